Background: an optimization exercise with open tools, aiming at small area, a short achievable clock period and few clock cycles per item. Do not read the settings as production practice.
At most, simulation tests tie the RTL to the original design; equivalence was not proved.
Order is by start time. A run may have started before the one above it ended, and the first run may already hold edits.
Not every run is shown, and edits may drop behaviour that the tests do not exercise.
The RTL of runs 5 to 12, 15, 17 to 19, 23 and 26 was laid out without a check of its function.
Power and IR drop assume default switching activity.

$ cat flow/run.sh
#!/bin/bash
# synth_recipe.tcl (not shown) runs the flow's synth.tcl, then flattens the netlist and writes it again
# the make line also repeats each setting of config.mk as NAME=value (left out here)
make -C /OpenROAD-flow-scripts/flow DESIGN_CONFIG=/design/flow/config.mk WORK_HOME=/design/flow/orfs CLKGATE_MAP_FILE= SYNTH_SCRIPT=/design/flow/synth_recipe.tcl finish
$ cat flow/config.mk
export PLATFORM = sky130hd
export DESIGN_NAME = mem_ctrl_top
export DESIGN_NICKNAME = mem_ctrl_top
export VERILOG_FILES = /design/flow/design.v
export SDC_FILE = /design/flow/constraint.sdc
export NUM_CORES = 4
export LEC_CHECK = 0
export CAP_MARGIN = 20
export CORE_MARGIN = 2
export CORE_UTILIZATION = 40
export SLEW_MARGIN = 20
$ cat flow/constraint.sdc
create_clock -name core_clock -period 4.0 [get_ports {clk}]
set_input_delay 0.8000 -clock core_clock [delete_from_list [all_inputs] [get_ports {clk}]]
set_output_delay 0.8000 -clock core_clock [all_outputs]
set_load 0.01 [all_outputs]
$ cat flow/design.v
package mem_ctrl_pkg;
	localparam int AWID  = 32;        
	localparam int DWID  = 64;        
	localparam int TID_W = 4;         
	localparam int SEL_W = DWID / 8;  
	typedef enum logic [1:0] {
		FN_LOAD   = 2'd0,   
		FN_LOADZ  = 2'd1,   
		FN_STORE  = 2'd2,
		FN_SETSEG = 2'd3    
	} mem_func_e;
	typedef enum logic [1:0] {
		SZ_B = 2'd0,   
		SZ_W = 2'd1,   
		SZ_T = 2'd2,   
		SZ_O = 2'd3    
	} mem_size_e;
	typedef enum logic [7:0] {
		FLT_NONE = 8'h00,
		FLT_SGB  = 8'h31   
	} fault_e;
	typedef struct packed {
		logic [AWID-1:0] base;
		logic [AWID-1:0] limit;
	} seg_desc_t;
	typedef union packed {
		logic [DWID-1:0] sdat;
		seg_desc_t       desc;
	} req_payload_u;
	typedef struct packed {
		logic [TID_W-1:0] tid;
		mem_func_e        func;
		mem_size_e        size;
		logic [AWID-1:0]  adr;       
		req_payload_u     payload;
	} mem_req_t;
	typedef struct packed {
		logic [TID_W-1:0] tid;
		fault_e           cause;
		logic [DWID-1:0]  res;
		logic [AWID-1:0]  bad_addr;
	} mem_resp_t;
	typedef struct packed {
		logic             cyc;
		logic             stb;
		logic             we;
		logic [SEL_W-1:0] sel;
		logic [AWID-1:0]  adr;
		logic [DWID-1:0]  dat;
	} bus_req_t;
endpackage
`timescale 1ns/1ps
module req_fifo #(
	parameter int DEPTH = 4,
	parameter int WIDTH = 8
) (
	input  logic             clk,
	input  logic             rst,
	input  logic             wr_i,
	input  logic [WIDTH-1:0] din_i,
	input  logic             rd_i,
	output logic [WIDTH-1:0] dout_o,
	output logic             empty_o,
	output logic             full_o
);
	localparam int PW = (DEPTH > 1) ? $clog2(DEPTH) : 1;
	localparam int CW = $clog2(DEPTH + 1);
	logic [WIDTH-1:0] mem [DEPTH];
	logic [PW-1:0]    wr_ptr;
	logic [PW-1:0]    rd_ptr;
	logic [CW-1:0]    count;
	logic             do_wr;
	logic             do_rd;
	function automatic logic [PW-1:0] next_ptr(input logic [PW-1:0] p);
		if (p == PW'(DEPTH - 1))
			next_ptr = '0;
		else
			next_ptr = p + 1'b1;
	endfunction
	assign do_wr   = wr_i && !full_o;    
	assign do_rd   = rd_i && !empty_o;
	assign empty_o = (count == '0);
	assign full_o  = (count == CW'(DEPTH));
	assign dout_o  = mem[rd_ptr];        
	always_ff @(posedge clk) begin
		if (rst) begin
			wr_ptr <= '0;
			rd_ptr <= '0;
			count  <= '0;
		end else begin
			if (do_wr)
				wr_ptr <= next_ptr(wr_ptr);
			if (do_rd)
				rd_ptr <= next_ptr(rd_ptr);
			case ({do_wr, do_rd})
			2'b10:   count <= count + 1'b1;
			2'b01:   count <= count - 1'b1;
			default: count <= count;
			endcase
		end
	end
	always_ff @(posedge clk) begin
		if (do_wr)
			mem[wr_ptr] <= din_i;
	end
endmodule
`timescale 1ns/1ps
module load_align (
	input  logic [mem_ctrl_pkg::DWID-1:0] rdata_i,
	input  logic [2:0]                    lane_i,
	input  mem_ctrl_pkg::mem_size_e       size_i,
	input  logic                          zext_i,
	output logic [mem_ctrl_pkg::DWID-1:0] res_o
);
	logic [mem_ctrl_pkg::DWID-1:0] shifted;
	logic            fill;
	assign shifted = rdata_i >> {lane_i, 3'b000};
	always_comb begin
		fill = 1'b0;
		case (size_i)
		mem_ctrl_pkg::SZ_B: begin
			fill  = shifted[7] & ~zext_i;
			res_o = {{(mem_ctrl_pkg::DWID-8){fill}}, shifted[7:0]};
		end
		mem_ctrl_pkg::SZ_W: begin
			fill  = shifted[15] & ~zext_i;
			res_o = {{(mem_ctrl_pkg::DWID-16){fill}}, shifted[15:0]};
		end
		mem_ctrl_pkg::SZ_T: begin
			fill  = shifted[31] & ~zext_i;
			res_o = {{(mem_ctrl_pkg::DWID-32){fill}}, shifted[31:0]};
		end
		default: begin
			res_o = shifted;   
		end
		endcase
	end
endmodule
`timescale 1ns/1ps
module mem_seq (
	input  logic                          clk,
	input  logic                          rst,
	input  mem_ctrl_pkg::mem_req_t        req_i,
	input  logic                          req_empty_i,
	output logic                          req_pop_o,
	output mem_ctrl_pkg::mem_resp_t       resp_o,
	output logic                          resp_push_o,
	input  logic                          resp_full_i,
	output mem_ctrl_pkg::bus_req_t        bus_o,
	input  logic                          ack_i,
	input  logic [mem_ctrl_pkg::DWID-1:0] dat_i
);
	typedef enum logic [1:0] {
		ST_IDLE,
		ST_CAPTURE,
		ST_ACCESS,
		ST_RESPOND
	} state_e;
	state_e           state;
	mem_ctrl_pkg::mem_req_t         req_r;       
	mem_ctrl_pkg::seg_desc_t        desc_r;
	logic             flt_r;       
	logic             cyc_r;
	logic             stb_r;
	logic             we_r;
	logic [mem_ctrl_pkg::SEL_W-1:0] sel_r;
	logic [mem_ctrl_pkg::AWID-1:0]  adr_r;
	logic [mem_ctrl_pkg::DWID-1:0]  dat_r;
	logic [mem_ctrl_pkg::DWID-1:0]  rdata_r;     
	logic [2:0]       lo_mask;
	logic [mem_ctrl_pkg::SEL_W-1:0] sz_sel;
	logic [mem_ctrl_pkg::AWID-1:0]  reloc;
	logic [mem_ctrl_pkg::AWID-1:0]  phys;
	logic [2:0]       lane;
	logic             over_lim;
	logic             is_load;
	logic [mem_ctrl_pkg::DWID-1:0]  ld_res;
	always_comb begin
		case (req_r.size)
		mem_ctrl_pkg::SZ_B: begin
			lo_mask = 3'b000;
			sz_sel  = 8'h01;
		end
		mem_ctrl_pkg::SZ_W: begin
			lo_mask = 3'b001;
			sz_sel  = 8'h03;
		end
		mem_ctrl_pkg::SZ_T: begin
			lo_mask = 3'b011;
			sz_sel  = 8'h0f;
		end
		default: begin
			lo_mask = 3'b111;
			sz_sel  = 8'hff;
		end
		endcase
	end
	assign reloc    = desc_r.base + req_r.adr;
	assign phys     = {reloc[mem_ctrl_pkg::AWID-1:3], reloc[2:0] & ~lo_mask};   
	assign lane     = phys[2:0];
	assign over_lim = req_r.adr > desc_r.limit;
	assign is_load  = (req_r.func == mem_ctrl_pkg::FN_LOAD) || (req_r.func == mem_ctrl_pkg::FN_LOADZ);
	assign req_pop_o   = (state == ST_IDLE) && !req_empty_i;
	assign resp_push_o = (state == ST_RESPOND) && !resp_full_i;
	always_ff @(posedge clk) begin
		if (rst) begin
			state  <= ST_IDLE;
			desc_r <= {{mem_ctrl_pkg::AWID{1'b0}}, {mem_ctrl_pkg::AWID{1'b1}}};   
			flt_r  <= 1'b0;
			cyc_r  <= 1'b0;
			stb_r  <= 1'b0;
			we_r   <= 1'b0;
			sel_r  <= '0;
		end else begin
			case (state)
			ST_IDLE:
				if (req_pop_o)
					state <= ST_CAPTURE;
			ST_CAPTURE: begin
				flt_r <= 1'b0;
				if (req_r.func == mem_ctrl_pkg::FN_SETSEG) begin
					desc_r <= req_r.payload.desc;
					state  <= ST_RESPOND;
				end else if (over_lim) begin
					flt_r <= 1'b1;    
					state <= ST_RESPOND;
				end else begin
					cyc_r <= 1'b1;
					stb_r <= 1'b1;
					we_r  <= (req_r.func == mem_ctrl_pkg::FN_STORE);
					sel_r <= sz_sel << lane;
					state <= ST_ACCESS;
				end
			end
			ST_ACCESS:
				if (ack_i) begin
					cyc_r <= 1'b0;
					stb_r <= 1'b0;
					we_r  <= 1'b0;
					sel_r <= '0;
					state <= ST_RESPOND;
				end
			ST_RESPOND:
				if (!resp_full_i)
					state <= ST_IDLE;   
			default:
				state <= ST_IDLE;
			endcase
		end
	end
	always_ff @(posedge clk) begin
		if (req_pop_o)
			req_r <= req_i;
		if (state == ST_CAPTURE) begin
			adr_r <= phys;
			dat_r <= req_r.payload.sdat << {lane, 3'b000};   
		end
		if (state == ST_ACCESS && ack_i)
			rdata_r <= dat_i;
	end
	assign bus_o = {cyc_r, stb_r, we_r, sel_r, adr_r, dat_r};
	load_align u_align (
		.rdata_i (rdata_r),
		.lane_i  (adr_r[2:0]),
		.size_i  (req_r.size),
		.zext_i  (req_r.func == mem_ctrl_pkg::FN_LOADZ),
		.res_o   (ld_res)
	);
	always_comb begin
		resp_o.tid      = req_r.tid;
		resp_o.cause    = flt_r ? mem_ctrl_pkg::FLT_SGB : mem_ctrl_pkg::FLT_NONE;
		resp_o.res      = (is_load && !flt_r) ? ld_res : '0;
		resp_o.bad_addr = flt_r ? req_r.adr : '0;
	end
endmodule
`timescale 1ns/1ps
module mem_ctrl_top #(
	parameter int REQ_DEPTH  = 4,
	parameter int RESP_DEPTH = 4
) (
	input  logic                          clk,
	input  logic                          rst,
	input  mem_ctrl_pkg::mem_req_t        req_i,
	input  logic                          req_wr_i,
	output logic                          req_full_o,
	output mem_ctrl_pkg::mem_resp_t       resp_o,
	output logic                          resp_valid_o,
	input  logic                          resp_rd_i,
	output mem_ctrl_pkg::bus_req_t        bus_o,
	input  logic                          ack_i,
	input  logic [mem_ctrl_pkg::DWID-1:0] dat_i
);
	mem_ctrl_pkg::mem_req_t  req_head;     
	logic      req_empty;
	logic      req_pop;
	mem_ctrl_pkg::mem_resp_t resp_new;
	logic      resp_push;
	logic      resp_full;
	logic      resp_empty;
	assign resp_valid_o = ~resp_empty;
	req_fifo #(
		.DEPTH (REQ_DEPTH),
		.WIDTH ($bits(req_i))
	) u_req_q (
		.clk     (clk),
		.rst     (rst),
		.wr_i    (req_wr_i),
		.din_i   (req_i),
		.rd_i    (req_pop),
		.dout_o  (req_head),
		.empty_o (req_empty),
		.full_o  (req_full_o)
	);
	mem_seq u_seq (
		.clk         (clk),
		.rst         (rst),
		.req_i       (req_head),
		.req_empty_i (req_empty),
		.req_pop_o   (req_pop),
		.resp_o      (resp_new),
		.resp_push_o (resp_push),
		.resp_full_i (resp_full),
		.bus_o       (bus_o),
		.ack_i       (ack_i),
		.dat_i       (dat_i)
	);
	req_fifo #(
		.DEPTH (RESP_DEPTH),
		.WIDTH ($bits(resp_o))
	) u_resp_q (
		.clk     (clk),
		.rst     (rst),
		.wr_i    (resp_push),
		.din_i   (resp_new),
		.rd_i    (resp_rd_i),
		.dout_o  (resp_o),
		.empty_o (resp_empty),
		.full_o  (resp_full)
	);
endmodule
==> results.txt, run 1 <==
core area=118000 um^2; Mapped Cells=2781; Ys Warns=4; WL final=133000 um; post-route ant nets=0; RSZ-0062 raised after global routing=false; Leak Pwr=19.6 nW; worst rel slew slack=28.3%; switching portion of total power=33.1%; CTS Buf Count=120; worst min path class=input pin to flip-flop; H-tree levels=3; share of Yosys cell area claimed by the top area cell type=68.5%; CTS tree=built; number of cells on the critical path=3; antenna violations before repair=4; CTS-repair resized insts=0; EDFF count, synth=1084; Top FF cell, synth=edfxtp_1; clk_skew=0.0332 ns; Hold Vio Cnt, Final=0; routability cong.=0.895; CP peak stage delay=0.61 ns; Comb pwr share=29.8%; Avg WL per Cell=27.3 um; Cell Area, Synth=47500 um^2; # port buffers=384; Cell Pwr Density=728 nW/um^2; Die Height=349 um; Sequential Power Share=43.9%; Worst EP required=3.20 ns; Crit. End Element=output port; # hold bufs at CTS=0; postcts setup bufs=0; DRT iter0 DRCs=2665; via-per-instance ratio=5.51; Synth Register Bits=1177; worst-margin pin slew=1.07 ns; hold path depth=2; I/O pin cnt=390; insertion delay to the later sink of the worst-skew pair=0.72 ns; die area=121000 um^2; routed via count=26757; status=finished clean; maximum vdd drop=644 uV; Internal=28.0 mW; CP Launch Type=flip-flop; PnR worst setup slack=0.356 ns; Slew Limit Fails=0; initial core utilization=40.3%; drt first pass iters=6; Post-route DRC=0; final worst path period need=3.64 ns; Layout area overhead=21.2%; clock sinks=1177; Synth Area per Inst=17.1 um^2; layout cell share with drive strength beyond 1=15.8%; Multi-input gate area=12300 um^2; Core Rows=126; Die Width=349 um; Clk pwr share=26.4%; CP cell instances=buf_12, mux4_2, clkdlybuf4s50_1; post-synthesis sequential area ratio=72.5%; Psw=13.9 mW; Synth cell types=65; first-pass GRT wire length=191000 um; top post-synthesis cells by area=edfxtp_1, mux4_2, dfxtp_1, ha_1, nand2_1; grt ovf=0; Fmax achieved=274 MHz; DP Wirelength=94100 um; All-Layer GR Usage=21.7%; Setup CP Type=flip-flop to output port; slowest cell on the critical path=mux4_2; Clock transition at path regs=0.06 ns; # fillers=9838; most frequent cells in the layout=edfxtp_1, clkdlybuf4s50_1, nand2_1; post-synth top area cell=edfxtp_1; largest net degree at the start of global routing=105; worst reg2reg path depth=9; Synth async-reset ratio=0%; worst slack at placement=0.744 ns; vias in the first global route=27202; Final Cycle Share=91.1%; family with the most delay on the worst path=buffers and inverters; Sequential cell area=34400 um^2; maximum fanout along the worst path=38; commonest non-fill, non-tap cell in the layout=edfxtp_1; TNS Setup=0 ns; clock tree buffer depth=3; CP Buf/Inv Count=2; fin nets=3475; crit path DAT=2.84 ns; max cap viols=0; CTS root buf=clkbuf_16; Setup Viol. Count Final=0
==> power groups by stage <==
stage                     Sequential, mW  Clock, mW  Combinational (mW)
after floorplan                     17.6          0                7.26
after global placement              18.5          0                12.4
after detailed placement            18.6          0                12.5
after CTS                           18.4       11.3                12.6
after global routing                18.5       11.7                13.4
final                               18.4       11.0                12.5
==> state kept, by name (all words and copies together), names as in the netlist, 3 cells and up, named ones only <==
register	count
u_seq.adr_r	32
u_seq.sel_r	8
u_seq.req_r	104
u_req_q.mem	416
u_seq.desc_r	64
u_resp_q.mem	404
u_resp_q.count	3
u_seq.dat_r	64
u_req_q.count	3
u_seq.rdata_r	64
==> metal layers <==
metal	share of wire (%)	vias to the layer above	track usage, %
met5	0.0098	-	0
met4	3.3	2	7.42
met3	6.2	185	3.59
met2	50	1001	36.4
met1	41	13831	28.6
li1	-	11738	-
==> synthesized netlist by cell type (5+ instances only) <==
master	number
a31o_2	8
mux2_2	24
a31oi_1	5
buf_4	11
nand2_1	249
mux4_2	215
a211oi_1	23
a21oi_1	177
xnor2_1	14
mux2i_1	79
or3_1	5
or2_2	6
edfxtp_1	1084
ha_1	80
a21o_1	25
nand3_1	19
dfxtp_1	93
nor3_1	13
xor2_1	13
nor2b_1	14
inv_1	63
buf_1	41
o211ai_1	34
and2_1	51
nand4_1	11
and3_1	18
nor2_1	155
clkbuf_1	94
nand2b_1	26
o21a_1	8
o21ai_0	61
a32o_1	14
==> worst paths after layout <==
path                                        from  slack [ns]                end
worst min-delay path                         rst        0.41  u_resp_q.count[0]
worst max-delay path                   flip-flop        0.36         resp_o[94]
worst min register to register  u_seq.desc_r[46]        0.46   u_seq.desc_r[46]
worst max register to register   u_seq.req_r[71]        0.65    u_seq.adr_r[30]
==> layout make-up <==
cell class / instances / area share (%)
multi-input cells: 1398 / 21.4
clock inverters: 78 / 1.35
diodes: 2 / 0.00870
well taps: 1536 / 3.34
inverters: 63 / 0.418
clock buffers: 147 / 5.43
flip-flops and latches: 1177 / 59.8
repair buffers: 459 / 8.19
==> cell families (layout without fill, tap and decap cells) <==
| family | after synthesis | count (layout) | synth area share, % |
|---|---|---|---|
| other | 1 | 7 | 0.00790 |
| XOR/XNOR | 27 | 27 | 0.498 |
| flip-flops | 1177 | 1177 | 72.5 |
| multiplexers | 318 | 318 | 12.4 |
| AO/OA/AOI/OAI | 383 | 383 | 5.02 |
| buffers and inverters | 210 | 747 | 1.75 |
| adder cells (fa/ha/maj) | 83 | 83 | 2.23 |
| AND/OR/NAND/NOR | 582 | 582 | 5.59 |
==> per-stage QoR <==
step,std cells,hold WS (ns),area [um^2],util [%],power [mW]
global placement,4633,0.455,53600,45.5,30.9
finish,4860,0.415,57500,48.8,41.9
floorplan,2785,0.441,47500,-,24.9
global route,4859,0.400,57500,48.8,43.7
CTS,4858,0.382,57500,48.8,42.2
detailed placement,4633,0.458,53600,45.5,31.1
Testbench counts, summed over its fixed seeds: cycles 20,232, items 3,200.
==> run 2: changes to the inputs <==
==> flow/design.v (replaced) <==
package mem_ctrl_pkg;
	localparam int AWID  = 32;        
	localparam int DWID  = 64;        
	localparam int TID_W = 4;         
	localparam int SEL_W = DWID / 8;  
	typedef enum logic [1:0] {
		FN_LOAD   = 2'd0,   
		FN_LOADZ  = 2'd1,   
		FN_STORE  = 2'd2,
		FN_SETSEG = 2'd3    
	} mem_func_e;
	typedef enum logic [1:0] {
		SZ_B = 2'd0,   
		SZ_W = 2'd1,   
		SZ_T = 2'd2,   
		SZ_O = 2'd3    
	} mem_size_e;
	typedef enum logic [7:0] {
		FLT_NONE = 8'h00,
		FLT_SGB  = 8'h31   
	} fault_e;
	typedef struct packed {
		logic [AWID-1:0] base;
		logic [AWID-1:0] limit;
	} seg_desc_t;
	typedef union packed {
		logic [DWID-1:0] sdat;
		seg_desc_t       desc;
	} req_payload_u;
	typedef struct packed {
		logic [TID_W-1:0] tid;
		mem_func_e        func;
		mem_size_e        size;
		logic [AWID-1:0]  adr;       
		req_payload_u     payload;
	} mem_req_t;
	typedef struct packed {
		logic [TID_W-1:0] tid;
		fault_e           cause;
		logic [DWID-1:0]  res;
		logic [AWID-1:0]  bad_addr;
	} mem_resp_t;
	typedef struct packed {
		logic             cyc;
		logic             stb;
		logic             we;
		logic [SEL_W-1:0] sel;
		logic [AWID-1:0]  adr;
		logic [DWID-1:0]  dat;
	} bus_req_t;
endpackage
`timescale 1ns/1ps
module load_align (
	input  logic [mem_ctrl_pkg::DWID-1:0] rdata_i,
	input  logic [2:0]                    lane_i,
	input  mem_ctrl_pkg::mem_size_e       size_i,
	input  logic                          zext_i,
	output logic [mem_ctrl_pkg::DWID-1:0] res_o
);
	logic [7:0]  b0;
	logic [7:0]  b1;
	logic [15:0] b23;
	logic        fill;
	assign b0  = rdata_i[{lane_i, 3'b000} +: 8];
	assign b1  = rdata_i[{lane_i[2:1], 4'b1000} +: 8];
	assign b23 = rdata_i[{lane_i[2], 5'b10000} +: 16];
	always_comb begin
		case (size_i)
		mem_ctrl_pkg::SZ_B: fill = b0[7] & ~zext_i;
		mem_ctrl_pkg::SZ_W: fill = b1[7] & ~zext_i;
		default:            fill = b23[15] & ~zext_i;
		endcase
		case (size_i)
		mem_ctrl_pkg::SZ_B: res_o = {{56{fill}}, b0};
		mem_ctrl_pkg::SZ_W: res_o = {{48{fill}}, b1, b0};
		mem_ctrl_pkg::SZ_T: res_o = {{32{fill}}, b23, b1, b0};
		default:            res_o = {rdata_i[63:32], b23, b1, b0};
		endcase
	end
endmodule
`timescale 1ns/1ps
module mem_ctrl_top #(
	parameter int REQ_DEPTH  = 4,
	parameter int RESP_DEPTH = 4
) (
	input  logic                          clk,
	input  logic                          rst,
	input  mem_ctrl_pkg::mem_req_t        req_i,
	input  logic                          req_wr_i,
	output logic                          req_full_o,
	output mem_ctrl_pkg::mem_resp_t       resp_o,
	output logic                          resp_valid_o,
	input  logic                          resp_rd_i,
	output mem_ctrl_pkg::bus_req_t        bus_o,
	input  logic                          ack_i,
	input  logic [mem_ctrl_pkg::DWID-1:0] dat_i
);
	logic [31:0] seg_base;
	logic [31:0] seg_limit;
	logic        st_v;       
	logic        st_cyc;     
	logic        st_we;      
	logic        st_ld;      
	logic        st_zx;      
	logic        st_flt;     
	logic [1:0]  st_sz;
	logic [3:0]  st_tid;
	logic [31:0] st_adr;     
	logic [63:0] st_dat;     
	logic        r_v;
	logic        r_flt;
	logic [3:0]  r_tid;
	logic [63:0] r_res;
	logic [31:0] r_bad;
	logic rfree;
	logic leave;
	logic acc;
	logic ack;
	assign ack        = st_cyc & ack_i;
	assign rfree      = ~r_v | resp_rd_i;
	assign leave      = st_v & (~st_cyc | ack_i) & rfree;
	assign req_full_o = st_v & ~leave;
	assign acc        = req_wr_i & ~req_full_o;
	logic [1:0]  q_fn;
	logic [1:0]  q_sz;
	logic [31:0] q_adr;
	logic [63:0] q_pay;
	logic        q_set;
	logic        q_over;
	logic [31:0] q_reloc;
	logic [2:0]  q_lo;
	logic [63:0] q_rep;
	assign q_fn    = req_i.func;
	assign q_sz    = req_i.size;
	assign q_adr   = req_i.adr;
	assign q_pay   = req_i.payload;
	assign q_set   = (q_fn == mem_ctrl_pkg::FN_SETSEG);
	assign q_over  = q_adr > seg_limit;
	assign q_reloc = seg_base + q_adr;
	always_comb begin
		case (q_sz)
		mem_ctrl_pkg::SZ_B: q_lo = 3'b000;
		mem_ctrl_pkg::SZ_W: q_lo = 3'b001;
		mem_ctrl_pkg::SZ_T: q_lo = 3'b011;
		default:            q_lo = 3'b111;
		endcase
	end
	always_comb begin
		for (int k = 0; k < 8; k++) begin
			case (q_sz)
			mem_ctrl_pkg::SZ_B: q_rep[8*k +: 8] = q_pay[7:0];
			mem_ctrl_pkg::SZ_W: q_rep[8*k +: 8] = q_pay[8*(k % 2) +: 8];
			mem_ctrl_pkg::SZ_T: q_rep[8*k +: 8] = q_pay[8*(k % 4) +: 8];
			default:            q_rep[8*k +: 8] = q_pay[8*k +: 8];
			endcase
		end
	end
	always_ff @(posedge clk) begin
		if (rst) begin
			seg_base  <= '0;
			seg_limit <= '1;
			st_v      <= 1'b0;
			st_cyc    <= 1'b0;
			r_v       <= 1'b0;
		end else begin
			if (acc && q_set)
				{seg_base, seg_limit} <= q_pay;
			if (acc) begin
				st_v   <= 1'b1;
				st_cyc <= ~q_set & ~q_over;
			end else begin
				if (leave)
					st_v <= 1'b0;
				if (ack_i)
					st_cyc <= 1'b0;
			end
			r_v <= leave | (r_v & ~resp_rd_i);
		end
	end
	always_ff @(posedge clk) begin
		if (acc) begin
			st_tid <= req_i.tid;
			st_sz  <= q_sz;
			st_we  <= (q_fn == mem_ctrl_pkg::FN_STORE);
			st_ld  <= ~q_fn[1] & ~q_over;
			st_zx  <= (q_fn == mem_ctrl_pkg::FN_LOADZ);
			st_flt <= ~q_set & q_over;
			st_adr <= q_over ? q_adr : {q_reloc[31:3], q_reloc[2:0] & ~q_lo};
			st_dat <= q_rep;
		end else if (ack) begin
			st_dat <= dat_i;
		end
	end
	logic [63:0] ld_res;
	load_align u_align (
		.rdata_i (st_cyc ? dat_i : st_dat),
		.lane_i  (st_adr[2:0]),
		.size_i  (mem_ctrl_pkg::mem_size_e'(st_sz)),
		.zext_i  (st_zx),
		.res_o   (ld_res)
	);
	always_ff @(posedge clk) begin
		if (leave) begin
			r_tid <= st_tid;
			r_flt <= st_flt;
			r_res <= st_ld ? ld_res : '0;
			r_bad <= st_flt ? st_adr : '0;
		end
	end
	assign resp_valid_o    = r_v;
	assign resp_o.tid      = r_tid;
	assign resp_o.cause    = r_flt ? mem_ctrl_pkg::FLT_SGB : mem_ctrl_pkg::FLT_NONE;
	assign resp_o.res      = r_res;
	assign resp_o.bad_addr = r_bad;
	logic [7:0] sel;
	always_comb begin
		for (int k = 0; k < 8; k++)
			sel[k] = st_cyc & ((st_sz == 2'd3)
				| ((k[2] == st_adr[2]) & ((st_sz == 2'd2)
				| ((k[1] == st_adr[1]) & ((st_sz == 2'd1)
				| (k[0] == st_adr[0]))))));
	end
	assign bus_o.cyc = st_cyc;
	assign bus_o.stb = st_cyc;
	assign bus_o.we  = st_cyc & st_we;
	assign bus_o.sel = sel;
	assign bus_o.adr = st_adr;
	assign bus_o.dat = st_dat;
endmodule
==> results.txt, run 2 <==
status=finished clean; Crit. End Element=flip-flop; grt ovf=0 (unchanged); WL final=59000 um (-56%); clock sinks=274 (-77%); routed via count=13555 (-49%); Worst EP required=4.29 ns (+1.09 ns); Top FF cell, synth=edfxtp_1; Cell Pwr Density=404 nW/um^2 (-44%); crit path DAT=3.67 ns (+0.83 ns); FF-to-FF setup slack=0.97 ns (+0.32 ns); Synth Register Bits=274 (-77%); Synth Area per Inst=10.5 um^2 (-38%); layout cell share with drive strength beyond 1=9.96% (-5.8 points); worst-margin pin slew=0.709 ns (-0.365 ns); CTS Buf Count=34 (-72%); Synth async-reset ratio=0% (unchanged); TNS Setup=0 ns (unchanged); worst slack at placement=0.0848 ns (-0.659 ns); postcts setup bufs=0 (unchanged); final worst path period need=3.39 ns (-0.257 ns); # fillers=3482 (-65%); Setup Viol. Count Final=0 (unchanged); Final Cycle Share=84.7% (-6.4 points); post-route ant nets=0 (unchanged); initial core utilization=40.8% (+0.49 points); PnR worst setup slack=0.613 ns (+0.257 ns); CTS tree=built; hold path depth=0 (-2); Post-Layout Cell Count=2418 (-50%); clk_skew=0.0163 ns (-0.0169 ns); worst rel slew slack=52.7% (+24 points); count leader, synth=nand2_1; RSZ-0062 raised after global routing=false; hold_ws=0.421 ns (+0.00604 ns); share of Yosys cell area claimed by the top area cell type=39.2% (-29 points); Clock transition at path regs=0.06 ns (about the same); DP Wirelength=45200 um (-52%); Core Rows=72 (-43%); Fmax achieved=295 MHz (+7.6%); CTS root buf=clkbuf_16; Post-route DRC=0 (unchanged); vias in the first global route=13357 (-51%); Hold Vio Cnt, Final=0 (unchanged); maximum vdd drop=306 uV (-52%); Layout area overhead=35.6%; hold wc startpoint=st_tid[2]; top cells by count, synth=nand2_1, edfxtp_1, a21oi_1, clkbuf_1, ha_1; Inst Count DP=2354 (-49%); Slew Limit Fails=0 (unchanged); clock tree buffer depth=3 (unchanged); insertion delay to the later sink of the worst-skew pair=0.55 ns (-0.17 ns); Die Height=203 um (-42%); # port buffers=384 (unchanged); Avg WL per Cell=24.4 um (-11%); Ys Warns=2 (-2); Setup CP Type=input pin to flip-flop; post-synth top area cell=edfxtp_1; via-per-instance ratio=5.61 (+1.8%); H-tree levels=2 (-1); first-pass GRT wire length=86800 um (-55%); Leak Pwr=8.33 nW (-57%); routability cong.=0.916 (+2.3%); commonest non-fill, non-tap cell in the layout=clkdlybuf4s50_1; top post-synthesis cells by area=edfxtp_1, mux4_2, dfxtp_1, nand2_1, ha_1; reg-to-reg endpoint=st_adr[29]; CTS-repair resized insts=0 (unchanged); largest net degree at the start of global routing=68 (-35%); fin nets=2114 (-39%); worst r2r src=seg_limit[27]; worst reg2reg path depth=9 (unchanged); EDFF count, synth=207 (-81%); most frequent cells in the layout=clkdlybuf4s50_1, nand2_1, edfxtp_1; antenna violations before repair=4 (unchanged); drt first pass iters=5 (-1); DRT iter0 DRCs=1035 (-61%); die area=41300 um^2 (-66%); # hold bufs at CTS=0 (unchanged); CP Launch Type=input pin; maximum fanout along the worst path=4 (-89%); Mapped Cells=1508 (-46%); I/O pin cnt=390 (unchanged); core area=38900 um^2 (-67%); max cap viols=0 (unchanged); post-synthesis sequential area ratio=47.6% (-25 points); Die Width=203 um (-42%); All-Layer GR Usage=28.2% (+6.6 points); top flop regs=r_res x64, st_dat x64; Hold EP=r_tid[2]; Cell Area, Synth=15900 um^2 (-67%); Synth cell types=67 (+3.1%); worst min path class=flip-flop to flip-flop
## run 2: cell types whose count changed after synthesis, moves of 20 or more
cell / delta
nand2_1: +32
dfxtp_1: -26
nor2_1: -88
nand3b_1: +31
mux4_2: -153
buf_1: -38
edfxtp_1: -877
nand2b_1: -20
o211ai_1: -32
mux2i_1: -23
clkbuf_1: -25
## run 2: power by group
group	switching (mW)	internal, mW
Sequential	0.170	3.36
Combinational	0.979	0.957
Clock	1.25	1.98
## run 2: cell families after synthesis
family | after synthesis | synth area share [%]
buffers and inverters | 151 | 4.00
adder cells (fa/ha/maj) | 69 | 5.49
AND/OR/NAND/NOR | 505 | 14.6
other | 1 | 0.0236
AO/OA/AOI/OAI | 353 | 13.7
flip-flops | 274 | 47.6
multiplexers | 131 | 13.3
XOR/XNOR | 24 | 1.33
## run 2: cell type report
cell class	instances	area [um^2]	area share, %
antenna	3	7.51	0.0349
inverter	49	186	0.866
tap	518	648	3.01
sequential	274	7560	35.1
timing repair buffer	426	4260	19.8
multi-input combinational	1087	7710	35.8
clock buffer	40	895	4.16
clock inverter	21	250	1.16
## run 2: worst max-delay path by stage
| stage | cells after the start | startpoint | to |
|---|---|---|---|
| 3_5_place_dp | 10 | req_i[67] | st_adr[31] |
| 6_report | 10 | req_i[67] | st_adr[31] |
| 3_3_place_gp | 9 | req_i[91] | st_adr[26] |
| 4_1_cts | 4 | st_adr[1] | bus_o[100] |
| 5_1_grt | 9 | req_i[91] | st_adr[29] |
| 2_1_floorplan | 7 | ack_i | st_dat[0] |
## run 2: metal layers
layer  GRT usage (%)  part of all wire, %  vias to the layer above
met4            13.3                  4.8                        0
met5               0                    0                        -
met3            5.15                  8.5                      122
met2            42.9                   44                      684
li1                -                    -                     6243
met1            39.2                   43                     6506
## run 2: worst max-delay path, stage by stage
cell	delay [ns]
clkdlybuf4s50_1	0.46
ha_1	0.39
o211ai_2	0.11
o21bai_2	0.22
o2111ai_2	0.21
a2111o_1	0.49
a2111oi_4	0.47
nor2_2	0.09
o221a_1	0.24
and4_1	0.19
## run 2: stage by stage
| step | util [%] | area [um^2] | total power [mW] |
|---|---|---|---|
| 6_report | 55.3 | 21500 | 8.70 |
| 5_1_grt | 55.3 | 21500 | 9.01 |
| 4_1_cts | 55.3 | 21500 | 8.75 |
| 3_5_place_dp | 52.3 | 20400 | 5.51 |
| 3_3_place_gp | 52.3 | 20300 | 5.49 |
| 2_1_floorplan | - | 15900 | 4.51 |
Testbench counts for the RTL of run 2, summed over its fixed seeds: cycles 10,823, items 3,200.
==> run 3: changes to the inputs <==
==> flow/flow/run.sh (new file) <==
#!/bin/bash
# standard layout, with plain buf_1 cells as the port buffers instead of the
# default delay buffers; each step's own log is kept by ORFS under orfs/logs
set -euo pipefail
export BUFFER_PORTS_ARGS="-buffer_cell sky130_fd_sc_hd__buf_1"
bash standard.sh MATCH_CELL_FOOTPRINT=0 finish > standard_make.log 2>&1
==> flow/standard.sh (new file) <==
#!/bin/bash
# synth_recipe.tcl (not shown) runs the flow's synth.tcl, then flattens the netlist and writes it again
# the make line also repeats each setting of config.mk as NAME=value (left out here)
make -C /OpenROAD-flow-scripts/flow DESIGN_CONFIG=/design/flow/config.mk WORK_HOME=/design/flow/orfs CLKGATE_MAP_FILE= SYNTH_SCRIPT=/design/flow/synth_recipe.tcl "${@:-finish}"
--- a/flow/config.mk
+++ b/flow/config.mk
@@ -8,4 +8,5 @@
 export CAP_MARGIN = 20
 export CORE_MARGIN = 2
 export CORE_UTILIZATION = 40
+export SETUP_SLACK_MARGIN = 1.2
 export SLEW_MARGIN = 20
removed: flow/run.sh
==> results.txt, run 3 <==
EDFF count, synth=207 (unchanged); fin nets=2142 (+1.3%); worst rel slew slack=25.7% (-27 points); clk_skew=0.0200 ns (+0.00368 ns); core area=38900 um^2 (unchanged); worst slack at placement=0.493 ns (+0.408 ns); # port buffers=384 (unchanged); CTS root buf=clkbuf_16; WL final=58200 um (-1.3%); Fmax achieved=351 MHz (+19%); DP Wirelength=43500 um (-3.9%); status=finished clean; clock tree buffer depth=3 (unchanged); worst-margin pin slew=1.11 ns (+0.401 ns); Avg WL per Cell=23.8 um (-2.4%); maximum vdd drop=220 uV (-28%); first-pass GRT wire length=83800 um (-3.5%); share of Yosys cell area claimed by the top area cell type=39.2% (unchanged); Leak Pwr=7.56 nW (-9.3%); # hold bufs at CTS=0 (unchanged); RSZ-0062 raised after global routing=true; TNS Setup=0 ns (unchanged); commonest non-fill, non-tap cell in the layout=buf_1; layout cell share with drive strength beyond 1=17.5% (+7.5 points); CP Buf/Inv Count=2 (+1); worst min path class=flip-flop to flip-flop; post-synth top area cell=edfxtp_1; CP peak stage delay=0.51 ns (+0.02 ns); CP cell instances=clkbuf_2, ha_4, o21ai_0, nand2b_1, o2111ai_2, a2111o_1, a2111oi_4, buf_4, nor3_2, xor2_1, a21oi_2; CTS tree=built; hold_ws=0.420 ns (-0.00125 ns); family with the most delay on the worst path=compound AO/OA/AOI/OAI gates; Crit. End Element=flip-flop; Cell Pwr Density=417 nW/um^2 (+3.2%); Top FF cell, synth=edfxtp_1; DRT iter0 DRCs=1122 (+8.4%); largest net degree at the start of global routing=108 (+59%); CP Launch Type=input pin; Synth cell types=67 (unchanged); max cap viols=0 (unchanged); final worst path period need=2.85 ns (-0.536 ns); top post-synthesis cells by area=edfxtp_1, mux4_2, dfxtp_1, nand2_1, ha_1; Worst EP required=4.28 ns (about the same); clock sinks=274 (unchanged); Setup CP Type=input pin to flip-flop; slowest cell on the critical path=a2111o_1; top cells by count, synth=nand2_1, edfxtp_1, a21oi_1, clkbuf_1, ha_1; H-tree levels=2 (unchanged); Die Height=203 um (unchanged); Die Width=203 um (unchanged); post-synthesis sequential area ratio=47.6% (unchanged); Slew Limit Fails=0 (unchanged); top flop regs=r_res x64, st_dat x64; Final Cycle Share=71.3% (-13 points); initial core utilization=40.8% (unchanged); Synth async-reset ratio=0% (unchanged); I/O pin cnt=390 (unchanged); FF-to-FF setup slack=1.20 ns (+0.23 ns); Setup Viol. Count Final=0 (unchanged); Clock transition at path regs=0.06 ns (about the same); PnR worst setup slack=1.15 ns (+0.536 ns); routed via count=13652 (+0.72%); vias in the first global route=12963 (-2.9%); Mapped Cells=1508 (unchanged); post-route ant nets=0 (unchanged); drt first pass iters=5 (unchanged); most frequent cells in the layout=buf_1, nand2_1, edfxtp_1; routability cong.=0.925 (+1.0%); total chip power=8.40 mW (-3.4%); via-per-instance ratio=5.58 (-0.44%); Hold Vio Cnt, Final=0 (unchanged); insertion delay to the later sink of the worst-skew pair=0.54 ns (about the same); maximum fanout along the worst path=5 (+1); Post-route DRC=0 (unchanged); Synth Register Bits=274 (unchanged); Core Rows=72 (unchanged); crit path DAT=3.13 ns (-0.54 ns); die area=41300 um^2 (unchanged); CTS Buf Count=34 (unchanged); Synth Area per Inst=10.5 um^2 (unchanged); Layout area overhead=26.9%; antenna violations before repair=5 (+1); All-Layer GR Usage=27.5% (-0.75 points); Ys Warns=2 (unchanged); count leader, synth=nand2_1; grt ovf=0 (unchanged); Cell Area, Synth=15900 um^2 (unchanged)
run 3: cell counts after synthesis:
Identical to the previous run, type by type.
run 3: worst reg2reg max path, cell delays in order (launching register included):
cell and delay [ns]:
dfxtp_2 0.34, ha_4 0.30, a21o_1 0.16, o21bai_4 0.14, o2111ai_2 0.15, a2111o_1 0.51
a2111oi_4 0.46, buf_4 0.20, nor3_2 0.04, xor2_1 0.18, a21oi_2 0.07
run 3: repair_timing:
action                     in CTS  in global routing
setup endpoints to repair     109                128
resized for setup              48                 90
hold endpoints to repair        0                  0
pin swaps                      16                 25
setup buffers                  30                  9
gates cloned                    4                  0
run 3: layout make-up:
type                       count  area (um^2)
clock inverter                10          161
multi-input combinational   1087         8420
timing repair buffer         454         2170
tap                          518          648
clock buffer                  51          956
antenna                        3         7.51
sequential                   274         7580
fill                        3622        18800
inverter                      49          193
run 3: path summary, 6_finish.rpt:
check	from	end	cells after the start
setup / recovery	req_i[69]	st_adr[27]	11
hold / removal	st_tid[2]	r_tid[2]	0
setup reg to reg	seg_base[4]	st_adr[27]	10
hold reg to reg	st_tid[2]	r_tid[2]	0
run 3: kinds of logic (layout without fill, tap and decap cells):
family / Yosys count / in the layout / share of synthesized area [%]
fa+ha+maj: 69 / 69 / 5.49
mux: 131 / 131 / 13.3
flops: 274 / 274 / 47.6
simple gates: 505 / 505 / 14.6
compound gates: 353 / 353 / 13.7
other cells: 1 / 8 / 0.0236
xor+xnor: 24 / 24 / 1.33
buf+inv: 151 / 564 / 4.00
run 3: stage by stage:
stage / instances / util, % / area, um^2
after floorplan: 1512 / - / 16200
after detailed placement: 2339 / 46.5 / 18100
after global placement: 2339 / 46.5 / 18100
after CTS: 2434 / 50.6 / 19700
final: 2446 / 51.7 / 20100
after global routing: 2443 / 51.7 / 20100
run 3: metal layers:
layer | up-vias | GRT usage (%) | part of all wire, %
li1 | 6304 | - | -
met1 | 6728 | 37.1 | 42
met2 | 534 | 45.7 | 49
met3 | 80 | 4.79 | 6.7
met4 | 6 | 7.69 | 2.5
met5 | - | 0 | 0.062
run 3: power by group:
| group | leakage (nW) | switching [mW] | internal [mW] |
|---|---|---|---|
| registers | 2.55 | 0.162 | 3.36 |
| logic | 4.48 | 1.03 | 0.708 |
| clock network | 0.532 | 1.23 | 1.92 |
==> run 4: changes to the inputs <==
--- a/flow/config.mk
+++ b/flow/config.mk
@@ -8,5 +8,5 @@
 export CAP_MARGIN = 20
 export CORE_MARGIN = 2
 export CORE_UTILIZATION = 40
-export SETUP_SLACK_MARGIN = 1.2
+export SETUP_SLACK_MARGIN = 1.8
 export SLEW_MARGIN = 20
==> results.txt, run 4 <==
status=finished clean; Hold Vio Cnt, Final=0 (unchanged); Final Cycle Share=70.1% (-1.2 points); routability cong.=0.970 (+4.8%); Synth Register Bits=274 (unchanged); Synth async-reset ratio=0% (unchanged); Core Rows=72 (unchanged); largest family of logic cells by synthesized area=simple AND/OR/NAND/NOR gates; count leader, synth=nand2_1; commonest non-fill, non-tap cell in the layout=buf_1; die area=41300 um^2 (unchanged); Slew Limit Fails=0 (unchanged); Clock transition at path regs=0.06 ns (about the same); final worst path period need=2.80 ns (-0.0467 ns); Die Width=203 um (unchanged); Fmax achieved=357 MHz (+1.7%); maximum fanout along the worst path=5 (unchanged); DP Wirelength=43400 um (-0.11%); Cell Pwr Density=397 nW/um^2 (-4.9%); CTS root buf=clkbuf_16; vias in the first global route=13700 (+5.7%); Leak Pwr=8.10 nW (+7.2%); worst-margin pin slew=0.971 ns (-0.139 ns); Setup Viol. Count Final=0 (unchanged); maximum vdd drop=248 uV (+13%); Setup CP Type=input pin to flip-flop; Compound-Gate Fraction of Synth Area=13.7% (unchanged); Ys Warns=2 (unchanged); # hold bufs at CTS=0 (unchanged); initial core utilization=40.8% (unchanged); insertion delay to the later sink of the worst-skew pair=0.59 ns (+0.05 ns); Top FF cell, synth=edfxtp_1; antenna violations before repair=13 (+8); CP Launch Type=input pin; top flop regs=r_res x64, st_dat x64; TNS Setup=0 ns (unchanged); Mapped Cells=1508 (unchanged); crit path DAT=3.12 ns (about the same); Synth cell types=67 (unchanged); worst min path class=input pin to flip-flop; Worst EP required=4.32 ns (+0.04 ns); layout cell share with drive strength beyond 1=24.8% (+7.3 points); CTS tree=built; clock tree buffer depth=3 (unchanged); Crit. End Element=flip-flop; max cap viols=0 (unchanged); first-pass GRT wire length=87200 um (+4.0%); most frequent cells in the layout=buf_1, nand2_1, edfxtp_1; simple-gate area share of the yosys netlist=14.6% (unchanged); post-synth top area cell=edfxtp_1; RSZ-0062 raised after global routing=true; WL final=61100 um (+5.0%); drt first pass iters=6 (+1); I/O pin cnt=390 (unchanged); routed via count=13992 (+2.5%); All-Layer GR Usage=28.6% (+1.1 points); Synth Area per Inst=10.5 um^2 (unchanged); # port buffers=384 (unchanged); share of Yosys cell area claimed by the top area cell type=39.2% (unchanged); core area=38900 um^2 (unchanged); top post-synthesis cells by area=edfxtp_1, mux4_2, dfxtp_1, nand2_1, ha_1; clk_skew=0.0275 ns (+0.00751 ns); worst rel slew slack=35.3% (+9.5 points); DRT iter0 DRCs=976 (-13%); post-route ant nets=0 (unchanged); Layout area overhead=34.2%; Post-route DRC=0 (unchanged); # fillers=3513 (-3.0%); Avg WL per Cell=24.5 um (+2.9%); top cells by count, synth=nand2_1, edfxtp_1, a21oi_1, clkbuf_1, ha_1; grt ovf=0 (unchanged); clock sinks=274 (unchanged); post-synthesis sequential area ratio=47.6% (unchanged); xor/xnor share of the synthesized area=1.33% (unchanged); Die Height=203 um (unchanged); largest net degree at the start of global routing=102 (-5.6%); Cell Area, Placed=18200 um^2 (+0.70%); H-tree levels=1 (-1); CTS Buf Count=31 (-8.8%); fin nets=2189 (+2.2%); post-route cell area=21300 um^2 (+5.7%); EDFF count, synth=207 (unchanged); via-per-instance ratio=5.61 (+0.44%); adder-cell share of the synthesized area=5.49% (unchanged); mux share of post-synthesis cell area=13.3% (unchanged); Cell Area, Synth=15900 um^2 (unchanged)
-- run 4: cell types whose count changed in the layout (fill, tap and decap cells not counted), sizes merged --
| cell | change |
|---|---|
| inv | -1 |
| clkbuf | +5 |
| clkinvlp | -2 |
| a21o | +1 |
| clkinv | +13 |
| bufinv | -1 |
| diode | +4 |
| buf | +31 |
-- run 4: repair_timing --
item | CTS | global route
cloned | 15 | 2
gates resized for setup | 186 | 87
endpoints found under the setup margin | 194 | 162
pin swaps | 40 | 16
setup buffers | 64 | 16
-- run 4: per-layer routing --
| metal | part of all wire, % | track usage [%] | vias up |
|---|---|---|---|
| met5 | 0.15 | 0 | - |
| met4 | 3.3 | 9.98 | 12 |
| met2 | 48 | 46.8 | 646 |
| met1 | 39 | 36.2 | 6801 |
| li1 | - | - | 6404 |
| met3 | 10 | 8.25 | 129 |
-- run 4: where the power goes --
group / total (mW) / switching (mW) / internal [mW] / leakage (nW)
combinational: 2.05 / 1.18 / 0.870 / 5.04
clock: 2.88 / 1.22 / 1.66 / 0.503
sequential: 3.51 / 0.156 / 3.36 / 2.55
total: 8.44 / 2.55 / 5.89 / 8.10
-- run 4: cell type report --
cell class | count | area (um^2) | area share (%)
Inverter | 49 | 203 | 0.952
Clock inverter | 19 | 176 | 0.829
Tap cell | 518 | 648 | 3.05
Clock buffer | 38 | 832 | 3.91
Timing Repair Buffer | 503 | 2940 | 13.8
Antenna cell | 7 | 17.5 | 0.0823
Sequential cell | 274 | 7580 | 35.6
Multi-Input combinational cell | 1088 | 8890 | 41.8
-- run 4: kinds of logic after synthesis --
group / Yosys count
AND/OR/NAND/NOR: 505
flip-flops: 274
AO/OA/AOI/OAI: 353
other: 1
multiplexers: 131
buffers and inverters: 151
adder cells (fa/ha/maj): 69
XOR/XNOR: 24
-- run 4: metrics by stage --
stage / util, % / worst slack (ns) / hold WS (ns) / cells / power [mW]
2_1_floorplan: - / 0.972 / 0.400 / 1512 / 4.60
3_3_place_gp: 46.9 / 0.571 / 0.401 / 2335 / 5.21
3_5_place_dp: 46.9 / 0.491 / 0.405 / 2335 / 5.23
4_1_cts: 53.3 / 1.20 / 0.376 / 2471 / 8.35
5_1_grt: 54.7 / 1.12 / 0.373 / 2496 / 8.75
6_report: 54.7 / 1.20 / 0.407 / 2496 / 8.44
-- run 4: worst paths after layout --
check / slack (ns) / cells after the start / to / start
worst max-delay path: 1.20 / 10 / st_adr[24] / req_i[88]
worst min-delay path: 0.41 / 1 / st_tid[0] / req_i[100]
worst max register to register: 1.20 / 10 / st_adr[24] / seg_limit[26]
worst min register to register: 0.42 / 0 / r_tid[1] / st_tid[1]
-- run 4: critical path: stages --
cell and delay (ns):
clkbuf_2 0.14, ha_4 0.27, nand4_1 0.17, or4_4 0.62, nor3_4 0.24, a21oi_4 0.09
a21oi_4 0.18, buf_6 0.16, clkbuf_16 0.16, mux2_4 0.29
==> run 5: changes to the inputs <==
--- a/flow/design.v
+++ b/flow/design.v
@@ -110,8 +110,7 @@
 	logic        r_v;
 	logic        r_flt;
 	logic [3:0]  r_tid;
-	logic [63:0] r_res;
-	logic [31:0] r_bad;
+	logic [63:0] r_dat;      
 	logic rfree;
 	logic leave;
 	logic acc;
@@ -203,15 +202,15 @@
 		if (leave) begin
 			r_tid <= st_tid;
 			r_flt <= st_flt;
-			r_res <= st_ld ? ld_res : '0;
-			r_bad <= st_flt ? st_adr : '0;
+			r_dat[63:32] <= st_ld ? ld_res[63:32] : '0;
+			r_dat[31:0]  <= st_ld ? ld_res[31:0] : st_flt ? st_adr : '0;
 		end
 	end
 	assign resp_valid_o    = r_v;
 	assign resp_o.tid      = r_tid;
 	assign resp_o.cause    = r_flt ? mem_ctrl_pkg::FLT_SGB : mem_ctrl_pkg::FLT_NONE;
-	assign resp_o.res      = r_res;
-	assign resp_o.bad_addr = r_bad;
+	assign resp_o.res      = {r_dat[63:32], r_flt ? 32'h0 : r_dat[31:0]};
+	assign resp_o.bad_addr = r_flt ? r_dat[31:0] : 32'h0;
 	logic [7:0] sel;
 	always_comb begin
 		for (int k = 0; k < 8; k++)
--- a/flow/config.mk
+++ b/flow/config.mk
@@ -5,6 +5,7 @@
 export SDC_FILE = /design/flow/constraint.sdc
 export NUM_CORES = 4
 export LEC_CHECK = 0
+export ABC_CLOCK_PERIOD_IN_PS = 1500
 export CAP_MARGIN = 20
 export CORE_MARGIN = 2
 export CORE_UTILIZATION = 40
==> results.txt, run 5 <==
Synth cell types=69 (+3.0%); Sequential Power Share=39.1% (-2.5 points); post-synth top area cell=edfxtp_1; switching portion of total power=31.1% (+0.89 points); Post-Layout Cell Count=2455 (-1.6%); DRT iter0 DRCs=1333 (+37%); Top FF cell, synth=edfxtp_1; fin util=56.8% (+2.1 points); Setup CP Type=input pin to flip-flop; clock tree buffer depth=3 (unchanged); Worst EP required=4.33 ns (about the same); Mapped Cells=1506 (-0.13%); Synth async-reset ratio=0% (unchanged); worst rel slew slack=34.8% (-0.43 points); top cells by count, synth=nand2_1, edfxtp_1, a21oi_1, nor2_1, ha_1; Clock transition at path regs=0.06 ns (about the same); CP cell instances=clkbuf_2, inv_2, fa_2, and2b_1, o21a_1, a31o_4, a41oi_2, nand2b_4, a31oi_4, a41oi_2, xnor2_1, mux2_4; antenna violations before repair=1 (-12); most frequent cells in the layout=buf_1, nand2_1, edfxtp_1; die area=39900 um^2 (-3.4%); clk_skew=0.0100 ns (-0.0175 ns); crit path DAT=3.15 ns (+0.03 ns); All-Layer GR Usage=33.1% (+4.5 points); insertion delay to the later sink of the worst-skew pair=0.58 ns (about the same); Fmax achieved=355 MHz (-0.59%); layout cell share with drive strength beyond 1=33.0% (+8.2 points); H-tree levels=1 (unchanged); total chip power=8.00 mW (-5.3%); commonest non-fill, non-tap cell in the layout=buf_1; Final Cycle Share=70.5% (+0.42 points); Synth Area per Inst=10.2 um^2 (-3.3%); vias in the first global route=13578 (-0.89%); WL final=68100 um (+11%); Setup Viol. Count Final=0 (unchanged); final worst path period need=2.82 ns (+0.0166 ns); CTS tree=built; Inst Count DP=2287 (-2.1%); grt ovf=0 (unchanged); Most Frequent Cell on Critical Path=a41oi_2; top post-synthesis cells by area=edfxtp_1, mux4_2, dfxtp_1, ha_1, a21oi_1; first-pass GRT wire length=93700 um (+7.6%); Post-route DRC=0 (unchanged); status=finished clean; Clk pwr share=34.6% (+0.5 points); fin nets=2160 (-1.3%); CTS Buf Count=30 (-3.2%); hold_ws=0.406 ns (-0.00121 ns); Psw=2.49 mW (-2.5%); Die Width=200 um (-1.7%); clock sinks=242 (-12%); worst-margin pin slew=0.978 ns (+0.00639 ns); Layout area overhead=39.6%; CP peak stage delay=0.39 ns (-0.23 ns); PnR worst setup slack=1.18 ns (-0.0166 ns); routability cong.=0.949 (-2.2%); # fillers=3299 (-6.1%); Sequential cell area=6610 um^2 (-13%); worst slack at placement=0.272 ns (-0.219 ns); maximum fanout along the worst path=4 (-1); TNS Setup=0 ns (unchanged); # port buffers=384 (unchanged); RSZ-0062 raised after global routing=true; via-per-instance ratio=5.83 (+4.1%); core area=37700 um^2 (-3.2%); I/O pin cnt=390 (unchanged); share of Yosys cell area claimed by the top area cell type=34.3% (-4.9 points); post-route cell area=21400 um^2 (+0.48%); top flop regs=r_dat x64, st_dat x64; CP Launch Type=input pin; Crit. End Element=flip-flop; DP Wirelength=48500 um (+12%); CTS root buf=clkbuf_16; Multi-input gate area=9280 um^2 (+4.4%); Leak Pwr=8.26 nW (+2.0%); Synth Register Bits=242 (-12%); Cell Area, Placed=17500 um^2 (-4.3%); Die Height=200 um (-1.7%); EDFF count, synth=175 (-15%); FF-to-FF setup slack=1.20 ns (about the same); initial core utilization=40.7% (-0.098 points); maximum vdd drop=382 uV (+54%); Ys Warns=2 (unchanged); Avg WL per Cell=27.7 um (+13%); slowest cell on the critical path=fa_2; post-synthesis sequential area ratio=43.1% (-4.6 points); Core Rows=71 (-1.4%); Slew Limit Fails=0 (unchanged); max cap viols=0 (unchanged); post-route ant nets=0 (unchanged); drt first pass iters=5 (-1); Comb pwr share=26.4% (+2.2 points); worst min path class=input pin to flip-flop; Hold Vio Cnt, Final=0 (unchanged); Internal=5.51 mW (-6.5%); count leader, synth=nand2_1; Cell Pwr Density=374 nW/um^2 (-5.7%); largest net degree at the start of global routing=105 (+2.9%); Cell Area, Synth=15300 um^2 (-3.4%); routed via count=14324 (+2.4%)
## run 5: cells by family after synthesis
group           Yosys count  share of synthesized area, %
flops                   242                          43.1
xor+xnor                 29                          1.66
fa+ha+maj                69                          5.69
buf+inv                 190                          6.04
mux                     127                          13.3
simple gates            463                          14.0
compound gates          385                          16.2
other cells               1                        0.0245
## run 5: worst paths after layout
kind,startpoint,endpoint,cells past startpoint
setup / recovery,req_i[65],st_adr[20],12
hold / removal,req_i[103],st_tid[3],1
setup reg to reg,seg_base[0],st_adr[20],12
hold reg to reg,st_tid[2],r_tid[2],0
## run 5: area by class of cell
class,instances,area share (%)
timing repair buffer,516,17.0
multi-input combinational,1080,43.4
antenna,2,0.0234
tap,511,2.99
sequential,242,30.9
inverter,48,0.942
clock inverter,6,0.170
clock buffer,50,4.55
## run 5: repair_timing
action                     4_1_cts  5_1_grt
gates cloned                    27        1
setup buffers                   63       19
resized for setup              320      234
pin swaps                       44       40
hold buffers                     0        0
setup endpoints to repair      460      209
## run 5: worst max-delay path, delay by kind of cell
kind,cells,cell delay [ns]
compound gates,5,0.87
simple gates,2,0.41
mux,1,0.26
xor+xnor,1,0.15
buf+inv,2,0.26
fa+ha+maj,1,0.39
## run 5: layer usage
metal  track usage, %  up-vias  share of wire (%)  wire length, um
li1                 -     6317                  -                -
met1             43.2     7040                 39            26600
met2             56.1      828                 48            32900
met3             5.25      139                9.0             6160
met4             10.8        0                3.6             2430
met5                0        -                  0                0
## run 5: power groups by stage
stage / Clock [mW] / Sequential (mW) / Combinational, mW
3_5_place_dp: 0 / 3.17 / 1.64
6_report: 2.76 / 3.12 / 2.11
3_3_place_gp: 0 / 3.16 / 1.62
2_1_floorplan: 0 / 3.12 / 1.04
5_1_grt: 2.88 / 3.13 / 2.22
4_1_cts: 2.79 / 3.11 / 1.95
==> run 6: changes to the inputs <==
--- a/flow/config.mk
+++ b/flow/config.mk
@@ -5,7 +5,7 @@
 export SDC_FILE = /design/flow/constraint.sdc
 export NUM_CORES = 4
 export LEC_CHECK = 0
-export ABC_CLOCK_PERIOD_IN_PS = 1500
+export ABC_CLOCK_PERIOD_IN_PS = 1000
 export CAP_MARGIN = 20
 export CORE_MARGIN = 2
 export CORE_UTILIZATION = 40
==> results.txt, run 6 <==
Setup Viol. Count Final=0 (unchanged); post-route cell area=21400 um^2 (unchanged); largest net degree at the start of global routing=105 (unchanged); # hold bufs at CTS=0 (unchanged); top flop regs=r_dat x64, st_dat x64; Top FF cell, synth=edfxtp_1; CP Buf/Inv Count=2 (unchanged); Psw=2.49 mW (unchanged); Post-Layout Cell Count=2455 (unchanged); CP peak stage delay=0.39 ns (about the same); top cells by count, synth=nand2_1, edfxtp_1, a21oi_1, nor2_1, ha_1; Layout area overhead=39.6% (unchanged); post-route ant nets=0 (unchanged); TNS Setup=0 ns (unchanged); maximum vdd drop=382 uV (unchanged); Cell Area, Placed=17500 um^2 (unchanged); slowest cell on the critical path=fa_2; Die Width=200 um (unchanged); count leader, synth=nand2_1; CP Launch Type=input pin; hold_ws=0.406 ns (unchanged); CTS Buf Count=30 (unchanged); final worst path period need=2.82 ns (unchanged); Synth async-reset ratio=0% (unchanged); DRT iter0 DRCs=1333 (unchanged); status=finished clean; top post-synthesis cells by area=edfxtp_1, mux4_2, dfxtp_1, ha_1, a21oi_1; clk_skew=0.0100 ns (unchanged); post-synthesis sequential area ratio=43.1% (unchanged); insertion delay to the later sink of the worst-skew pair=0.58 ns (about the same); post-synth top area cell=edfxtp_1; Post-route DRC=0 (unchanged); Cell Pwr Density=374 nW/um^2 (unchanged); Ys Warns=2 (unchanged); Synth cell types=69 (unchanged); die area=39900 um^2 (unchanged); core area=37700 um^2 (unchanged); Slew Limit Fails=0 (unchanged); EDFF count, synth=175 (unchanged); CTS tree=built; Avg WL per Cell=27.7 um (unchanged); Die Height=200 um (unchanged); routability cong.=0.949 (unchanged); Sequential Power Share=39.1% (about the same); I/O pin cnt=390 (unchanged); Most Frequent Cell on Critical Path=a41oi_2; Clock transition at path regs=0.06 ns (about the same); max cap viols=0 (unchanged); CTS root buf=clkbuf_16; Internal=5.51 mW (unchanged); # port buffers=384 (unchanged); CP cell instances=clkbuf_2, inv_2, fa_2, and2b_1, o21a_1, a31o_4, a41oi_2, nand2b_4, a31oi_4, a41oi_2, xnor2_1, mux2_4; most frequent cells in the layout=buf_1, nand2_1, edfxtp_1; Setup CP Type=input pin to flip-flop; worst min path class=input pin to flip-flop; first-pass GRT wire length=93700 um (unchanged); clock tree buffer depth=3 (unchanged); share of Yosys cell area claimed by the top area cell type=34.3% (unchanged); Hold Vio Cnt, Final=0 (unchanged); Worst EP required=4.33 ns (about the same); Clk pwr share=34.6% (about the same); antenna violations before repair=1 (unchanged); grt ovf=0 (unchanged); All-Layer GR Usage=33.1% (unchanged); # fillers=3299 (unchanged); clock sinks=242 (unchanged); Final Cycle Share=70.5% (unchanged); Inst Count DP=2287 (unchanged); Cell Area, Synth=15300 um^2 (unchanged); via-per-instance ratio=5.83 (unchanged); RSZ-0062 raised after global routing=true; fin nets=2160 (unchanged); worst rel slew slack=34.8% (unchanged); Core Rows=71 (unchanged); commonest non-fill, non-tap cell in the layout=buf_1; layout cell share with drive strength beyond 1=33.0% (unchanged); worst-margin pin slew=0.978 ns (unchanged); Leak Pwr=8.26 nW (unchanged); DP Wirelength=48500 um (unchanged); maximum fanout along the worst path=4 (unchanged); Fmax achieved=355 MHz (unchanged); Comb pwr share=26.4% (about the same); Mapped Cells=1506 (unchanged); WL final=68100 um (unchanged); Synth Register Bits=242 (unchanged); Crit. End Element=flip-flop; drt first pass iters=5 (unchanged); Synth Area per Inst=10.2 um^2 (unchanged); vias in the first global route=13578 (unchanged); crit path DAT=3.15 ns (about the same); family with the most delay on the worst path=compound AO/OA/AOI/OAI gates; initial core utilization=40.7% (unchanged); H-tree levels=1 (unchanged); switching portion of total power=31.1% (unchanged); routed via count=14324 (unchanged)
[run 6: cell counts in the layout (fill, tap and decap cells not counted)]
Identical to the previous run, type by type.
[run 6: area by class of cell]
type	count	area [um^2]	share of cell area, %
Timing Repair Buffer	516	3630	17.0
Antenna cell	2	5.00	0.0234
Inverter	48	201	0.942
Sequential cell	242	6610	30.9
Multi-Input combinational cell	1080	9280	43.4
Clock inverter	6	36.3	0.170
Clock buffer	50	973	4.55
Tap cell	511	639	2.99
[run 6: timing repair]
item | 4_1_cts | 5_1_grt
setup endpoints to repair | 460 | 209
pin swaps | 44 | 40
resized for setup | 320 | 234
cloned | 27 | 1
setup buffers | 63 | 19
[run 6: cells by family (layout without fill, tap and decap cells)]
family / Yosys count / count (layout) / share of synthesized area (%)
xor+xnor: 29 / 29 / 1.66
simple gates: 463 / 463 / 14.0
compound gates: 385 / 387 / 16.2
mux: 127 / 127 / 13.3
buf+inv: 190 / 620 / 6.04
other cells: 1 / 7 / 0.0245
fa+ha+maj: 69 / 69 / 5.69
flops: 242 / 242 / 43.1
[run 6: worst reg2reg max path: cells and delay by family (launching register included)]
| kind | cells | cell delay (ns) |
|---|---|---|
| xor gates and xnor gates | 1 | 0.15 |
| and+or+nand+nor | 2 | 0.41 |
| adders and majority gates | 2 | 0.46 |
| buffers and inverters | 1 | 0.03 |
| muxes | 1 | 0.26 |
| DFF | 1 | 0.37 |
| AOI/OAI and AO/OA | 5 | 0.88 |
[run 6: power by group through the flow]
stage          logic [mW]  clock network [mW]  registers [mW]
2_1_floorplan        1.04                   0            3.12
3_3_place_gp         1.62                   0            3.16
3_5_place_dp         1.64                   0            3.17
4_1_cts              1.95                2.79            3.11
5_1_grt              2.22                2.88            3.13
6_report             2.11                2.76            3.12
[run 6: worst paths after layout]
check / from / end / slack [ns] / cells after the start
min: req_i[103] / st_tid[3] / 0.41 / 1
max: req_i[65] / st_adr[20] / 1.18 / 12
max reg2reg: seg_base[0] / st_adr[20] / 1.20 / 12
min reg2reg: st_tid[2] / r_tid[2] / 0.42 / 0
[run 6: metrics by stage]
stage | setup slack, ns | util (%) | power, mW
floorplan | 0.906 | - | 4.17
global placement | 0.422 | 46.3 | 4.79
detailed placement | 0.272 | 46.3 | 4.81
CTS | 1.15 | 54.2 | 7.85
global route | 1.13 | 56.8 | 8.24
finish | 1.18 | 56.8 | 8.00
[run 6: routing by layer]
metal | share of wire (%) | global-route usage (%) | vias up
li1 | - | - | 6317
met1 | 39 | 43.2 | 7040
met2 | 48 | 56.1 | 828
met3 | 9.0 | 5.25 | 139
met4 | 3.6 | 10.8 | 0
met5 | 0 | 0 | -
==> run 7: changes to the inputs <==
==> flow/flow/run.sh (replaced) <==
#!/bin/bash
# standard layout, with plain buf_1 cells as the port buffers instead of the
# default delay buffers, and adders left to abc instead of the adder cells;
# make's output goes to standard_make.log, each step's log to orfs/logs
set -euo pipefail
export BUFFER_PORTS_ARGS="-buffer_cell sky130_fd_sc_hd__buf_1"
bash standard.sh MATCH_CELL_FOOTPRINT=0 ADDER_MAP_FILE= finish > standard_make.log 2>&1
--- a/flow/config.mk
+++ b/flow/config.mk
@@ -5,7 +5,6 @@
 export SDC_FILE = /design/flow/constraint.sdc
 export NUM_CORES = 4
 export LEC_CHECK = 0
-export ABC_CLOCK_PERIOD_IN_PS = 1000
 export CAP_MARGIN = 20
 export CORE_MARGIN = 2
 export CORE_UTILIZATION = 40
==> results.txt, run 7 <==
share of Yosys cell area claimed by the top area cell type=33.7% (-0.58 points); max cap viols=0 (unchanged); Slew Limit Fails=0 (unchanged); H-tree levels=1 (unchanged); Setup CP Type=input pin to flip-flop; status=finished clean; TNS Setup=0 ns (unchanged); CP Launch Type=input pin; final worst path period need=3.26 ns (+0.441 ns); WL final=65200 um (-4.3%); Sequential Power Share=39.7% (+0.6 points); met3 wire len=5470 um (-11%); switching portion of total power=31.2% (+0.12 points); All-Layer GR Usage=30.7% (-2.4 points); initial core utilization=40.4% (-0.26 points); most frequent cells in the layout=buf_1, nand2_1, edfxtp_1; Ys Warns=2 (unchanged); fin nets=2142 (-0.83%); clk_skew=0.0329 ns (+0.0229 ns); post-route ant nets=0 (unchanged); vias in the first global route=13389 (-1.4%); largest net degree at the start of global routing=70 (-33%); die area=40500 um^2 (+1.7%); routed wl met2=31700 um (-3.8%); top cells by count, synth=nand2_1, edfxtp_1, a21oi_1, o21ai_0, clkbuf_1; # port buffers=384 (unchanged); DP Wirelength=47200 um (-2.7%); I/O pin cnt=390 (unchanged); Avg WL per Cell=25.9 um (-6.6%); crit path DAT=3.58 ns (+0.43 ns); Synth async-reset ratio=0% (unchanged); Hold Vio Cnt, Final=0 (unchanged); via-per-instance ratio=5.64 (-3.3%); count leader, synth=nand2_1; Clk pwr share=34.6% (about the same); Leak Pwr=7.81 nW (-5.5%); CTS tree=built; Layout area overhead=34.9%; hold path depth=1 (unchanged); antenna violations before repair=5 (+4); grt ovf=0 (unchanged); DRT iter0 DRCs=1574 (+18%); core area=38600 um^2 (+2.4%); Fmax achieved=307 MHz (-14%); DR top layer=met5; Worst EP required=4.32 ns (about the same); RSZ-0062 raised after global routing=true; post-synth top area cell=edfxtp_1; clock sinks=242 (unchanged); CTS root buf=clkbuf_16; DRT met1 WL=25600 um (-3.9%); Post-route DRC=0 (unchanged); Internal=5.46 mW (-0.88%); worst rel slew slack=33.6% (-1.2 points); Final Cycle Share=81.5% (+11 points); Top FF cell, synth=edfxtp_1; Die Width=201 um (+0.84%); routability cong.=0.936 (-1.4%); routed via count=14186 (-0.96%); layout cell share with drive strength beyond 1=28.9% (-4.2 points); Synth cell types=80 (+16%); total chip power=7.94 mW (-0.71%); hold_ws=0.375 ns (-0.0315 ns); worst reg2reg path depth=12 (unchanged); post-synthesis sequential area ratio=42.3% (-0.73 points); drt first pass iters=5 (unchanged); worst min path class=input pin to flip-flop; Synth Register Bits=242 (unchanged); Mapped Cells=1545 (+2.6%); Synth Area per Inst=10.1 um^2 (-0.85%); Comb pwr share=25.7% (-0.7 points); Die Height=201 um (+0.84%); Clock transition at path regs=0.06 ns (about the same); top flop regs=r_dat x64, st_dat x64; Cell Area, Synth=15600 um^2 (+1.7%); maximum fanout along the worst path=7 (+3); commonest non-fill, non-tap cell in the layout=buf_1; top post-synthesis cells by area=edfxtp_1, mux4_2, dfxtp_1, nand2_1, mux2i_1; worst-margin pin slew=0.996 ns (+0.0187 ns); Core Rows=72 (+1.4%); first-pass GRT wire length=91300 um (-2.6%); Cell Pwr Density=378 nW/um^2 (+1.0%); Psw=2.48 mW (-0.34%); maximum vdd drop=378 uV (-1.1%); CTS Buf Count=30 (unchanged); clock tree buffer depth=3 (unchanged); insertion delay to the later sink of the worst-skew pair=0.60 ns (+0.02 ns); Setup Viol. Count Final=0 (unchanged); Crit. End Element=flip-flop; EDFF count, synth=175 (unchanged)
## run 7: cell count changes in the layout (fill, tap and decap cells not counted), moves of 19 or more
cell | previous run | this run
a21oi_1 | 86 | 67
nand2_1 | 190 | 273
ha_1 | 38 | 0
nand3b_1 | 1 | 28
ha_4 | 23 | 0
nor2_1 | 90 | 56
a211o_1 | 31 | 6
buf_6 | 101 | 69
nor2_4 | 8 | 28
a21oi_2 | 65 | 32
xnor2_1 | 15 | 45
maj3_1 | 0 | 19
buf_4 | 52 | 79
o21ai_0 | 49 | 82
## run 7: area by class of cell
type | instances | area [um^2]
inverters | 37 | 151
multi-input cells | 1122 | 8830
repair buffers | 536 | 3770
diodes | 4 | 10.0
flip-flops and latches | 242 | 6610
well taps | 518 | 648
clock inverters | 19 | 170
clock buffers | 37 | 828
fillers | 3453 | 17500
## run 7: logic make-up after synthesis
group                      Yosys count  synth area share [%]
AOI/OAI and AO/OA                  300                  12.5
xor gates and xnor gates            91                  5.79
adders and majority gates           28                  1.86
buffers and inverters              188                  6.07
DFF                                242                  42.3
muxes                              133                  13.4
other                                1                0.0241
and+or+nand+nor                    562                  18.0
## run 7: power groups by stage
stage,Sequential (mW),Combinational (mW),Clock [mW]
after floorplan,3.14,1.04,0
after global placement,3.20,1.57,0
after detailed placement,3.21,1.59,0
after CTS,3.14,1.89,2.78
after global routing,3.17,2.15,2.86
final,3.15,2.04,2.74
## run 7: repair_timing
action / CTS / global route
setup buffers: 66 / 22
pin swaps: 16 / 8
resized for setup: 287 / 134
hold buffers: 0 / 0
cloned: 17 / 6
endpoints found under the setup margin: 401 / 341
## run 7: layer usage
layer  vias to the layer above  global-route usage, %
met5                         -                      0
met4                         4                   9.32
met3                       131                   5.41
met2                       749                   51.8
met1                      6979                   40.2
li1                       6323                      -
## run 7: per-stage QoR
stage	utilization (%)	instance area, um^2	setup slack [ns]	std cells
4_1_cts	52.5	20200	0.731	2483
3_5_place_dp	45.5	17600	0.0684	2344
2_1_floorplan	-	16000	0.720	1549
3_3_place_gp	45.5	17600	0.164	2344
5_1_grt	54.5	21000	0.591	2513
6_report	54.5	21000	0.738	2515
## run 7: path summary, 6_finish.rpt
check,slack (ns),start,end
hold / removal,0.37,req_i[100],st_tid[0]
hold reg to reg,0.43,st_tid[0],r_tid[0]
setup reg to reg,0.78,seg_limit[26],st_adr[20]
setup / recovery,0.74,req_i[81],st_adr[20]
## run 7: critical path: stages
cell       delay (ns)
buf_1            0.18
inv_1            0.11
maj3_2           0.32
maj3_2           0.30
maj3_2           0.30
maj3_2           0.30
o21ai_1          0.20
nand2_1          0.15
a21oi_4          0.46
clkbuf_16        0.28
nor2_4           0.05
xnor2_1          0.12
==> run 8: changes to the inputs <==
--- a/flow/design.v
+++ b/flow/design.v
@@ -77,6 +77,53 @@
 		default:            res_o = {rdata_i[63:32], b23, b1, b0};
 		endcase
 	end
+endmodule
+`timescale 1ns/1ps
+module ks_add32 (
+	input  logic [31:0] a_i,
+	input  logic [31:0] b_i,
+	output logic [31:0] s_o
+);
+	logic [5:0][31:0] g;
+	logic [5:0][31:0] p;
+	assign g[0] = a_i & b_i;
+	assign p[0] = a_i ^ b_i;
+	for (genvar l = 1; l < 6; l++) begin : g_lvl
+		localparam int D = 1 << (l - 1);
+		for (genvar i = 0; i < 32; i++) begin : g_bit
+			if (i >= D) begin : g_op
+				assign g[l][i] = g[l-1][i] | (p[l-1][i] & g[l-1][i-D]);
+				assign p[l][i] = p[l-1][i] & p[l-1][i-D];
+			end else begin : g_pass
+				assign g[l][i] = g[l-1][i];
+				assign p[l][i] = p[l-1][i];
+			end
+		end
+	end
+	assign s_o = p[0] ^ {g[5][30:0], 1'b0};
+endmodule
+module ks_gt32 (
+	input  logic [31:0] a_i,
+	input  logic [31:0] b_i,
+	output logic        gt_o
+);
+	logic [5:0][31:0] g;
+	logic [5:0][31:0] e;
+	assign g[0] = a_i & ~b_i;
+	assign e[0] = ~(a_i ^ b_i);
+	for (genvar l = 1; l < 6; l++) begin : g_lvl
+		localparam int D = 1 << (l - 1);
+		for (genvar i = 0; i < 32; i++) begin : g_bit
+			if (i >= D) begin : g_op
+				assign g[l][i] = g[l-1][i] | (e[l-1][i] & g[l-1][i-D]);
+				assign e[l][i] = e[l-1][i] & e[l-1][i-D];
+			end else begin : g_pass
+				assign g[l][i] = g[l-1][i];
+				assign e[l][i] = e[l-1][i];
+			end
+		end
+	end
+	assign gt_o = g[5][31];
 endmodule
 `timescale 1ns/1ps
 module mem_ctrl_top #(
@@ -134,8 +181,16 @@
 	assign q_adr   = req_i.adr;
 	assign q_pay   = req_i.payload;
 	assign q_set   = (q_fn == mem_ctrl_pkg::FN_SETSEG);
-	assign q_over  = q_adr > seg_limit;
-	assign q_reloc = seg_base + q_adr;
+	ks_gt32 u_over (
+		.a_i  (q_adr),
+		.b_i  (seg_limit),
+		.gt_o (q_over)
+	);
+	ks_add32 u_reloc (
+		.a_i (seg_base),
+		.b_i (q_adr),
+		.s_o (q_reloc)
+	);
 	always_comb begin
 		case (q_sz)
 		mem_ctrl_pkg::SZ_B: q_lo = 3'b000;
==> results.txt, run 8 <==
crit path DAT=3.22 ns (-0.36 ns); core area=37500 um^2 (-2.8%); reg-to-reg endpoint=st_adr[24]; Layout area overhead=39.0%; Top FF cell, synth=edfxtp_1; Cell Area, Synth=15200 um^2 (-2.6%); WL final=66300 um (+1.7%); Avg WL per Cell=26.3 um (+1.3%); post-route ant nets=0 (unchanged); Setup CP Type=input pin to flip-flop; # port buffers=384 (unchanged); antenna violations before repair=17 (+12); die area=39500 um^2 (-2.6%); post-synth top area cell=edfxtp_1; worst-margin pin slew=1.15 ns (+0.149 ns); routability cong.=0.932 (-0.40%); first-pass GRT wire length=91100 um (-0.22%); met2 usage=52.8% (+1.0 points); via-per-instance ratio=5.71 (+1.3%); FF-to-FF setup slack=1.10 ns (+0.32 ns); clock tree buffer depth=3 (unchanged); drt first pass iters=5 (unchanged); Hold EP=st_tid[1]; share of Yosys cell area claimed by the top area cell type=34.6% (+0.91 points); All-Layer GR Usage=32.0% (+1.4 points); hold wc startpoint=req_i[101]; vias in the first global route=13643 (+1.9%); top post-synthesis cells by area=edfxtp_1, dfxtp_1, mux4_2, nand2_1, mux2i_1; Slew Limit Fails=0 (unchanged); post-synthesis sequential area ratio=43.5% (+1.1 points); CTS root buf=clkbuf_16; clock sinks=242 (unchanged); worst reg2reg path depth=13 (+1); maximum vdd drop=292 uV (-23%); top cells by count, synth=nand2_1, edfxtp_1, nor2_1, a21oi_1, o21ai_0; worst r2r src=seg_base[15]; Ys Warns=2 (unchanged); Leak Pwr=7.98 nW (+2.2%); count leader, synth=nand2_1; maximum fanout along the worst path=4 (-3); grt ovf=0 (unchanged); Hold Vio Cnt, Final=0 (unchanged); initial core utilization=40.5% (+0.060 points); Synth async-reset ratio=0% (unchanged); Cell Pwr Density=376 nW/um^2 (-0.47%); Clock transition at path regs=0.06 ns (about the same); Mapped Cells=1570 (+1.6%); most used routing layer in global routing=met2; Final Cycle Share=72.8% (-8.7 points); Synth Area per Inst=9.66 um^2 (-4.2%); DRT iter0 DRCs=1252 (-20%); TNS Setup=0 ns (unchanged); fin nets=2156 (+0.65%); CTS tree=built; final worst path period need=2.91 ns (-0.349 ns); DP Wirelength=46600 um (-1.4%); Crit. End Element=flip-flop; commonest non-fill, non-tap cell in the layout=nand2_1; GRT met1 Usage=41.2% (+1.0 points); CP Launch Type=input pin; status=finished clean; Die Height=199 um (-1.3%); max cap viols=0 (unchanged); worst min path class=input pin to flip-flop; EDFF count, synth=175 (unchanged); worst rel slew slack=23.6% (-10 points); Synth cell types=75 (-6.3%); routed via count=14422 (+1.7%); total chip power=7.93 mW (-0.13%); Die Width=199 um (-1.3%); Fmax achieved=343 MHz (+12%); RSZ-0062 raised after global routing=true; I/O pin cnt=390 (unchanged); largest net degree at the start of global routing=76 (+8.6%); Post-route DRC=0 (unchanged); Synth Register Bits=242 (unchanged); Setup Viol. Count Final=0 (unchanged); most frequent cells in the layout=nand2_1, buf_1, edfxtp_1; CTS Buf Count=30 (unchanged); # hold bufs at CTS=0 (unchanged); top flop regs=r_dat x64, st_dat x64; layout cell share with drive strength beyond 1=30.5% (+1.6 points); met3 GRT Util=7.05% (+1.6 points); hold path depth=1 (unchanged); Worst EP required=4.31 ns (about the same); Core Rows=71 (-1.4%); H-tree levels=1 (unchanged); insertion delay to the later sink of the worst-skew pair=0.58 ns (-0.02 ns); clk_skew=0.0174 ns (-0.0155 ns)
[run 8: logic make-up after synthesis]
group | count (synthesis) | synth area share (%)
buffers and inverters | 193 | 6.08
other | 1 | 0.0247
XOR/XNOR | 81 | 4.68
flip-flops | 242 | 43.5
adder cells (fa/ha/maj) | 34 | 2.29
AND/OR/NAND/NOR | 596 | 18.0
multiplexers | 128 | 13.3
AO/OA/AOI/OAI | 295 | 12.1
[run 8: what timing repair did]
item,4_1_cts,5_1_grt
setup buffers,71,21
pin swaps,84,47
gates resized for setup,370,233
gates cloned,19,7
endpoints found under the setup margin,285,289
[run 8: per-layer routing]
metal	share of wire (%)	vias to the layer above
met4	3.8	20
li1	-	6390
met2	48	790
met3	9.6	147
met5	0.20	-
met1	39	7075
[run 8: through the flow]
stage	hold slack (ns)	utilization [%]	cells	setup slack [ns]	instance area [um^2]
after CTS	0.381	53.5	2490	1.05	20000
after global placement	0.401	45.5	2344	0.149	17000
after floorplan	0.400	-	1574	0.762	15600
after detailed placement	0.407	45.5	2344	0.125	17000
after global routing	0.391	56.2	2524	0.987	21100
final	0.400	56.2	2525	1.09	21100
[run 8: how the worst max path moves through the flow]
stage | startpoint | depth (start not counted) | endpoint | slack (ns)
after global placement | req_i[72] | 12 | st_adr[18] | 0.15
after floorplan | req_i[79] | 12 | st_adr[28] | 0.76
after CTS | req_i[71] | 14 | st_adr[27] | 1.05
after detailed placement | req_i[72] | 12 | st_adr[18] | 0.12
after global routing | req_i[71] | 14 | st_adr[27] | 0.99
final | req_i[71] | 14 | st_adr[27] | 1.09
[run 8: final cells by class]
class,count,area [um^2]
inverters,39,180
fillers,3408,16400
multi-input cells,1140,8850
diodes,7,17.5
repair buffers,530,3820
well taps,511,639
flip-flops and latches,242,6630
clock buffers,41,823
clock inverters,15,124
[run 8: power breakdown]
group	internal, mW	total, mW	leakage [nW]	switching, mW
combinational	0.917	2.08	5.28	1.16
sequential	2.95	3.16	2.24	0.205
clock	1.56	2.69	0.451	1.13
total	5.43	7.93	7.98	2.50
[run 8: critical path: stages]
cell and delay, ns:
buf_8 0.10, buf_6 0.12, xnor2_4 0.14, a2111oi_4 0.30
o2111ai_1 0.17, a32o_2 0.30, a21oi_4 0.21, nor2_4 0.08
a2111oi_4 0.34, buf_4 0.19, nor3_2 0.04, xor2_1 0.19
nor2_1 0.08, xor2_1 0.14
==> run 9: changes to the inputs <==
--- a/flow/design.v
+++ b/flow/design.v
@@ -77,53 +77,6 @@
 		default:            res_o = {rdata_i[63:32], b23, b1, b0};
 		endcase
 	end
-endmodule
-`timescale 1ns/1ps
-module ks_add32 (
-	input  logic [31:0] a_i,
-	input  logic [31:0] b_i,
-	output logic [31:0] s_o
-);
-	logic [5:0][31:0] g;
-	logic [5:0][31:0] p;
-	assign g[0] = a_i & b_i;
-	assign p[0] = a_i ^ b_i;
-	for (genvar l = 1; l < 6; l++) begin : g_lvl
-		localparam int D = 1 << (l - 1);
-		for (genvar i = 0; i < 32; i++) begin : g_bit
-			if (i >= D) begin : g_op
-				assign g[l][i] = g[l-1][i] | (p[l-1][i] & g[l-1][i-D]);
-				assign p[l][i] = p[l-1][i] & p[l-1][i-D];
-			end else begin : g_pass
-				assign g[l][i] = g[l-1][i];
-				assign p[l][i] = p[l-1][i];
-			end
-		end
-	end
-	assign s_o = p[0] ^ {g[5][30:0], 1'b0};
-endmodule
-module ks_gt32 (
-	input  logic [31:0] a_i,
-	input  logic [31:0] b_i,
-	output logic        gt_o
-);
-	logic [5:0][31:0] g;
-	logic [5:0][31:0] e;
-	assign g[0] = a_i & ~b_i;
-	assign e[0] = ~(a_i ^ b_i);
-	for (genvar l = 1; l < 6; l++) begin : g_lvl
-		localparam int D = 1 << (l - 1);
-		for (genvar i = 0; i < 32; i++) begin : g_bit
-			if (i >= D) begin : g_op
-				assign g[l][i] = g[l-1][i] | (e[l-1][i] & g[l-1][i-D]);
-				assign e[l][i] = e[l-1][i] & e[l-1][i-D];
-			end else begin : g_pass
-				assign g[l][i] = g[l-1][i];
-				assign e[l][i] = e[l-1][i];
-			end
-		end
-	end
-	assign gt_o = g[5][31];
 endmodule
 `timescale 1ns/1ps
 module mem_ctrl_top #(
@@ -181,16 +134,8 @@
 	assign q_adr   = req_i.adr;
 	assign q_pay   = req_i.payload;
 	assign q_set   = (q_fn == mem_ctrl_pkg::FN_SETSEG);
-	ks_gt32 u_over (
-		.a_i  (q_adr),
-		.b_i  (seg_limit),
-		.gt_o (q_over)
-	);
-	ks_add32 u_reloc (
-		.a_i (seg_base),
-		.b_i (q_adr),
-		.s_o (q_reloc)
-	);
+	assign q_over  = q_adr > seg_limit;
+	assign q_reloc = seg_base + q_adr;
 	always_comb begin
 		case (q_sz)
 		mem_ctrl_pkg::SZ_B: q_lo = 3'b000;
==> flow/flow/run.sh (replaced) <==
#!/bin/bash
# standard layout, with plain buf_1 cells as the port buffers instead of the
# default delay buffers; each step's own log is kept by ORFS under orfs/logs
set -euo pipefail
export BUFFER_PORTS_ARGS="-buffer_cell sky130_fd_sc_hd__buf_1"
bash standard.sh MATCH_CELL_FOOTPRINT=0 finish > standard_make.log 2>&1
--- a/flow/config.mk
+++ b/flow/config.mk
@@ -10,3 +10,4 @@
 export CORE_UTILIZATION = 40
 export SETUP_SLACK_MARGIN = 1.8
 export SLEW_MARGIN = 20
+export TNS_END_PERCENT = 0
==> results.txt, run 9 <==
status=finished clean; slowest cell on the critical path=edfxtp_1; core area=37700 um^2 (+0.47%); Synth Area per Inst=10.2 um^2 (+5.3%); simple-gate area share of the yosys netlist=14.0% (-4.0 points); family with the most delay on the worst path=flip-flops; clock tree buffer depth=3 (unchanged); routability cong.=0.946 (+1.5%); CTS Buf Count=30 (unchanged); number of cells on the critical path=4 (-10); Cell Area, Synth=15300 um^2 (+0.96%); WL final=60800 um (-8.4%); switching portion of total power=31.3% (-0.29 points); die area=39900 um^2 (+0.94%); Clk pwr share=35.8% (+1.8 points); post-route ant nets=0 (unchanged); largest family of logic cells by synthesized area=compound AO/OA/AOI/OAI gates; All-Layer GR Usage=29.9% (-2.1 points); post-synth top area cell=edfxtp_1; top post-synthesis cells by area=edfxtp_1, mux4_2, dfxtp_1, ha_1, a21oi_1; Post-Layout Cell Count=2375 (-5.9%); worst rel slew slack=43.5% (+20 points); count leader, synth=nand2_1; maximum fanout along the worst path=15 (+11); Ys Warns=2 (unchanged); Die Height=200 um (+0.47%); RSZ-0062 raised after global routing=true; Mapped Cells=1506 (-4.1%); grt ovf=0 (unchanged); Inst Count DP=2293 (-2.2%); Core Rows=71 (unchanged); CP Buf/Inv Count=1 (-2); Psw=2.32 mW (-7.2%); hold path depth=1 (unchanged); worst min path class=input pin to flip-flop; crit path DAT=2.02 ns (-1.20 ns); adder-cell share of the synthesized area=5.69% (+3.4 points); vias in the first global route=12599 (-7.7%); Slew Limit Fails=0 (unchanged); Worst EP required=3.20 ns (-1.11 ns); drt first pass iters=7 (+2); I/O pin cnt=390 (unchanged); Leak Pwr=6.99 nW (-12%); CP peak stage delay=0.59 ns (+0.25 ns); post-synthesis sequential area ratio=43.1% (-0.42 points); hold_ws=0.423 ns (+0.0230 ns); most used routing layer in global routing=met2; Internal=5.11 mW (-5.9%); total chip power=7.43 mW (-6.3%); Compound-Gate Fraction of Synth Area=16.2% (+4.0 points); GRT met1 Usage=39.0% (-2.2 points); CTS tree=built; DRT iter0 DRCs=1215 (-3.0%); clock sinks=242 (unchanged); Final Cycle Share=70.6% (-2.2 points); commonest non-fill, non-tap cell in the layout=buf_1; # hold bufs at CTS=0 (unchanged); TNS Setup=0 ns (unchanged); Comb pwr share=22.3% (-3.9 points); Setup Viol. Count Final=0 (unchanged); share of Yosys cell area claimed by the top area cell type=34.3% (-0.33 points); Top FF cell, synth=edfxtp_1; Clock transition at path regs=0.06 ns (about the same); # port buffers=384 (unchanged); Crit. End Element=output port; maximum vdd drop=351 uV (+20%); worst reg2reg path depth=8 (-5); met3 GRT Util=5.45% (-1.6 points); via-per-instance ratio=5.66 (-0.84%); antenna violations before repair=8 (-9); Layout area overhead=19.5%; Post-route DRC=0 (unchanged); DP Wirelength=47900 um (+2.8%); fin nets=2080 (-3.5%); Fmax achieved=354 MHz (+3.1%); final worst path period need=2.82 ns (-0.0878 ns); CP Launch Type=flip-flop; Avg WL per Cell=25.6 um (-2.6%); EDFF count, synth=175 (unchanged); Die Width=200 um (+0.47%); Setup CP Type=flip-flop to output port; largest net degree at the start of global routing=107 (+41%); max cap viols=0 (unchanged); clk_skew=0.0281 ns (+0.0107 ns); CP cell instances=and2_1, o21ai_1, nor2_1, buf_1; insertion delay to the later sink of the worst-skew pair=0.59 ns (about the same); mux share of post-synthesis cell area=13.3% (+0.020 points); worst-margin pin slew=0.847 ns (-0.299 ns); H-tree levels=1 (unchanged); Cell Pwr Density=406 nW/um^2 (+7.9%); xor/xnor share of the synthesized area=1.66% (-3.0 points); Sequential Power Share=41.9% (+2.1 points); met2 usage=48.7% (-4.1 points); CTS root buf=clkbuf_16; top cells by count, synth=nand2_1, edfxtp_1, a21oi_1, nor2_1, ha_1; most frequent cells in the layout=buf_1, nand2_1, edfxtp_1; routed via count=13451 (-6.7%); first-pass GRT wire length=84700 um (-6.9%); Synth Register Bits=242 (unchanged); top flop regs=r_dat x64, st_dat x64; Hold Vio Cnt, Final=0 (unchanged); Synth async-reset ratio=0% (unchanged); Synth cell types=69 (-8.0%); layout cell share with drive strength beyond 1=11.8% (-19 points); initial core utilization=40.7% (+0.20 points)
## run 9: changes by cell type in the layout (fill, tap and decap cells not counted), sizes merged, moves of 17 or more
cell | before | now
o21ai | 89 | 72
clkbuf | 68 | 41
maj3 | 34 | 0
ha | 0 | 68
nand2 | 301 | 201
a21oi | 106 | 162
xor2 | 32 | 13
xnor2 | 49 | 16
nor2 | 126 | 107
buf | 503 | 433
nand3b | 34 | 1
a22o | 14 | 36
a211o | 1 | 31
## run 9: power groups by stage
stage,combinational [mW],clock (mW),sequential [mW]
floorplan,0.951,0,3.13
global placement,1.55,0,3.18
detailed placement,1.57,0,3.18
CTS,1.63,2.69,3.11
global route,1.78,2.78,3.13
finish,1.66,2.66,3.12
## run 9: per-layer routing
| metal | part of all wire, % | routed length (um) |
|---|---|---|
| met1 | 40 | 24200 |
| met2 | 46 | 28000 |
| met3 | 9.1 | 5540 |
| met4 | 4.7 | 2880 |
| met5 | 0.079 | 48 |
## run 9: stage by stage
stage               area [um^2]  setup slack [ns]  utilization (%)
global route              18300              1.09             48.6
CTS                       18200              1.14             48.4
finish                    18300              1.18             48.6
floorplan                 15300             0.851                -
detailed placement        17000             0.377             45.1
global placement          17000             0.454             45.1
## run 9: timing repair
| action | in CTS | in global routing |
|---|---|---|
| gates cloned | 1 | 0 |
| setup buffers | 19 | 4 |
| endpoints found under the hold margin | 0 | 0 |
| pin swaps | 15 | 12 |
| endpoints found under the setup margin | 484 | 428 |
| gates resized for setup | 27 | 12 |
## run 9: layout make-up
| type | instances | area (um^2) |
|---|---|---|
| inverter | 48 | 180 |
| sequential | 242 | 6600 |
| clock inverter | 20 | 133 |
| antenna | 2 | 5.00 |
| fill | 3595 | 19400 |
| tap | 511 | 639 |
| clock buffer | 36 | 826 |
| multi-input combinational | 1078 | 7930 |
| timing repair buffer | 438 | 2000 |
## run 9: cells by family (layout without fill, tap and decap cells)
| logic type | Yosys count | after routing |
|---|---|---|
| adders and majority gates | 69 | 69 |
| AOI/OAI and AO/OA | 385 | 385 |
| muxes | 127 | 127 |
| buffers and inverters | 190 | 542 |
| other | 1 | 7 |
| xor gates and xnor gates | 29 | 29 |
| and+or+nand+nor | 463 | 463 |
| DFF | 242 | 242 |
## run 9: final timing paths
path | from | to | slack (ns)
worst min register to register | st_tid[3] | r_tid[3] | 0.43
worst max register to register | st_cyc | r_dat[15] | 1.20
worst max-delay path | st_sz[1] | bus_o[98] | 1.18
worst min-delay path | req_i[101] | st_tid[1] | 0.42
==> run 10: changes to the inputs <==
--- a/flow/config.mk
+++ b/flow/config.mk
@@ -8,6 +8,5 @@
 export CAP_MARGIN = 20
 export CORE_MARGIN = 2
 export CORE_UTILIZATION = 40
-export SETUP_SLACK_MARGIN = 1.8
+export SETUP_SLACK_MARGIN = 0
 export SLEW_MARGIN = 20
-export TNS_END_PERCENT = 0
==> results.txt, run 10 <==
status=finished clean; worst rel slew slack=45.9% (+2.4 points); CP cell instances=buf_4, inv_1, o21ai_0, nor2_1, buf_1; PnR worst setup slack=0.709 ns (-0.466 ns); DP Wirelength=48300 um (+0.92%); # hold bufs at CTS=0 (unchanged); final worst path period need=3.29 ns (+0.466 ns); Synth Register Bits=242 (unchanged); WL final=60500 um (-0.41%); worst min path class=input pin to flip-flop; postcts setup bufs=0 (-19); drt first pass iters=5 (-2); FF-to-FF setup slack=0.89 ns (-0.31 ns); maximum vdd drop=282 uV (-20%); Leak Pwr=6.83 nW (-2.3%); All-Layer GR Usage=29.9% (about the same); Ys Warns=2 (unchanged); fin nets=2053 (-1.3%); Synth Area per Inst=10.2 um^2 (unchanged); CP Launch Type=flip-flop; Die Width=200 um (unchanged); slowest cell on the critical path=edfxtp_1; commonest non-fill, non-tap cell in the layout=buf_1; Synth async-reset ratio=0% (unchanged); grt ovf=0 (unchanged); EDFF count, synth=175 (unchanged); Avg WL per Cell=25.7 um (+0.65%); antenna violations before repair=11 (+3); post-route cell area=18000 um^2 (-1.7%); post-route ant nets=0 (unchanged); via-per-instance ratio=5.68 (+0.25%); first-pass GRT wire length=84600 um (-0.15%); Final Cycle Share=82.3% (+12 points); top cells by count, synth=nand2_1, edfxtp_1, a21oi_1, nor2_1, ha_1; CTS Buf Count=30 (unchanged); Cell Area, Placed=17000 um^2 (about the same); core area=37700 um^2 (unchanged); post-synthesis sequential area ratio=43.1% (unchanged); CTS-repair resized insts=0 (-100%); family with the most delay on the worst path=buffers and inverters; initial core utilization=40.7% (unchanged); largest net degree at the start of global routing=96 (-10%); Crit. End Element=output port; top post-synthesis cells by area=edfxtp_1, mux4_2, dfxtp_1, ha_1, a21oi_1; Inst Count DP=2290 (-0.13%); worst slack at placement=0.325 ns (-0.0517 ns); Core Rows=71 (unchanged); Hold Vio Cnt, Final=0 (unchanged); Post-Layout Cell Count=2350 (-1.1%); count leader, synth=nand2_1; Fmax achieved=304 MHz (-14%); insertion delay to the later sink of the worst-skew pair=0.58 ns (about the same); clock sinks=242 (unchanged); RSZ-0062 raised after global routing=false; Synth cell types=69 (unchanged); vias in the first global route=12456 (-1.1%); TNS Setup=0 ns (unchanged); Cell Pwr Density=421 nW/um^2 (+3.9%); # fillers=3669 (+2.1%); CP Buf/Inv Count=3 (+2); clk_skew=0.00989 ns (-0.0182 ns); share of Yosys cell area claimed by the top area cell type=34.3% (unchanged); Worst EP required=3.20 ns (about the same); most frequent cells in the layout=buf_1, nand2_1, edfxtp_1; layout cell share with drive strength beyond 1=9.32% (-2.5 points); Top FF cell, synth=edfxtp_1; DRT iter0 DRCs=1339 (+10%); Slew Limit Fails=0 (unchanged); Post-route DRC=0 (unchanged); fin util=47.8% (-0.80 points); Setup CP Type=flip-flop to output port; Die Height=200 um (unchanged); Cell Area, Synth=15300 um^2 (unchanged); top flop regs=r_dat x64, st_dat x64; CP peak stage delay=0.57 ns (-0.02 ns); Mapped Cells=1506 (unchanged); CTS tree=built; worst-margin pin slew=0.811 ns (-0.0360 ns); Layout area overhead=17.6%; maximum fanout along the worst path=25 (+10); I/O pin cnt=390 (unchanged); # port buffers=384 (unchanged); crit path DAT=2.49 ns (+0.47 ns); H-tree levels=1 (unchanged); routability cong.=0.964 (+1.9%); routed via count=13343 (-0.80%); clock tree buffer depth=3 (unchanged); Setup Viol. Count Final=0 (unchanged); post-synth top area cell=edfxtp_1; Clock transition at path regs=0.06 ns (about the same); max cap viols=0 (unchanged); CTS root buf=clkbuf_16; die area=39900 um^2 (unchanged)
## run 10: metrics by stage
step / hold WS [ns] / total power [mW]
after floorplan: 0.400 / 4.08
after global placement: 0.409 / 4.74
after detailed placement: 0.408 / 4.76
after CTS: 0.381 / 7.60
after global routing: 0.379 / 7.87
final: 0.398 / 7.59
## run 10: final timing paths
path                to       start  cells after the start
max          bus_o[97]   st_adr[2]                      5
min          st_tid[2]  req_i[102]                      1
max reg2reg  r_dat[40]      st_cyc                      9
min reg2reg   r_tid[1]   st_tid[1]                      0
## run 10: final cells by class
cell class | count | area [um^2] | area share [%]
multi-input cells | 1078 | 7830 | 43.5
flip-flops and latches | 242 | 6600 | 36.7
repair buffers | 411 | 1730 | 9.62
clock buffers | 45 | 858 | 4.77
well taps | 511 | 639 | 3.55
inverters | 48 | 180 | 1.00
clock inverters | 11 | 160 | 0.889
diodes | 4 | 10.0 | 0.0556
## run 10: cells by family after synthesis
group           count (synthesis)  share of synthesized area, %
compound gates                385                          16.2
simple gates                  463                          14.0
xor+xnor                       29                          1.66
fa+ha+maj                      69                          5.69
other cells                     1                        0.0245
mux                           127                          13.3
flops                         242                          43.1
buf+inv                       190                          6.04
## run 10: power by group
group	internal [mW]	switching [mW]	total (mW)
registers	2.95	0.173	3.12
logic	0.600	1.01	1.61
clock network	1.73	1.13	2.86
## run 10: layer usage
metal / up-vias / routed length, um / global-route usage, %
met2: 761 / 27400 / 47.3
met4: 6 / 2790 / 13.3
li1: 6078 / - / -
met3: 113 / 5860 / 6.60
met5: - / 41 / 0
met1: 6385 / 24400 / 39.4
==> run 11: changes to the inputs <==
--- a/flow/design.v
+++ b/flow/design.v
@@ -77,6 +77,53 @@
 		default:            res_o = {rdata_i[63:32], b23, b1, b0};
 		endcase
 	end
+endmodule
+`timescale 1ns/1ps
+module ks_add32 (
+	input  logic [31:0] a_i,
+	input  logic [31:0] b_i,
+	output logic [31:0] s_o
+);
+	logic [5:0][31:0] g;
+	logic [5:0][31:0] p;
+	assign g[0] = a_i & b_i;
+	assign p[0] = a_i ^ b_i;
+	for (genvar l = 1; l < 6; l++) begin : g_lvl
+		localparam int D = 1 << (l - 1);
+		for (genvar i = 0; i < 32; i++) begin : g_bit
+			if (i >= D) begin : g_op
+				assign g[l][i] = g[l-1][i] | (p[l-1][i] & g[l-1][i-D]);
+				assign p[l][i] = p[l-1][i] & p[l-1][i-D];
+			end else begin : g_pass
+				assign g[l][i] = g[l-1][i];
+				assign p[l][i] = p[l-1][i];
+			end
+		end
+	end
+	assign s_o = p[0] ^ {g[5][30:0], 1'b0};
+endmodule
+module ks_gt32 (
+	input  logic [31:0] a_i,
+	input  logic [31:0] b_i,
+	output logic        gt_o
+);
+	logic [5:0][31:0] g;
+	logic [5:0][31:0] e;
+	assign g[0] = a_i & ~b_i;
+	assign e[0] = ~(a_i ^ b_i);
+	for (genvar l = 1; l < 6; l++) begin : g_lvl
+		localparam int D = 1 << (l - 1);
+		for (genvar i = 0; i < 32; i++) begin : g_bit
+			if (i >= D) begin : g_op
+				assign g[l][i] = g[l-1][i] | (e[l-1][i] & g[l-1][i-D]);
+				assign e[l][i] = e[l-1][i] & e[l-1][i-D];
+			end else begin : g_pass
+				assign g[l][i] = g[l-1][i];
+				assign e[l][i] = e[l-1][i];
+			end
+		end
+	end
+	assign gt_o = g[5][31];
 endmodule
 `timescale 1ns/1ps
 module mem_ctrl_top #(
@@ -134,8 +181,16 @@
 	assign q_adr   = req_i.adr;
 	assign q_pay   = req_i.payload;
 	assign q_set   = (q_fn == mem_ctrl_pkg::FN_SETSEG);
-	assign q_over  = q_adr > seg_limit;
-	assign q_reloc = seg_base + q_adr;
+	ks_gt32 u_over (
+		.a_i  (q_adr),
+		.b_i  (seg_limit),
+		.gt_o (q_over)
+	);
+	ks_add32 u_reloc (
+		.a_i (seg_base),
+		.b_i (q_adr),
+		.s_o (q_reloc)
+	);
 	always_comb begin
 		case (q_sz)
 		mem_ctrl_pkg::SZ_B: q_lo = 3'b000;
@@ -176,8 +231,14 @@
 			r_v <= leave | (r_v & ~resp_rd_i);
 		end
 	end
+	logic st_load;
+	logic dat_hold;
+	logic dat_catch;
+	assign st_load   = ~req_full_o;
+	assign dat_hold  = (st_cyc & st_we & ~ack_i) | (st_v & ~st_cyc & ~rfree);
+	assign dat_catch = st_cyc & ~rfree;
 	always_ff @(posedge clk) begin
-		if (acc) begin
+		if (st_load) begin
 			st_tid <= req_i.tid;
 			st_sz  <= q_sz;
 			st_we  <= (q_fn == mem_ctrl_pkg::FN_STORE);
@@ -185,10 +246,9 @@
 			st_zx  <= (q_fn == mem_ctrl_pkg::FN_LOADZ);
 			st_flt <= ~q_set & q_over;
 			st_adr <= q_over ? q_adr : {q_reloc[31:3], q_reloc[2:0] & ~q_lo};
-			st_dat <= q_rep;
-		end else if (ack) begin
-			st_dat <= dat_i;
-		end
+		end
+		if (!dat_hold)
+			st_dat <= dat_catch ? dat_i : q_rep;
 	end
 	logic [63:0] ld_res;
 	load_align u_align (
@@ -199,7 +259,7 @@
 		.res_o   (ld_res)
 	);
 	always_ff @(posedge clk) begin
-		if (leave) begin
+		if (rfree) begin
 			r_tid <= st_tid;
 			r_flt <= st_flt;
 			r_dat[63:32] <= st_ld ? ld_res[63:32] : '0;
--- a/flow/config.mk
+++ b/flow/config.mk
@@ -8,5 +8,6 @@
 export CAP_MARGIN = 20
 export CORE_MARGIN = 2
 export CORE_UTILIZATION = 40
-export SETUP_SLACK_MARGIN = 0
+export SETUP_SLACK_MARGIN = 2.0
 export SLEW_MARGIN = 20
+export TNS_END_PERCENT = 0
==> results.txt, run 11 <==
vias in the first global route=13061 (+4.9%); adder-cell share of the synthesized area=5.61% (-0.076 points); Sequential cell area=6600 um^2 (about the same); TNS Setup=0 ns (unchanged); Top FF cell, synth=edfxtp_1; largest family of logic cells by synthesized area=simple AND/OR/NAND/NOR gates; post-route cell area=18400 um^2 (+2.0%); top flop regs=r_dat x64, st_dat x64; insertion delay to the later sink of the worst-skew pair=0.58 ns (about the same); Synth Register Bits=242 (unchanged); # hold bufs at CTS=0 (unchanged); H-tree levels=1 (unchanged); Ys Warns=2 (unchanged); largest net degree at the start of global routing=69 (-28%); # port buffers=384 (unchanged); Core Rows=71 (unchanged); CP Launch Type=flip-flop; Cell Area, Synth=15300 um^2 (-0.11%); via-per-instance ratio=5.70 (+0.32%); fin nets=2116 (+3.1%); Clk pwr share=35.5% (-2.2 points); clk_skew=0.0290 ns (+0.0191 ns); Synth Area per Inst=9.92 um^2 (-2.5%); clock sinks=242 (unchanged); worst-margin pin slew=1.02 ns (+0.212 ns); Post-route DRC=0 (unchanged); status=finished clean; xor/xnor share of the synthesized area=1.37% (-0.28 points); Avg WL per Cell=26.0 um (+0.93%); post-synth top area cell=edfxtp_1; crit path DAT=3.25 ns (+0.76 ns); first-pass GRT wire length=88700 um (+4.9%); Crit. End Element=flip-flop; mux share of post-synthesis cell area=12.6% (-0.79 points); switching portion of total power=31.5% (+1.1 points); All-Layer GR Usage=30.9% (+0.96 points); Slew Limit Fails=0 (unchanged); hold_ws=0.408 ns (+0.0105 ns); Mapped Cells=1543 (+2.5%); Setup Viol. Count Final=0 (unchanged); Psw=2.55 mW (+10%); top post-synthesis cells by area=edfxtp_1, mux4_2, dfxtp_1, nand2_1, ha_1; CTS Buf Count=28 (-6.7%); Comb pwr share=23.8% (+2.6 points); Sequential Power Share=40.7% (-0.4 points); CTS root buf=clkbuf_16; DRT iter0 DRCs=1511 (+13%); share of Yosys cell area claimed by the top area cell type=34.3% (+0.036 points); Worst EP required=4.31 ns (+1.11 ns); Die Width=200 um (about the same); fin util=48.8% (+0.96 points); Setup CP Type=flip-flop to flip-flop; worst rel slew slack=31.2% (-15 points); clock tree buffer depth=3 (unchanged); layout cell share with drive strength beyond 1=10.7% (+1.4 points); Layout area overhead=20.1%; maximum fanout along the worst path=3 (-88%); grt ovf=0 (unchanged); Synth cell types=68 (-1.4%); CTS tree=built; Fmax achieved=339 MHz (+12%); Hold Vio Cnt, Final=0 (unchanged); Final Cycle Share=73.7% (-8.6 points); DP Wirelength=49000 um (+1.5%); routed via count=13728 (+2.9%); Synth async-reset ratio=0% (unchanged); # fillers=3663 (-0.16%); maximum vdd drop=315 uV (+12%); drt first pass iters=5 (unchanged); simple-gate area share of the yosys netlist=16.4% (+2.4 points); Compound-Gate Fraction of Synth Area=15.1% (-1.1 points); Leak Pwr=7.36 nW (+7.7%); Internal=5.53 mW (+4.8%); count leader, synth=nand2_1; core area=37700 um^2 (unchanged); initial core utilization=40.6% (-0.043 points); commonest non-fill, non-tap cell in the layout=buf_1; die area=39800 um^2 (-0.11%); WL final=62600 um (+3.5%); RSZ-0062 raised after global routing=true; post-route ant nets=0 (unchanged); top cells by count, synth=nand2_1, edfxtp_1, a21oi_1, o21ai_0, clkbuf_1; Clock transition at path regs=0.06 ns (about the same); final worst path period need=2.95 ns (-0.344 ns); routability cong.=0.984 (+2.0%); Cell Pwr Density=440 nW/um^2 (+4.3%); Die Height=200 um (about the same); EDFF count, synth=175 (unchanged); Cell Area, Placed=17100 um^2 (+0.72%); post-synthesis sequential area ratio=43.1% (+0.046 points); max cap viols=0 (unchanged); I/O pin cnt=390 (unchanged); Multi-input gate area=7950 um^2 (+1.6%); most frequent cells in the layout=buf_1, nand2_1, edfxtp_1; antenna violations before repair=7 (-4); worst min path class=input pin to flip-flop
[run 11: power by group through the flow]
stage / combinational, mW / sequential (mW) / clock [mW]
3_3_place_gp: 1.85 / 3.33 / 0
5_1_grt: 2.07 / 3.32 / 2.98
6_report: 1.92 / 3.29 / 2.87
3_5_place_dp: 1.86 / 3.34 / 0
2_1_floorplan: 1.12 / 3.27 / 0
4_1_cts: 1.91 / 3.29 / 2.89
[run 11: final timing paths]
kind | start | to | slack (ns) | depth (start not counted)
max | seg_base[0] | st_adr[26] | 1.05 | 10
min | req_i[102] | st_tid[2] | 0.41 | 1
min reg2reg | st_tid[3] | r_tid[3] | 0.42 | 0
max reg2reg | seg_base[0] | st_adr[26] | 1.05 | 10
[run 11: metrics by stage]
stage | power (mW) | worst slack, ns | std cells
floorplan | 4.39 | 0.699 | 1547
global placement | 5.19 | 0.318 | 2343
detailed placement | 5.20 | 0.302 | 2343
CTS | 8.08 | 1.11 | 2407
global route | 8.37 | 0.990 | 2408
finish | 8.08 | 1.05 | 2410
[run 11: worst max-delay path, stage by stage, from the launching register on]
cell,delay (ns)
dfxtp_2,0.35
ha_4,0.17
fa_2,0.35
a21o_1,0.18
a221o_1,0.40
a21oi_4,0.24
nor4_4,0.07
o2111ai_4,0.24
a21boi_2,0.09
o2111a_1,0.23
or3b_1,0.33
[run 11: what timing repair did]
item                       in CTS  in global routing
gates resized for setup        23                  9
pin swaps                      12                 10
setup endpoints to repair     439                454
cloned                          1                  0
setup buffers                  11                  1
[run 11: logic make-up after synthesis]
family | after synthesis
other | 1
DFF | 242
and+or+nand+nor | 535
adders and majority gates | 68
xor gates and xnor gates | 24
buffers and inverters | 189
muxes | 117
AOI/OAI and AO/OA | 367
[run 11: area by class of cell]
class                   count  share of cell area, %
diodes                      2                 0.0272
clock buffers              36                   4.54
clock inverters            16                   1.12
inverters                  48                  0.994
multi-input cells        1116                   43.3
flip-flops and latches    242                   35.9
well taps                 511                   3.48
repair buffers            439                   10.6
[run 11: routing by layer]
metal | GRT usage [%] | share of wire [%] | routed length [um]
met1 | 42.1 | 42 | 26100
met2 | 49.5 | 46 | 28800
met3 | 5.60 | 9.0 | 5660
met4 | 10.2 | 3.3 | 2070
met5 | 0 | 0.11 | 70
==> run 12: changes to the inputs <==
--- a/flow/config.mk
+++ b/flow/config.mk
@@ -5,6 +5,7 @@
 export SDC_FILE = /design/flow/constraint.sdc
 export NUM_CORES = 4
 export LEC_CHECK = 0
+export ABC_AREA = 1
 export CAP_MARGIN = 20
 export CORE_MARGIN = 2
 export CORE_UTILIZATION = 40
==> results.txt, run 12 <==
Final Cycle Share=68.6% (-5.0 points); clock tree buffer depth=3 (unchanged); vias in the first global route=15519 (+19%); status=finished clean; total chip power=8.50 mW (+5.3%); worst min path class=input pin to flip-flop; top flop regs=r_dat x64, st_dat x64; I/O pin cnt=390 (unchanged); H-tree levels=1 (unchanged); Layout area overhead=17.6%; most frequent cells in the layout=nand2_1, buf_1, inv_1; Die Width=205 um (+2.8%); Synth Area per Inst=7.27 um^2 (-27%); max cap viols=0 (unchanged); routability cong.=0.996 (+1.3%); Ys Warns=2 (unchanged); Slew Limit Fails=0 (unchanged); fin util=47.8% (-0.95 points); Setup Viol. Count Final=0 (unchanged); RSZ-0062 raised after global routing=true; CTS tree=built; DP Wirelength=54400 um (+11%); maximum vdd drop=391 uV (+24%); clock sinks=242 (unchanged); Avg WL per Cell=22.7 um (-13%); Synth Register Bits=242 (unchanged); # fillers=4213 (+15%); CP Launch Type=flip-flop; Post-route DRC=0 (unchanged); grt ovf=0 (unchanged); fin nets=2778 (+31%); # port buffers=384 (unchanged); count leader, synth=nand2_1; Cell Area, Synth=16200 um^2 (+5.8%); post-route ant nets=0 (unchanged); worst-margin pin slew=1.04 ns (+0.0145 ns); Hold Vio Cnt, Final=0 (unchanged); EDFF count, synth=175 (unchanged); die area=42100 um^2 (+5.7%); Top FF cell, synth=edfxtp_1; Clock transition at path regs=0.07 ns (about the same); Crit. End Element=output port; via-per-instance ratio=5.40 (-5.1%); post-synth top area cell=edfxtp_1; post-synthesis sequential area ratio=40.7% (-2.4 points); clk_skew=0.0143 ns (-0.0147 ns); DRT iter0 DRCs=2054 (+36%); TNS Setup=0 ns (unchanged); Die Height=205 um (+2.8%); initial core utilization=40.7% (about the same); Worst EP required=3.20 ns (-1.11 ns); WL final=70100 um (+12%); first-pass GRT wire length=99400 um (+12%); CTS Buf Count=29 (+3.6%); Cell Pwr Density=446 nW/um^2 (+1.5%); Mapped Cells=2228 (+44%); share of Yosys cell area claimed by the top area cell type=32.5% (-1.9 points); maximum fanout along the worst path=4 (+1); Leak Pwr=8.91 nW (+21%); layout cell share with drive strength beyond 1=6.48% (-4.2 points); commonest non-fill, non-tap cell in the layout=nand2_1; All-Layer GR Usage=32.5% (+1.6 points); drt first pass iters=8 (+3); Core Rows=73 (+2.8%); largest net degree at the start of global routing=115 (+67%); routed via count=16678 (+21%); Synth async-reset ratio=0% (unchanged); CTS root buf=clkbuf_16; Synth cell types=50 (-26%); insertion delay to the later sink of the worst-skew pair=0.60 ns (+0.02 ns); top cells by count, synth=nand2_1, inv_1, nor2_1, o21ai_0, edfxtp_1; worst rel slew slack=30.8% (-0.34 points); final worst path period need=2.75 ns (-0.202 ns); antenna violations before repair=2 (-5); crit path DAT=1.95 ns (-1.30 ns); Fmax achieved=364 MHz (+7.4%); core area=39800 um^2 (+5.7%); top post-synthesis cells by area=edfxtp_1, nand2_1, dfxtp_1, o21ai_0, inv_1; Setup CP Type=flip-flop to output port
## run 12: cell count changes in the layout (fill, tap and decap cells not counted), moves of 41 or more
cell	delta
nor2_1	+156
nor2b_1	-41
o211ai_1	+65
inv_1	+217
mux2i_1	-57
nand3_1	+59
o21ai_0	+101
nand2_1	+391
mux4_2	-60
## run 12: what timing repair did
action | 4_1_cts | 5_1_grt
gates cloned | 5 | 0
endpoints found under the setup margin | 502 | 412
setup buffers | 16 | 3
hold buffers | 0 | 0
gates resized for setup | 31 | 23
pin swaps | 2 | 4
## run 12: path summary, 6_finish.rpt
kind                  from         end  slack [ns]  cells past startpoint
max               st_sz[1]   bus_o[96]        1.25                      7
min             req_i[100]   st_tid[0]        0.39                      1
min reg2reg      st_tid[0]    r_tid[0]        0.42                      0
max reg2reg  seg_limit[15]  st_adr[13]        1.46                     11
## run 12: per-layer routing
metal / vias to the layer above / global-route usage [%] / routed length, um
li1: 7852 / - / -
met1: 7755 / 43.5 / 28500
met2: 914 / 51.5 / 31600
met3: 157 / 5.89 / 6490
met4: 0 / 13.8 / 3530
met5: - / 0 / 0
## run 12: worst max-delay path, stage by stage (launching register included)
cell,delay [ns]
edfxtp_1,0.38
buf_4,0.13
buf_4,0.16
nand2_1,0.17
o21ai_2,0.13
nand2_1,0.08
a21oi_1,0.14
buf_2,0.15
## run 12: cells by family (layout without fill, tap and decap cells)
| group | after synthesis | count (layout) | synth area share, % |
|---|---|---|---|
| AO/OA/AOI/OAI | 449 | 449 | 16.2 |
| XOR/XNOR | 16 | 16 | 0.866 |
| adder cells (fa/ha/maj) | 68 | 68 | 5.30 |
| buffers and inverters | 429 | 757 | 11.8 |
| flip-flops | 242 | 242 | 40.7 |
| multiplexers | 1 | 1 | 0.0695 |
| other | 1 | 6 | 0.0232 |
| AND/OR/NAND/NOR | 1022 | 1022 | 25.0 |
## run 12: final cells by class
| cell class | count | area (um^2) | area share, % |
|---|---|---|---|
| repair buffers | 426 | 1860 | 9.77 |
| multi-input cells | 1561 | 7800 | 41.0 |
| clock inverters | 22 | 297 | 1.56 |
| inverters | 274 | 1050 | 5.51 |
| clock buffers | 32 | 757 | 3.97 |
| diodes | 1 | 2.50 | 0.0131 |
| repair inverters | 3 | 22.5 | 0.118 |
| flip-flops and latches | 242 | 6600 | 34.7 |
| well taps | 525 | 657 | 3.45 |
## run 12: metrics by stage
| step | cells | cell area, um^2 | hold WS, ns | worst slack, ns |
|---|---|---|---|---|
| floorplan | 2232 | 16200 | 0.400 | 1.30 |
| global placement | 3007 | 17600 | 0.402 | 0.832 |
| detailed placement | 3007 | 17600 | 0.408 | 0.779 |
| CTS | 3082 | 19000 | 0.359 | 1.32 |
| global route | 3085 | 19000 | 0.371 | 1.21 |
| finish | 3086 | 19000 | 0.386 | 1.25 |
## run 12: power by group
| part | total, mW | switching (mW) | internal, mW |
|---|---|---|---|
| Sequential | 3.33 | 0.261 | 3.07 |
| Combinational | 2.20 | 1.55 | 0.647 |
| Clock | 2.97 | 1.21 | 1.77 |
==> run 13: changes to the inputs <==
--- a/flow/design.v
+++ b/flow/design.v
@@ -147,6 +147,7 @@
 	logic        st_v;       
 	logic        st_cyc;     
 	logic        st_we;      
+	logic [7:0]  st_sel;     
 	logic        st_ld;      
 	logic        st_zx;      
 	logic        st_flt;     
@@ -167,6 +168,12 @@
 	assign leave      = st_v & (~st_cyc | ack_i) & rfree;
 	assign req_full_o = st_v & ~leave;
 	assign acc        = req_wr_i & ~req_full_o;
+	logic st_load;
+	logic dat_hold;
+	logic dat_catch;
+	assign st_load   = ~req_full_o;
+	assign dat_hold  = (st_we & ~ack_i) | (st_v & ~st_cyc & ~rfree);
+	assign dat_catch = st_cyc & ~rfree;
 	logic [1:0]  q_fn;
 	logic [1:0]  q_sz;
 	logic [31:0] q_adr;
@@ -209,12 +216,26 @@
 			endcase
 		end
 	end
+	logic       q_bus;
+	logic [2:0] q_lane;
+	logic [7:0] q_sel;
+	assign q_bus  = req_wr_i & ~q_set & ~q_over;
+	assign q_lane = q_reloc[2:0] & ~q_lo;
+	always_comb begin
+		for (int k = 0; k < 8; k++)
+			q_sel[k] = q_bus & ((q_sz == 2'd3)
+				| ((k[2] == q_lane[2]) & ((q_sz == 2'd2)
+				| ((k[1] == q_lane[1]) & ((q_sz == 2'd1)
+				| (k[0] == q_lane[0]))))));
+	end
 	always_ff @(posedge clk) begin
 		if (rst) begin
 			seg_base  <= '0;
 			seg_limit <= '1;
 			st_v      <= 1'b0;
 			st_cyc    <= 1'b0;
+			st_we     <= 1'b0;
+			st_sel    <= '0;
 			r_v       <= 1'b0;
 		end else begin
 			if (acc && q_set)
@@ -228,24 +249,24 @@
 				if (ack_i)
 					st_cyc <= 1'b0;
 			end
+			if (st_load) begin
+				st_we  <= q_bus & (q_fn == mem_ctrl_pkg::FN_STORE);
+				st_sel <= q_sel;
+			end else if (ack_i) begin
+				st_we  <= 1'b0;
+				st_sel <= '0;
+			end
 			r_v <= leave | (r_v & ~resp_rd_i);
 		end
 	end
-	logic st_load;
-	logic dat_hold;
-	logic dat_catch;
-	assign st_load   = ~req_full_o;
-	assign dat_hold  = (st_cyc & st_we & ~ack_i) | (st_v & ~st_cyc & ~rfree);
-	assign dat_catch = st_cyc & ~rfree;
 	always_ff @(posedge clk) begin
 		if (st_load) begin
 			st_tid <= req_i.tid;
 			st_sz  <= q_sz;
-			st_we  <= (q_fn == mem_ctrl_pkg::FN_STORE);
 			st_ld  <= ~q_fn[1] & ~q_over;
 			st_zx  <= (q_fn == mem_ctrl_pkg::FN_LOADZ);
 			st_flt <= ~q_set & q_over;
-			st_adr <= q_over ? q_adr : {q_reloc[31:3], q_reloc[2:0] & ~q_lo};
+			st_adr <= q_over ? q_adr : {q_reloc[31:3], q_lane};
 		end
 		if (!dat_hold)
 			st_dat <= dat_catch ? dat_i : q_rep;
@@ -271,18 +292,10 @@
 	assign resp_o.cause    = r_flt ? mem_ctrl_pkg::FLT_SGB : mem_ctrl_pkg::FLT_NONE;
 	assign resp_o.res      = {r_dat[63:32], r_flt ? 32'h0 : r_dat[31:0]};
 	assign resp_o.bad_addr = r_flt ? r_dat[31:0] : 32'h0;
-	logic [7:0] sel;
-	always_comb begin
-		for (int k = 0; k < 8; k++)
-			sel[k] = st_cyc & ((st_sz == 2'd3)
-				| ((k[2] == st_adr[2]) & ((st_sz == 2'd2)
-				| ((k[1] == st_adr[1]) & ((st_sz == 2'd1)
-				| (k[0] == st_adr[0]))))));
-	end
 	assign bus_o.cyc = st_cyc;
 	assign bus_o.stb = st_cyc;
-	assign bus_o.we  = st_cyc & st_we;
-	assign bus_o.sel = sel;
+	assign bus_o.we  = st_we;
+	assign bus_o.sel = st_sel;
 	assign bus_o.adr = st_adr;
 	assign bus_o.dat = st_dat;
 endmodule
--- a/flow/config.mk
+++ b/flow/config.mk
@@ -5,7 +5,6 @@
 export SDC_FILE = /design/flow/constraint.sdc
 export NUM_CORES = 4
 export LEC_CHECK = 0
-export ABC_AREA = 1
 export CAP_MARGIN = 20
 export CORE_MARGIN = 2
 export CORE_UTILIZATION = 40
==> results.txt, run 13 <==
status=finished clean; CP cell instances=buf_4, ha_4, a21o_1, a21o_1, a221o_1, or3_4, o21ai_4, buf_12, buf_12, buf_8, mux2_4; EDFF count, synth=174 (-0.57%); max cap viols=0 (unchanged); first-pass GRT wire length=87900 um (-12%); family with the most delay on the worst path=compound AO/OA/AOI/OAI gates; drt first pass iters=8 (unchanged); # hold bufs at CTS=0 (unchanged); Synth cell types=66 (+32%); Top FF cell, synth=edfxtp_1; GRT met1 Usage=38.9% (-4.6 points); die area=40600 um^2 (-3.6%); met2 usage=47.5% (-4.0 points); Clock transition at path regs=0.06 ns (about the same); Synth async-reset ratio=0% (unchanged); Mapped Cells=1521 (-32%); routability cong.=0.936 (-6.1%); layout cell share with drive strength beyond 1=14.4% (+7.9 points); antenna violations before repair=8 (+6); most used routing layer in global routing=met2; Post-Layout Cell Count=2404 (-22%); Synth Area per Inst=10.3 um^2 (+41%); top cells by count, synth=nand2_1, edfxtp_1, a21oi_1, nor2_1, dfxtp_1; Inst Count DP=2319 (-23%); Layout area overhead=20.9%; Setup Viol. Count Final=0 (unchanged); RSZ-0062 raised after global routing=true; slowest cell on the critical path=or3_4; DRT iter0 DRCs=1665 (-19%); Cell Pwr Density=418 nW/um^2 (-6.4%); Die Height=202 um (-1.8%); Post-route DRC=0 (unchanged); clock tree buffer depth=3 (unchanged); Cell Area, Synth=15600 um^2 (-3.6%); clock sinks=250 (+3.3%); Avg WL per Cell=25.6 um (+13%); vias in the first global route=13077 (-16%); core area=38600 um^2 (-3.2%); largest net degree at the start of global routing=71 (-38%); worst rel slew slack=26.2% (-4.7 points); CTS Buf Count=30 (+3.4%); count leader, synth=nand2_1; Slew Limit Fails=0 (unchanged); Leak Pwr=7.31 nW (-18%); FF-to-FF setup slack=1.22 ns (-0.24 ns); share of Yosys cell area claimed by the top area cell type=33.5% (+1.0 points); routed via count=13801 (-17%); Crit. End Element=flip-flop; top flop regs=r_dat x64, st_dat x64; insertion delay to the later sink of the worst-skew pair=0.58 ns (-0.02 ns); maximum vdd drop=356 uV (-9.0%); Setup CP Type=input pin to flip-flop; post-synthesis sequential area ratio=43.2% (+2.5 points); top post-synthesis cells by area=edfxtp_1, dfxtp_1, mux4_2, ha_1, a21oi_1; Hold Vio Cnt, Final=0 (unchanged); Synth Register Bits=250 (+3.3%); met3 GRT Util=4.99% (-0.90 points); most frequent cells in the layout=buf_1, nand2_1, edfxtp_1; I/O pin cnt=390 (unchanged); H-tree levels=1 (unchanged); TNS Setup=0 ns (unchanged); Hold EP=st_tid[0]; Die Width=202 um (-1.8%); crit path DAT=3.11 ns (+1.16 ns); CP Launch Type=input pin; Final Cycle Share=69.8% (+1.2 points); hold path depth=1 (unchanged); All-Layer GR Usage=29.3% (-3.1 points); worst min path class=input pin to flip-flop; clk_skew=0.0203 ns (+0.00601 ns); CP Buf/Inv Count=4 (+1); Fmax achieved=358 MHz (-1.7%); worst-margin pin slew=1.11 ns (+0.0699 ns); total chip power=7.89 mW (-7.2%); final worst path period need=2.79 ns (+0.0485 ns); hold wc startpoint=req_i[100]; CP peak stage delay=0.41 ns (+0.03 ns); CTS root buf=clkbuf_16; Worst EP required=4.32 ns (+1.12 ns); grt ovf=0 (unchanged); via-per-instance ratio=5.74 (+6.2%); WL final=61600 um (-12%); initial core utilization=40.5% (-0.19 points); post-route ant nets=0 (unchanged); Core Rows=72 (-1.4%); Ys Warns=2 (unchanged); hold_ws=0.403 ns (+0.0171 ns); worst reg2reg path depth=11 (unchanged); # port buffers=384 (unchanged); fin nets=2097 (-25%); DP Wirelength=47600 um (-12%); maximum fanout along the worst path=6 (+2); commonest non-fill, non-tap cell in the layout=buf_1; reg-to-reg endpoint=st_adr[23]; CTS tree=built; post-synth top area cell=edfxtp_1; worst r2r src=seg_limit[29]; fin util=48.9% (+1.1 points)
run 13: layout make-up:
cell class	instances	area, um^2
diodes	7	17.5
clock buffers	47	886
clock inverters	9	72.6
fillers	3701	19700
inverters	61	233
multi-input cells	1072	8290
flip-flops and latches	250	6750
well taps	518	648
repair buffers	440	1970
run 13: worst max path at each step:
| stage | from | endpoint | slack (ns) | cells past startpoint |
|---|---|---|---|---|
| after floorplan | req_i[93] | st_adr[27] | 0.93 | 9 |
| after global placement | req_i[64] | st_adr[28] | 0.33 | 12 |
| after detailed placement | req_i[64] | st_adr[28] | 0.28 | 12 |
| after CTS | seg_base[0] | st_adr[28] | 1.23 | 12 |
| after global routing | seg_limit[29] | st_adr[31] | 1.15 | 13 |
| final | req_i[93] | st_adr[23] | 1.21 | 11 |
run 13: routing by layer:
metal / vias up / wire, um
li1: 6213 / -
met1: 6688 / 25000
met2: 769 / 28600
met3: 127 / 5360
met4: 4 / 2650
met5: - / 26
run 13: power breakdown:
group,leakage (nW),internal [mW],total (mW),switching (mW)
Clock,0.473,1.57,2.69,1.12
Combinational,4.31,0.753,1.84,1.09
Sequential,2.53,3.11,3.35,0.249
run 13: worst reg2reg max path, stage by stage (launching register included):
cell and delay (ns):
dfxtp_2 0.32, inv_2 0.07, ha_4 0.19, a21o_1 0.15, a21o_1 0.17, a221o_1 0.32, or3_4 0.41, o21ai_4 0.18
buf_12 0.15, buf_12 0.13, buf_8 0.14, mux2_4 0.30
run 13: metrics by stage:
step	setup slack, ns	instance area (um^2)
after global routing	1.15	18900
after CTS	1.23	18600
after global placement	0.328	17300
after detailed placement	0.282	17300
final	1.21	18900
after floorplan	0.930	15700
run 13: what timing repair did:
| action | CTS | global route |
|---|---|---|
| setup endpoints to repair | 298 | 409 |
| setup buffers | 9 | 12 |
| pin swaps | 13 | 17 |
| resized for setup | 46 | 42 |
| gates cloned | 1 | 0 |
run 13: kinds of logic after synthesis:
| logic type | share of synthesized area (%) |
|---|---|
| compound gates | 15.9 |
| buf+inv | 6.32 |
| flops | 43.2 |
| mux | 14.3 |
| simple gates | 13.3 |
| fa+ha+maj | 5.58 |
| other cells | 0.0240 |
| xor+xnor | 1.40 |
Testbench counts for the RTL of run 13, summed over its fixed seeds: cycles 10,823, items 3,200.
==> run 14: changes to the inputs <==
--- a/flow/config.mk
+++ b/flow/config.mk
@@ -5,6 +5,7 @@
 export SDC_FILE = /design/flow/constraint.sdc
 export NUM_CORES = 4
 export LEC_CHECK = 0
+export ABC_AREA = 1
 export CAP_MARGIN = 20
 export CORE_MARGIN = 2
 export CORE_UTILIZATION = 40
==> results.txt, run 14 <==
max cap viols=0 (unchanged); maximum fanout along the worst path=16 (+10); routed via count=16714 (+21%); worst rel slew slack=39.2% (+13 points); Sequential cell area=6750 um^2 (about the same); most used routing layer in global routing=met2; worst-margin pin slew=0.912 ns (-0.196 ns); Layout area overhead=19.4%; top cells by count, synth=nand2_1, inv_1, o21ai_0, nor2_1, edfxtp_1; die area=42600 um^2 (+5.0%); Die Width=206 um (+2.5%); Core Rows=74 (+2.8%); Inst Count DP=2973 (+28%); final worst path period need=2.34 ns (-0.455 ns); count leader, synth=nand2_1; CTS tree=built; CTS Buf Count=29 (-3.3%); # port buffers=384 (unchanged); drt first pass iters=6 (-2); Setup Viol. Count Final=0 (unchanged); CP Launch Type=flip-flop; Hold Vio Cnt, Final=0 (unchanged); Post-Layout Cell Count=3073 (+28%); clk_skew=0.0252 ns (+0.00490 ns); Die Height=206 um (+2.5%); met3 GRT Util=5.71% (+0.72 points); share of Yosys cell area claimed by the top area cell type=31.9% (-1.6 points); top post-synthesis cells by area=edfxtp_1, nand2_1, dfxtp_1, o21ai_0, inv_1; fin nets=2754 (+31%); FF-to-FF setup slack=1.70 ns (+0.48 ns); clock sinks=250 (unchanged); met2 usage=52.2% (+4.7 points); GRT met1 Usage=44.0% (+5.1 points); switching portion of total power=35.3% (+4.2 points); first-pass GRT wire length=101000 um (+14%); Cell Area, Synth=16400 um^2 (+5.1%); post-synthesis sequential area ratio=41.1% (-2.1 points); worst setup path startpoint=r_flt; Synth async-reset ratio=0% (unchanged); status=finished clean; Internal=5.49 mW (+1.0%); worst min path class=input pin to flip-flop; Synth Area per Inst=7.48 um^2 (-27%); maximum vdd drop=306 uV (-14%); layout cell share with drive strength beyond 1=10.1% (-4.3 points); grt ovf=0 (unchanged); routability cong.=1.03 (+10%); Synth cell types=54 (-18%); commonest non-fill, non-tap cell in the layout=nand2_1; antenna violations before repair=10 (+2); Final Cycle Share=58.5% (-11 points); initial core utilization=40.3% (-0.13 points); total chip power=8.48 mW (+7.5%); WL final=72500 um (+18%); I/O pin cnt=390 (unchanged); CTS root buf=clkbuf_16; core area=40600 um^2 (+5.4%); clock tree buffer depth=3 (unchanged); Post-route DRC=0 (unchanged); Setup CP Type=flip-flop to output port; Mapped Cells=2191 (+44%); H-tree levels=1 (unchanged); Avg WL per Cell=23.6 um (-7.9%); post-synth top area cell=edfxtp_1; Ys Warns=2 (unchanged); worst r2r src=seg_limit[13]; EDFF count, synth=174 (unchanged); RSZ-0062 raised after global routing=true; TNS Setup=0 ns (unchanged); Psw=2.99 mW (+22%); All-Layer GR Usage=32.7% (+3.3 points); Worst EP required=3.20 ns (-1.12 ns); Cell Pwr Density=433 nW/um^2 (+3.6%); post-route ant nets=0 (unchanged); Sequential Power Share=40.0% (-2.5 points); Synth Register Bits=250 (unchanged); via-per-instance ratio=5.44 (-5.3%); Top FF cell, synth=edfxtp_1; Crit. End Element=output port; Slew Limit Fails=0 (unchanged); insertion delay to the later sink of the worst-skew pair=0.58 ns (about the same); DP Wirelength=56400 um (+18%); Clock transition at path regs=0.06 ns (about the same); top flop regs=r_dat x64, st_dat x64; Fmax achieved=428 MHz (+19%); vias in the first global route=15172 (+16%); Comb pwr share=27.2% (+3.9 points); worst slack at placement=0.553 ns (+0.271 ns); # fillers=4128 (+12%); Leak Pwr=8.98 nW (+23%); Multi-input gate area=8060 um^2 (-2.7%); PnR worst setup slack=1.66 ns (+0.455 ns); DRT iter0 DRCs=1759 (+5.6%); hold wc startpoint=req_i[102]; Clk pwr share=32.8% (-1.4 points); largest net degree at the start of global routing=96 (+35%); most frequent cells in the layout=nand2_1, buf_1, inv_1; crit path DAT=1.54 ns (-1.57 ns)
[run 14: layout make-up]
type	count	area share, %
Sequential cell	250	34.5
Timing Repair Buffer	441	10.7
Multi-Input combinational cell	1534	41.2
Inverter	255	5.13
Timing Repair inverter	1	0.0256
Antenna cell	6	0.0767
Clock buffer	40	4.41
Tap cell	532	3.40
Clock inverter	14	0.633
[run 14: per-layer routing]
| metal | part of all wire [%] | vias up |
|---|---|---|
| li1 | - | 7861 |
| met4 | 4.1 | 8 |
| met1 | 43 | 7930 |
| met5 | 0.061 | - |
| met2 | 45 | 783 |
| met3 | 8.0 | 132 |
[run 14: power by group through the flow]
stage | combinational [mW] | clock, mW | sequential [mW]
after global routing | 2.50 | 2.88 | 3.41
after detailed placement | 2.08 | 0 | 3.46
after floorplan | 1.28 | 0 | 3.39
final | 2.31 | 2.78 | 3.39
after CTS | 2.21 | 2.79 | 3.39
after global placement | 2.07 | 0 | 3.46
[run 14: cell families (layout without fill, tap and decap cells)]
logic type / after synthesis / count (layout) / share of synthesized area, %
flops: 250 / 250 / 41.1
compound gates: 474 / 474 / 17.1
mux: 3 / 3 / 0.198
other cells: 1 / 11 / 0.0229
buf+inv: 414 / 751 / 11.5
fa+ha+maj: 69 / 69 / 5.31
xor+xnor: 15 / 15 / 0.801
simple gates: 965 / 968 / 24.0
[run 14: worst max-delay path, stage by stage, from the launching register on]
cell	delay, ns
edfxtp_1	0.38
buf_6	0.16
buf_6	0.16
nor2_1	0.12
clkbuf_2	0.15
[run 14: path summary, 6_finish.rpt]
path | to | cells past startpoint
min | st_tid[2] | 1
max | resp_o[56] | 4
max reg2reg | st_adr[4] | 11
min reg2reg | r_tid[1] | 0
[run 14: stage by stage]
| step | hold WS, ns | utilization, % | instance area [um^2] |
|---|---|---|---|
| 2_1_floorplan | 0.400 | - | 16400 |
| 3_3_place_gp | 0.401 | 43.8 | 17800 |
| 3_5_place_dp | 0.405 | 43.8 | 17800 |
| 4_1_cts | 0.385 | 47.4 | 19300 |
| 5_1_grt | 0.403 | 48.1 | 19600 |
| 6_report | 0.405 | 48.2 | 19600 |
[run 14: repair_timing]
action,4_1_cts,5_1_grt
gates resized for setup,82,64
cloned,8,2
pin swaps,4,6
hold buffers,0,0
endpoints found under the hold margin,0,0
endpoints found under the setup margin,412,389
setup buffers,20,10
==> run 15: changes to the inputs <==
--- a/flow/design.v
+++ b/flow/design.v
@@ -146,6 +146,8 @@
 	logic [31:0] seg_limit;
 	logic        st_v;       
 	logic        st_cyc;     
+	logic        st_ovf;     
+	logic        st_rv;      
 	logic        st_we;      
 	logic [7:0]  st_sel;     
 	logic        st_ld;      
@@ -158,7 +160,8 @@
 	logic        r_v;
 	logic        r_flt;
 	logic [3:0]  r_tid;
-	logic [63:0] r_dat;      
+	logic [63:0] r_res;
+	logic [31:0] r_bad;
 	logic rfree;
 	logic leave;
 	logic acc;
@@ -166,14 +169,18 @@
 	assign ack        = st_cyc & ack_i;
 	assign rfree      = ~r_v | resp_rd_i;
 	assign leave      = st_v & (~st_cyc | ack_i) & rfree;
-	assign req_full_o = st_v & ~leave;
+	assign req_full_o = (st_cyc & ~ack_i) | (st_rv & ~resp_rd_i);
 	assign acc        = req_wr_i & ~req_full_o;
 	logic st_load;
 	logic dat_hold;
 	logic dat_catch;
 	assign st_load   = ~req_full_o;
-	assign dat_hold  = (st_we & ~ack_i) | (st_v & ~st_cyc & ~rfree);
+	assign dat_hold  = (st_we & ~ack_i) | (st_ovf & ~rfree);
 	assign dat_catch = st_cyc & ~rfree;
+	logic st_v_n;
+	logic r_v_n;
+	assign st_v_n = acc | (st_v & ~leave);
+	assign r_v_n  = leave | (r_v & ~resp_rd_i);
 	logic [1:0]  q_fn;
 	logic [1:0]  q_sz;
 	logic [31:0] q_adr;
@@ -234,21 +241,18 @@
 			seg_limit <= '1;
 			st_v      <= 1'b0;
 			st_cyc    <= 1'b0;
+			st_ovf    <= 1'b0;
+			st_rv     <= 1'b0;
 			st_we     <= 1'b0;
 			st_sel    <= '0;
 			r_v       <= 1'b0;
 		end else begin
 			if (acc && q_set)
 				{seg_base, seg_limit} <= q_pay;
-			if (acc) begin
-				st_v   <= 1'b1;
+			if (acc)
 				st_cyc <= ~q_set & ~q_over;
-			end else begin
-				if (leave)
-					st_v <= 1'b0;
-				if (ack_i)
-					st_cyc <= 1'b0;
-			end
+			else if (ack_i)
+				st_cyc <= 1'b0;
 			if (st_load) begin
 				st_we  <= q_bus & (q_fn == mem_ctrl_pkg::FN_STORE);
 				st_sel <= q_sel;
@@ -256,7 +260,10 @@
 				st_we  <= 1'b0;
 				st_sel <= '0;
 			end
-			r_v <= leave | (r_v & ~resp_rd_i);
+			st_v   <= st_v_n;
+			r_v    <= r_v_n;
+			st_rv  <= st_v_n & r_v_n;
+			st_ovf <= ~rfree & (st_ovf | ack);
 		end
 	end
 	always_ff @(posedge clk) begin
@@ -273,7 +280,7 @@
 	end
 	logic [63:0] ld_res;
 	load_align u_align (
-		.rdata_i (st_cyc ? dat_i : st_dat),
+		.rdata_i (st_ovf ? st_dat : dat_i),
 		.lane_i  (st_adr[2:0]),
 		.size_i  (mem_ctrl_pkg::mem_size_e'(st_sz)),
 		.zext_i  (st_zx),
@@ -283,15 +290,15 @@
 		if (rfree) begin
 			r_tid <= st_tid;
 			r_flt <= st_flt;
-			r_dat[63:32] <= st_ld ? ld_res[63:32] : '0;
-			r_dat[31:0]  <= st_ld ? ld_res[31:0] : st_flt ? st_adr : '0;
+			r_res <= st_ld ? ld_res : '0;
+			r_bad <= st_flt ? st_adr : '0;
 		end
 	end
 	assign resp_valid_o    = r_v;
 	assign resp_o.tid      = r_tid;
 	assign resp_o.cause    = r_flt ? mem_ctrl_pkg::FLT_SGB : mem_ctrl_pkg::FLT_NONE;
-	assign resp_o.res      = {r_dat[63:32], r_flt ? 32'h0 : r_dat[31:0]};
-	assign resp_o.bad_addr = r_flt ? r_dat[31:0] : 32'h0;
+	assign resp_o.res      = r_res;
+	assign resp_o.bad_addr = r_bad;
 	assign bus_o.cyc = st_cyc;
 	assign bus_o.stb = st_cyc;
 	assign bus_o.we  = st_we;
==> results.txt, run 15 <==
status=finished clean; DRT iter0 DRCs=1551 (-12%); worst min path class=flip-flop to flip-flop; total chip power=9.01 mW (+6.2%); routability cong.=0.988 (-4.0%); Die Width=207 um (about the same); CTS tree=built; die area=42700 um^2 (about the same); All-Layer GR Usage=32.1% (-0.58 points); worst-margin pin slew=0.773 ns (-0.138 ns); Hold Vio Cnt, Final=0 (unchanged); via-per-instance ratio=5.54 (+1.9%); CP cell instances=buf_4, buf_4, mux2i_1, nand2_1, o211ai_1, a21oi_1; Clock transition at path regs=0.06 ns (about the same); Cell Area, Synth=16400 um^2 (about the same); antenna violations before repair=9 (-1); # fillers=4036 (-2.2%); most used routing layer in global routing=met2; hold path depth=0 (-1); Synth cell types=46 (-15%); initial core utilization=40.4% (about the same); met2 usage=50.2% (-2.1 points); grt ovf=0 (unchanged); post-synth top area cell=edfxtp_1; count leader, synth=nand2_1; GRT met1 Usage=42.8% (-1.3 points); Top FF cell, synth=edfxtp_1; core area=40600 um^2 (unchanged); final worst path period need=2.25 ns (-0.0932 ns); Synth Area per Inst=8.08 um^2 (+7.9%); insertion delay to the later sink of the worst-skew pair=0.56 ns (-0.02 ns); Setup Viol. Count Final=0 (unchanged); CTS root buf=clkbuf_16; clock tree buffer depth=3 (unchanged); fin nets=2669 (-3.1%); top cells by count, synth=nand2_1, o21ai_0, inv_1, edfxtp_1, nor2_1; Cell Area, Placed=18200 um^2 (+2.1%); Layout area overhead=26.5%; EDFF count, synth=206 (+18%); Post-route DRC=0 (unchanged); maximum vdd drop=294 uV (-4.1%); crit path DAT=2.49 ns (+0.95 ns); met3 GRT Util=7.41% (+1.7 points); CTS Buf Count=34 (+17%); Setup CP Type=flip-flop to flip-flop; worst reg2reg path depth=6 (-5); Final Cycle Share=56.1% (-2.3 points); post-route cell area=20800 um^2 (+6.1%); # port buffers=384 (unchanged); Slew Limit Fails=0 (unchanged); H-tree levels=2 (+1); Crit. End Element=flip-flop; Leak Pwr=8.97 nW (-0.16%); TNS Setup=0 ns (unchanged); Synth async-reset ratio=0% (unchanged); max cap viols=0 (unchanged); DP Wirelength=54000 um (-4.3%); post-synthesis sequential area ratio=47.2% (+6.1 points); clock sinks=284 (+14%); I/O pin cnt=390 (unchanged); Fmax achieved=445 MHz (+4.2%); vias in the first global route=15414 (+1.6%); maximum fanout along the worst path=13 (-3); Core Rows=74 (unchanged); drt first pass iters=6 (unchanged); WL final=71100 um (-2.1%); Avg WL per Cell=23.8 um (+0.80%); CP peak stage delay=0.53 ns (+0.15 ns); first-pass GRT wire length=99200 um (-1.3%); slowest cell on the critical path=mux2i_1; worst rel slew slack=48.4% (+9.2 points); share of Yosys cell area claimed by the top area cell type=37.7% (+5.8 points); Multi-input gate area=7980 um^2 (-1.0%); most frequent cells in the layout=nand2_1, buf_1, edfxtp_1; commonest non-fill, non-tap cell in the layout=nand2_1; layout cell share with drive strength beyond 1=14.0% (+3.9 points); RSZ-0062 raised after global routing=true; Ys Warns=2 (unchanged); Synth Register Bits=284 (+14%); Mapped Cells=2032 (-7.3%); # hold bufs at CTS=0 (unchanged); FF-to-FF setup slack=1.75 ns (+0.05 ns); post-route ant nets=0 (unchanged); largest net degree at the start of global routing=96 (unchanged); Worst EP required=4.24 ns (+1.04 ns); Die Height=207 um (about the same); Sequential cell area=7760 um^2 (+15%); CP Launch Type=flip-flop; top flop regs=r_res x64, st_dat x64; clk_skew=0.0313 ns (+0.00610 ns); Most Frequent Cell on Critical Path=buf_4; Cell Pwr Density=434 nW/um^2 (+0.15%); top post-synthesis cells by area=edfxtp_1, nand2_1, dfxtp_1, o21ai_0, ha_1; routed via count=16550 (-0.98%)
[run 15: area by class of cell]
class	count	share of cell area [%]
clock inverter	11	0.440
clock buffer	48	4.77
timing repair buffer	469	11.4
multi-input combinational	1410	38.4
tap	532	3.21
sequential	284	37.4
antenna	4	0.0482
timing repair inverter	3	0.0844
inverter	225	4.31
[run 15: path summary, 6_finish.rpt]
path	to	start
min reg2reg	r_tid[3]	st_tid[3]
max	r_res[21]	st_ovf
min	r_tid[3]	st_tid[3]
max reg2reg	r_res[21]	st_ovf
[run 15: kinds of logic (layout without fill, tap and decap cells)]
group           count (synthesis)  count (layout)  share of synthesized area (%)
simple gates                  796             799                           19.9
compound gates                511             511                           17.4
buf+inv                       345             756                           8.73
flops                         284             284                           47.2
fa+ha+maj                      69              69                           5.31
xor+xnor                       14              14                          0.747
mux                            12              12                          0.732
other cells                     1               9                         0.0229
[run 15: repair_timing]
action	in CTS	in global routing
setup buffers	32	14
setup endpoints to repair	355	375
cloned	8	5
pin swaps	14	28
gates resized for setup	121	145
[run 15: worst max-delay path: cells and delay by family, from the launching register on]
family | cells | cell delay, ns
muxes | 1 | 0.53
and+or+nand+nor | 1 | 0.18
DFF | 1 | 0.50
AOI/OAI and AO/OA | 2 | 0.27
buffers and inverters | 2 | 0.43
[run 15: where the power goes]
part           internal [mW]  switching (mW)
Sequential              3.57           0.207
Combinational          0.678            1.44
Clock                   1.80            1.32
Total                   6.05            2.96
[run 15: metal layers]
metal  vias up  share of wire (%)  routed length [um]
li1       7683                  -                   -
met1      7776                 41               29200
met2       937                 45               31800
met3       152                9.7                6930
met4         2                4.4                3140
met5         -              0.011                   8
[run 15: stage by stage]
step	util [%]	std cells	worst slack, ns	hold WS (ns)
final	51.1	2986	1.75	0.420
after global routing	51.1	2983	1.71	0.408
after CTS	49.2	2963	1.80	0.402
after detailed placement	44.8	2864	0.466	0.406
after global placement	44.8	2864	0.612	0.400
after floorplan	-	2036	-0.0529	0.400
==> run 16: changes to the inputs <==
--- a/flow/design.v
+++ b/flow/design.v
@@ -52,30 +52,46 @@
 `timescale 1ns/1ps
 module load_align (
 	input  logic [mem_ctrl_pkg::DWID-1:0] rdata_i,
-	input  logic [2:0]                    lane_i,
+	input  logic [7:0]                    lane_oh_i,
 	input  mem_ctrl_pkg::mem_size_e       size_i,
 	input  logic                          zext_i,
 	output logic [mem_ctrl_pkg::DWID-1:0] res_o
 );
+	logic        sz_b;
+	logic        sz_w;
+	logic        sz_t;
+	logic        sz_o;
+	logic [7:0]  sgn_sel;    
 	logic [7:0]  b0;
 	logic [7:0]  b1;
 	logic [15:0] b23;
+	logic [31:0] b47;
 	logic        fill;
-	assign b0  = rdata_i[{lane_i, 3'b000} +: 8];
-	assign b1  = rdata_i[{lane_i[2:1], 4'b1000} +: 8];
-	assign b23 = rdata_i[{lane_i[2], 5'b10000} +: 16];
+	assign sz_b = (size_i == mem_ctrl_pkg::SZ_B);
+	assign sz_w = (size_i == mem_ctrl_pkg::SZ_W);
+	assign sz_t = (size_i == mem_ctrl_pkg::SZ_T);
+	assign sz_o = (size_i == mem_ctrl_pkg::SZ_O);
 	always_comb begin
-		case (size_i)
-		mem_ctrl_pkg::SZ_B: fill = b0[7] & ~zext_i;
-		mem_ctrl_pkg::SZ_W: fill = b1[7] & ~zext_i;
-		default:            fill = b23[15] & ~zext_i;
-		endcase
-		case (size_i)
-		mem_ctrl_pkg::SZ_B: res_o = {{56{fill}}, b0};
-		mem_ctrl_pkg::SZ_W: res_o = {{48{fill}}, b1, b0};
-		mem_ctrl_pkg::SZ_T: res_o = {{32{fill}}, b23, b1, b0};
-		default:            res_o = {rdata_i[63:32], b23, b1, b0};
-		endcase
+		b0 = '0;
+		for (int k = 0; k < 8; k++)
+			b0 |= {8{lane_oh_i[k]}} & rdata_i[8*k +: 8];
+		b1 = '0;
+		for (int j = 0; j < 4; j++)
+			b1 |= {8{lane_oh_i[2*j] & ~sz_b}} & rdata_i[16*j + 8 +: 8];
+		b23 = ({16{lane_oh_i[0] & (sz_t | sz_o)}} & rdata_i[31:16])
+		    | ({16{lane_oh_i[4] & sz_t}} & rdata_i[63:48]);
+		b47 = {32{lane_oh_i[0] & sz_o}} & rdata_i[63:32];
+		for (int k = 0; k < 8; k++)
+			sgn_sel[k] = ~zext_i & ((sz_b & lane_oh_i[k])
+				| (sz_w & (k % 2 == 1) & lane_oh_i[k - k % 2])
+				| (sz_t & (k % 4 == 3) & lane_oh_i[k - k % 4]));
+		fill = 1'b0;
+		for (int k = 0; k < 8; k++)
+			fill |= sgn_sel[k] & rdata_i[8*k + 7];
+		res_o = {b47 | {32{fill}},
+		         b23 | {16{fill & (sz_b | sz_w)}},
+		         b1  | {8{fill & sz_b}},
+		         b0};
 	end
 endmodule
 `timescale 1ns/1ps
@@ -150,7 +166,7 @@
 	logic        st_rv;      
 	logic        st_we;      
 	logic [7:0]  st_sel;     
-	logic        st_ld;      
+	logic [7:0]  st_loh;     
 	logic        st_zx;      
 	logic        st_flt;     
 	logic [1:0]  st_sz;
@@ -270,7 +286,7 @@
 		if (st_load) begin
 			st_tid <= req_i.tid;
 			st_sz  <= q_sz;
-			st_ld  <= ~q_fn[1] & ~q_over;
+			st_loh <= {8{q_bus & ~q_fn[1]}} & (8'd1 << q_lane);
 			st_zx  <= (q_fn == mem_ctrl_pkg::FN_LOADZ);
 			st_flt <= ~q_set & q_over;
 			st_adr <= q_over ? q_adr : {q_reloc[31:3], q_lane};
@@ -280,17 +296,17 @@
 	end
 	logic [63:0] ld_res;
 	load_align u_align (
-		.rdata_i (st_ovf ? st_dat : dat_i),
-		.lane_i  (st_adr[2:0]),
-		.size_i  (mem_ctrl_pkg::mem_size_e'(st_sz)),
-		.zext_i  (st_zx),
-		.res_o   (ld_res)
+		.rdata_i   (st_ovf ? st_dat : dat_i),
+		.lane_oh_i (st_loh),
+		.size_i    (mem_ctrl_pkg::mem_size_e'(st_sz)),
+		.zext_i    (st_zx),
+		.res_o     (ld_res)
 	);
 	always_ff @(posedge clk) begin
 		if (rfree) begin
 			r_tid <= st_tid;
 			r_flt <= st_flt;
-			r_res <= st_ld ? ld_res : '0;
+			r_res <= ld_res;
 			r_bad <= st_flt ? st_adr : '0;
 		end
 	end
==> results.txt, run 16 <==
status=finished clean; most frequent cells in the layout=buf_1, nand2_1, o21ai_0; top flop regs=r_res x64, st_dat x64; Comb pwr share=19.5% (-4.0 points); Worst EP required=4.28 ns (+0.04 ns); count leader, synth=nand2_1; Synth Area per Inst=8.55 um^2 (+5.9%); Clk pwr share=36.9% (+2.3 points); WL final=65700 um (-7.5%); fin nets=2495 (-6.5%); Layout area overhead=24.5%; clock sinks=291 (+2.5%); Die Height=204 um (-1.3%); Cell Pwr Density=447 nW/um^2 (+3.0%); Clock transition at path regs=0.06 ns (about the same); Fmax achieved=443 MHz (-0.50%); DRT iter0 DRCs=1503 (-3.1%); Compound-Gate Fraction of Synth Area=17.5% (+0.077 points); largest net degree at the start of global routing=66 (-31%); die area=41600 um^2 (-2.6%); Post-route DRC=0 (unchanged); insertion delay to the later sink of the worst-skew pair=0.55 ns (about the same); CTS root buf=clkbuf_16; Avg WL per Cell=23.4 um (-1.5%); Post-Layout Cell Count=2804 (-6.1%); Sequential cell area=7970 um^2 (+2.7%); Internal=6.17 mW (+2.0%); post-route cell area=19900 um^2 (-4.2%); worst rel slew slack=33.6% (-15 points); maximum vdd drop=221 uV (-25%); Crit. End Element=flip-flop; grt ovf=0 (unchanged); Hold Vio Cnt, Final=0 (unchanged); Synth async-reset ratio=0% (unchanged); Mapped Cells=1868 (-8.1%); Core Rows=73 (-1.4%); # port buffers=384 (unchanged); RSZ-0062 raised after global routing=true; mux share of post-synthesis cell area=1.50% (+0.77 points); maximum fanout along the worst path=8 (-5); Cell Area, Synth=16000 um^2 (-2.6%); Leak Pwr=8.52 nW (-5.0%); first-pass GRT wire length=93500 um (-5.7%); EDFF count, synth=213 (+3.4%); Setup Viol. Count Final=0 (unchanged); # hold bufs at CTS=0 (unchanged); # fillers=3979 (-1.4%); DP Wirelength=50600 um (-6.2%); Top FF cell, synth=edfxtp_1; Sequential Power Share=43.6% (+1.7 points); vias in the first global route=14614 (-5.2%); Synth Register Bits=291 (+2.5%); diodes inserted=0 (-4); worst-margin pin slew=0.996 ns (+0.223 ns); routed via count=15387 (-7.0%); clk_skew=0.0168 ns (-0.0145 ns); top cells by count, synth=nand2_1, o21ai_0, edfxtp_1, nor2_1, inv_1; antenna violations before repair=3 (-6); largest family of logic cells by synthesized area=compound AO/OA/AOI/OAI gates; Final Cycle Share=56.4% (+0.28 points); Die Width=204 um (-1.3%); CTS Buf Count=36 (+5.9%); Synth cell types=52 (+13%); core area=39500 um^2 (-2.7%); xor/xnor share of the synthesized area=1.04% (+0.29 points); CTS tree=built; post-synth top area cell=edfxtp_1; CP Launch Type=flip-flop; post-route ant nets=0 (unchanged); simple-gate area share of the yosys netlist=16.9% (-3.0 points); via-per-instance ratio=5.49 (-0.99%); clock tree buffer depth=3 (unchanged); crit path DAT=2.54 ns (+0.05 ns); initial core utilization=40.4% (about the same); share of Yosys cell area claimed by the top area cell type=40.0% (+2.3 points); post-synthesis sequential area ratio=49.8% (+2.6 points); layout cell share with drive strength beyond 1=11.4% (-2.6 points); Cell Area, Placed=17800 um^2 (-2.3%); I/O pin cnt=390 (unchanged); Ys Warns=2 (unchanged); commonest non-fill, non-tap cell in the layout=buf_1; Multi-input gate area=7370 um^2 (-7.6%); Inst Count DP=2710 (-5.4%); Psw=2.72 mW (-8.1%); routability cong.=0.941 (-4.7%); max cap viols=0 (unchanged); adder-cell share of the synthesized area=5.45% (+0.14 points); final worst path period need=2.26 ns (+0.0112 ns); switching portion of total power=30.6% (-2.3 points); drt first pass iters=5 (-1); worst min path class=flip-flop to flip-flop; All-Layer GR Usage=30.6% (-1.5 points); Setup CP Type=flip-flop to flip-flop; top post-synthesis cells by area=edfxtp_1, dfxtp_1, nand2_1, o21ai_0, ha_1; H-tree levels=2 (unchanged); Slew Limit Fails=0 (unchanged)
==> run 16: cell count changes after synthesis, sizes merged, moves of 18 or more <==
cell	previous run	this run
a21oi	170	106
inv	224	203
nand2	501	369
o211ai	51	16
nor2	158	203
o22ai	6	24
nand3	95	38
o21ai	241	278
clkbuf	68	49
==> run 16: through the flow <==
stage / TNS [ns] / utilization, % / hold WS (ns) / setup WS [ns] / total power, mW
6_report: 0 / 50.3 / 0.419 / 1.74 / 8.89
5_1_grt: 0 / 50.3 / 0.413 / 1.69 / 9.22
4_1_cts: 0 / 49.1 / 0.408 / 1.82 / 8.83
3_5_place_dp: 0 / 45.0 / 0.406 / 0.487 / 5.49
3_3_place_gp: 0 / 45.0 / 0.401 / 0.486 / 5.49
2_1_floorplan: -5.06 / - / 0.400 / -0.0791 / 4.76
==> run 16: worst paths after layout <==
check	startpoint	endpoint	slack (ns)	cells past startpoint
hold / removal	st_tid[0]	r_tid[0]	0.42	0
hold reg to reg	st_tid[0]	r_tid[0]	0.42	0
setup / recovery	st_ovf	r_res[31]	1.74	10
setup reg to reg	st_ovf	r_res[31]	1.74	10
==> run 16: cell families after synthesis <==
logic type               Yosys count
AND/OR/NAND/NOR                  664
AO/OA/AOI/OAI                    501
buffers and inverters            299
flip-flops                       291
adder cells (fa/ha/maj)           69
multiplexers                      24
XOR/XNOR                          19
other                              1
==> run 16: area by class of cell <==
cell class                      instances  area share, %
Sequential cell                       291           40.0
Multi-Input combinational cell       1284           37.1
Clock buffer                           49           5.04
Tap cell                              525           3.30
Timing Repair Buffer                  433           9.73
Inverter                              207           4.07
Clock inverter                         15          0.767
==> run 16: per-layer routing <==
layer  up-vias  track usage (%)  part of all wire (%)
met5         -                0                 0.038
met4         4             9.10                   2.9
met3       111             5.28                   7.5
met2       637             49.4                    46
met1      7466             41.9                    43
li1       7169                -                     -
==> run 16: timing repair <==
action                     4_1_cts  5_1_grt
setup buffers                   13       13
setup endpoints to repair      270      228
cloned                           2        2
resized for setup              114       86
pin swaps                       13       13
==> run 16: power groups by stage <==
stage | sequential [mW] | combinational [mW] | clock [mW]
global placement | 3.93 | 1.56 | 0
floorplan | 4.03 | 0.726 | 0
detailed placement | 3.94 | 1.56 | 0
CTS | 3.88 | 1.64 | 3.31
finish | 3.87 | 1.73 | 3.28
global route | 3.90 | 1.89 | 3.43
==> run 16: worst max-delay path, cell delays in order (launching register included) <==
cell	delay (ns)
dfxtp_4	0.41
buf_8	0.15
or2_0	0.21
o21ai_2	0.13
o22ai_2	0.16
nor3_4	0.26
o21ai_4	0.11
buf_6	0.14
buf_6	0.12
nand3b_4	0.19
nand3_2	0.10
Testbench counts for the RTL of run 16, summed over its fixed seeds: cycles 10,823, items 3,200.
==> run 17: changes to the inputs <==
--- a/flow/design.v
+++ b/flow/design.v
@@ -176,8 +176,7 @@
 	logic        r_v;
 	logic        r_flt;
 	logic [3:0]  r_tid;
-	logic [63:0] r_res;
-	logic [31:0] r_bad;
+	logic [63:0] r_dat;      
 	logic rfree;
 	logic leave;
 	logic acc;
@@ -306,15 +305,14 @@
 		if (rfree) begin
 			r_tid <= st_tid;
 			r_flt <= st_flt;
-			r_res <= ld_res;
-			r_bad <= st_flt ? st_adr : '0;
+			r_dat <= {ld_res[63:32], ld_res[31:0] | (st_flt ? st_adr : '0)};
 		end
 	end
 	assign resp_valid_o    = r_v;
 	assign resp_o.tid      = r_tid;
 	assign resp_o.cause    = r_flt ? mem_ctrl_pkg::FLT_SGB : mem_ctrl_pkg::FLT_NONE;
-	assign resp_o.res      = r_res;
-	assign resp_o.bad_addr = r_bad;
+	assign resp_o.res      = {r_dat[63:32], r_flt ? 32'h0 : r_dat[31:0]};
+	assign resp_o.bad_addr = r_flt ? r_dat[31:0] : 32'h0;
 	assign bus_o.cyc = st_cyc;
 	assign bus_o.stb = st_cyc;
 	assign bus_o.we  = st_we;
==> results.txt, run 17 <==
status=finished clean; Avg WL per Cell=23.6 um (+0.83%); layout cell share with drive strength beyond 1=9.98% (-1.4 points); worst setup path startpoint=req_i[66]; clk_skew=0.0101 ns (-0.00677 ns); core area=38600 um^2 (-2.5%); vias in the first global route=15078 (+3.2%); WL final=67400 um (+2.6%); Fmax achieved=427 MHz (-3.6%); Layout area overhead=21.5%; top cells by count, synth=nand2_1, nor2_1, o21ai_0, inv_1, edfxtp_1; CP Launch Type=input pin; slowest cell on the critical path=ha_4; family with the most delay on the worst path=simple AND/OR/NAND/NOR gates; Comb pwr share=21.7% (+2.2 points); # fillers=3882 (-2.4%); Synth Register Bits=259 (-11%); worst min path class=input pin to flip-flop; Clk pwr share=35.7% (-1.2 points); maximum vdd drop=371 uV (+68%); worst r2r src=st_ovf; drt first pass iters=6 (+1); commonest non-fill, non-tap cell in the layout=nand2_1; post-synth top area cell=edfxtp_1; FF-to-FF setup slack=1.66 ns (-0.08 ns); maximum fanout along the worst path=6 (-2); post-route ant nets=0 (unchanged); Setup CP Type=input pin to flip-flop; Top FF cell, synth=edfxtp_1; fin nets=2552 (+2.3%); routed via count=15669 (+1.8%); routed wl met2=31100 um (+2.1%); clock tree buffer depth=3 (unchanged); Most Frequent Cell on Critical Path=nand2_1; Worst EP required=4.29 ns (about the same); Core Rows=72 (-1.4%); top flop regs=r_dat x64, st_dat x64; Post-Layout Cell Count=2854 (+1.8%); post-synthesis sequential area ratio=44.8% (-5.0 points); worst-margin pin slew=1.22 ns (+0.225 ns); # hold bufs at CTS=0 (unchanged); final worst path period need=2.34 ns (+0.0841 ns); I/O pin cnt=390 (unchanged); CP cell instances=clkbuf_2, ha_4, a21oi_1, o21ai_2, nand2_1, nand2_1, nand3_1, nand2_2, nand2_1, nand2_1, or2_2, nand3_1, nand2_1; DRT met1 WL=27100 um (-4.2%); # port buffers=384 (unchanged); Slew Limit Fails=0 (unchanged); worst rel slew slack=17.7% (-16 points); Setup Viol. Count Final=0 (unchanged); clock sinks=259 (-11%); met3 wire len=5530 um (+12%); share of Yosys cell area claimed by the top area cell type=34.8% (-5.2 points); first-pass GRT wire length=97200 um (+4.0%); Synth cell types=45 (-13%); CP peak stage delay=0.29 ns (-0.12 ns); grt ovf=0 (unchanged); Crit. End Element=flip-flop; via-per-instance ratio=5.49 (about the same); Post-route DRC=0 (unchanged); Mapped Cells=1974 (+5.7%); routability cong.=1.03 (+9.9%); die area=40600 um^2 (-2.3%); initial core utilization=40.5% (+0.063 points); max cap viols=0 (unchanged); Cell Area, Synth=15600 um^2 (-2.4%); Psw=2.69 mW (-1.1%); Sequential cell area=7010 um^2 (-12%); Die Width=202 um (-1.2%); reg-to-reg endpoint=r_dat[19]; EDFF count, synth=181 (-15%); count leader, synth=nand2_1; Cell Pwr Density=445 nW/um^2 (-0.42%); Final Cycle Share=58.5% (+2.1 points); antenna violations before repair=2 (-1); hold path depth=1 (+1); switching portion of total power=31.9% (+1.3 points); DRT iter0 DRCs=1648 (+9.6%); worst reg2reg path depth=8 (-2); DP Wirelength=53300 um (+5.4%); CTS tree=built; Multi-input gate area=7320 um^2 (-0.70%); CTS Buf Count=30 (-17%); Internal=5.74 mW (-6.9%); insertion delay to the later sink of the worst-skew pair=0.57 ns (+0.02 ns); Synth Area per Inst=7.90 um^2 (-7.6%); All-Layer GR Usage=32.4% (+1.9 points); RSZ-0062 raised after global routing=true; largest net degree at the start of global routing=96 (+45%); Leak Pwr=8.35 nW (-2.0%); Sequential Power Share=42.6% (-1.0 points); Die Height=202 um (-1.2%); Hold Vio Cnt, Final=0 (unchanged); CP Buf/Inv Count=1 (-2); top post-synthesis cells by area=edfxtp_1, dfxtp_1, nand2_1, o21ai_0, nor2_1; Inst Count DP=2775 (+2.4%); Synth async-reset ratio=0% (unchanged); crit path DAT=2.63 ns (+0.09 ns); DR top layer=met4; hold wc startpoint=req_i[103]; H-tree levels=1 (-1); total chip power=8.44 mW (-5.1%); most frequent cells in the layout=nand2_1, buf_1, nor2_1; CTS root buf=clkbuf_16; Hold EP=st_tid[3]; TNS Setup=0 ns (unchanged); Ys Warns=2 (unchanged); Clock transition at path regs=0.06 ns (about the same)
==> run 17: cell types whose count changed in the layout (fill, tap and decap cells not counted), moves of 11 or more <==
| cell | before | now |
|---|---|---|
| a21oi_1 | 91 | 120 |
| buf_1 | 369 | 341 |
| buf_2 | 1 | 21 |
| buf_4 | 38 | 27 |
| edfxtp_1 | 213 | 181 |
| inv_1 | 187 | 224 |
| nor2_1 | 185 | 255 |
| o21ai_1 | 28 | 15 |
==> run 17: worst max path at each step <==
| stage | to | slack [ns] | cells after the start |
|---|---|---|---|
| after floorplan | st_dat[0] | 0.41 | 4 |
| after global placement | st_adr[30] | 0.66 | 14 |
| after detailed placement | st_adr[30] | 0.62 | 14 |
| after CTS | resp_o[45] | 1.67 | 4 |
| after global routing | st_adr[23] | 1.60 | 13 |
| final | st_adr[23] | 1.66 | 13 |
==> run 17: cells by family (layout without fill, tap and decap cells) <==
kind of cell / Yosys count / count (layout) / share of synthesized area, %
XOR/XNOR: 20 / 20 / 1.12
buffers and inverters: 366 / 722 / 10.2
AND/OR/NAND/NOR: 735 / 735 / 19.0
other: 1 / 7 / 0.0240
multiplexers: 29 / 29 / 1.86
AO/OA/AOI/OAI: 495 / 495 / 17.4
flip-flops: 259 / 259 / 44.8
adder cells (fa/ha/maj): 69 / 69 / 5.58
==> run 17: area by class of cell <==
cell class	instances	share of cell area (%)
Antenna cell	2	0.0264
Clock buffer	36	4.41
Inverter	238	4.86
Multi-Input combinational cell	1353	38.6
Tap cell	518	3.42
Clock inverter	20	1.34
Timing Repair Buffer	428	10.4
Sequential cell	259	36.9
==> run 17: metrics by stage <==
step | worst slack [ns] | hold WS [ns] | area, um^2 | utilization [%]
3_3_place_gp | 0.656 | 0.401 | 17200 | 44.7
3_5_place_dp | 0.624 | 0.406 | 17200 | 44.7
6_report | 1.66 | 0.409 | 19000 | 49.2
2_1_floorplan | 0.411 | 0.400 | 15600 | -
4_1_cts | 1.67 | 0.394 | 18700 | 48.6
5_1_grt | 1.60 | 0.391 | 19000 | 49.2
==> run 17: timing repair <==
action / 4_1_cts / 5_1_grt
gates resized for setup: 121 / 58
setup endpoints to repair: 418 / 399
pin swaps: 5 / 6
setup buffers: 14 / 2
cloned: 5 / 0
==> run 17: power by group through the flow <==
stage,Clock [mW],Sequential [mW],Combinational [mW]
floorplan,0,3.54,0.987
detailed placement,0,3.64,1.68
CTS,3.06,3.58,1.78
global route,3.16,3.61,2.00
global placement,0,3.63,1.68
finish,3.01,3.60,1.83
==> run 17: per-layer routing <==
metal / global-route usage, % / vias to the layer above
li1: - / 7300
met1: 41.8 / 7340
met2: 53.5 / 859
met3: 4.83 / 170
met4: 15.6 / 0
met5: 0 / -
==> run 18: changes to the inputs <==
--- a/flow/design.v
+++ b/flow/design.v
@@ -173,6 +173,7 @@
 	logic [3:0]  st_tid;
 	logic [31:0] st_adr;     
 	logic [63:0] st_dat;     
+	logic [63:0] ld_res;     
 	logic        r_v;
 	logic        r_flt;
 	logic [3:0]  r_tid;
@@ -291,11 +292,10 @@
 			st_adr <= q_over ? q_adr : {q_reloc[31:3], q_lane};
 		end
 		if (!dat_hold)
-			st_dat <= dat_catch ? dat_i : q_rep;
+			st_dat <= dat_catch ? ld_res : q_rep;
 	end
-	logic [63:0] ld_res;
 	load_align u_align (
-		.rdata_i   (st_ovf ? st_dat : dat_i),
+		.rdata_i   (dat_i),
 		.lane_oh_i (st_loh),
 		.size_i    (mem_ctrl_pkg::mem_size_e'(st_sz)),
 		.zext_i    (st_zx),
@@ -305,7 +305,7 @@
 		if (rfree) begin
 			r_tid <= st_tid;
 			r_flt <= st_flt;
-			r_dat <= {ld_res[63:32], ld_res[31:0] | (st_flt ? st_adr : '0)};
+			r_dat <= st_ovf ? st_dat : {ld_res[63:32], ld_res[31:0] | (st_flt ? st_adr : '0)};
 		end
 	end
 	assign resp_valid_o    = r_v;
==> results.txt, run 18 <==
status=finished clean; routed via count=16242 (+3.7%); DP Wirelength=54200 um (+1.5%); Core Rows=74 (+2.8%); fin nets=2755 (+8.0%); WL final=69300 um (+2.7%); maximum fanout along the worst path=10 (+4); max cap viols=0 (unchanged); xor/xnor share of the synthesized area=1.01% (-0.11 points); Multi-input gate area=7680 um^2 (+4.9%); clock tree buffer depth=3 (unchanged); Compound-Gate Fraction of Synth Area=15.9% (-1.5 points); simple-gate area share of the yosys netlist=22.9% (+3.9 points); # fillers=4187 (+7.9%); maximum vdd drop=357 uV (-3.7%); Sequential Power Share=43.5% (+0.9 points); most frequent cells in the layout=nand2_1, buf_1, inv_1; vias in the first global route=15589 (+3.4%); post-synth top area cell=edfxtp_1; adder-cell share of the synthesized area=5.28% (-0.30 points); core area=40700 um^2 (+5.7%); # hold bufs at CTS=0 (unchanged); initial core utilization=40.5% (about the same); Hold Vio Cnt, Final=0 (unchanged); CTS root buf=clkbuf_16; final worst path period need=2.40 ns (+0.0565 ns); CP Launch Type=flip-flop; Avg WL per Cell=22.6 um (-4.5%); Comb pwr share=24.6% (+2.9 points); Synth Register Bits=259 (unchanged); Cell Area, Placed=18000 um^2 (+4.3%); via-per-instance ratio=5.29 (-3.6%); PnR worst setup slack=1.60 ns (-0.0565 ns); H-tree levels=1 (unchanged); Layout area overhead=17.9%; post-synthesis sequential area ratio=42.4% (-2.4 points); worst slack at placement=0.784 ns (+0.161 ns); routability cong.=0.953 (-7.9%); first-pass GRT wire length=100000 um (+3.1%); switching portion of total power=34.4% (+2.5 points); top cells by count, synth=nand2_1, inv_1, nor2_1, edfxtp_1, o21ai_0; drt first pass iters=5 (-1); insertion delay to the later sink of the worst-skew pair=0.59 ns (+0.02 ns); clk_skew=0.0156 ns (+0.00550 ns); largest net degree at the start of global routing=87 (-9.4%); I/O pin cnt=390 (unchanged); Top FF cell, synth=edfxtp_1; Cell Area, Synth=16500 um^2 (+5.8%); mux share of post-synthesis cell area=0% (-1.9 points); Ys Warns=2 (unchanged); clock sinks=259 (unchanged); Synth cell types=53 (+18%); Post-route DRC=0 (unchanged); Worst EP required=3.20 ns (-1.09 ns); layout cell share with drive strength beyond 1=10.5% (+0.51 points); grt ovf=0 (unchanged); EDFF count, synth=181 (unchanged); Clk pwr share=31.9% (-3.8 points); Setup Viol. Count Final=0 (unchanged); TNS Setup=0 ns (unchanged); Cell Pwr Density=426 nW/um^2 (-4.3%); worst rel slew slack=34.8% (+17 points); Mapped Cells=2179 (+10%); Clock transition at path regs=0.06 ns (about the same); Sequential cell area=7000 um^2 (-0.11%); crit path DAT=1.60 ns (-1.03 ns); All-Layer GR Usage=31.0% (-1.4 points); worst-margin pin slew=0.977 ns (-0.244 ns); largest family of logic cells by synthesized area=simple AND/OR/NAND/NOR gates; Slew Limit Fails=0 (unchanged); Final Cycle Share=59.9% (+1.4 points); total chip power=8.29 mW (-1.7%); Setup CP Type=flip-flop to output port; post-route ant nets=0 (unchanged); Crit. End Element=output port; antenna violations before repair=2 (unchanged); CTS Buf Count=31 (+3.3%); Psw=2.85 mW (+6.1%); Synth Area per Inst=7.57 um^2 (-4.2%); Die Height=207 um (+2.8%); Internal=5.43 mW (-5.4%); share of Yosys cell area claimed by the top area cell type=32.9% (-1.9 points); CTS tree=built; Leak Pwr=9.22 nW (+10%); # port buffers=384 (unchanged); post-route cell area=19500 um^2 (+2.6%); Synth async-reset ratio=0% (unchanged); RSZ-0062 raised after global routing=true; die area=42900 um^2 (+5.6%); top flop regs=r_dat x64, st_dat x64; Fmax achieved=417 MHz (-2.4%); count leader, synth=nand2_1; Die Width=207 um (+2.8%); worst min path class=input pin to flip-flop; commonest non-fill, non-tap cell in the layout=nand2_1; top post-synthesis cells by area=edfxtp_1, nand2_1, dfxtp_1, inv_1, ha_1; DRT iter0 DRCs=1613 (-2.1%)
-- run 18: final cells by class --
| class | instances | share of cell area (%) |
|---|---|---|
| multi-input cells | 1477 | 39.5 |
| flip-flops and latches | 259 | 36.0 |
| repair buffers | 436 | 10.3 |
| inverters | 308 | 6.15 |
| clock buffers | 44 | 4.40 |
| well taps | 532 | 3.42 |
| clock inverters | 12 | 0.289 |
| diodes | 2 | 0.0257 |
-- run 18: path summary, 6_finish.rpt --
check,startpoint,to,slack [ns],depth (start not counted)
worst min register to register,st_tid[1],r_tid[1],0.42,0
worst max-delay path,r_flt,resp_o[40],1.60,4
worst min-delay path,req_i[102],st_tid[2],0.39,1
worst max register to register,st_loh[4],st_dat[47],1.67,8
-- run 18: critical path, stage by stage (launching register included) --
cell	delay [ns]
edfxtp_1	0.42
buf_8	0.18
buf_12	0.15
nor2_1	0.11
clkbuf_2	0.14
-- run 18: cells by family (layout without fill, tap and decap cells) --
logic type	after synthesis	after routing
buffers and inverters	449	800
adder cells (fa/ha/maj)	69	69
AND/OR/NAND/NOR	923	925
XOR/XNOR	19	19
other	1	7
AO/OA/AOI/OAI	459	459
flip-flops	259	259
-- run 18: layer usage --
| layer | wire length (um) | global-route usage [%] | vias up | share of wire (%) |
|---|---|---|---|---|
| met3 | 4980 | 3.74 | 101 | 7.2 |
| li1 | - | - | 7748 | - |
| met2 | 32500 | 51.8 | 743 | 47 |
| met1 | 29500 | 42.2 | 7650 | 43 |
| met5 | 0 | 0 | - | 0 |
| met4 | 2240 | 9.26 | 0 | 3.2 |
-- run 18: per-stage QoR --
| step | util [%] | cells | hold slack, ns |
|---|---|---|---|
| floorplan | - | 2183 | 0.400 |
| global placement | 44.1 | 2980 | 0.402 |
| detailed placement | 44.1 | 2980 | 0.405 |
| CTS | 47.1 | 3049 | 0.368 |
| global route | 47.8 | 3068 | 0.388 |
| finish | 47.8 | 3070 | 0.389 |
-- run 18: timing repair --
item / in CTS / in global routing
endpoints found under the setup margin: 344 / 344
gates cloned: 5 / 2
gates resized for setup: 76 / 45
setup buffers: 8 / 17
pin swaps: 4 / 1
-- run 18: power groups by stage --
stage	Sequential, mW	Combinational (mW)	Clock (mW)
floorplan	3.53	1.17	0
global placement	3.67	1.82	0
detailed placement	3.67	1.84	0
CTS	3.60	1.96	2.67
global route	3.62	2.23	2.77
finish	3.61	2.04	2.64
==> run 19: changes to the inputs <==
==> flow/flow/run.sh (replaced) <==
#!/bin/bash
# standard layout, with plain buf_1 cells as the port buffers instead of the
# default delay buffers, and adders left to abc instead of the adder cells;
# make's output goes to standard_make.log, each step's log to orfs/logs
set -euo pipefail
export BUFFER_PORTS_ARGS="-buffer_cell sky130_fd_sc_hd__buf_1"
bash standard.sh MATCH_CELL_FOOTPRINT=0 ADDER_MAP_FILE= finish > standard_make.log 2>&1
==> results.txt, run 19 <==
Layout area overhead=21.2%; worst slack at placement=0.970 ns (+0.186 ns); Clock transition at path regs=0.06 ns (about the same); die area=41500 um^2 (-3.3%); Die Height=204 um (-1.7%); count leader, synth=nand2_1; Die Width=204 um (-1.7%); Fmax achieved=416 MHz (-0.38%); share of Yosys cell area claimed by the top area cell type=34.1% (+1.1 points); Psw=2.84 mW (-0.35%); Hold Vio Cnt, Final=0 (unchanged); post-synth top area cell=edfxtp_1; CTS root buf=clkbuf_16; top flop regs=r_dat x64, st_dat x64; Synth cell types=48 (-9.4%); # fillers=4095 (-2.2%); worst reg2reg path depth=11 (+3); grt ovf=0 (unchanged); Synth async-reset ratio=0% (unchanged); Internal=5.76 mW (+6.0%); I/O pin cnt=390 (unchanged); initial core utilization=40.3% (-0.18 points); # hold bufs at CTS=0 (unchanged); top post-synthesis cells by area=edfxtp_1, nand2_1, dfxtp_1, inv_1, o21ai_0; routed via count=16894 (+4.0%); core area=39500 um^2 (-2.9%); switching portion of total power=33.1% (-1.4 points); via-per-instance ratio=5.39 (+1.8%); RSZ-0062 raised after global routing=true; Setup CP Type=flip-flop to output port; CTS Buf Count=31 (unchanged); TNS Setup=0 ns (unchanged); clock tree buffer depth=3 (unchanged); maximum fanout along the worst path=5 (-5); hold path depth=1 (unchanged); DP Wirelength=55400 um (+2.2%); crit path DAT=1.61 ns (about the same); Worst EP required=3.20 ns (about the same); clock sinks=259 (unchanged); routability cong.=0.956 (+0.38%); Sequential Power Share=41.6% (-1.9 points); WL final=72300 um (+4.3%); Post-Layout Cell Count=3137 (+2.2%); post-synthesis sequential area ratio=43.9% (+1.5 points); post-route ant nets=0 (unchanged); EDFF count, synth=181 (unchanged); insertion delay to the later sink of the worst-skew pair=0.61 ns (+0.02 ns); Final Cycle Share=60.2% (+0.23 points); H-tree levels=1 (unchanged); Cell Pwr Density=445 nW/um^2 (+4.5%); Clk pwr share=35.8% (+3.9 points); Setup Viol. Count Final=0 (unchanged); final worst path period need=2.41 ns (+0.00909 ns); Ys Warns=2 (unchanged); # port buffers=384 (unchanged); Cell Area, Placed=17600 um^2 (-2.2%); first-pass GRT wire length=100000 um (-0.14%); Sequential cell area=7000 um^2 (about the same); top cells by count, synth=nand2_1, inv_1, nor2_1, o21ai_0, edfxtp_1; Top FF cell, synth=edfxtp_1; Slew Limit Fails=0 (unchanged); Inst Count DP=3044 (+2.1%); CTS tree=built; Core Rows=73 (-1.4%); vias in the first global route=15488 (-0.65%); post-route cell area=19300 um^2 (-0.66%); Comb pwr share=22.6% (-2.0 points); layout cell share with drive strength beyond 1=8.39% (-2.1 points); hold_ws=0.385 ns (-0.00370 ns); All-Layer GR Usage=32.9% (+1.8 points); commonest non-fill, non-tap cell in the layout=nand2_1; Crit. End Element=output port; worst rel slew slack=34.3% (-0.58 points); worst-margin pin slew=0.986 ns (+0.00868 ns); most frequent cells in the layout=nand2_1, buf_1, inv_1; worst min path class=input pin to flip-flop; DRT iter0 DRCs=1834 (+14%); max cap viols=0 (unchanged); Post-route DRC=0 (unchanged); drt first pass iters=6 (+1); CP Launch Type=flip-flop; Synth Register Bits=259 (unchanged); Mapped Cells=2246 (+3.1%); maximum vdd drop=357 uV (about the same); Avg WL per Cell=23.0 um (+2.1%); fin nets=2758 (+0.11%); largest net degree at the start of global routing=90 (+3.4%); Synth Area per Inst=7.10 um^2 (-6.2%); status=finished clean; Multi-input gate area=7170 um^2 (-6.6%); Leak Pwr=9.27 nW (+0.56%); clk_skew=0.0250 ns (+0.00947 ns); antenna violations before repair=9 (+7); Cell Area, Synth=15900 um^2 (-3.3%); PnR worst setup slack=1.59 ns (-0.00909 ns)
run 19: final timing paths:
path         startpoint  slack, ns    endpoint
max reg2reg    st_sz[1]       1.61   r_dat[45]
min reg2reg   st_tid[1]       0.42    r_tid[1]
max               r_flt       1.59  resp_o[36]
min          req_i[100]       0.38   st_tid[0]
run 19: per-stage QoR:
step | total power, mW | utilization, %
2_1_floorplan | 4.55 | -
3_3_place_gp | 5.32 | 44.4
3_5_place_dp | 5.33 | 44.4
4_1_cts | 8.44 | 47.7
5_1_grt | 8.91 | 48.9
6_report | 8.60 | 48.9
run 19: critical path, stage by stage (launching register included):
cell and delay [ns]:
edfxtp_1 0.41, buf_6 0.17, clkbuf_16 0.17, nor2_1 0.11
buf_2 0.14
run 19: final cells by class:
cell class | count | share of cell area [%]
clock buffers | 38 | 4.15
multi-input cells | 1512 | 37.1
repair inverters | 2 | 0.0647
diodes | 2 | 0.0259
flip-flops and latches | 259 | 36.2
inverters | 345 | 6.75
repair buffers | 434 | 10.9
clock inverters | 20 | 1.48
well taps | 525 | 3.40
run 19: power by group through the flow:
stage / Combinational (mW) / Clock, mW / Sequential (mW)
finish: 1.95 / 3.08 / 3.58
global route: 2.12 / 3.20 / 3.59
CTS: 1.79 / 3.10 / 3.56
detailed placement: 1.71 / 0 / 3.62
global placement: 1.70 / 0 / 3.62
floorplan: 1.04 / 0 / 3.51
run 19: cells by family after synthesis:
group | share of synthesized area, %
flip-flops | 43.9
AND/OR/NAND/NOR | 25.6
other | 0.0235
AO/OA/AOI/OAI | 16.3
buffers and inverters | 12.7
multiplexers | 0.502
XOR/XNOR | 1.10
run 19: repair_timing:
item / in CTS / in global routing
gates resized for setup: 55 / 85
pin swaps: 0 / 6
setup buffers: 5 / 13
cloned: 4 / 11
setup endpoints to repair: 450 / 456
run 19: routing by layer:
| metal | vias to the layer above | track usage, % | share of wire [%] |
|---|---|---|---|
| met4 | 10 | 13.6 | 4.9 |
| met3 | 183 | 4.65 | 7.8 |
| met2 | 884 | 54.6 | 47 |
| met5 | - | 0 | 0.10 |
| met1 | 7869 | 42.9 | 41 |
| li1 | 7948 | - | - |
==> run 20: changes to the inputs <==
--- a/flow/design.v
+++ b/flow/design.v
@@ -173,11 +173,11 @@
 	logic [3:0]  st_tid;
 	logic [31:0] st_adr;     
 	logic [63:0] st_dat;     
-	logic [63:0] ld_res;     
 	logic        r_v;
 	logic        r_flt;
 	logic [3:0]  r_tid;
-	logic [63:0] r_dat;      
+	logic [63:0] r_res;
+	logic [31:0] r_bad;
 	logic rfree;
 	logic leave;
 	logic acc;
@@ -292,10 +292,11 @@
 			st_adr <= q_over ? q_adr : {q_reloc[31:3], q_lane};
 		end
 		if (!dat_hold)
-			st_dat <= dat_catch ? ld_res : q_rep;
+			st_dat <= dat_catch ? dat_i : q_rep;
 	end
+	logic [63:0] ld_res;
 	load_align u_align (
-		.rdata_i   (dat_i),
+		.rdata_i   (st_ovf ? st_dat : dat_i),
 		.lane_oh_i (st_loh),
 		.size_i    (mem_ctrl_pkg::mem_size_e'(st_sz)),
 		.zext_i    (st_zx),
@@ -305,14 +306,15 @@
 		if (rfree) begin
 			r_tid <= st_tid;
 			r_flt <= st_flt;
-			r_dat <= st_ovf ? st_dat : {ld_res[63:32], ld_res[31:0] | (st_flt ? st_adr : '0)};
+			r_res <= ld_res;
+			r_bad <= st_flt ? st_adr : '0;
 		end
 	end
 	assign resp_valid_o    = r_v;
 	assign resp_o.tid      = r_tid;
 	assign resp_o.cause    = r_flt ? mem_ctrl_pkg::FLT_SGB : mem_ctrl_pkg::FLT_NONE;
-	assign resp_o.res      = {r_dat[63:32], r_flt ? 32'h0 : r_dat[31:0]};
-	assign resp_o.bad_addr = r_flt ? r_dat[31:0] : 32'h0;
+	assign resp_o.res      = r_res;
+	assign resp_o.bad_addr = r_bad;
 	assign bus_o.cyc = st_cyc;
 	assign bus_o.stb = st_cyc;
 	assign bus_o.we  = st_we;
==> flow/flow/run.sh (replaced) <==
#!/bin/bash
# standard layout, with plain buf_1 cells as the port buffers instead of the
# default delay buffers; each step's own log is kept by ORFS under orfs/logs
set -euo pipefail
export BUFFER_PORTS_ARGS="-buffer_cell sky130_fd_sc_hd__buf_1"
bash standard.sh MATCH_CELL_FOOTPRINT=0 finish > standard_make.log 2>&1
--- a/flow/config.mk
+++ b/flow/config.mk
@@ -11,4 +11,4 @@
 export CORE_UTILIZATION = 40
 export SETUP_SLACK_MARGIN = 2.0
 export SLEW_MARGIN = 20
-export TNS_END_PERCENT = 0
+export TNS_END_PERCENT = 10
==> results.txt, run 20 <==
status=finished clean; grt ovf=0 (unchanged); Ys Warns=2 (unchanged); H-tree levels=2 (+1); Slew Limit Fails=0 (unchanged); EDFF count, synth=213 (+18%); initial core utilization=40.4% (+0.076 points); count leader, synth=nand2_1; worst-margin pin slew=1.00 ns (+0.0143 ns); Core Rows=73 (unchanged); RSZ-0062 raised after global routing=true; TNS Setup=0 ns (unchanged); commonest non-fill, non-tap cell in the layout=buf_1; All-Layer GR Usage=30.9% (-2.0 points); worst reg2reg path depth=4 (-7); Cell Pwr Density=445 nW/um^2 (about the same); Mapped Cells=1868 (-17%); Crit. End Element=flip-flop; hold wc startpoint=st_tid[0]; top flop regs=r_res x64, st_dat x64; DRT iter0 DRCs=1438 (-22%); total chip power=8.92 mW (+3.7%); post-route ant nets=0 (unchanged); Setup Viol. Count Final=0 (unchanged); clock tree buffer depth=3 (unchanged); maximum fanout along the worst path=9 (+4); most frequent cells in the layout=buf_1, nand2_1, o21ai_0; slowest cell on the critical path=mux2i_1; fin util=50.7% (+1.8 points); I/O pin cnt=390 (unchanged); post-synthesis sequential area ratio=49.8% (+5.9 points); Die Width=204 um (about the same); via-per-instance ratio=5.49 (+1.9%); clk_skew=0.0137 ns (-0.0113 ns); core area=39500 um^2 (unchanged); CTS root buf=clkbuf_16; Synth Register Bits=291 (+12%); Cell Area, Synth=16000 um^2 (+0.19%); worst min path class=flip-flop to flip-flop; DP Wirelength=50600 um (-8.6%); CP peak stage delay=0.60 ns (+0.19 ns); Layout area overhead=25.5%; Worst EP required=4.28 ns (+1.08 ns); clock sinks=291 (+12%); Leak Pwr=8.53 nW (-8.0%); Synth Area per Inst=8.55 um^2 (+20%); layout cell share with drive strength beyond 1=12.4% (+4.0 points); Setup CP Type=flip-flop to flip-flop; routability cong.=0.941 (-1.6%); fin nets=2500 (-9.4%); die area=41600 um^2 (+0.19%); Synth cell types=52 (+8.3%); Clock transition at path regs=0.06 ns (about the same); reg-to-reg endpoint=r_res[1]; post-synth top area cell=edfxtp_1; largest net degree at the start of global routing=66 (-27%); share of Yosys cell area claimed by the top area cell type=40.0% (+5.9 points); maximum vdd drop=221 uV (-38%); CP cell instances=buf_6, mux2i_1, o22ai_1, or4_4; CTS Buf Count=36 (+16%); routed via count=15427 (-8.7%); # port buffers=384 (unchanged); Avg WL per Cell=23.6 um (+2.3%); crit path DAT=2.50 ns (+0.89 ns); insertion delay to the later sink of the worst-skew pair=0.55 ns (-0.06 ns); FF-to-FF setup slack=1.78 ns (+0.17 ns); top post-synthesis cells by area=edfxtp_1, dfxtp_1, nand2_1, o21ai_0, ha_1; CP Buf/Inv Count=1 (-2); # hold bufs at CTS=0 (unchanged); Hold EP=r_tid[0]; family with the most delay on the worst path=multiplexers; Post-route DRC=0 (unchanged); top cells by count, synth=nand2_1, o21ai_0, edfxtp_1, nor2_1, inv_1; Top FF cell, synth=edfxtp_1; vias in the first global route=14701 (-5.1%); hold path depth=0 (-1); Hold Vio Cnt, Final=0 (unchanged); Final Cycle Share=55.5% (-4.6 points); WL final=66300 um (-8.3%); max cap viols=0 (unchanged); worst setup path startpoint=st_ovf; drt first pass iters=6 (unchanged); Synth async-reset ratio=0% (unchanged); CTS tree=built; CP Launch Type=flip-flop; worst r2r src=st_ovf; antenna violations before repair=3 (-6); worst rel slew slack=33.3% (-0.95 points); Fmax achieved=450 MHz (+8.3%); final worst path period need=2.22 ns (-0.185 ns); first-pass GRT wire length=94500 um (-5.6%); Die Height=204 um (about the same)
## run 20: how the worst max path moves through the flow
| stage | to | slack, ns | cells past startpoint |
|---|---|---|---|
| 3_5_place_dp | st_sel[2] | 0.49 | 11 |
| 4_1_cts | req_full_o | 1.82 | 5 |
| 3_3_place_gp | st_sel[6] | 0.49 | 11 |
| 5_1_grt | st_sel[2] | 1.72 | 13 |
| 6_report | r_res[1] | 1.78 | 4 |
| 2_1_floorplan | st_dat[0] | -0.08 | 4 |
## run 20: power by group
group / total [mW] / switching (mW) / internal [mW]
Sequential: 3.88 / 0.200 / 3.68
Combinational: 1.76 / 1.20 / 0.560
Clock: 3.28 / 1.33 / 1.95
## run 20: worst register-to-register path, stage by stage (launching register included)
cell	delay [ns]
dfxtp_4	0.47
buf_6	0.19
mux2i_1	0.60
o22ai_1	0.15
or4_4	0.55
## run 20: cell type report
| cell class | instances | area, um^2 |
|---|---|---|
| fillers | 3977 | 19500 |
| flip-flops and latches | 291 | 7970 |
| multi-input cells | 1285 | 7470 |
| repair buffers | 437 | 1990 |
| clock buffers | 49 | 1000 |
| inverters | 207 | 821 |
| well taps | 525 | 657 |
| clock inverters | 15 | 153 |
| diodes | 1 | 2.50 |
## run 20: cells by family (layout without fill, tap and decap cells)
kind of cell             Yosys count  count (layout)  share of synthesized area [%]
AO/OA/AOI/OAI                    501             501                           17.5
XOR/XNOR                          19              19                           1.04
adder cells (fa/ha/maj)           69              69                           5.45
buffers and inverters            299             708                           7.85
flip-flops                       291             291                           49.8
multiplexers                      24              24                           1.50
other                              1               6                         0.0235
AND/OR/NAND/NOR                  664             667                           16.9
## run 20: timing repair
action                                  4_1_cts  5_1_grt
endpoints found under the setup margin      270      228
setup buffers                                23        6
pin swaps                                    23       12
resized for setup                           134       94
gates cloned                                  4        2
## run 20: through the flow
stage | setup WS [ns] | instance area [um^2] | hold WS [ns] | std cells
2_1_floorplan | -0.0791 | 16000 | 0.400 | 1872
3_3_place_gp | 0.486 | 17800 | 0.401 | 2710
3_5_place_dp | 0.487 | 17800 | 0.406 | 2710
4_1_cts | 1.82 | 19600 | 0.408 | 2801
5_1_grt | 1.72 | 20100 | 0.413 | 2809
6_report | 1.78 | 20100 | 0.419 | 2810
## run 20: metal layers
layer	up-vias	routed length (um)	GRT usage [%]
met3	114	4990	5.48
met4	2	1910	8.92
met1	7464	28500	42.5
met5	-	11	0
met2	666	30800	49.9
li1	7181	-	-
Testbench counts for the RTL of run 20, summed over its fixed seeds: cycles 10,823, items 3,200.
==> run 21: changes to the inputs <==
--- a/flow/config.mk
+++ b/flow/config.mk
@@ -8,7 +8,8 @@
 export ABC_AREA = 1
 export CAP_MARGIN = 20
 export CORE_MARGIN = 2
-export CORE_UTILIZATION = 40
+export CORE_UTILIZATION = 55
+export PLACE_DENSITY = 0.65
 export SETUP_SLACK_MARGIN = 2.0
 export SLEW_MARGIN = 20
-export TNS_END_PERCENT = 10
+export TNS_END_PERCENT = 0
==> results.txt, run 21 <==
status=finished clean; Sequential Power Share=45.4% (+2.0 points); Cell Area, Synth=16000 um^2 (unchanged); slowest cell on the critical path=mux2i_1; initial core utilization=55.8% (+15 points); CTS root buf=clkbuf_16; Worst EP required=4.31 ns (+0.03 ns); core area=28600 um^2 (-28%); Internal=5.86 mW (-5.3%); grt ovf=0 (unchanged); via-per-instance ratio=6.05 (+10%); antenna violations before repair=2 (-1); WL final=62900 um (-5.0%); Synth Area per Inst=8.55 um^2 (unchanged); maximum vdd drop=316 uV (+43%); count leader, synth=nand2_1; Synth cell types=52 (unchanged); max cap viols=0 (unchanged); Core Rows=62 (-15%); Crit. End Element=flip-flop; CP cell instances=buf_16, mux2i_1, o22ai_1, or4_1; worst min path class=input pin to flip-flop; routability cong.=0.965 (+2.5%); Synth Register Bits=291 (unchanged); top cells by count, synth=nand2_1, o21ai_0, edfxtp_1, nor2_1, inv_1; die area=30400 um^2 (-27%); maximum fanout along the worst path=16 (+7); clock sinks=291 (unchanged); TNS Setup=0 ns (unchanged); first-pass GRT wire length=90300 um (-4.4%); family with the most delay on the worst path=multiplexers; Setup Viol. Count Final=0 (unchanged); All-Layer GR Usage=39.5% (+8.5 points); layout cell share with drive strength beyond 1=11.9% (-0.54 points); crit path DAT=2.52 ns (+0.02 ns); Hold Vio Cnt, Final=0 (unchanged); Ys Warns=2 (unchanged); EDFF count, synth=213 (unchanged); worst-margin pin slew=1.04 ns (+0.0374 ns); Top FF cell, synth=edfxtp_1; Leak Pwr=8.46 nW (-0.71%); most frequent cells in the layout=buf_1, nand2_1, o21ai_0; commonest non-fill, non-tap cell in the layout=buf_1; Layout area overhead=23.6%; final worst path period need=2.21 ns (-0.00598 ns); switching portion of total power=31.1% (+0.45 points); vias in the first global route=14940 (+1.6%); CP Launch Type=flip-flop; Clock transition at path regs=0.07 ns (about the same); share of Yosys cell area claimed by the top area cell type=40.0% (unchanged); routed via count=16172 (+4.8%); CP peak stage delay=0.72 ns (+0.12 ns); Clk pwr share=33.7% (-3.1 points); Die Height=174 um (-14%); largest net degree at the start of global routing=96 (+45%); insertion delay to the later sink of the worst-skew pair=0.58 ns (+0.03 ns); Inst Count DP=2569 (-5.2%); Die Width=174 um (-14%); Post-Layout Cell Count=2671 (-4.9%); fin nets=2504 (+0.16%); worst rel slew slack=30.7% (-2.6 points); top flop regs=r_res x64, st_dat x64; Synth async-reset ratio=0% (unchanged); Fmax achieved=451 MHz (+0.27%); Slew Limit Fails=0 (unchanged); DRT iter0 DRCs=2123 (+48%); post-synth top area cell=edfxtp_1; CTS Buf Count=31 (-14%); CTS tree=built; CP Buf/Inv Count=1 (unchanged); RSZ-0062 raised after global routing=true; Comb pwr share=20.9% (+1.1 points); clk_skew=0.0132 ns (-0.000552 ns); I/O pin cnt=390 (unchanged); Setup CP Type=flip-flop to flip-flop; H-tree levels=1 (-1); post-route ant nets=0 (unchanged); Post-route DRC=0 (unchanged); Mapped Cells=1868 (unchanged); Avg WL per Cell=23.6 um (about the same); top post-synthesis cells by area=edfxtp_1, dfxtp_1, nand2_1, o21ai_0, ha_1; DP Wirelength=46300 um (-8.4%); post-synthesis sequential area ratio=49.8% (unchanged); Psw=2.65 mW (-3.2%); # port buffers=384 (unchanged); Final Cycle Share=55.4% (-0.15 points); clock tree buffer depth=3 (unchanged); drt first pass iters=6 (unchanged); Cell Pwr Density=431 nW/um^2 (-3.2%)
-- run 21: cell counts after synthesis --
Identical to the previous run, type by type.
-- run 21: cells by family (layout without fill, tap and decap cells) --
kind of cell             Yosys count  after routing  synth area share (%)
flip-flops                       291            291                  49.8
XOR/XNOR                          19             19                  1.04
buffers and inverters            299            709                  7.85
AO/OA/AOI/OAI                    501            501                  17.5
adder cells (fa/ha/maj)           69             69                  5.45
other                              1              6                0.0235
multiplexers                      24             24                  1.50
AND/OR/NAND/NOR                  664            668                  16.9
-- run 21: layer usage --
metal | vias up | share of wire, % | global-route usage [%]
li1 | 7200 | - | -
met1 | 7595 | 39 | 54.4
met2 | 1190 | 44 | 61.0
met3 | 185 | 13 | 8.68
met4 | 2 | 4.2 | 15.3
met5 | - | 0.021 | 0
-- run 21: final cells by class --
type,count,area (um^2)
Clock inverter,22,184
Tap cell,384,480
Timing Repair Buffer,445,2050
Antenna cell,1,2.50
Sequential cell,291,7960
Clock buffer,35,801
Multi-Input combinational cell,1286,7450
Fill cell,2355,8880
Inverter,207,812
-- run 21: worst paths after layout --
| check | start | end | slack [ns] | cells after the start |
|---|---|---|---|---|
| min | req_i[101] | st_tid[1] | 0.40 | 1 |
| min reg2reg | st_tid[2] | r_tid[2] | 0.41 | 0 |
| max | st_ovf | r_res[1] | 1.79 | 4 |
| max reg2reg | st_ovf | r_res[1] | 1.79 | 4 |
-- run 21: worst reg2reg max path, stage by stage (launching register included) --
cell,delay (ns)
dfxtp_4,0.40
buf_16,0.20
mux2i_1,0.72
o22ai_1,0.13
or4_1,0.49
-- run 21: power groups by stage --
stage               Sequential (mW)  Combinational [mW]  Clock [mW]
finish                         3.86                1.78        2.86
global route                   3.89                1.90        2.96
CTS                            3.85                1.66        2.85
detailed placement             3.92                1.53           0
global placement               3.91                1.52           0
floorplan                      4.03               0.726           0
-- run 21: timing repair --
item	in CTS	in global routing
hold buffers	0	0
gates resized for setup	93	105
endpoints found under the hold margin	0	0
endpoints found under the setup margin	325	329
pin swaps	16	22
cloned	5	1
setup buffers	29	9
-- run 21: stage by stage --
step	utilization [%]	instance area, um^2	total power, mW	hold slack (ns)	setup WS [ns]
finish	69.0	19700	8.50	0.396	1.79
global route	69.0	19700	8.75	0.396	1.73
CTS	67.2	19200	8.36	0.388	1.85
detailed placement	61.6	17600	5.45	0.405	0.662
global placement	61.6	17600	5.42	0.401	0.641
floorplan	-	16000	4.76	0.400	-0.0791
==> run 22: changes to the inputs <==
--- a/flow/config.mk
+++ b/flow/config.mk
@@ -8,8 +8,8 @@
 export ABC_AREA = 1
 export CAP_MARGIN = 20
 export CORE_MARGIN = 2
-export CORE_UTILIZATION = 55
-export PLACE_DENSITY = 0.65
+export CORE_UTILIZATION = 40
+export CTS_BUF_LIST = sky130_fd_sc_hd__clkbuf_8 sky130_fd_sc_hd__clkbuf_4
 export SETUP_SLACK_MARGIN = 2.0
 export SLEW_MARGIN = 20
 export TNS_END_PERCENT = 0
==> results.txt, run 22 <==
maximum vdd drop=206 uV (-35%); top flop regs=r_res x64, st_dat x64; Core Rows=73 (+18%); max cap viols=0 (unchanged); simple-gate area share of the yosys netlist=16.9% (unchanged); largest family of logic cells by synthesized area=compound AO/OA/AOI/OAI gates; commonest non-fill, non-tap cell in the layout=buf_1; core area=39500 um^2 (+38%); crit path DAT=2.78 ns (+0.26 ns); family with the most delay on the worst path=compound AO/OA/AOI/OAI gates; top cells by count, synth=nand2_1, o21ai_0, edfxtp_1, nor2_1, inv_1; total chip power=8.46 mW (-0.54%); CP Buf/Inv Count=2 (+1); H-tree levels=2 (+1); Synth cell types=52 (unchanged); routed via count=15488 (-4.2%); Post-route DRC=0 (unchanged); top post-synthesis cells by area=edfxtp_1, dfxtp_1, nand2_1, o21ai_0, ha_1; Die Height=204 um (+17%); die area=41600 um^2 (+37%); I/O pin cnt=390 (unchanged); RSZ-0062 raised after global routing=true; Psw=2.68 mW (+1.2%); final worst path period need=2.27 ns (+0.0597 ns); antenna violations before repair=2 (unchanged); CP cell instances=buf_1, ha_1, clkinvlp_4, o21ai_0, o221ai_1, nand2_1; EDFF count, synth=213 (unchanged); Slew Limit Fails=0 (unchanged); CTS Buf Count=52 (+68%); Synth async-reset ratio=0% (unchanged); Die Width=204 um (+17%); largest net degree at the start of global routing=66 (-31%); Clock transition at path regs=0.06 ns (about the same); Avg WL per Cell=23.1 um (-2.0%); Top FF cell, synth=edfxtp_1; Sequential Power Share=45.8% (+0.4 points); layout cell share with drive strength beyond 1=10.1% (-1.7 points); first-pass GRT wire length=92800 um (+2.7%); worst-margin pin slew=0.986 ns (-0.0520 ns); Synth Area per Inst=8.55 um^2 (unchanged); initial core utilization=40.4% (-15 points); Setup CP Type=input pin to flip-flop; Cell Pwr Density=435 nW/um^2 (+0.89%); post-synthesis sequential area ratio=49.8% (unchanged); WL final=65400 um (+4.0%); CP peak stage delay=0.55 ns (-0.17 ns); worst rel slew slack=34.3% (+3.5 points); slowest cell on the critical path=o21ai_0; Crit. End Element=flip-flop; DP Wirelength=50600 um (+9.2%); Internal=5.78 mW (-1.3%); Clk pwr share=34.4% (+0.7 points); mux share of post-synthesis cell area=1.50% (unchanged); xor/xnor share of the synthesized area=1.04% (unchanged); routability cong.=0.941 (-2.5%); Fmax achieved=440 MHz (-2.6%); CTS tree=built; Synth Register Bits=291 (unchanged); CTS root buf=clkbuf_8; vias in the first global route=14628 (-2.1%); post-route ant nets=0 (unchanged); clk_skew=0.0207 ns (+0.00748 ns); status=finished clean; CP Launch Type=input pin; drt first pass iters=6 (unchanged); Final Cycle Share=56.9% (+1.5 points); fin nets=2505 (+0.040%); worst min path class=input pin to flip-flop; switching portion of total power=31.6% (+0.53 points); TNS Setup=0 ns (unchanged); # port buffers=384 (unchanged); post-synth top area cell=edfxtp_1; Mapped Cells=1868 (unchanged); Layout area overhead=21.8%; clock tree buffer depth=3 (unchanged); Ys Warns=2 (unchanged); clock sinks=291 (unchanged); insertion delay to the later sink of the worst-skew pair=0.65 ns (+0.07 ns); Compound-Gate Fraction of Synth Area=17.5% (unchanged); Worst EP required=4.50 ns (+0.19 ns); All-Layer GR Usage=30.2% (-9.2 points); Comb pwr share=19.8% (-1.1 points); via-per-instance ratio=5.47 (-9.7%); Leak Pwr=8.40 nW (-0.72%); grt ovf=0 (unchanged); diodes inserted=0 (-1); count leader, synth=nand2_1; adder-cell share of the synthesized area=5.45% (unchanged); maximum fanout along the worst path=16 (unchanged); share of Yosys cell area claimed by the top area cell type=40.0% (unchanged); most frequent cells in the layout=buf_1, nand2_1, o21ai_0; Hold Vio Cnt, Final=0 (unchanged); Cell Area, Synth=16000 um^2 (unchanged); DRT iter0 DRCs=1330 (-37%); Setup Viol. Count Final=0 (unchanged)
## run 22: cell count changes in the layout (fill, tap and decap cells not counted), moves of 15 or more
cell / before / now
buf_4: 52 / 37
clkbuf_16: 33 / 1
clkbuf_8: 1 / 55
clkbuf_4: 0 / 21
## run 22: cell type report
class,instances,area [um^2]
clock buffers,76,915
fillers,4039,20100
multi-input cells,1284,7140
well taps,525,657
repair buffers,427,1830
flip-flops and latches,291,7970
inverters,207,808
clock inverters,22,150
## run 22: metrics by stage
step	utilization [%]	cell area, um^2	worst slack (ns)	cells	hold WS, ns
floorplan	-	16000	-0.0791	1872	0.400
global placement	45.0	17800	0.486	2710	0.401
detailed placement	45.0	17800	0.487	2710	0.406
CTS	48.3	19100	1.77	2820	0.305
global route	49.2	19500	1.69	2832	0.311
finish	49.2	19500	1.73	2832	0.349
## run 22: final timing paths
check	startpoint	endpoint	slack [ns]	depth (start not counted)
worst max-delay path	req_i[96]	st_dat[58]	1.73	6
worst min register to register	st_tid[2]	r_tid[2]	0.42	0
worst max register to register	seg_base[0]	st_adr[28]	1.76	12
worst min-delay path	req_i[100]	st_tid[0]	0.35	1
## run 22: timing repair
action | CTS | global route
cloned | 0 | 3
resized for setup | 49 | 66
pin swaps | 6 | 14
setup buffers | 12 | 9
setup endpoints to repair | 367 | 376
hold buffers | 0 | 0
## run 22: per-layer routing
metal | vias to the layer above | wire [um] | GRT usage (%)
met5 | - | 9 | 0
met4 | 2 | 1690 | 8.55
met3 | 101 | 5060 | 5.37
met2 | 707 | 30300 | 49.0
met1 | 7476 | 28400 | 41.4
li1 | 7202 | - | -
## run 22: cells by family (layout without fill, tap and decap cells)
family,Yosys count,in the layout
flops,291,291
simple gates,664,666
other cells,1,5
buf+inv,299,732
mux,24,24
xor+xnor,19,19
fa+ha+maj,69,69
compound gates,501,501
## run 22: power by group through the flow
stage	registers [mW]	clock network [mW]	logic (mW)
after floorplan	4.03	0	0.726
after global placement	3.93	0	1.56
after detailed placement	3.94	0	1.56
after CTS	3.88	2.96	1.60
after global routing	3.91	3.08	1.82
final	3.88	2.91	1.67
==> run 23: changes to the inputs <==
--- a/flow/design.v
+++ b/flow/design.v
@@ -175,9 +175,9 @@
 	logic [63:0] st_dat;     
 	logic        r_v;
 	logic        r_flt;
+	logic        r_nflt;     
 	logic [3:0]  r_tid;
-	logic [63:0] r_res;
-	logic [31:0] r_bad;
+	logic [63:0] r_dat;      
 	logic rfree;
 	logic leave;
 	logic acc;
@@ -306,15 +306,15 @@
 		if (rfree) begin
 			r_tid <= st_tid;
 			r_flt <= st_flt;
-			r_res <= ld_res;
-			r_bad <= st_flt ? st_adr : '0;
+			r_nflt <= ~st_flt;
+			r_dat <= {ld_res[63:32], ld_res[31:0] | (st_flt ? st_adr : '0)};
 		end
 	end
 	assign resp_valid_o    = r_v;
 	assign resp_o.tid      = r_tid;
 	assign resp_o.cause    = r_flt ? mem_ctrl_pkg::FLT_SGB : mem_ctrl_pkg::FLT_NONE;
-	assign resp_o.res      = r_res;
-	assign resp_o.bad_addr = r_bad;
+	assign resp_o.res      = {r_dat[63:32], {32{r_nflt}} & r_dat[31:0]};
+	assign resp_o.bad_addr = {32{r_flt}} & r_dat[31:0];
 	assign bus_o.cyc = st_cyc;
 	assign bus_o.stb = st_cyc;
 	assign bus_o.we  = st_we;
--- a/flow/config.mk
+++ b/flow/config.mk
@@ -8,8 +8,10 @@
 export ABC_AREA = 1
 export CAP_MARGIN = 20
 export CORE_MARGIN = 2
-export CORE_UTILIZATION = 40
-export CTS_BUF_LIST = sky130_fd_sc_hd__clkbuf_8 sky130_fd_sc_hd__clkbuf_4
+export CORE_UTILIZATION = 55
+export CTS_CLUSTER_DIAMETER = 80
+export CTS_CLUSTER_SIZE = 30
+export PLACE_DENSITY = 0.65
 export SETUP_SLACK_MARGIN = 2.0
 export SLEW_MARGIN = 20
 export TNS_END_PERCENT = 0
==> results.txt, run 23 <==
post-synthesis sequential area ratio=44.7% (-5.1 points); clk_skew=0.0198 ns (-0.000867 ns); Mapped Cells=1993 (+6.7%); Hold Vio Cnt, Final=0 (unchanged); worst-margin pin slew=1.21 ns (+0.220 ns); CP peak stage delay=0.51 ns (-0.04 ns); H-tree levels=1 (-1); routability cong.=1.03 (+9.5%); slowest cell on the critical path=o21ai_1; Cell Area, Synth=15700 um^2 (-1.6%); CTS Buf Count=14 (-73%); most used routing layer in global routing=met2; post-synth top area cell=edfxtp_1; commonest non-fill, non-tap cell in the layout=nand2_1; DRT iter0 DRCs=2392 (+80%); FF-to-FF setup slack=1.61 ns (-0.15 ns); DP Wirelength=52100 um (+2.9%); top flop regs=r_dat x64, st_dat x64; Core Rows=61 (-16%); CP Buf/Inv Count=1 (-1); max cap viols=0 (unchanged); CTS root buf=clkbuf_16; CTS tree=built; # fillers=2369 (-41%); clock sinks=260 (-11%); Top FF cell, synth=edfxtp_1; Synth Area per Inst=7.89 um^2 (-7.7%); most frequent cells in the layout=nand2_1, buf_1, nor2_1; die area=30000 um^2 (-28%); largest net degree at the start of global routing=96 (+45%); WL final=68300 um (+4.4%); Layout area overhead=18.0%; Slew Limit Fails=0 (unchanged); initial core utilization=56.2% (+16 points); number of cells on the critical path=5 (-1); # hold bufs at CTS=0 (unchanged); Die Width=173 um (-15%); met3 GRT Util=6.66% (+1.3 points); core area=28000 um^2 (-29%); maximum fanout along the worst path=24 (+8); Crit. End Element=flip-flop; antenna violations before repair=2 (unchanged); worst r2r src=st_ovf; first-pass GRT wire length=97800 um (+5.4%); Avg WL per Cell=25.1 um (+8.8%); top cells by count, synth=nand2_1, nor2_1, o21ai_0, inv_1, edfxtp_1; maximum vdd drop=279 uV (+35%); CP Launch Type=flip-flop; status=finished clean; family with the most delay on the worst path=compound AO/OA/AOI/OAI gates; All-Layer GR Usage=43.8% (+14 points); worst reg2reg path depth=5 (-7); fin nets=2570 (+2.6%); via-per-instance ratio=6.07 (+11%); worst setup path startpoint=st_ovf; CP cell instances=inv_8, o21ai_1, o21ai_0, a2111oi_0, o21ai_1; Setup CP Type=flip-flop to flip-flop; GRT met1 Usage=57.5% (+16 points); hold_ws=0.438 ns (+0.0886 ns); Setup Viol. Count Final=0 (unchanged); worst min path class=input pin to flip-flop; drt first pass iters=7 (+1); Post-route DRC=0 (unchanged); Fmax achieved=418 MHz (-5.0%); TNS Setup=0 ns (unchanged); share of Yosys cell area claimed by the top area cell type=34.7% (-5.3 points); met2 usage=69.7% (+21 points); Clock transition at path regs=0.11 ns (+0.05 ns); grt ovf=0 (unchanged); crit path DAT=2.66 ns (-0.12 ns); Ys Warns=2 (unchanged); final worst path period need=2.39 ns (+0.119 ns); fin util=66.3% (+17 points); RSZ-0062 raised after global routing=true; count leader, synth=nand2_1; Synth Register Bits=260 (-11%); Synth cell types=48 (-7.7%); crit path capture=r_dat[11]; Cell Area, Placed=17300 um^2 (-3.0%); Most Frequent Cell on Critical Path=o21ai_1; post-route ant nets=0 (unchanged); Leak Pwr=8.20 nW (-2.4%); Worst EP required=4.26 ns (-0.24 ns); Cell Pwr Density=389 nW/um^2 (-11%); vias in the first global route=15325 (+4.8%); I/O pin cnt=390 (unchanged); # port buffers=384 (unchanged); layout cell share with drive strength beyond 1=8.73% (-1.4 points); routed via count=16491 (+6.5%); Final Cycle Share=59.8% (+3.0 points); EDFF count, synth=182 (-15%); reg-to-reg endpoint=r_dat[11]; insertion delay to the later sink of the worst-skew pair=0.53 ns (-0.12 ns); post-route cell area=18600 um^2 (-4.6%); Synth async-reset ratio=0% (unchanged); Die Height=173 um (-15%); clock tree buffer depth=3 (unchanged); worst rel slew slack=18.7% (-16 points); top post-synthesis cells by area=edfxtp_1, dfxtp_1, nand2_1, o21ai_0, nor2_1
## run 23: logic make-up after synthesis
kind of cell               after synthesis  share of synthesized area [%]
AOI/OAI and AO/OA                      491                           17.5
xor gates and xnor gates                20                           1.11
adders and majority gates               69                           5.54
buffers and inverters                  372                           10.2
DFF                                    260                           44.7
muxes                                   30                           1.91
other                                    1                         0.0238
and+or+nand+nor                        750                           19.1
## run 23: report_power, final
group          total [mW]  switching [mW]  internal (mW)  leakage (nW)
logic                1.91            1.31          0.609          5.34
clock network        1.72           0.993          0.723         0.223
registers            3.58           0.286           3.30          2.64
## run 23: metrics by stage
stage | instances | setup WS [ns] | total power [mW]
after floorplan | 1997 | 0.405 | 4.54
after global placement | 2657 | 0.597 | 5.28
after detailed placement | 2657 | 0.582 | 5.31
after CTS | 2709 | 1.75 | 7.06
after global routing | 2714 | 1.61 | 7.43
final | 2716 | 1.61 | 7.21
## run 23: timing repair
item | in CTS | in global routing
gates cloned | 5 | 2
setup endpoints to repair | 351 | 392
gates resized for setup | 99 | 56
pin swaps | 13 | 6
setup buffers | 23 | 3
## run 23: area by class of cell
cell class                      instances  area [um^2]  area share [%]
Clock inverter                          8         75.1           0.404
Clock buffer                           16          379            2.04
Timing Repair Buffer                  448         2160            11.6
Antenna cell                            2         5.00          0.0270
Inverter                              236          923            4.97
Sequential cell                       260         7030            37.9
Tap cell                              378          473            2.55
Timing Repair inverter                  1         7.51          0.0404
Multi-Input combinational cell       1367         7510            40.5
## run 23: worst reg2reg max path, delay by kind of cell (launching register included)
family,cells,cell delay (ns)
compound gates,4,1.55
flops,1,0.49
buf+inv,1,0.11
## run 23: worst min-delay path by stage
stage | start | end | depth (start not counted)
finish | req_i[103] | st_tid[3] | 1
CTS | req_i[103] | st_tid[3] | 1
global placement | st_tid[1] | r_tid[1] | 0
detailed placement | st_tid[3] | r_tid[3] | 0
global route | req_i[103] | st_tid[3] | 1
floorplan | st_tid[0] | r_tid[0] | 0
## run 23: per-layer routing
layer	routed length, um	vias up	part of all wire, %
li1	-	7338	-
met1	24900	7617	37
met2	30400	1280	44
met3	7780	254	11
met4	5190	2	7.6
met5	12	-	0.018
==> run 24: changes to the inputs <==
--- a/flow/design.v
+++ b/flow/design.v
@@ -175,9 +175,9 @@
 	logic [63:0] st_dat;     
 	logic        r_v;
 	logic        r_flt;
-	logic        r_nflt;     
 	logic [3:0]  r_tid;
-	logic [63:0] r_dat;      
+	logic [63:0] r_res;
+	logic [31:0] r_bad;
 	logic rfree;
 	logic leave;
 	logic acc;
@@ -306,15 +306,15 @@
 		if (rfree) begin
 			r_tid <= st_tid;
 			r_flt <= st_flt;
-			r_nflt <= ~st_flt;
-			r_dat <= {ld_res[63:32], ld_res[31:0] | (st_flt ? st_adr : '0)};
+			r_res <= ld_res;
+			r_bad <= st_flt ? st_adr : '0;
 		end
 	end
 	assign resp_valid_o    = r_v;
 	assign resp_o.tid      = r_tid;
 	assign resp_o.cause    = r_flt ? mem_ctrl_pkg::FLT_SGB : mem_ctrl_pkg::FLT_NONE;
-	assign resp_o.res      = {r_dat[63:32], {32{r_nflt}} & r_dat[31:0]};
-	assign resp_o.bad_addr = {32{r_flt}} & r_dat[31:0];
+	assign resp_o.res      = r_res;
+	assign resp_o.bad_addr = r_bad;
 	assign bus_o.cyc = st_cyc;
 	assign bus_o.stb = st_cyc;
 	assign bus_o.we  = st_we;
--- a/flow/config.mk
+++ b/flow/config.mk
@@ -8,10 +8,9 @@
 export ABC_AREA = 1
 export CAP_MARGIN = 20
 export CORE_MARGIN = 2
-export CORE_UTILIZATION = 55
+export CORE_UTILIZATION = 40
 export CTS_CLUSTER_DIAMETER = 80
 export CTS_CLUSTER_SIZE = 30
-export PLACE_DENSITY = 0.65
 export SETUP_SLACK_MARGIN = 2.0
 export SLEW_MARGIN = 20
 export TNS_END_PERCENT = 0
==> results.txt, run 24 <==
status=finished clean; top post-synthesis cells by area=edfxtp_1, dfxtp_1, nand2_1, o21ai_0, ha_1; Top FF cell, synth=edfxtp_1; TNS Setup=0 ns (unchanged); most frequent cells in the layout=buf_1, nand2_1, o21ai_0; Layout area overhead=20.4%; post-synthesis sequential area ratio=49.8% (+5.1 points); Inst Count DP=2710 (+2.0%); EDFF count, synth=213 (+17%); via-per-instance ratio=5.50 (-9.4%); Core Rows=73 (+20%); Post-Layout Cell Count=2768 (+1.9%); first-pass GRT wire length=93100 um (-4.8%); Crit. End Element=flip-flop; die area=41600 um^2 (+39%); Setup Viol. Count Final=0 (unchanged); # fillers=4052 (+71%); Clk pwr share=28.8% (+5.0 points); CP Buf/Inv Count=1 (unchanged); Psw=2.66 mW (+2.8%); insertion delay to the later sink of the worst-skew pair=0.56 ns (+0.03 ns); final worst path period need=2.24 ns (-0.151 ns); reg-to-reg endpoint=r_res[0]; post-route ant nets=0 (unchanged); I/O pin cnt=390 (unchanged); drt first pass iters=6 (-1); family with the most delay on the worst path=compound AO/OA/AOI/OAI gates; largest net degree at the start of global routing=66 (-31%); Sequential Power Share=49.4% (-0.3 points); Leak Pwr=8.19 nW (-0.22%); antenna violations before repair=2 (unchanged); Synth Area per Inst=8.55 um^2 (+8.4%); clk_skew=0.0193 ns (-0.000477 ns); maximum fanout along the worst path=4 (-83%); DR top layer=met5; count leader, synth=nand2_1; Die Width=204 um (+18%); CP cell instances=clkbuf_2, ha_1, a21oi_1, o21ai_1, a21oi_1, or2_2, nand3_1, xor2_1, nand2_1, nand2_1; DP Wirelength=50600 um (-2.8%); share of Yosys cell area claimed by the top area cell type=40.0% (+5.3 points); switching portion of total power=33.9% (-1.9 points); grt ovf=0 (unchanged); initial core utilization=40.4% (-16 points); Cell Area, Placed=17800 um^2 (+3.0%); Cell Pwr Density=407 nW/um^2 (+4.7%); Synth async-reset ratio=0% (unchanged); RSZ-0062 raised after global routing=true; maximum vdd drop=299 uV (+7.3%); layout cell share with drive strength beyond 1=9.37% (+0.63 points); met3 wire len=4840 um (-38%); Worst EP required=4.32 ns (+0.06 ns); routed wl met2=30400 um (about the same); worst reg2reg path depth=7 (+2); core area=39500 um^2 (+41%); CP Launch Type=input pin; FF-to-FF setup slack=1.78 ns (+0.17 ns); max cap viols=0 (unchanged); clock sinks=291 (+12%); Synth cell types=52 (+8.3%); Synth Register Bits=291 (+12%); CP peak stage delay=0.39 ns (-0.12 ns); clock tree buffer depth=3 (unchanged); post-synth top area cell=edfxtp_1; hold wc startpoint=req_i[100]; # port buffers=384 (unchanged); hold path depth=1 (unchanged); vias in the first global route=14451 (-5.7%); Slew Limit Fails=0 (unchanged); fin nets=2472 (-3.8%); Final Cycle Share=56.1% (-3.8 points); post-route cell area=19200 um^2 (+3.6%); Internal=5.17 mW (+12%); DRT met1 WL=28300 um (+13%); Hold Vio Cnt, Final=0 (unchanged); Avg WL per Cell=23.5 um (-6.4%); CTS tree=built; routed via count=15219 (-7.7%); slowest cell on the critical path=ha_1; CTS Buf Count=19 (+5); routability cong.=0.941 (-8.7%); # hold bufs at CTS=0 (unchanged); top flop regs=r_res x64, st_dat x64; worst rel slew slack=34.1% (+15 points); worst r2r src=st_ovf; Clock transition at path regs=0.10 ns (about the same); worst min path class=input pin to flip-flop; Fmax achieved=446 MHz (+6.8%); Comb pwr share=21.8% (-4.7 points); commonest non-fill, non-tap cell in the layout=buf_1; Die Height=204 um (+18%); Setup CP Type=input pin to flip-flop; Post-route DRC=0 (unchanged); CTS root buf=clkbuf_16; WL final=65100 um (-4.6%); Cell Area, Synth=16000 um^2 (+1.6%); crit path DAT=2.56 ns (-0.10 ns); top cells by count, synth=nand2_1, o21ai_0, edfxtp_1, nor2_1, inv_1; Mapped Cells=1868 (-6.3%); All-Layer GR Usage=30.3% (-14 points); Hold EP=st_tid[0]; DRT iter0 DRCs=1502 (-37%); worst-margin pin slew=0.989 ns (-0.217 ns); H-tree levels=1 (unchanged); Ys Warns=2 (unchanged)
-- run 24: how the worst max path moves through the flow --
stage	from	end	slack [ns]	cells after the start
after detailed placement	req_i[64]	st_sel[2]	0.49	11
after CTS	seg_base[0]	st_adr[12]	1.81	10
final	req_i[80]	st_adr[25]	1.76	10
after global routing	req_i[95]	st_adr[19]	1.71	12
after floorplan	resp_rd_i	st_dat[0]	-0.08	4
after global placement	req_i[64]	st_sel[6]	0.49	11
-- run 24: power by group through the flow --
| stage | Clock, mW | Combinational (mW) | Sequential (mW) |
|---|---|---|---|
| 2_1_floorplan | 0 | 0.726 | 4.03 |
| 3_3_place_gp | 0 | 1.56 | 3.93 |
| 3_5_place_dp | 0 | 1.56 | 3.94 |
| 4_1_cts | 2.28 | 1.65 | 3.87 |
| 5_1_grt | 2.38 | 1.85 | 3.90 |
| 6_report | 2.26 | 1.70 | 3.87 |
-- run 24: final cells by class --
cell class | count | area, um^2 | area share, %
multi-input combinational | 1284 | 7260 | 37.7
sequential | 291 | 7970 | 41.4
antenna | 1 | 2.50 | 0.0130
clock buffer | 20 | 479 | 2.49
timing repair buffer | 427 | 1860 | 9.69
inverter | 207 | 807 | 4.20
clock inverter | 13 | 195 | 1.01
tap | 525 | 657 | 3.42
-- run 24: repair_timing --
action,4_1_cts,5_1_grt
setup buffers,13,7
endpoints found under the setup margin,271,272
gates resized for setup,104,55
gates cloned,3,1
pin swaps,13,14
-- run 24: logic make-up (layout without fill, tap and decap cells) --
family / Yosys count / after routing / synth area share [%]
buffers and inverters: 299 / 667 / 7.85
XOR/XNOR: 19 / 19 / 1.04
multiplexers: 24 / 24 / 1.50
AND/OR/NAND/NOR: 664 / 666 / 16.9
other: 1 / 6 / 0.0235
adder cells (fa/ha/maj): 69 / 69 / 5.45
AO/OA/AOI/OAI: 501 / 501 / 17.5
flip-flops: 291 / 291 / 49.8
-- run 24: per-layer routing --
metal,global-route usage [%],up-vias
li1,-,7112
met1,41.9,7361
met2,49.7,656
met3,4.21,88
met4,7.92,2
met5,0,-
-- run 24: through the flow --
stage	hold WS (ns)	util, %	setup slack [ns]	total power, mW
2_1_floorplan	0.400	-	-0.0791	4.76
3_3_place_gp	0.401	45.0	0.486	5.49
3_5_place_dp	0.406	45.0	0.487	5.49
4_1_cts	0.412	47.8	1.81	7.80
5_1_grt	0.406	48.6	1.71	8.13
6_report	0.427	48.6	1.76	7.83
Testbench counts for the RTL of run 24, summed over its fixed seeds: cycles 10,823, items 3,200.
==> run 25: changes to the inputs <==
--- a/flow/config.mk
+++ b/flow/config.mk
@@ -8,9 +8,10 @@
 export ABC_AREA = 1
 export CAP_MARGIN = 20
 export CORE_MARGIN = 2
-export CORE_UTILIZATION = 40
+export CORE_UTILIZATION = 50
 export CTS_CLUSTER_DIAMETER = 80
 export CTS_CLUSTER_SIZE = 30
+export PLACE_DENSITY = 0.6
 export SETUP_SLACK_MARGIN = 2.0
 export SLEW_MARGIN = 20
 export TNS_END_PERCENT = 0
==> results.txt, run 25 <==
largest net degree at the start of global routing=96 (+45%); WL final=65300 um (+0.29%); total chip power=7.67 mW (-1.9%); max cap viols=0 (unchanged); worst rel slew slack=37.9% (+3.8 points); DRT iter0 DRCs=2167 (+44%); grt ovf=0 (unchanged); vias in the first global route=14506 (+0.38%); worst min path class=flip-flop to flip-flop; Compound-Gate Fraction of Synth Area=17.5% (unchanged); status=finished clean; Synth cell types=52 (unchanged); Ys Warns=2 (unchanged); routed via count=15989 (+5.1%); routability cong.=0.951 (+1.0%); drt first pass iters=5 (-1); routed wl met2=29000 um (-4.7%); commonest non-fill, non-tap cell in the layout=buf_1; Cell Pwr Density=388 nW/um^2 (-4.6%); CTS tree=built; Final Cycle Share=55.5% (-0.60 points); Die Height=183 um (-10%); post-route cell area=19800 um^2 (+2.8%); Synth Register Bits=291 (unchanged); Die Width=183 um (-10%); maximum vdd drop=312 uV (+4.4%); DP Wirelength=47800 um (-5.6%); post-route ant nets=0 (unchanged); Worst EP required=4.42 ns (+0.10 ns); Slew Limit Fails=0 (unchanged); Top FF cell, synth=edfxtp_1; Clock transition at path regs=0.12 ns (+0.02 ns); Synth Area per Inst=8.55 um^2 (unchanged); clk_skew=0.0334 ns (+0.0141 ns); final worst path period need=2.22 ns (-0.0241 ns); Setup CP Type=input pin to flip-flop; maximum fanout along the worst path=16 (+12); Core Rows=65 (-11%); worst r2r src=st_ovf; crit path DAT=2.64 ns (+0.08 ns); TNS Setup=0 ns (unchanged); mux share of post-synthesis cell area=1.50% (unchanged); CP Launch Type=input pin; count leader, synth=nand2_1; FF-to-FF setup slack=1.80 ns (+0.02 ns); Crit. End Element=flip-flop; initial core utilization=50.8% (+10 points); Cell Area, Synth=16000 um^2 (unchanged); Layout area overhead=23.7%; CTS root buf=clkbuf_16; CTS Buf Count=16 (-3); Mapped Cells=1868 (unchanged); first-pass GRT wire length=91500 um (-1.8%); H-tree levels=1 (unchanged); worst setup path startpoint=req_i[97]; most frequent cells in the layout=buf_1, nand2_1, o21ai_0; largest family of logic cells by synthesized area=compound AO/OA/AOI/OAI gates; Setup Viol. Count Final=0 (unchanged); via-per-instance ratio=6.00 (+9.0%); Post-route DRC=0 (unchanged); Multi-input gate area=7770 um^2 (+7.0%); antenna violations before repair=1 (-1); core area=31500 um^2 (-20%); Leak Pwr=8.39 nW (+2.4%); clock tree buffer depth=3 (unchanged); DR top layer=met4; # fillers=2788 (-31%); Cell Area, Placed=17700 um^2 (-0.71%); Sequential cell area=7970 um^2 (about the same); worst-margin pin slew=0.906 ns (-0.0828 ns); Hold Vio Cnt, Final=0 (unchanged); met3 wire len=7040 um (+46%); Fmax achieved=451 MHz (+1.1%); Synth async-reset ratio=0% (unchanged); I/O pin cnt=390 (unchanged); top flop regs=r_res x64, st_dat x64; simple-gate area share of the yosys netlist=16.9% (unchanged); post-synthesis sequential area ratio=49.8% (unchanged); fin nets=2496 (+0.97%); insertion delay to the later sink of the worst-skew pair=0.54 ns (-0.02 ns); RSZ-0062 raised after global routing=true; share of Yosys cell area claimed by the top area cell type=40.0% (unchanged); xor/xnor share of the synthesized area=1.04% (unchanged); layout cell share with drive strength beyond 1=13.5% (+4.1 points); EDFF count, synth=213 (unchanged); # port buffers=384 (unchanged); All-Layer GR Usage=36.7% (+6.5 points); top post-synthesis cells by area=edfxtp_1, dfxtp_1, nand2_1, o21ai_0, ha_1; clock sinks=291 (unchanged); DRT met1 WL=27000 um (-4.6%); post-synth top area cell=edfxtp_1; hold wc startpoint=st_tid[2]; adder-cell share of the synthesized area=5.45% (unchanged); die area=33400 um^2 (-20%); top cells by count, synth=nand2_1, o21ai_0, edfxtp_1, nor2_1, inv_1; Avg WL per Cell=24.5 um (+4.1%)
-- run 25: cell types whose count changed in the layout (fill, tap and decap cells not counted), sizes merged --
cell    change
nand2       +1
clkinv      +1
buf         +6
inv         -3
clkbuf     +17
-- run 25: cell type report --
class / instances / share of cell area [%]
diodes: 1 / 0.0127
clock buffers: 18 / 2.17
clock inverters: 10 / 0.538
inverters: 207 / 4.14
multi-input cells: 1285 / 39.3
flip-flops and latches: 291 / 40.3
well taps: 402 / 2.54
repair buffers: 452 / 11.0
repair inverters: 1 / 0.0443
-- run 25: routing by layer --
metal | GRT usage [%] | vias to the layer above
met5 | 0 | -
met4 | 11.6 | 0
met3 | 5.46 | 124
met2 | 57.9 | 1061
met1 | 52.5 | 7641
li1 | - | 7163
-- run 25: critical path, stage by stage --
cell and delay, ns:
clkbuf_2 0.19, inv_1 0.15, ha_1 0.25, clkinvlp_4 0.32
o21ai_0 0.45, o221ai_1 0.33, nand2_1 0.14
-- run 25: repair_timing --
item	4_1_cts	5_1_grt
hold buffers	0	0
pin swaps	26	30
setup buffers	26	14
resized for setup	158	122
gates cloned	4	5
endpoints found under the setup margin	336	314
-- run 25: path summary, 6_finish.rpt --
kind	end	cells after the start
worst max-delay path	st_dat[58]	7
worst min-delay path	r_tid[2]	0
worst max register to register	r_res[28]	9
worst min register to register	r_tid[2]	0
-- run 25: through the flow --
stage / setup slack [ns] / instances / hold slack [ns] / utilization [%]
after global routing: 1.70 / 2667 / 0.425 / 62.8
after global placement: 0.856 / 2589 / 0.402 / 56.1
final: 1.78 / 2667 / 0.421 / 62.8
after CTS: 1.84 / 2647 / 0.426 / 60.5
after detailed placement: 0.850 / 2589 / 0.407 / 56.1
after floorplan: -0.0791 / 1872 / 0.400 / -
-- run 25: logic make-up after synthesis --
group	count (synthesis)
other	1
AND/OR/NAND/NOR	664
adder cells (fa/ha/maj)	69
multiplexers	24
buffers and inverters	299
AO/OA/AOI/OAI	501
flip-flops	291
XOR/XNOR	19
-- run 25: power breakdown --
group	leakage, nW	switching (mW)	internal, mW
Clock	0.259	1.14	0.832
Combinational	5.11	1.24	0.600
Sequential	3.02	0.198	3.67
Total	8.39	2.58	5.10
==> run 26: changes to the inputs <==
--- a/flow/design.v
+++ b/flow/design.v
@@ -105,11 +105,12 @@
 	assign g[0] = a_i & b_i;
 	assign p[0] = a_i ^ b_i;
 	for (genvar l = 1; l < 6; l++) begin : g_lvl
-		localparam int D = 1 << (l - 1);
+		localparam int H = 1 << (l - 1);
 		for (genvar i = 0; i < 32; i++) begin : g_bit
-			if (i >= D) begin : g_op
-				assign g[l][i] = g[l-1][i] | (p[l-1][i] & g[l-1][i-D]);
-				assign p[l][i] = p[l-1][i] & p[l-1][i-D];
+			if ((i / H) % 2 == 1) begin : g_op
+				localparam int J = (i / H) * H - 1;
+				assign g[l][i] = g[l-1][i] | (p[l-1][i] & g[l-1][J]);
+				assign p[l][i] = p[l-1][i] & p[l-1][J];
 			end else begin : g_pass
 				assign g[l][i] = g[l-1][i];
 				assign p[l][i] = p[l-1][i];
--- a/flow/config.mk
+++ b/flow/config.mk
@@ -8,10 +8,9 @@
 export ABC_AREA = 1
 export CAP_MARGIN = 20
 export CORE_MARGIN = 2
-export CORE_UTILIZATION = 50
+export CORE_UTILIZATION = 40
 export CTS_CLUSTER_DIAMETER = 80
 export CTS_CLUSTER_SIZE = 30
-export PLACE_DENSITY = 0.6
 export SETUP_SLACK_MARGIN = 2.0
 export SLEW_MARGIN = 20
 export TNS_END_PERCENT = 0
==> results.txt, run 26 <==
worst min path class=input pin to flip-flop; Slew Limit Fails=0 (unchanged); Setup Viol. Count Final=0 (unchanged); clock tree buffer depth=3 (unchanged); CP peak stage delay=0.47 ns (+0.02 ns); first-pass GRT wire length=86200 um (-5.8%); Avg WL per Cell=22.4 um (-8.4%); H-tree levels=1 (unchanged); largest net degree at the start of global routing=81 (-16%); Top FF cell, synth=edfxtp_1; # port buffers=384 (unchanged); die area=40600 um^2 (+21%); post-synthesis sequential area ratio=51.0% (+1.2 points); Layout area overhead=18.4%; GRT met1 Usage=38.7% (-14 points); vias in the first global route=13421 (-7.5%); routed via count=14485 (-9.4%); Core Rows=72 (+11%); Synth Area per Inst=8.76 um^2 (+2.4%); Mapped Cells=1781 (-4.7%); Multi-input gate area=6530 um^2 (-16%); Synth async-reset ratio=0% (unchanged); EDFF count, synth=213 (unchanged); fin nets=2381 (-4.6%); maximum vdd drop=206 uV (-34%); Cell Area, Synth=15600 um^2 (-2.4%); Fmax achieved=411 MHz (-8.8%); most frequent cells in the layout=buf_1, nand2_1, o21ai_0; Die Width=201 um (+10%); Leak Pwr=8.05 nW (-4.0%); Hold Vio Cnt, Final=0 (unchanged); commonest non-fill, non-tap cell in the layout=buf_1; met2 usage=47.1% (-11 points); Die Height=201 um (+10%); share of Yosys cell area claimed by the top area cell type=41.0% (+0.98 points); clock sinks=291 (unchanged); top post-synthesis cells by area=edfxtp_1, dfxtp_1, nand2_1, o21ai_0, ha_1; DP Wirelength=47500 um (-0.62%); slowest cell on the critical path=o221ai_1; CTS Buf Count=18 (+2); Setup CP Type=input pin to flip-flop; Crit. End Element=flip-flop; WL final=59800 um (-8.3%); maximum fanout along the worst path=36 (+20); Final Cycle Share=60.8% (+5.3 points); Cell Pwr Density=418 nW/um^2 (+7.7%); post-synth top area cell=edfxtp_1; core area=38600 um^2 (+23%); Synth Register Bits=291 (unchanged); # hold bufs at CTS=0 (unchanged); All-Layer GR Usage=28.6% (-8.1 points); Synth cell types=45 (-13%); clk_skew=0.0244 ns (-0.00903 ns); most used routing layer in global routing=met2; max cap viols=0 (unchanged); drt first pass iters=5 (unchanged); antenna violations before repair=4 (+3); Sequential cell area=7960 um^2 (about the same); Ys Warns=2 (unchanged); Worst EP required=4.27 ns (-0.15 ns); CP cell instances=clkbuf_2, ha_1, inv_1, buf_12, nand2_1, o221ai_1, nand2_1; top cells by count, synth=nand2_1, o21ai_0, edfxtp_1, inv_1, nor2_1; met3 GRT Util=5.07% (-0.39 points); status=finished clean; Clock transition at path regs=0.10 ns (-0.02 ns); total chip power=7.72 mW (+0.58%); final worst path period need=2.43 ns (+0.214 ns); worst-margin pin slew=1.01 ns (+0.109 ns); grt ovf=0 (unchanged); post-route ant nets=0 (unchanged); count leader, synth=nand2_1; Most Frequent Cell on Critical Path=nand2_1; initial core utilization=40.4% (-10 points); top flop regs=r_res x64, st_dat x64; CTS root buf=clkbuf_16; I/O pin cnt=390 (unchanged); via-per-instance ratio=5.43 (-9.4%); # fillers=3842 (+38%); DRT iter0 DRCs=1387 (-36%); CP Launch Type=input pin; CTS tree=built; crit path DAT=2.70 ns (+0.06 ns); RSZ-0062 raised after global routing=true; insertion delay to the later sink of the worst-skew pair=0.55 ns (about the same); Post-route DRC=0 (unchanged); TNS Setup=0 ns (unchanged); routability cong.=0.957 (+0.65%); worst rel slew slack=32.3% (-5.6 points); layout cell share with drive strength beyond 1=6.33% (-7.2 points)
[run 26: worst max-delay path, delay by kind of cell]
family / cells / cell delay [ns]
buf+inv: 3 / 0.88
simple gates: 2 / 0.18
compound gates: 1 / 0.47
fa+ha+maj: 1 / 0.36
[run 26: path summary, 6_finish.rpt]
check	from	to	slack, ns	depth (start not counted)
max reg2reg	st_ovf	r_res[3]	1.65	5
min	req_i[101]	st_tid[1]	0.43	1
max	req_i[96]	st_dat[60]	1.57	7
min reg2reg	st_tid[2]	r_tid[2]	0.44	0
[run 26: area by class of cell]
| cell class | count | share of cell area [%] |
|---|---|---|
| clock buffers | 19 | 2.58 |
| inverters | 215 | 4.42 |
| well taps | 518 | 3.51 |
| flip-flops and latches | 291 | 43.1 |
| clock inverters | 13 | 1.13 |
| diodes | 2 | 0.0271 |
| multi-input cells | 1188 | 35.3 |
| repair buffers | 422 | 9.86 |
[run 26: stage by stage]
step	setup slack, ns	util (%)	hold WS [ns]	std cells	cell area [um^2]
3_3_place_gp	0.775	45.3	0.403	2619	17500
4_1_cts	1.69	47.7	0.409	2663	18400
6_report	1.57	47.9	0.426	2668	18500
2_1_floorplan	-0.0791	-	0.400	1785	15600
3_5_place_dp	0.684	45.3	0.420	2619	17500
5_1_grt	1.55	47.9	0.410	2667	18500
[run 26: report_power, final]
part,leakage (nW),total (mW),internal (mW),switching (mW)
registers,3.02,3.88,3.67,0.213
logic,4.71,1.56,0.489,1.07
clock network,0.328,2.28,1.03,1.24
total,8.05,7.72,5.19,2.53
[run 26: repair_timing]
| item | CTS | global route |
|---|---|---|
| setup buffers | 11 | 3 |
| endpoints found under the setup margin | 320 | 339 |
| cloned | 1 | 0 |
| resized for setup | 50 | 11 |
| pin swaps | 5 | 1 |
[run 26: logic make-up (layout without fill, tap and decap cells)]
group	after synthesis	in the layout	share of synthesized area [%]
XOR/XNOR	11	11	0.618
AO/OA/AOI/OAI	471	471	17.1
buffers and inverters	306	669	8.12
flip-flops	291	291	51.0
adder cells (fa/ha/maj)	72	72	6.02
AND/OR/NAND/NOR	606	606	15.7
other	1	7	0.0240
multiplexers	23	23	1.48
[run 26: per-layer routing]
| layer | vias up | wire length, um |
|---|---|---|
| met5 | - | 24 |
| met4 | 4 | 1680 |
| li1 | 6772 | - |
| met2 | 746 | 28000 |
| met3 | 91 | 5400 |
| met1 | 6872 | 24800 |
==> run 27: changes to the inputs <==
--- a/flow/design.v
+++ b/flow/design.v
@@ -105,12 +105,11 @@
 	assign g[0] = a_i & b_i;
 	assign p[0] = a_i ^ b_i;
 	for (genvar l = 1; l < 6; l++) begin : g_lvl
-		localparam int H = 1 << (l - 1);
+		localparam int D = 1 << (l - 1);
 		for (genvar i = 0; i < 32; i++) begin : g_bit
-			if ((i / H) % 2 == 1) begin : g_op
-				localparam int J = (i / H) * H - 1;
-				assign g[l][i] = g[l-1][i] | (p[l-1][i] & g[l-1][J]);
-				assign p[l][i] = p[l-1][i] & p[l-1][J];
+			if (i >= D) begin : g_op
+				assign g[l][i] = g[l-1][i] | (p[l-1][i] & g[l-1][i-D]);
+				assign p[l][i] = p[l-1][i] & p[l-1][i-D];
 			end else begin : g_pass
 				assign g[l][i] = g[l-1][i];
 				assign p[l][i] = p[l-1][i];
--- a/flow/config.mk
+++ b/flow/config.mk
@@ -13,4 +13,4 @@
 export CTS_CLUSTER_SIZE = 30
 export SETUP_SLACK_MARGIN = 2.0
 export SLEW_MARGIN = 20
-export TNS_END_PERCENT = 0
+export TNS_END_PERCENT = 100
==> results.txt, run 27 <==
status=finished clean; worst setup path startpoint=st_ovf; grt ovf=0 (unchanged); WL final=68900 um (+15%); routability cong.=0.914 (-4.5%); Post-Layout Cell Count=2866 (+7.4%); Core Rows=73 (+1.4%); drt first pass iters=8 (+3); Cell Area, Synth=16000 um^2 (+2.5%); Synth cell types=52 (+16%); max cap viols=0 (unchanged); worst rel slew slack=41.1% (+8.8 points); DRT iter0 DRCs=1282 (-7.6%); Mapped Cells=1868 (+4.9%); CP Launch Type=flip-flop; core area=39500 um^2 (+2.6%); worst min path class=input pin to flip-flop; Cell Pwr Density=388 nW/um^2 (-7.2%); Clock transition at path regs=0.10 ns (about the same); worst-margin pin slew=0.884 ns (-0.131 ns); Setup Viol. Count Final=0 (unchanged); largest net degree at the start of global routing=96 (+19%); Leak Pwr=9.20 nW (+14%); clock sinks=291 (unchanged); TNS Setup=0 ns (unchanged); post-route ant nets=0 (unchanged); maximum fanout along the worst path=8 (-78%); antenna violations before repair=4 (unchanged); Layout area overhead=38.0%; Die Width=204 um (+1.2%); Crit. End Element=flip-flop; maximum vdd drop=308 uV (+50%); Post-route DRC=0 (unchanged); Synth async-reset ratio=0% (unchanged); post-synth top area cell=edfxtp_1; initial core utilization=40.4% (-0.047 points); final worst path period need=2.24 ns (-0.194 ns); CTS root buf=clkbuf_16; crit path DAT=2.54 ns (-0.16 ns); hold wc startpoint=req_i[103]; die area=41600 um^2 (+2.4%); RSZ-0062 raised after global routing=true; All-Layer GR Usage=31.9% (+3.3 points); DP Wirelength=49800 um (+5.0%); top flop regs=r_res x64, st_dat x64; commonest non-fill, non-tap cell in the layout=buf_1; # hold bufs at CTS=0 (unchanged); Top FF cell, synth=edfxtp_1; clk_skew=0.0328 ns (+0.00841 ns); top cells by count, synth=nand2_1, o21ai_0, edfxtp_1, nor2_1, inv_1; Worst EP required=4.30 ns (+0.03 ns); Synth Register Bits=291 (unchanged); Slew Limit Fails=0 (unchanged); most frequent cells in the layout=buf_1, nand2_1, edfxtp_1; Die Height=204 um (+1.2%); H-tree levels=1 (unchanged); fin nets=2565 (+7.7%); routed via count=15796 (+9.1%); Inst Count DP=2711 (+3.5%); via-per-instance ratio=5.51 (+1.5%); Synth Area per Inst=8.55 um^2 (-2.3%); I/O pin cnt=390 (unchanged); count leader, synth=nand2_1; top post-synthesis cells by area=edfxtp_1, dfxtp_1, nand2_1, o21ai_0, ha_1; first-pass GRT wire length=97800 um (+14%); vias in the first global route=15115 (+13%); share of Yosys cell area claimed by the top area cell type=40.0% (-0.98 points); Avg WL per Cell=24.0 um (+7.1%); Fmax achieved=447 MHz (+8.7%); hold_ws=0.393 ns (-0.0327 ns); layout cell share with drive strength beyond 1=24.4% (+18 points); total chip power=8.55 mW (+11%); post-synthesis sequential area ratio=49.8% (-1.2 points); Final Cycle Share=55.9% (-4.9 points); Ys Warns=2 (unchanged); Hold Vio Cnt, Final=0 (unchanged); worst r2r src=st_ovf; # port buffers=384 (unchanged); fin util=55.7% (+7.9 points); CTS Buf Count=20 (+2); Setup CP Type=flip-flop to flip-flop; EDFF count, synth=213 (unchanged); clock tree buffer depth=3 (unchanged); insertion delay to the later sink of the worst-skew pair=0.57 ns (+0.02 ns); CTS tree=built
[run 27: cell types whose count changed in the layout (fill, tap and decap cells not counted), moves of 26 or more]
cell,before,now
buf_1,379,329
buf_4,28,88
clkbuf_2,5,42
ha_1,65,24
ha_4,0,40
inv_1,201,175
nand2_2,3,33
o21ai_0,228,131
o21ai_1,24,69
o21ai_2,5,60
[run 27: power breakdown]
group,switching [mW],leakage (nW),internal [mW]
Combinational,1.37,5.80,0.776
Sequential,0.208,3.02,3.67
Clock,1.36,0.387,1.16
Total,2.94,9.20,5.61
[run 27: final timing paths]
kind / end / slack, ns / cells after the start
max reg2reg: r_res[24] / 1.76 / 8
min reg2reg: r_tid[0] / 0.43 / 0
min: st_tid[3] / 0.39 / 1
max: r_res[24] / 1.76 / 8
[run 27: final cells by class]
cell class | count | area [um^2]
clock inverters | 15 | 282
fillers | 3600 | 17500
multi-input cells | 1291 | 8810
clock buffers | 21 | 526
repair inverters | 4 | 45.0
diodes | 4 | 10.0
well taps | 525 | 657
flip-flops and latches | 291 | 7980
repair buffers | 508 | 2910
inverters | 207 | 836
[run 27: metal layers]
metal,up-vias,global-route usage [%],share of wire [%]
met2,751,53.9,48
met5,-,0,0
met1,7528,41.4,41
met3,170,3.48,6.8
li1,7347,-,-
met4,0,14.1,5.0
[run 27: logic make-up after synthesis]
group,count (synthesis),synth area share (%)
buffers and inverters,299,7.85
other,1,0.0235
DFF,291,49.8
AOI/OAI and AO/OA,501,17.5
xor gates and xnor gates,19,1.04
and+or+nand+nor,664,16.9
adders and majority gates,69,5.45
muxes,24,1.50
[run 27: per-stage QoR]
stage	area (um^2)	setup WS, ns
floorplan	16700	0.0828
global placement	18400	0.890
detailed placement	18400	0.874
CTS	20900	1.84
global route	22000	1.75
finish	22000	1.76
[run 27: worst max-delay path, cell delays in order (launching register included)]
cell	delay, ns
dfxtp_4	0.51
clkbuf_16	0.20
mux2i_4	0.27
nor2_4	0.09
nor3_4	0.27
o21ai_4	0.10
buf_12	0.18
nand3b_4	0.21
nand3_2	0.12
[run 27: timing repair]
action / CTS / global route
gates resized for setup: 283 / 210
endpoints found under the setup margin: 222 / 264
cloned: 22 / 2
pin swaps: 30 / 33
setup buffers: 44 / 47
Testbench counts for the RTL of run 27, summed over its fixed seeds: cycles 10,823, items 3,200.
==> run 28: changes to the inputs <==
--- a/flow/config.mk
+++ b/flow/config.mk
@@ -11,6 +11,6 @@
 export CORE_UTILIZATION = 40
 export CTS_CLUSTER_DIAMETER = 80
 export CTS_CLUSTER_SIZE = 30
-export SETUP_SLACK_MARGIN = 2.0
+export SETUP_SLACK_MARGIN = 2.5
 export SLEW_MARGIN = 20
-export TNS_END_PERCENT = 100
+export TNS_END_PERCENT = 0
==> results.txt, run 28 <==
Die Height=204 um (unchanged); routability cong.=0.941 (+3.0%); All-Layer GR Usage=30.3% (-1.7 points); Cell Area, Synth=16000 um^2 (unchanged); H-tree levels=1 (unchanged); CTS tree=built; FF-to-FF setup slack=1.78 ns (+0.02 ns); Core Rows=73 (unchanged); final worst path period need=2.24 ns (+0.00437 ns); Top FF cell, synth=edfxtp_1; commonest non-fill, non-tap cell in the layout=buf_1; Worst EP required=4.32 ns (+0.02 ns); Cell Area, Placed=17800 um^2 (-3.3%); EDFF count, synth=213 (unchanged); PnR worst setup slack=1.76 ns (-0.00437 ns); Slew Limit Fails=0 (unchanged); Setup CP Type=input pin to flip-flop; CP peak stage delay=0.39 ns (-0.12 ns); Synth Area per Inst=8.55 um^2 (unchanged); clk_skew=0.0193 ns (-0.0135 ns); worst min path class=input pin to flip-flop; DRT iter0 DRCs=1502 (+17%); Avg WL per Cell=23.5 um (-2.1%); count leader, synth=nand2_1; Setup Viol. Count Final=0 (unchanged); first-pass GRT wire length=93100 um (-4.8%); crit path DAT=2.56 ns (+0.02 ns); Post-Layout Cell Count=2768 (-3.4%); I/O pin cnt=390 (unchanged); Clock transition at path regs=0.10 ns (about the same); total chip power=7.83 mW (-8.5%); top flop regs=r_res x64, st_dat x64; Mapped Cells=1868 (unchanged); post-synthesis sequential area ratio=49.8% (unchanged); Cell Pwr Density=407 nW/um^2 (+4.9%); Die Width=204 um (unchanged); Synth Register Bits=291 (unchanged); Final Cycle Share=56.1% (+0.11 points); antenna violations before repair=2 (-2); CP cell instances=clkbuf_2, ha_1, a21oi_1, o21ai_1, a21oi_1, or2_2, nand3_1, xor2_1, nand2_1, nand2_1; layout cell share with drive strength beyond 1=9.37% (-15 points); worst setup path startpoint=req_i[80]; RSZ-0062 raised after global routing=true; Hold EP=st_tid[0]; maximum vdd drop=299 uV (-3.0%); clock tree buffer depth=3 (unchanged); CP Launch Type=input pin; Hold Vio Cnt, Final=0 (unchanged); via-per-instance ratio=5.50 (-0.24%); status=finished clean; share of Yosys cell area claimed by the top area cell type=40.0% (unchanged); largest net degree at the start of global routing=66 (-31%); post-route cell area=19200 um^2 (-13%); Leak Pwr=8.19 nW (-11%); hold wc startpoint=req_i[100]; fin nets=2472 (-3.6%); vias in the first global route=14451 (-4.4%); drt first pass iters=6 (-2); WL final=65100 um (-5.4%); Post-route DRC=0 (unchanged); maximum fanout along the worst path=4 (-4); Layout area overhead=20.4%; core area=39500 um^2 (unchanged); CTS Buf Count=19 (-5.0%); reg-to-reg endpoint=r_res[0]; worst rel slew slack=34.1% (-7.0 points); # port buffers=384 (unchanged); routed via count=15219 (-3.7%); Synth async-reset ratio=0% (unchanged); insertion delay to the later sink of the worst-skew pair=0.56 ns (about the same); Crit. End Element=flip-flop; worst r2r src=st_ovf; Inst Count DP=2710 (-0.037%); post-synth top area cell=edfxtp_1; Ys Warns=2 (unchanged); post-route ant nets=0 (unchanged); most frequent cells in the layout=buf_1, nand2_1, o21ai_0; worst-margin pin slew=0.989 ns (+0.105 ns); slowest cell on the critical path=ha_1; max cap viols=0 (unchanged); grt ovf=0 (unchanged); hold path depth=1 (unchanged); top post-synthesis cells by area=edfxtp_1, dfxtp_1, nand2_1, o21ai_0, ha_1; Synth cell types=52 (unchanged); TNS Setup=0 ns (unchanged); initial core utilization=40.4% (unchanged); worst slack at placement=0.487 ns (-0.388 ns); # fillers=4052 (+13%); worst reg2reg path depth=7 (-1); clock sinks=291 (unchanged); Fmax achieved=446 MHz (-0.19%); DP Wirelength=50600 um (+1.6%); die area=41600 um^2 (unchanged); CTS root buf=clkbuf_16; top cells by count, synth=nand2_1, o21ai_0, edfxtp_1, nor2_1, inv_1
-- run 28: cell count changes in the layout (fill, tap and decap cells not counted), sizes merged --
| cell | before | now |
|---|---|---|
| clkinvlp | 6 | 5 |
| nand2 | 377 | 370 |
| bufinv | 1 | 0 |
| diode | 4 | 1 |
| clkbuf | 71 | 32 |
| clkinv | 11 | 8 |
| buf | 458 | 415 |
| inv | 208 | 207 |
-- run 28: logic make-up (layout without fill, tap and decap cells) --
kind of cell	after synthesis	after routing	synth area share (%)
AO/OA/AOI/OAI	501	501	17.5
XOR/XNOR	19	19	1.04
adder cells (fa/ha/maj)	69	69	5.45
buffers and inverters	299	667	7.85
flip-flops	291	291	49.8
multiplexers	24	24	1.50
other	1	6	0.0235
AND/OR/NAND/NOR	664	666	16.9
-- run 28: worst max path at each step --
stage	endpoint	cells after the start
2_1_floorplan	st_dat[0]	4
3_3_place_gp	st_sel[6]	11
3_5_place_dp	st_sel[2]	11
4_1_cts	st_adr[12]	10
5_1_grt	st_adr[19]	12
6_report	st_adr[25]	10
-- run 28: worst max-delay path, delay by kind of cell --
kind | cells | cell delay (ns)
AO/OA/AOI/OAI | 3 | 0.66
XOR/XNOR | 1 | 0.18
adder cells (fa/ha/maj) | 1 | 0.39
buffers and inverters | 1 | 0.14
AND/OR/NAND/NOR | 4 | 0.38
-- run 28: layout make-up --
class / count / area [um^2] / share of cell area (%)
antenna: 1 / 2.50 / 0.0130
clock inverter: 13 / 195 / 1.01
sequential: 291 / 7970 / 41.4
inverter: 207 / 807 / 4.20
tap: 525 / 657 / 3.42
clock buffer: 20 / 479 / 2.49
timing repair buffer: 427 / 1860 / 9.69
multi-input combinational: 1284 / 7260 / 37.7
-- run 28: per-stage QoR --
stage	hold WS (ns)	utilization, %
4_1_cts	0.412	47.8
5_1_grt	0.406	48.6
3_3_place_gp	0.401	45.0
6_report	0.427	48.6
3_5_place_dp	0.406	45.0
2_1_floorplan	0.400	-
-- run 28: where the power goes --
part | leakage [nW] | switching (mW) | internal [mW]
clock network | 0.320 | 1.28 | 0.975
logic | 4.85 | 1.18 | 0.527
registers | 3.02 | 0.199 | 3.67
total | 8.19 | 2.66 | 5.17
-- run 28: repair_timing --
action | CTS | global route
pin swaps | 13 | 14
setup endpoints to repair | 669 | 669
gates cloned | 3 | 1
gates resized for setup | 104 | 55
setup buffers | 13 | 7
hold buffers | 0 | 0
-- run 28: routing by layer --
metal	track usage, %	vias up	part of all wire, %	routed length (um)
met3	4.21	88	7.4	4840
met5	0	-	0.014	9
met1	41.9	7361	43	28300
li1	-	7112	-	-
met2	49.7	656	47	30400
met4	7.92	2	2.5	1600
==> run 29: changes to the inputs <==
--- a/flow/config.mk
+++ b/flow/config.mk
@@ -11,6 +11,6 @@
 export CORE_UTILIZATION = 40
 export CTS_CLUSTER_DIAMETER = 80
 export CTS_CLUSTER_SIZE = 30
-export SETUP_SLACK_MARGIN = 2.5
+export SETUP_SLACK_MARGIN = 1.5
 export SLEW_MARGIN = 20
 export TNS_END_PERCENT = 0
==> results.txt, run 29 <==
CTS tree=built; top post-synthesis cells by area=edfxtp_1, dfxtp_1, nand2_1, o21ai_0, ha_1; CTS root buf=clkbuf_16; Mapped Cells=1868 (unchanged); Ys Warns=2 (unchanged); FF-to-FF setup slack=1.50 ns (-0.28 ns); Synth Area per Inst=8.55 um^2 (unchanged); CP peak stage delay=0.54 ns (+0.15 ns); largest net degree at the start of global routing=66 (unchanged); maximum vdd drop=300 uV (+0.16%); post-route cell area=18600 um^2 (-3.3%); Fmax achieved=400 MHz (-10%); Layout area overhead=16.4%; DP Wirelength=50600 um (unchanged); CTS Buf Count=19 (unchanged); Top FF cell, synth=edfxtp_1; antenna violations before repair=3 (+1); hold path depth=1 (unchanged); most frequent cells in the layout=buf_1, nand2_1, o21ai_0; commonest non-fill, non-tap cell in the layout=buf_1; Core Rows=73 (unchanged); share of Yosys cell area claimed by the top area cell type=40.0% (unchanged); Post-route DRC=0 (unchanged); via-per-instance ratio=5.47 (-0.43%); crit path DAT=2.78 ns (+0.22 ns); Avg WL per Cell=23.0 um (-2.1%); H-tree levels=1 (unchanged); WL final=63500 um (-2.5%); die area=41600 um^2 (unchanged); count leader, synth=nand2_1; worst rel slew slack=32.5% (-1.5 points); family with the most delay on the worst path=simple AND/OR/NAND/NOR gates; # fillers=4096 (+1.1%); Synth cell types=52 (unchanged); slowest cell on the critical path=or4_1; Clock transition at path regs=0.11 ns (about the same); vias in the first global route=14257 (-1.3%); CP Buf/Inv Count=1 (unchanged); fin nets=2457 (-0.61%); All-Layer GR Usage=29.6% (-0.62 points); grt ovf=0 (unchanged); drt first pass iters=6 (unchanged); insertion delay to the later sink of the worst-skew pair=0.56 ns (about the same); top flop regs=r_res x64, st_dat x64; routability cong.=0.941 (unchanged); final worst path period need=2.50 ns (+0.258 ns); post-synthesis sequential area ratio=49.8% (unchanged); EDFF count, synth=213 (unchanged); Crit. End Element=flip-flop; worst min path class=input pin to flip-flop; clock tree buffer depth=3 (unchanged); total chip power=7.71 mW (-1.5%); DRT iter0 DRCs=1415 (-5.8%); Die Height=204 um (unchanged); post-synth top area cell=edfxtp_1; status=finished clean; Synth Register Bits=291 (unchanged); # port buffers=384 (unchanged); worst-margin pin slew=1.01 ns (+0.0230 ns); clk_skew=0.0213 ns (+0.00196 ns); Setup CP Type=flip-flop to flip-flop; core area=39500 um^2 (unchanged); post-route ant nets=0 (unchanged); Cell Pwr Density=414 nW/um^2 (+1.8%); Final Cycle Share=62.5% (+6.4 points); reg-to-reg endpoint=r_res[1]; Slew Limit Fails=0 (unchanged); Worst EP required=4.28 ns (-0.04 ns); worst reg2reg path depth=4 (-3); Die Width=204 um (unchanged); Synth async-reset ratio=0% (unchanged); RSZ-0062 raised after global routing=true; clock sinks=291 (unchanged); Leak Pwr=7.99 nW (-2.4%); initial core utilization=40.4% (unchanged); Setup Viol. Count Final=0 (unchanged); top cells by count, synth=nand2_1, o21ai_0, edfxtp_1, nor2_1, inv_1; layout cell share with drive strength beyond 1=4.85% (-4.5 points); CP Launch Type=flip-flop; first-pass GRT wire length=91400 um (-1.9%); Hold EP=st_tid[0]; Hold Vio Cnt, Final=0 (unchanged); max cap viols=0 (unchanged); routed via count=15083 (-0.89%); hold wc startpoint=req_i[100]; # hold bufs at CTS=0 (unchanged); maximum fanout along the worst path=43 (+39); worst r2r src=st_ovf; I/O pin cnt=390 (unchanged); Cell Area, Synth=16000 um^2 (unchanged); Cell Area, Placed=17800 um^2 (unchanged); CP cell instances=buf_6, mux2i_1, o22ai_1, or4_1
==> run 29: routing by layer <==
| metal | GRT usage, % | vias to the layer above | wire length [um] |
|---|---|---|---|
| li1 | - | 7069 | - |
| met1 | 41.1 | 7300 | 27800 |
| met2 | 49.2 | 637 | 29800 |
| met3 | 3.89 | 75 | 4540 |
| met4 | 7.09 | 2 | 1340 |
| met5 | 0 | - | 9 |
==> run 29: power breakdown <==
group	switching, mW	leakage, nW	total [mW]	internal (mW)
combinational	1.12	4.65	1.59	0.472
sequential	0.199	3.02	3.87	3.67
clock	1.28	0.320	2.25	0.975
==> run 29: logic make-up after synthesis <==
kind of cell	Yosys count	share of synthesized area, %
AOI/OAI and AO/OA	501	17.5
xor gates and xnor gates	19	1.04
adders and majority gates	69	5.45
buffers and inverters	299	7.85
DFF	291	49.8
muxes	24	1.50
other	1	0.0235
and+or+nand+nor	664	16.9
==> run 29: cell type report <==
type                       instances  area, um^2  area share [%]
inverter                         207         783            4.21
clock inverter                    13         195            1.05
clock buffer                      20         479            2.58
timing repair buffer             414        1680            9.03
sequential                       291        7960            42.8
multi-input combinational       1282        6840            36.8
tap                              525         657            3.53
antenna                            3        7.51          0.0404
==> run 29: worst max path at each step <==
stage	slack, ns	depth (start not counted)	end	startpoint
2_1_floorplan	-0.08	4	st_dat[0]	resp_rd_i
4_1_cts	1.38	10	st_adr[30]	req_i[64]
3_3_place_gp	0.49	11	st_sel[6]	req_i[64]
3_5_place_dp	0.49	11	st_sel[2]	req_i[64]
6_report	1.50	4	r_res[1]	st_ovf
5_1_grt	1.41	10	st_sel[2]	seg_base[0]
==> run 29: worst register-to-register path, delay by kind of cell (launching register included) <==
family	cells	cell delay, ns
muxes	1	0.56
and+or+nand+nor	1	0.54
AOI/OAI and AO/OA	1	0.22
buffers and inverters	1	0.40
DFF	1	0.51
==> run 29: what timing repair did <==
item                                    CTS  global route
pin swaps                                 1             4
resized for setup                         9            11
endpoints found under the setup margin   66           103
setup buffers                             0             9
==> run 29: through the flow <==
stage | TNS, ns | util, % | setup WS, ns | hold slack (ns) | instances
6_report | 0 | 47.0 | 1.50 | 0.428 | 2755
5_1_grt | 0 | 47.0 | 1.41 | 0.408 | 2752
4_1_cts | 0 | 46.7 | 1.38 | 0.412 | 2743
3_5_place_dp | 0 | 45.0 | 0.487 | 0.406 | 2710
3_3_place_gp | 0 | 45.0 | 0.486 | 0.401 | 2710
2_1_floorplan | -5.06 | - | -0.0791 | 0.400 | 1872
==> run 30: changes to the inputs <==
--- a/flow/config.mk
+++ b/flow/config.mk
@@ -9,8 +9,8 @@
 export CAP_MARGIN = 20
 export CORE_MARGIN = 2
 export CORE_UTILIZATION = 40
-export CTS_CLUSTER_DIAMETER = 80
-export CTS_CLUSTER_SIZE = 30
-export SETUP_SLACK_MARGIN = 1.5
+export CTS_CLUSTER_DIAMETER = 60
+export CTS_CLUSTER_SIZE = 24
+export SETUP_SLACK_MARGIN = 2.0
 export SLEW_MARGIN = 20
 export TNS_END_PERCENT = 0
==> results.txt, run 30 <==
Avg WL per Cell=23.3 um (+1.3%); slowest cell on the critical path=o221ai_1; I/O pin cnt=390 (unchanged); vias in the first global route=14550 (+2.1%); Layout area overhead=22.5%; crit path DAT=2.56 ns (-0.22 ns); post-synthesis sequential area ratio=49.8% (unchanged); clock tree buffer depth=3 (unchanged); drt first pass iters=5 (-1); Synth Area per Inst=8.55 um^2 (unchanged); hold_ws=0.393 ns (-0.0354 ns); insertion delay to the later sink of the worst-skew pair=0.60 ns (+0.04 ns); Post-route DRC=0 (unchanged); CP Launch Type=input pin; Ys Warns=2 (unchanged); H-tree levels=1 (unchanged); largest net degree at the start of global routing=66 (unchanged); final worst path period need=2.24 ns (-0.260 ns); clock sinks=291 (unchanged); share of Yosys cell area claimed by the top area cell type=40.0% (unchanged); clk_skew=0.0196 ns (-0.00166 ns); layout cell share with drive strength beyond 1=9.98% (+5.1 points); # fillers=4022 (-1.8%); most frequent cells in the layout=buf_1, nand2_1, o21ai_0; top post-synthesis cells by area=edfxtp_1, dfxtp_1, nand2_1, o21ai_0, ha_1; post-synth top area cell=edfxtp_1; Fmax achieved=446 MHz (+12%); maximum vdd drop=302 uV (+0.63%); DP Wirelength=50600 um (unchanged); initial core utilization=40.4% (unchanged); Slew Limit Fails=0 (unchanged); Die Height=204 um (unchanged); CTS root buf=clkbuf_16; All-Layer GR Usage=30.3% (+0.64 points); Multi-input gate area=7250 um^2 (+6.0%); max cap viols=0 (unchanged); status=finished clean; core area=39500 um^2 (unchanged); top flop regs=r_res x64, st_dat x64; WL final=65100 um (+2.7%); # hold bufs at CTS=0 (unchanged); CP peak stage delay=0.45 ns (-0.09 ns); # port buffers=384 (unchanged); top cells by count, synth=nand2_1, o21ai_0, edfxtp_1, nor2_1, inv_1; die area=41600 um^2 (unchanged); Mapped Cells=1868 (unchanged); routability cong.=0.941 (unchanged); post-route ant nets=0 (unchanged); Core Rows=73 (unchanged); Clock transition at path regs=0.07 ns (-0.04 ns); CTS Buf Count=30 (+11); CP cell instances=buf_1, ha_2, inv_2, buf_4, nand2_1, o221ai_1, nand2_1; fin nets=2482 (+1.0%); Sequential cell area=7970 um^2 (about the same); grt ovf=0 (unchanged); worst-margin pin slew=0.987 ns (-0.0247 ns); routed via count=15295 (+1.4%); EDFF count, synth=213 (unchanged); family with the most delay on the worst path=buffers and inverters; count leader, synth=nand2_1; Synth async-reset ratio=0% (unchanged); CTS tree=built; via-per-instance ratio=5.48 (about the same); first-pass GRT wire length=93300 um (+2.1%); Setup CP Type=input pin to flip-flop; maximum fanout along the worst path=49 (+14%); Cell Area, Synth=16000 um^2 (unchanged); Synth Register Bits=291 (unchanged); Final Cycle Share=56.0% (-6.5 points); Most Frequent Cell on Critical Path=nand2_1; Die Width=204 um (unchanged); CP Buf/Inv Count=3 (+2); Crit. End Element=flip-flop; Synth cell types=52 (unchanged); Setup Viol. Count Final=0 (unchanged); Cell Pwr Density=436 nW/um^2 (+5.1%); Hold Vio Cnt, Final=0 (unchanged); RSZ-0062 raised after global routing=true; DRT iter0 DRCs=1345 (-4.9%); commonest non-fill, non-tap cell in the layout=buf_1; worst min path class=input pin to flip-flop; Leak Pwr=8.37 nW (+4.8%); Worst EP required=4.32 ns (+0.04 ns); worst rel slew slack=34.2% (+1.6 points); fin util=49.5% (+2.5 points); antenna violations before repair=5 (+2); Top FF cell, synth=edfxtp_1
-- run 30: changes by cell type in the layout (fill, tap and decap cells not counted), sizes merged --
cell	previous run	this run
clkbuf	22	46
buf	412	416
inv	209	213
clkinvlp	2	5
nand2	369	370
nand3b	4	5
-- run 30: where the power goes --
| group | total (mW) | switching, mW | internal (mW) |
|---|---|---|---|
| Combinational | 1.70 | 1.18 | 0.526 |
| Clock | 2.95 | 1.38 | 1.57 |
| Sequential | 3.87 | 0.201 | 3.67 |
| Total | 8.53 | 2.76 | 5.77 |
-- run 30: worst reg2reg max path: stages, from the launching register on --
cell and delay, ns:
dfxtp_4 0.45, buf_8 0.34, mux2i_2 0.47, o22ai_1 0.21, or4_4 0.50
-- run 30: metrics by stage --
| step | instances | TNS [ns] | setup WS, ns | power (mW) | area [um^2] |
|---|---|---|---|---|---|
| floorplan | 1872 | -5.06 | -0.0791 | 4.76 | 16000 |
| global placement | 2710 | 0 | 0.486 | 5.49 | 17800 |
| detailed placement | 2710 | 0 | 0.487 | 5.49 | 17800 |
| CTS | 2781 | 0 | 1.81 | 8.49 | 19200 |
| global route | 2789 | 0 | 1.71 | 8.84 | 19600 |
| finish | 2792 | 0 | 1.76 | 8.53 | 19600 |
-- run 30: timing repair --
| item | 4_1_cts | 5_1_grt |
|---|---|---|
| gates cloned | 3 | 1 |
| gates resized for setup | 89 | 64 |
| pin swaps | 11 | 11 |
| setup buffers | 12 | 7 |
| endpoints found under the setup margin | 288 | 314 |
-- run 30: logic make-up after synthesis --
group,after synthesis,synth area share [%]
AO/OA/AOI/OAI,501,17.5
multiplexers,24,1.50
AND/OR/NAND/NOR,664,16.9
flip-flops,291,49.8
XOR/XNOR,19,1.04
adder cells (fa/ha/maj),69,5.45
buffers and inverters,299,7.85
other,1,0.0235
-- run 30: final cells by class --
cell class,count,share of cell area (%)
antenna,3,0.0384
inverter,207,4.11
clock inverter,20,0.933
clock buffer,36,4.33
multi-input combinational,1284,37.0
timing repair buffer,426,9.49
sequential,291,40.7
tap,525,3.36
-- run 30: path summary, 6_finish.rpt --
check / start / endpoint / slack (ns) / depth (start not counted)
worst min-delay path: req_i[100] / st_tid[0] / 0.39 / 1
worst min register to register: st_tid[0] / r_tid[0] / 0.42 / 0
worst max-delay path: req_i[96] / st_dat[58] / 1.76 / 7
worst max register to register: st_ovf / r_res[1] / 1.76 / 4
-- run 30: metal layers --
layer  GRT usage, %  vias to the layer above  routed length (um)
li1               -                     7159                   -
met1           41.9                     7384               28100
met2           49.2                      658               30300
met3           4.70                       90                5070
met4           8.39                        4                1620
met5              0                        -                  23
==> run 31: changes to the inputs <==
--- a/flow/config.mk
+++ b/flow/config.mk
@@ -8,9 +8,9 @@
 export ABC_AREA = 1
 export CAP_MARGIN = 20
 export CORE_MARGIN = 2
-export CORE_UTILIZATION = 40
-export CTS_CLUSTER_DIAMETER = 60
-export CTS_CLUSTER_SIZE = 24
+export CORE_UTILIZATION = 45
+export CTS_CLUSTER_DIAMETER = 80
+export CTS_CLUSTER_SIZE = 30
 export SETUP_SLACK_MARGIN = 2.0
 export SLEW_MARGIN = 20
 export TNS_END_PERCENT = 0
==> results.txt, run 31 <==
Comb pwr share=21.8% (+1.8 points); CTS tree=built; WL final=63500 um (-2.6%); worst rel slew slack=34.2% (+0.039 points); core area=35300 um^2 (-11%); Layout area overhead=20.8%; initial core utilization=45.3% (+4.9 points); Clk pwr share=28.8% (-5.8 points); fin nets=2482 (unchanged); worst slack at placement=0.556 ns (+0.0699 ns); CTS root buf=clkbuf_16; hold wc startpoint=req_i[102]; EDFF count, synth=213 (unchanged); post-synth top area cell=edfxtp_1; count leader, synth=nand2_1; DP Wirelength=49600 um (-1.9%); max cap viols=0 (unchanged); Cell Area, Synth=16000 um^2 (unchanged); hold path depth=1 (unchanged); # hold bufs at CTS=0 (unchanged); antenna violations before repair=5 (unchanged); insertion delay to the later sink of the worst-skew pair=0.55 ns (-0.05 ns); total chip power=7.84 mW (-8.0%); maximum fanout along the worst path=8 (-84%); status=finished clean; worst reg2reg path depth=5 (+1); top cells by count, synth=nand2_1, o21ai_0, edfxtp_1, nor2_1, inv_1; layout cell share with drive strength beyond 1=10.5% (+0.49 points); post-synthesis sequential area ratio=49.8% (unchanged); CTS Buf Count=19 (-37%); Final Cycle Share=57.1% (+1.1 points); FF-to-FF setup slack=1.74 ns (-0.02 ns); Cell Pwr Density=406 nW/um^2 (-6.8%); Core Rows=69 (-5.5%); PnR worst setup slack=1.72 ns (-0.0449 ns); # port buffers=384 (unchanged); All-Layer GR Usage=32.9% (+2.6 points); CP peak stage delay=0.31 ns (-0.14 ns); family with the most delay on the worst path=simple AND/OR/NAND/NOR gates; hold_ws=0.414 ns (+0.0208 ns); grt ovf=0 (unchanged); Synth async-reset ratio=0% (unchanged); Hold Vio Cnt, Final=0 (unchanged); vias in the first global route=13935 (-4.2%); Psw=2.61 mW (-5.4%); Hold EP=st_tid[2]; Mapped Cells=1868 (unchanged); slowest cell on the critical path=ha_4; top post-synthesis cells by area=edfxtp_1, dfxtp_1, nand2_1, o21ai_0, ha_1; largest net degree at the start of global routing=74 (+12%); Die Width=192 um (-5.6%); switching portion of total power=33.3% (+0.93 points); Internal=5.23 mW (-9.3%); # fillers=3427 (-15%); fin util=54.7% (+5.2 points); worst min path class=input pin to flip-flop; worst setup path startpoint=req_i[93]; Fmax achieved=438 MHz (-2.0%); Die Height=192 um (-5.6%); reg-to-reg endpoint=r_res[1]; routability cong.=0.946 (+0.53%); clock sinks=291 (unchanged); I/O pin cnt=390 (unchanged); RSZ-0062 raised after global routing=true; CP Launch Type=input pin; DRT iter0 DRCs=1638 (+22%); Slew Limit Fails=0 (unchanged); die area=37000 um^2 (-11%); crit path DAT=2.57 ns (about the same); drt first pass iters=6 (+1); Setup Viol. Count Final=0 (unchanged); Crit. End Element=flip-flop; final worst path period need=2.28 ns (+0.0449 ns); Sequential Power Share=49.4% (+4.0 points); CP Buf/Inv Count=3 (unchanged); clock tree buffer depth=3 (unchanged); Synth Area per Inst=8.55 um^2 (unchanged); routed via count=15227 (-0.44%); Top FF cell, synth=edfxtp_1; Setup CP Type=input pin to flip-flop; commonest non-fill, non-tap cell in the layout=buf_1; top flop regs=r_res x64, st_dat x64; worst r2r src=st_ovf; Synth cell types=52 (unchanged); Post-route DRC=0 (unchanged); Avg WL per Cell=23.3 um (about the same); Leak Pwr=8.25 nW (-1.4%); Ys Warns=2 (unchanged); post-route ant nets=0 (unchanged); maximum vdd drop=322 uV (+6.9%); Clock transition at path regs=0.10 ns (+0.03 ns); H-tree levels=1 (unchanged); via-per-instance ratio=5.60 (+2.3%); Synth Register Bits=291 (unchanged); clk_skew=0.0252 ns (+0.00563 ns); CP cell instances=buf_1, ha_4, nand2_2, nor2_4, nand2_4, nor4_4, nand2_2, nand2_4, clkinvlp_4, buf_8, nor2_2, a31oi_1; worst-margin pin slew=0.959 ns (-0.0280 ns); most frequent cells in the layout=buf_1, nand2_1, o21ai_0; Worst EP required=4.29 ns (-0.03 ns); share of Yosys cell area claimed by the top area cell type=40.0% (unchanged); first-pass GRT wire length=88900 um (-4.8%)
-- run 31: cell counts after synthesis --
Identical to the previous run, type by type.
-- run 31: how the worst max path moves through the flow --
stage / to / slack, ns / depth (start not counted)
4_1_cts: st_adr[26] / 1.77 / 10
2_1_floorplan: st_dat[0] / -0.08 / 4
5_1_grt: st_adr[30] / 1.66 / 16
6_report: st_adr[30] / 1.72 / 12
3_3_place_gp: st_sel[0] / 0.56 / 12
3_5_place_dp: st_sel[0] / 0.56 / 12
-- run 31: worst register-to-register path: cells and delay by family, from the launching register on --
family / cells / cell delay (ns)
DFF: 1 / 0.46
buffers and inverters: 2 / 0.42
muxes: 1 / 0.45
AOI/OAI and AO/OA: 1 / 0.22
and+or+nand+nor: 1 / 0.47
-- run 31: cells by family (layout without fill, tap and decap cells) --
| group | Yosys count | after routing | synth area share (%) |
|---|---|---|---|
| other cells | 1 | 9 | 0.0235 |
| fa+ha+maj | 69 | 69 | 5.45 |
| xor+xnor | 19 | 19 | 1.04 |
| mux | 24 | 24 | 1.50 |
| simple gates | 664 | 666 | 16.9 |
| compound gates | 501 | 501 | 17.5 |
| buf+inv | 299 | 678 | 7.85 |
| flops | 291 | 291 | 49.8 |
-- run 31: routing by layer --
| layer | up-vias | global-route usage (%) | wire, um |
|---|---|---|---|
| met4 | 6 | 9.07 | 1670 |
| li1 | 7130 | - | - |
| met1 | 7268 | 46.2 | 27200 |
| met3 | 94 | 7.07 | 5980 |
| met5 | - | 1.79 | 102 |
| met2 | 729 | 51.1 | 28500 |
-- run 31: final cells by class --
class	instances	area [um^2]	share of cell area, %
well taps	461	577	2.99
repair buffers	437	1970	10.2
inverters	207	806	4.17
clock buffers	21	483	2.50
multi-input cells	1284	7310	37.8
flip-flops and latches	291	7970	41.3
clock inverters	13	190	0.985
diodes	4	10.0	0.0518
-- run 31: metrics by stage --
| step | setup TNS [ns] | cell area (um^2) | cells |
|---|---|---|---|
| floorplan | -5.06 | 16000 | 1872 |
| global placement | 0 | 17800 | 2649 |
| detailed placement | 0 | 17800 | 2649 |
| CTS | 0 | 18800 | 2695 |
| global route | 0 | 19300 | 2715 |
| finish | 0 | 19300 | 2718 |
-- run 31: power by group through the flow --
| stage | clock network (mW) | registers (mW) | logic, mW |
|---|---|---|---|
| CTS | 2.30 | 3.87 | 1.60 |
| global placement | 0 | 3.94 | 1.55 |
| global route | 2.39 | 3.90 | 1.87 |
| detailed placement | 0 | 3.94 | 1.55 |
| finish | 2.26 | 3.87 | 1.71 |
| floorplan | 0 | 4.03 | 0.726 |
-- run 31: timing repair --
item                       CTS  global route
setup buffers               12            17
gates resized for setup     63           101
gates cloned                 0             2
setup endpoints to repair  308           308
pin swaps                    5            25
==> run 32: changes to the inputs <==
--- a/flow/config.mk
+++ b/flow/config.mk
@@ -8,9 +8,9 @@
 export ABC_AREA = 1
 export CAP_MARGIN = 20
 export CORE_MARGIN = 2
-export CORE_UTILIZATION = 45
-export CTS_CLUSTER_DIAMETER = 80
-export CTS_CLUSTER_SIZE = 30
+export CORE_UTILIZATION = 40
+export CTS_CLUSTER_DIAMETER = 90
+export CTS_CLUSTER_SIZE = 36
 export SETUP_SLACK_MARGIN = 2.0
 export SLEW_MARGIN = 20
 export TNS_END_PERCENT = 0
==> results.txt, run 32 <==
status=finished clean; # hold bufs at CTS=0 (unchanged); WL final=65100 um (+2.5%); CP cell instances=buf_4, buf_4, mux2i_1, o22ai_1, or4_1; CTS tree=built; post-synthesis sequential area ratio=49.8% (unchanged); top flop regs=r_res x64, st_dat x64; CP Launch Type=flip-flop; via-per-instance ratio=5.52 (-1.4%); EDFF count, synth=213 (unchanged); Clock transition at path regs=0.11 ns (about the same); Setup CP Type=flip-flop to flip-flop; CP Buf/Inv Count=2 (-1); clk_skew=0.0324 ns (+0.00717 ns); Cell Pwr Density=399 nW/um^2 (-1.7%); Fmax achieved=448 MHz (+2.4%); routability cong.=0.941 (-0.53%); PnR worst setup slack=1.77 ns (+0.0530 ns); worst min path class=input pin to flip-flop; initial core utilization=40.4% (-4.9 points); top cells by count, synth=nand2_1, o21ai_0, edfxtp_1, nor2_1, inv_1; Layout area overhead=19.5%; # fillers=4074 (+19%); post-synth top area cell=edfxtp_1; CTS root buf=clkbuf_16; Die Height=204 um (+5.9%); CP peak stage delay=0.58 ns (+0.27 ns); Synth Register Bits=291 (unchanged); Slew Limit Fails=0 (unchanged); first-pass GRT wire length=92600 um (+4.2%); vias in the first global route=14382 (+3.2%); Setup Viol. Count Final=0 (unchanged); Synth async-reset ratio=0% (unchanged); max cap viols=0 (unchanged); Synth Area per Inst=8.55 um^2 (unchanged); layout cell share with drive strength beyond 1=8.90% (-1.6 points); All-Layer GR Usage=30.1% (-2.8 points); Post-route DRC=0 (unchanged); top post-synthesis cells by area=edfxtp_1, dfxtp_1, nand2_1, o21ai_0, ha_1; Hold Vio Cnt, Final=0 (unchanged); insertion delay to the later sink of the worst-skew pair=0.56 ns (about the same); Top FF cell, synth=edfxtp_1; RSZ-0062 raised after global routing=true; H-tree levels=1 (unchanged); Most Frequent Cell on Critical Path=buf_4; maximum fanout along the worst path=5 (-3); clock tree buffer depth=3 (unchanged); clock sinks=291 (unchanged); drt first pass iters=5 (-1); post-route ant nets=0 (unchanged); largest net degree at the start of global routing=66 (-11%); count leader, synth=nand2_1; DP Wirelength=50600 um (+2.0%); slowest cell on the critical path=mux2i_1; Core Rows=73 (+5.8%); most frequent cells in the layout=buf_1, nand2_1, o21ai_0; maximum vdd drop=299 uV (-7.2%); Mapped Cells=1868 (unchanged); Die Width=204 um (+5.9%); routed via count=15245 (+0.12%); DRT iter0 DRCs=1470 (-10%); I/O pin cnt=390 (unchanged); Worst EP required=4.30 ns (about the same); Cell Area, Synth=16000 um^2 (unchanged); Avg WL per Cell=23.6 um (+0.95%); hold_ws=0.426 ns (+0.0126 ns); crit path DAT=2.53 ns (-0.04 ns); worst slack at placement=0.487 ns (-0.0699 ns); share of Yosys cell area claimed by the top area cell type=40.0% (unchanged); family with the most delay on the worst path=multiplexers; Crit. End Element=flip-flop; Synth cell types=52 (unchanged); Ys Warns=2 (unchanged); fin nets=2467 (-0.60%); Leak Pwr=8.13 nW (-1.5%); grt ovf=0 (unchanged); worst rel slew slack=33.6% (-0.65 points); final worst path period need=2.23 ns (-0.0530 ns); Final Cycle Share=55.8% (-1.3 points); worst-margin pin slew=0.996 ns (+0.0372 ns); # port buffers=384 (unchanged); die area=41600 um^2 (+12%); core area=39500 um^2 (+12%); commonest non-fill, non-tap cell in the layout=buf_1; antenna violations before repair=3 (-2); CTS Buf Count=16 (-3)
## run 32: cell counts after synthesis
No cell type changed its count.
## run 32: worst paths after layout
kind / start / end / slack (ns) / cells after the start
worst max-delay path: st_ovf / r_res[3] / 1.77 / 5
worst min-delay path: req_i[100] / st_tid[0] / 0.43 / 1
worst max register to register: st_ovf / r_res[3] / 1.77 / 5
worst min register to register: st_tid[0] / r_tid[0] / 0.43 / 0
## run 32: final cells by class
type                       instances  area [um^2]  share of cell area (%)
clock buffer                      19          454                    2.38
inverter                         207          805                    4.21
sequential                       291         7970                    41.7
tap                              525          657                    3.44
timing repair buffer             425         1850                    9.67
antenna                            1         2.50                  0.0131
clock inverter                     9          123                   0.642
multi-input combinational       1284         7240                    37.9
## run 32: logic make-up after synthesis
logic type                 after synthesis  share of synthesized area, %
muxes                                   24                          1.50
AOI/OAI and AO/OA                      501                          17.5
and+or+nand+nor                        664                          16.9
DFF                                    291                          49.8
other                                    1                        0.0235
adders and majority gates               69                          5.45
xor gates and xnor gates                19                          1.04
buffers and inverters                  299                          7.85
## run 32: power by group
part | total (mW) | internal (mW) | switching [mW] | leakage, nW
combinational | 1.70 | 0.524 | 1.17 | 4.83
sequential | 3.87 | 3.67 | 0.199 | 3.02
clock | 2.06 | 0.904 | 1.15 | 0.283
## run 32: what timing repair did
item | in CTS | in global routing
gates resized for setup | 103 | 50
setup endpoints to repair | 268 | 269
pin swaps | 12 | 10
gates cloned | 2 | 2
setup buffers | 13 | 5
## run 32: worst reg2reg max path, cell delays in order (launching register included)
cell and delay, ns:
dfxtp_4 0.46, buf_4 0.17, buf_4 0.15, mux2i_1 0.58
o22ai_1 0.15, or4_1 0.49
## run 32: routing by layer
layer | up-vias | routed length, um | track usage, %
met4 | 2 | 1530 | 7.56
met3 | 79 | 5160 | 4.32
met5 | - | 11 | 0
met1 | 7402 | 28100 | 41.6
li1 | 7088 | - | -
met2 | 674 | 30300 | 49.6
## run 32: per-stage QoR
step	instances	TNS (ns)	utilization, %	power (mW)	area, um^2
global route	2761	0	48.3	7.92	19100
finish	2761	0	48.3	7.62	19100
detailed placement	2710	0	45.0	5.49	17800
CTS	2753	0	47.5	7.58	18800
floorplan	1872	-5.06	-	4.76	16000
global placement	2710	0	45.0	5.49	17800

## what the ideal ports hide
How much do the figures lean on ideal ports? The routed layouts below were timed once more, with nothing changed but the port constraints. Step 1 assumes that a clkbuf_16 drives the clock port and a buf_2 every other input. Step 2 times the ports against the registers' clock, not the clock port: input delays grow and output delays shrink by t, the midpoint of the rising clock arrivals with the driver on. Slacks: ideal ports / drivers / drivers and shift; pairs: ideal ports / drivers.
run | t (ns) | setup WS [ns] | worst setup path after step 2 | worst register clock-pin slew, ns
run 1 | 0.782 | 0.356 / 0.282 / 0.651 | register to register | 0.07 / 0.07
run 2 | 0.585 | 0.613 / 0.600 / 0.043 | input to register | 0.06 / 0.06
run 3 | 0.585 | 1.149 / 1.181 / 0.596 | input to register | 0.06 / 0.06
run 4 | 0.629 | 1.196 / 1.203 / 0.584 | input to register | 0.06 / 0.06
run 5 | 0.625 | 1.179 / 1.205 / 0.581 | input to register | 0.06 / 0.06
run 6 | 0.625 | 1.179 / 1.205 / 0.581 | input to register | 0.06 / 0.06
run 7 | 0.641 | 0.738 / 0.759 / 0.119 | input to register | 0.06 / 0.06
run 8 | 0.624 | 1.088 / 1.097 / 0.473 | input to register | 0.07 / 0.07
run 9 | 0.627 | 1.175 / 1.120 / 0.593 | input to register | 0.07 / 0.07
run 10 | 0.635 | 0.709 / 0.653 / 0.289 | input to register | 0.06 / 0.06
run 11 | 0.620 | 1.053 / 1.053 / 0.466 | input to register | 0.07 / 0.07
run 12 | 0.645 | 1.255 / 1.201 / 0.846 | input to register | 0.07 / 0.07
run 13 | 0.623 | 1.206 / 1.222 / 0.612 | input to register | 0.06 / 0.06
run 14 | 0.621 | 1.662 / 1.607 / 1.083 | input to register | 0.07 / 0.07
run 15 | 0.604 | 1.755 / 1.751 / 1.199 | input to register | 0.07 / 0.07
run 16 | 0.595 | 1.744 / 1.744 / 1.196 | input to register | 0.07 / 0.07
run 17 | 0.623 | 1.659 / 1.610 / 1.058 | input to register | 0.06 / 0.06
run 18 | 0.638 | 1.603 / 1.547 / 1.055 | input to register | 0.07 / 0.07
run 19 | 0.645 | 1.594 / 1.541 / 1.132 | input to register | 0.07 / 0.07
run 20 | 0.598 | 1.779 / 1.779 / 1.214 | input to register | 0.07 / 0.07
run 21 | 0.623 | 1.785 / 1.756 / 1.176 | input to register | 0.07 / 0.07
run 22 | 0.683 | 1.725 / 1.713 / 1.030 | input to register | 0.07 / 0.07
run 23 | 0.572 | 1.606 / 1.597 / 1.134 | input to register | 0.12 / 0.12
run 24 | 0.605 | 1.758 / 1.769 / 1.180 | input to register | 0.11 / 0.11
run 25 | 0.581 | 1.782 / 1.736 / 1.226 | input to register | 0.12 / 0.12
run 26 | 0.593 | 1.568 / 1.590 / 0.997 | input to register | 0.11 / 0.11
run 27 | 0.607 | 1.762 / 1.762 / 1.220 | input to register | 0.11 / 0.11
run 28 | 0.605 | 1.758 / 1.769 / 1.180 | input to register | 0.11 / 0.11
run 29 | 0.603 | 1.500 / 1.500 / 0.918 | input to register | 0.11 / 0.11
run 30 | 0.647 | 1.760 / 1.752 / 1.104 | input to register | 0.08 / 0.08
run 31 | 0.591 | 1.715 / 1.717 / 1.125 | input to register | 0.11 / 0.11
run 32 | 0.601 | 1.768 / 1.768 / 1.206 | input to register | 0.12 / 0.12
After both steps setup and hold are still met in every run listed. The setup slack of run 22, which loses most, moves by -0.012 ns with the drivers and by -0.695 ns with both steps.
